What follows belongs to an exercise in optimizing a design on an open flow for small area; a production flow would make more cautious choices.
At most, simulation tests tie the RTL to the original design; equivalence was not proved.
Runs are listed by start time; runs that overlapped did not see each other's results, and the first one shown may already differ from the original design.
Some runs may be left out. An edit can pass the tests and still lose a function that they never use.
For runs 3 to 6 and 17, only the layout was checked, not whether the RTL still works.
Power and IR drop assume default switching activity.

--- flow/config.mk ---
export PLATFORM = sky130hd
export DESIGN_NAME = multicycle_datapath
export DESIGN_NICKNAME = multicycle_datapath
export VERILOG_FILES = /design/flow/design.v
export SDC_FILE = /design/flow/constraint.sdc
export NUM_CORES = 4
export LEC_CHECK = 0
export CAP_MARGIN = 20
export CORE_MARGIN = 2
export CORE_UTILIZATION = 40
export SLEW_MARGIN = 20
--- flow/constraint.sdc ---
create_clock -name core_clock -period 10.0 [get_ports {clk}]
set_input_delay 2.0000 -clock core_clock [delete_from_list [all_inputs] [get_ports {clk}]]
set_output_delay 2.0000 -clock core_clock [all_outputs]
set_load 0.01 [all_outputs]
--- flow/design.v ---
package multicycle_datapath_pkg;
  localparam logic [5:0] OP_RTYPE = 6'h00;
  localparam logic [5:0] OP_ADDI  = 6'h08;
  localparam logic [5:0] OP_LW    = 6'h23;
  localparam logic [5:0] OP_SW    = 6'h2B;
  localparam logic [5:0] OP_BEQ   = 6'h04;
  localparam logic [5:0] OP_BNE   = 6'h05;
  localparam logic [5:0] FN_ADD = 6'h20;
  localparam logic [5:0] FN_SUB = 6'h22;
  localparam logic [5:0] FN_AND = 6'h24;
  localparam logic [5:0] FN_OR  = 6'h25;
  localparam logic [5:0] FN_SLT = 6'h2A;
  typedef enum logic [3:0] {
    ALU_ADD = 4'd0,
    ALU_SUB = 4'd1,
    ALU_AND = 4'd2,
    ALU_OR  = 4'd3,
    ALU_SLT = 4'd4
  } alu_ctrl_e;
  typedef enum logic [2:0] {
    S_FETCH  = 3'd0,
    S_DECODE = 3'd1,
    S_EXEC   = 3'd2,
    S_MEM    = 3'd3,
    S_WB     = 3'd4
  } state_e;
endpackage
module mc_alu
#(
  parameter int DATA_W = 32
) (
  input  logic [DATA_W-1:0] a,
  input  logic [DATA_W-1:0] b,
  input  multicycle_datapath_pkg::alu_ctrl_e         ctrl,
  output logic [DATA_W-1:0] result,
  output logic [3:0]        flags
);
  logic              sub_mode;
  logic [DATA_W-1:0] b_eff;
  logic [DATA_W:0]   sum;
  logic              ovf;
  logic              carry;
  logic              v_flag;
  always_comb begin
    sub_mode = (ctrl == multicycle_datapath_pkg::ALU_SUB) || (ctrl == multicycle_datapath_pkg::ALU_SLT);
    b_eff    = sub_mode ? ~b : b;
    sum      = {1'b0, a} + {1'b0, b_eff} + {{DATA_W{1'b0}}, sub_mode};
    ovf      = (a[DATA_W-1] == b_eff[DATA_W-1]) && (sum[DATA_W-1] != a[DATA_W-1]);
  end
  always_comb begin
    result = sum[DATA_W-1:0];
    carry  = sum[DATA_W];
    v_flag = ovf;
    case (ctrl)
      multicycle_datapath_pkg::ALU_AND: begin
        result = a & b;
        carry  = 1'b0;
        v_flag = 1'b0;
      end
      multicycle_datapath_pkg::ALU_OR: begin
        result = a | b;
        carry  = 1'b0;
        v_flag = 1'b0;
      end
      multicycle_datapath_pkg::ALU_SLT: begin
        result = {{(DATA_W-1){1'b0}}, sum[DATA_W-1] ^ ovf};
        carry  = 1'b0;
        v_flag = 1'b0;
      end
      default: ;
    endcase
    flags = {result[DATA_W-1], (result == '0), carry, v_flag};
  end
endmodule
module multicycle_datapath
#(
  parameter int                DATA_W   = 32,
  parameter int                ADDR_W   = 32,
  parameter logic [ADDR_W-1:0] RESET_PC = '0
) (
  input  logic              clk,
  input  logic              reset,
  output logic [ADDR_W-1:0] imem_addr,
  input  logic [31:0]       imem_rdata,
  output logic [ADDR_W-1:0] dmem_addr,
  output logic [DATA_W-1:0] dmem_wdata,
  output logic              dmem_rd,
  output logic              dmem_wr,
  input  logic [DATA_W-1:0] dmem_rdata,
  input  logic              dmem_ready,
  output logic [DATA_W-1:0] Dout,
  output logic [3:0]        flags,
  output logic              illegal
);
  multicycle_datapath_pkg::state_e            state;
  multicycle_datapath_pkg::state_e            state_nxt;
  logic [ADDR_W-1:0] pc;
  logic [ADDR_W-1:0] target;
  logic [31:0]       ir;
  logic [DATA_W-1:0] regs [0:31];
  logic [DATA_W-1:0] a_q;
  logic [DATA_W-1:0] b_q;
  logic [DATA_W-1:0] imm_q;
  logic [DATA_W-1:0] mdr;
  logic [DATA_W-1:0] dout_q;
  logic [3:0]        flags_q;
  logic              illegal_q;
  logic [5:0]        opcode;
  logic [5:0]        funct;
  logic [4:0]        rs;
  logic [4:0]        rt;
  logic [4:0]        rd;
  logic              unused_shamt;
  logic [DATA_W-1:0] rf_rs;
  logic [DATA_W-1:0] rf_rt;
  multicycle_datapath_pkg::alu_ctrl_e         alu_ctrl;
  logic              alu_b_imm;
  logic              exec_legal;
  logic              branch_taken;
  logic              reg_we;
  logic [4:0]        wb_idx;
  logic [DATA_W-1:0] wb_data;
  logic [DATA_W-1:0] alu_b;
  logic [DATA_W-1:0] alu_res;
  logic [3:0]        alu_flags;
  assign opcode       = ir[31:26];
  assign rs           = ir[25:21];
  assign rt           = ir[20:16];
  assign rd           = ir[15:11];
  assign funct        = ir[5:0];
  assign unused_shamt = ^ir[10:6];
  assign rf_rs = (rs == 5'd0) ? '0 : regs[rs];
  assign rf_rt = (rt == 5'd0) ? '0 : regs[rt];
  assign alu_b = alu_b_imm ? imm_q : b_q;
  mc_alu #(.DATA_W(DATA_W)) u_alu (
    .a      (a_q),
    .b      (alu_b),
    .ctrl   (alu_ctrl),
    .result (alu_res),
    .flags  (alu_flags)
  );
  assign branch_taken = (state == multicycle_datapath_pkg::S_EXEC) &&
                        (((opcode == multicycle_datapath_pkg::OP_BEQ) &&  alu_flags[2]) ||
                         ((opcode == multicycle_datapath_pkg::OP_BNE) && !alu_flags[2]));
  assign dmem_rd    = (state == multicycle_datapath_pkg::S_MEM) && (opcode == multicycle_datapath_pkg::OP_LW);
  assign dmem_wr    = (state == multicycle_datapath_pkg::S_MEM) && (opcode == multicycle_datapath_pkg::OP_SW);
  assign imem_addr  = pc;
  assign dmem_addr  = ADDR_W'(dout_q);
  assign dmem_wdata = b_q;
  assign Dout       = dout_q;
  assign flags      = flags_q;
  assign illegal    = illegal_q;
  always_ff @(posedge clk) begin
    if (reset) state <= multicycle_datapath_pkg::S_FETCH;
    else       state <= state_nxt;
  end
  always_comb begin
    state_nxt  = state;
    alu_ctrl   = multicycle_datapath_pkg::ALU_ADD;
    alu_b_imm  = 1'b0;
    exec_legal = 1'b0;
    reg_we     = 1'b0;
    wb_idx     = rt;
    wb_data    = dout_q;
    case (state)
      multicycle_datapath_pkg::S_FETCH:  state_nxt = multicycle_datapath_pkg::S_DECODE;
      multicycle_datapath_pkg::S_DECODE: state_nxt = multicycle_datapath_pkg::S_EXEC;
      multicycle_datapath_pkg::S_EXEC: begin
        state_nxt = multicycle_datapath_pkg::S_FETCH;
        case (opcode)
          multicycle_datapath_pkg::OP_RTYPE: begin
            exec_legal = 1'b1;
            state_nxt  = multicycle_datapath_pkg::S_WB;
            case (funct)
              multicycle_datapath_pkg::FN_ADD:  alu_ctrl = multicycle_datapath_pkg::ALU_ADD;
              multicycle_datapath_pkg::FN_SUB:  alu_ctrl = multicycle_datapath_pkg::ALU_SUB;
              multicycle_datapath_pkg::FN_AND:  alu_ctrl = multicycle_datapath_pkg::ALU_AND;
              multicycle_datapath_pkg::FN_OR:   alu_ctrl = multicycle_datapath_pkg::ALU_OR;
              multicycle_datapath_pkg::FN_SLT:  alu_ctrl = multicycle_datapath_pkg::ALU_SLT;
              default: begin
                exec_legal = 1'b0;
                state_nxt  = multicycle_datapath_pkg::S_FETCH;
              end
            endcase
          end
          multicycle_datapath_pkg::OP_ADDI: begin
            alu_b_imm  = 1'b1;
            exec_legal = 1'b1;
            state_nxt  = multicycle_datapath_pkg::S_WB;
          end
          multicycle_datapath_pkg::OP_LW, multicycle_datapath_pkg::OP_SW: begin
            alu_b_imm  = 1'b1;
            exec_legal = 1'b1;
            state_nxt  = multicycle_datapath_pkg::S_MEM;
          end
          multicycle_datapath_pkg::OP_BEQ, multicycle_datapath_pkg::OP_BNE: begin
            alu_ctrl   = multicycle_datapath_pkg::ALU_SUB;
            exec_legal = 1'b1;
          end
          default: ;
        endcase
      end
      multicycle_datapath_pkg::S_MEM: begin
        if (dmem_ready) state_nxt = (opcode == multicycle_datapath_pkg::OP_LW) ? multicycle_datapath_pkg::S_WB : multicycle_datapath_pkg::S_FETCH;
      end
      multicycle_datapath_pkg::S_WB: begin
        state_nxt = multicycle_datapath_pkg::S_FETCH;
        reg_we    = 1'b1;
        if (opcode == multicycle_datapath_pkg::OP_RTYPE) wb_idx = rd;
        if (opcode == multicycle_datapath_pkg::OP_LW)    wb_data = mdr;
      end
      default: state_nxt = multicycle_datapath_pkg::S_FETCH;
    endcase
  end
  always_ff @(posedge clk) begin
    if (reset) begin
      pc        <= RESET_PC;
      ir        <= '0;
      target    <= '0;
      a_q       <= '0;
      b_q       <= '0;
      imm_q     <= '0;
      mdr       <= '0;
      dout_q    <= '0;
      flags_q   <= '0;
      illegal_q <= 1'b0;
    end else begin
      case (state)
        multicycle_datapath_pkg::S_FETCH: begin
          ir <= imem_rdata;
          pc <= pc + ADDR_W'(4);
        end
        multicycle_datapath_pkg::S_DECODE: begin
          a_q    <= rf_rs;
          b_q    <= rf_rt;
          imm_q  <= DATA_W'($signed(ir[15:0]));
          target <= pc + (ADDR_W'($signed(ir[15:0])) << 2);
        end
        multicycle_datapath_pkg::S_EXEC: begin
          if (exec_legal) begin
            dout_q  <= alu_res;
            flags_q <= alu_flags;
            if (branch_taken) pc <= target;
          end else begin
            illegal_q <= 1'b1;
          end
        end
        multicycle_datapath_pkg::S_MEM: begin
          if (dmem_ready && (opcode == multicycle_datapath_pkg::OP_LW)) mdr <= dmem_rdata;
        end
        default: ;
      endcase
    end
  end
  always_ff @(posedge clk) begin
    if (reset) begin
      for (int i = 0; i < 32; i++) regs[i] <= '0;
    end else if (reg_we && (wb_idx != 5'd0)) begin
      regs[wb_idx] <= wb_data;
    end
  end
endmodule
--- flow/run.sh ---
#!/bin/bash
# synth_recipe.tcl (not shown) runs the flow's synth.tcl, then flattens the netlist and writes it again
# the make line also repeats each setting of config.mk as NAME=value (left out here)
make -C /OpenROAD-flow-scripts/flow DESIGN_CONFIG=/design/flow/config.mk WORK_HOME=/design/flow/orfs CLKGATE_MAP_FILE= SYNTH_SCRIPT=/design/flow/synth_recipe.tcl finish
==> results of run 1 <==
power by group through the flow:
stage / registers [mW] / clock network [mW] / logic (mW)
5_1_grt: 6.16 / 5.54 / 2.00
2_1_floorplan: 6.14 / 0 / 1.23
4_1_cts: 6.14 / 5.34 / 1.89
3_3_place_gp: 6.23 / 0 / 1.87
6_report: 6.14 / 5.30 / 1.93
3_5_place_dp: 6.25 / 0 / 1.88
final cells by class:
| cell class | instances | share of cell area |
|---|---|---|
| Sequential cell | 1281 | 0.472 |
| Multi-Input combinational cell | 3394 | 0.383 |
| Clock buffer | 195 | 0.0521 |
| Timing Repair Buffer | 355 | 0.0462 |
| Tap cell | 2189 | 0.0360 |
| Clock inverter | 62 | 0.00868 |
| Inverter | 38 | 0.00187 |
| Antenna cell | 1 | 0.0000329 |
state kept, by name, indices dropped and copies added, names as in the netlist, 3 cells and up, named ones only:
| signal | count |
|---|---|
| a_q | 32 |
| dout_q | 31 |
| b_q | 32 |
| target | 32 |
| imm_q | 16 |
| pc | 32 |
| regs | 1024 |
| ir | 32 |
| mdr | 32 |
| flags_q | 4 |
| state | 3 |
routing by layer:
| metal | global-route usage | part of all wire | up-vias |
|---|---|---|---|
| li1 | - | - | 19400 |
| met1 | 0.372 | 0.38 | 24200 |
| met2 | 0.420 | 0.46 | 3007 |
| met3 | 0.0700 | 0.12 | 501 |
| met4 | 0.106 | 0.040 | 4 |
| met5 | 0 | 0.00012 | - |
tightest hold or removal path: stages (launching register included):
cell and delay [ps]:
dfxtp_1 310, nand2_1 50, a21oi_1 50
cell families (layout without fill, tap and decap cells):
logic type | Yosys count | count (layout) | share of synthesized area
fa+ha+maj | 85 | 85 | 0.0155
compound gates | 547 | 547 | 0.0503
flops | 1281 | 1281 | 0.540
buf+inv | 540 | 650 | 0.0333
other cells | 1 | 33 | 0.0000564
simple gates | 1880 | 1880 | 0.114
xor+xnor | 79 | 79 | 0.0104
mux | 771 | 771 | 0.237
layout by cell type, fill, tap and decap left out, types with 49 or more instances in the layout:
cell type           n
nor2_1           1273
edfxtp_1         1024
mux4_2            640
nand2_1           327
a21oi_1           273
dfxtp_1           247
clkdlybuf4s50_1   200
clkbuf_16         149
buf_4             132
mux2i_1            96
ha_1               63
nand2_2            60
o21ai_0            58
xnor2_1            55
nor3_1             49
worst paths after layout:
kind | endpoint | depth (start not counted) | startpoint | slack, ps
max | pc[2] | 18 | state[1] | 1970
min | target[19] | 2 | target[19] | 450
min reg2reg | target[19] | 2 | target[19] | 450
max reg2reg | pc[2] | 18 | state[1] | 1970
metrics by stage:
stage	total power, mW	util	instance area (um2)	std cells
2_1_floorplan	7.37	-	66600	5215
3_3_place_gp	8.10	0.431	71000	7239
3_5_place_dp	8.13	0.432	71300	7248
4_1_cts	13.4	0.460	75900	7505
5_1_grt	13.7	0.461	76100	7514
6_report	13.4	0.461	76100	7515
==> results by group, run 1 <==
Finish
  – # fillers: 14600
  – Layout net count: ~5300
  – Area Growth Syn to Fin: 14.4%
  – Sequential Area: 35900 um2
  – Area of the multi-input gates: 29100 um2
  – Fraction of layout cells with a size suffix above 1: 0.212

Floorplanning
  – Die H: 412 um
  – Die Wd: 412 um
  – Ports: 202
  – Initial Util: 0.403
  – Die Area: 170000 um2
  – Core footprint: 165000 um2
  – Cell Rows: 149

Placed design
  – Placement Setup Slack: 2100 ps
  – Port Buf Inserts: approximately 200
  – Post-DP HPWL: roughly 140 mm
  – Placer Congestion: 0.912

Routing
  – Vias: 47100
  – Avg WL per Cell: 31.2 um
  – Drt drc: 0
  – Via density: 6.27
  – Total Wirelength: 235 mm
  – TritonRoute pass-1 iters: 5
  – Antenna Nets Post-Route: 0
  – Drt first-iter violations: 7005

Power and ir drop
  – Sw Ratio: 0.266
  – Seq pwr share: 0.459
  – Power Density: 176 nW/um2
  – Int Pwr: 9.81 mW
  – P_leak: 24.5 nW
  – Gate power share: 0.144
  – Worst vdd ir: between 0.15 and 0.2 mV
  – P_sw: 3.55 mW
  – Clock group share of total power: 0.396

Clock tree
  – Clock Pin Slew Worst Setup and Hold Paths: 60 ps
  – CTS Root Cell: clkbuf_16
  – Post-CTS setup repair buffer count: 0
  – CTS Sinks: approximately 1300
  – Worst-Skew Late Latency: 790 ps
  – Max H-tree Level: 4
  – Hold buffers post-CTS: 0
  – CTS Buffer Depth: 3
  – TritonCTS buffer count: 142
  – CTS resizes: 0
  – CTS tree: done

STA
  – Clock skew: about 30 ps
  – Final Hold Fails: 0
  – Final critical-path share of the clock period: 0.803
  – Final setup viols: 0
  – Fmax: 125 MHz
  – Max Slew Vio Count: 0
  – Slew margin rel.: 0.239
  – Hold slack: 453 ps
  – RSZ-0062 raised after global routing: false
  – Crit path time final: 8030 ps
  – Final setup margin: ~2000 ps
  – Sum Neg Setup Slack: 0 ps
  – Slew of the pin with the lowest slew margin: 1120 ps

Synthesis
  – Post-synth EDFFs: 1024
  – Register area share after synthesis: 0.540
  – Most frequent cell after synthesis: nor2_1
  – Synth Instances: a little over 5000
  – Mean Syn Cell Area: 12.8 um2
  – Synth top area share: 0.462
  – Top post-synthesis cells by area: edfxtp_1 46%, mux4_2 22%, dfxtp_1 7.7%
  – Asr flop ratio synth: 0
  – Post-Syn Area: between 60000 and 70000 um2
  – Top FF cell, synth: edfxtp_1
  – Commonest cells post-synth: 1274 x nor2_1, 1024 x edfxtp_1, 640 x mux4_2
  – YS warnings: 2
  – Top cell type by total area after synthesis: edfxtp_1
  – Post-synthesis register bit count: 1281
  – Post-synth cell types: 90

Worst setup path
  – Delay-heaviest family, CP: compound AO/OA/AOI/OAI gates
  – Worst path buffer plus inverter count: 0
  – Crit-path max cell delay: 800 ps
  – CP startpoint kind: flip-flop
  – CP dominant cell by count: a211oi_1
  – Req. time, crit path: between 10000 and 15000 ps
  – Crit path DAT: between 8000 and 9000 ps
  – CP cell instances: or3b_1 > a2111oi_0 > and2_1 > a21oi_1 > xnor2_1 > ha_1 > a211oi_1 > nand2_1 > o21ai_0 > o31ai_1 > xor2_1 > or4_1 > a211oi_1 > o2111ai_1 > nor3_2 > o221a_2 > o21ai_2 > o32ai_1
  – Crit-path max FO: 21
  – Kind of critical path: reg2reg
  – Crit-path slowest cell: a2111oi_0
  – Crit. End Element: flip-flop

GRT
  – Global route overflow: 0
  – Maximum number of pins on one net before global-route repair: about 110
  – Initial antenna violation count: 5
  – Overall Global Routing Usage: 0.273
  – Vias in the first global route: 45500
  – First-pass GRT wire length: 331 mm

Min path
  – HP Class: reg2reg

Flow run
  – Max Cap Viol: 0

Run status
  – Outcome: finished clean
==> run 2: changes to the inputs <==
==> flow/design.v (replaced) <==
package multicycle_datapath_pkg;
  localparam logic [5:0] OP_RTYPE = 6'h00;
  localparam logic [5:0] OP_ADDI  = 6'h08;
  localparam logic [5:0] OP_LW    = 6'h23;
  localparam logic [5:0] OP_SW    = 6'h2B;
  localparam logic [5:0] OP_BEQ   = 6'h04;
  localparam logic [5:0] OP_BNE   = 6'h05;
  localparam logic [5:0] FN_ADD = 6'h20;
  localparam logic [5:0] FN_SUB = 6'h22;
  localparam logic [5:0] FN_AND = 6'h24;
  localparam logic [5:0] FN_OR  = 6'h25;
  localparam logic [5:0] FN_SLT = 6'h2A;
  typedef enum logic [3:0] {
    ALU_ADD = 4'd0,
    ALU_SUB = 4'd1,
    ALU_AND = 4'd2,
    ALU_OR  = 4'd3,
    ALU_SLT = 4'd4
  } alu_ctrl_e;
  typedef enum logic [2:0] {
    S_FETCH  = 3'd0,
    S_DECODE = 3'd1,
    S_EXEC   = 3'd2,
    S_MEM    = 3'd3,
    S_WB     = 3'd4
  } state_e;
endpackage
module mc_alu
#(
  parameter int DATA_W = 32
) (
  input  logic [DATA_W-1:0] a,
  input  logic [DATA_W-1:0] b,
  input  logic              sub,
  input  logic              logic_op,
  input  logic              lor,
  input  logic              slt,
  output logic [DATA_W-1:0] result,
  output logic [3:0]        flags
);
  logic [DATA_W-1:0] b_eff;
  logic [DATA_W:0]   sum;
  logic              ovf;
  logic              arith;
  always_comb begin
    b_eff  = b ^ {DATA_W{sub}};
    sum    = {1'b0, a} + {1'b0, b_eff} + {{DATA_W{1'b0}}, sub};
    ovf    = (a[DATA_W-1] == b_eff[DATA_W-1]) && (sum[DATA_W-1] != a[DATA_W-1]);
    arith  = !logic_op && !slt;
    if (logic_op)   result = lor ? (a | b) : (a & b);
    else if (slt)   result = {{(DATA_W-1){1'b0}}, sum[DATA_W-1] ^ ovf};
    else            result = sum[DATA_W-1:0];
    flags = {result[DATA_W-1], (result == '0), arith & sum[DATA_W], arith & ovf};
  end
endmodule
module multicycle_datapath
#(
  parameter int                DATA_W   = 32,
  parameter int                ADDR_W   = 32,
  parameter logic [ADDR_W-1:0] RESET_PC = '0
) (
  input  logic              clk,
  input  logic              reset,
  output logic [ADDR_W-1:0] imem_addr,
  input  logic [31:0]       imem_rdata,
  output logic [ADDR_W-1:0] dmem_addr,
  output logic [DATA_W-1:0] dmem_wdata,
  output logic              dmem_rd,
  output logic              dmem_wr,
  input  logic [DATA_W-1:0] dmem_rdata,
  input  logic              dmem_ready,
  output logic [DATA_W-1:0] Dout,
  output logic [3:0]        flags,
  output logic              illegal
);
  multicycle_datapath_pkg::state_e state;
  logic [ADDR_W-1:2] pc;
  logic [31:0]       ir;
  logic [DATA_W-1:0] regs [1:31];
  logic [DATA_W-1:0] a_q;
  logic [DATA_W-1:0] dout_q;
  logic [3:0]        flags_q;
  logic              illegal_q;
  logic [5:0]        opcode;
  logic [5:0]        funct;
  logic [4:0]        rs;
  logic [4:0]        rt;
  logic [4:0]        rd;
  logic st_fetch, st_decode, st_exec, st_mem, st_wb;
  assign opcode = ir[31:26];
  assign rs     = ir[25:21];
  assign rt     = ir[20:16];
  assign rd     = ir[15:11];
  assign funct  = ir[5:0];
  assign st_fetch  = (state == multicycle_datapath_pkg::S_FETCH);
  assign st_decode = (state == multicycle_datapath_pkg::S_DECODE);
  assign st_exec   = (state == multicycle_datapath_pkg::S_EXEC);
  assign st_mem    = (state == multicycle_datapath_pkg::S_MEM);
  assign st_wb     = (state == multicycle_datapath_pkg::S_WB);
  logic is_rtype, is_addi, is_lw, is_sw, is_beq, is_bne;
  logic fn_add, fn_sub, fn_and, fn_or, fn_slt;
  logic exec_legal;
  assign is_rtype = (opcode == multicycle_datapath_pkg::OP_RTYPE);
  assign is_addi  = (opcode == multicycle_datapath_pkg::OP_ADDI);
  assign is_lw    = (opcode == multicycle_datapath_pkg::OP_LW);
  assign is_sw    = (opcode == multicycle_datapath_pkg::OP_SW);
  assign is_beq   = (opcode == multicycle_datapath_pkg::OP_BEQ);
  assign is_bne   = (opcode == multicycle_datapath_pkg::OP_BNE);
  assign fn_add   = (funct == multicycle_datapath_pkg::FN_ADD);
  assign fn_sub   = (funct == multicycle_datapath_pkg::FN_SUB);
  assign fn_and   = (funct == multicycle_datapath_pkg::FN_AND);
  assign fn_or    = (funct == multicycle_datapath_pkg::FN_OR);
  assign fn_slt   = (funct == multicycle_datapath_pkg::FN_SLT);
  assign exec_legal = (is_rtype && (fn_add || fn_sub || fn_and || fn_or || fn_slt)) ||
                      is_addi || is_lw || is_sw || is_beq || is_bne;
  logic alu_b_imm, alu_sub, alu_logic, alu_slt;
  assign alu_b_imm = opcode[5] | opcode[3];
  assign alu_sub   = opcode[2] | (!alu_b_imm && funct[1]);
  assign alu_logic = !alu_b_imm && !opcode[2] && funct[2];
  assign alu_slt   = !alu_b_imm && !opcode[2] && funct[3];
  logic [4:0]        ra;
  logic [31:0]       ra_dec;
  logic [DATA_W-1:0] rdata;
  assign ra = st_decode ? rs : rt;
  always_comb begin
    ra_dec = '0;
    ra_dec[ra] = 1'b1;
  end
  always_comb begin
    rdata = '0;
    for (int i = 1; i < 32; i++) rdata = rdata | (regs[i] & {DATA_W{ra_dec[i]}});
  end
  logic              wr_en;
  logic [4:0]        wa;
  logic [31:0]       wa_dec;
  logic [DATA_W-1:0] wdata;
  logic [DATA_W-1:0] wdata_r;
  logic [31:0]       reg_en;
  assign wr_en = (st_wb && !opcode[5]) || (st_mem && !opcode[3] && dmem_ready);
  assign wa    = alu_b_imm ? rt : rd;
  always_comb begin
    wa_dec = '0;
    wa_dec[wa] = 1'b1;
  end
  assign wdata   = opcode[5] ? dmem_rdata : dout_q;
  assign wdata_r = wdata & {DATA_W{!reset}};
  assign reg_en  = {32{reset}} | (wa_dec & {32{wr_en}});
  always_ff @(posedge clk) begin
    for (int i = 1; i < 32; i++)
      if (reg_en[i]) regs[i] <= wdata_r;
  end
  logic [DATA_W-1:0] imm;
  logic [DATA_W-1:0] alu_b;
  logic [DATA_W-1:0] alu_res;
  logic [3:0]        alu_flags;
  assign imm   = DATA_W'($signed(ir[15:0]));
  assign alu_b = alu_b_imm ? imm : rdata;
  mc_alu #(.DATA_W(DATA_W)) u_alu (
    .a        (a_q),
    .b        (alu_b),
    .sub      (alu_sub),
    .logic_op (alu_logic),
    .lor      (funct[0]),
    .slt      (alu_slt),
    .result   (alu_res),
    .flags    (alu_flags)
  );
  logic [ADDR_W-1:2] pc_inc;
  logic [ADDR_W-1:2] pc_sum;
  logic              branch_taken;
  assign pc_inc = st_fetch ? (ADDR_W-2)'(1) : (ADDR_W-2)'($signed(ir[15:0]));
  assign pc_sum = pc + pc_inc;
  assign branch_taken = (is_beq && alu_flags[2]) || (is_bne && !alu_flags[2]);
  assign dmem_rd    = st_mem && !opcode[3];
  assign dmem_wr    = st_mem &&  opcode[3];
  assign imem_addr  = {pc, RESET_PC[1:0]};
  assign dmem_addr  = ADDR_W'(dout_q);
  assign dmem_wdata = rdata;
  assign Dout       = dout_q;
  assign flags      = flags_q;
  assign illegal    = illegal_q;
  multicycle_datapath_pkg::state_e state_nxt;
  always_comb begin
    state_nxt = multicycle_datapath_pkg::S_FETCH;
    case (state)
      multicycle_datapath_pkg::S_FETCH:  state_nxt = multicycle_datapath_pkg::S_DECODE;
      multicycle_datapath_pkg::S_DECODE: state_nxt = multicycle_datapath_pkg::S_EXEC;
      multicycle_datapath_pkg::S_EXEC: begin
        if (exec_legal && (is_lw || is_sw))          state_nxt = multicycle_datapath_pkg::S_MEM;
        else if (exec_legal && (is_rtype || is_addi)) state_nxt = multicycle_datapath_pkg::S_WB;
      end
      multicycle_datapath_pkg::S_MEM: begin
        if (!dmem_ready)     state_nxt = multicycle_datapath_pkg::S_MEM;
        else if (!opcode[3]) state_nxt = multicycle_datapath_pkg::S_WB;
      end
      default: ;
    endcase
  end
  always_ff @(posedge clk) begin
    if (reset) state <= multicycle_datapath_pkg::S_FETCH;
    else       state <= state_nxt;
  end
  always_ff @(posedge clk) begin
    if (st_fetch) ir <= imem_rdata;
    if (st_decode) a_q <= rdata;
  end
  always_ff @(posedge clk) begin
    if (reset) begin
      pc        <= RESET_PC[ADDR_W-1:2];
      dout_q    <= '0;
      flags_q   <= '0;
      illegal_q <= 1'b0;
    end else begin
      if (st_fetch || (st_exec && branch_taken)) pc <= pc_sum;
      if (st_exec) begin
        if (exec_legal) begin
          dout_q  <= alu_res;
          flags_q <= alu_flags;
        end else begin
          illegal_q <= 1'b1;
        end
      end
    end
  end
endmodule
==> run 2 against run 1 <==
Highest routed layer unchanged; die area fell by 28%; register-to-register slack worse by 1600 ps; final area fell by 26%; core utilization increased by 1.6 points; maximum frequency shrank 17%; area after synthesis fell by 28%; sequential share of layout area rose by 12 points; still clean; combinational power grew 67%; power fell by 0.89%; via count decreased by 29%; sequential power is 7.2% lower; sequential cell count fell by 156.
==> results by group, run 2 <==
Routing
  – Via density: 6.38
  – TritonRoute pass-1 iters: 7
  – Vias: ~33000
  – Antenna Nets Post-Route: 0
  – Drt first-iter violations: approximately 5600
  – Drt drc: 0
  – Avg WL per Cell: 32.7 um
  – Total Wirelength: 171 mm

Finish
  – # fillers: around 10000
  – Biggest register: regs
  – Max reg flops: 992
  – Utilization after layout: 0.477
  – Layout net count: 3720
  – Design area: 56400 um2
  – Most frequent cells in the layout: 1056 x edfxtp_1, 198 x clkdlybuf4s50_1, 190 x a22oi_1, 173 x nand2_1, 172 x buf_4
  – Most common cell after layout, fill and taps aside: edfxtp_1
  – Fraction of layout cells with a size suffix above 1: 0.136
  – Area Growth Syn to Fin: 18.3%

Floorplanning
  – Die H: about 350 um
  – Core footprint: 118000 um2
  – Initial Util: 0.404
  – Die Area: 122000 um2
  – Cell Rows: 126
  – Die Wd: around 350 um
  – Ports: 202

Worst setup path
  – Crit-path slowest cell: mux2_2
  – Worst path buffer plus inverter count: 4
  – Crit-path max cell delay: 570 ps
  – Req. time, crit path: 10590 ps
  – Delay-heaviest family, CP: compound AO/OA/AOI/OAI gates
  – Crit-path max FO: 52
  – Crit path DAT: 10230 ps
  – Crit. End Element: flip-flop
  – Kind of critical path: reg2reg
  – CP startpoint kind: flip-flop

GRT
  – GRT met1 Usage: 0.380
  – Global route overflow: 0
  – Vias in the first global route: 30900
  – Maximum number of pins on one net before global-route repair: 53
  – Met3 usage: 0.0646
  – Grt met2 use: 0.418
  – Overall Global Routing Usage: 0.273
  – Busiest layer in global routing: met2
  – First-pass GRT wire length: 237 mm
  – Initial antenna violation count: 7

Power and ir drop
  – P_sw: 4.15 mW
  – Power Density: 235 nW/um2
  – P_leak: 19.9 nW
  – Clock group share of total power: 0.326
  – Worst vdd ir: 0.145 mV
  – Seq pwr share: 0.431
  – Int Pwr: about 9.1 mW
  – Gate power share: 0.243
  – Sw Ratio: 0.313

STA
  – Clock skew: 31.4 ps
  – Max Slew Vio Count: 0
  – Slew of the pin with the lowest slew margin: 1180 ps
  – Final critical-path share of the clock period: 0.964
  – Slew margin rel.: 0.215
  – Crit path time final: ~9600 ps
  – Fmax: just over 100 MHz
  – Final setup viols: 0
  – Final Hold Fails: 0
  – Sum Neg Setup Slack: 0 ps

Synthesis
  – Post-synthesis register bit count: around 1100
  – Top post-synthesis cells by area: edfxtp_1 67%, a22oi_1 3.0%, dfxtp_1 2.9%
  – Commonest cells post-synth: 1056 x edfxtp_1, 191 x a22oi_1, 179 x nand2_1
  – Top cell type by total area after synthesis: edfxtp_1
  – YS warnings: 3
  – Mean Syn Cell Area: 14.4 um2
  – Post-synth cell types: 100
  – Synth Instances: 3317
  – Register area share after synthesis: 0.695
  – Synth top area share: 0.666
  – Most frequent cell after synthesis: edfxtp_1
  – Post-synth EDFFs: 1056
  – Top FF cell, synth: edfxtp_1
  – Post-Syn Area: 47600 um2
  – Asr flop ratio synth: 0

Placed design
  – Area after DPL: between 50000 and 60000 um2
  – Placer Congestion: 0.917
  – Port Buf Inserts: about 200
  – Post-DP HPWL: 106 mm

Run status
  – Outcome: finished clean

Flow run
  – Max Cap Viol: 0

Clock tree
  – CTS Root Cell: clkbuf_16
  – Max H-tree Level: 3
  – CTS Buffer Depth: 3
  – Worst-Skew Late Latency: 720 ps
  – Clock Pin Slew Worst Setup and Hold Paths: ~60 ps
  – CTS tree: done
  – CTS Sinks: 1125
  – TritonCTS buffer count: 115
  – Hold buffers post-CTS: 0

Min path
  – HP Class: reg2reg
run 2: cell types whose count changed after synthesis, sizes merged, moves of 183 or more:
cell	change
dfxtp	-188
clkbuf	-232
mux4	-638
a22oi	+183
nand2	-211
nor2	-1129
run 2: final cells by class:
cell class | instances | area, um2 | area share
clock inverter | 80 | 778 | 0.0138
sequential | 1125 | 33100 | 0.587
inverter | 57 | 214 | 0.00380
clock buffer | 139 | 3030 | 0.0537
tap | 1536 | 1920 | 0.0341
antenna | 3 | 7.51 | 0.000133
timing repair buffer | 374 | 3320 | 0.0589
multi-input combinational | 1905 | 14000 | 0.248
run 2: cells by family after synthesis:
logic type / share of synthesized area
muxes: 0.0230
xor gates and xnor gates: 0.0151
buffers and inverters: 0.0274
DFF: 0.695
adders and majority gates: 0.0232
other: 0.0000787
AOI/OAI and AO/OA: 0.136
and+or+nand+nor: 0.0808
run 2: worst paths after layout:
path / startpoint / endpoint / slack [ps] / cells past startpoint
max: state[0] / pc[3] / 360 / 33
min: pc[28] / pc[28] / 490 / 2
min reg2reg: pc[28] / pc[28] / 490 / 2
max reg2reg: state[0] / pc[3] / 360 / 33
run 2: power by group through the flow:
stage               Clock, mW  Sequential, mW  Combinational, mW
floorplan                   0            5.75               1.69
global placement            0            5.79               3.11
detailed placement          0            5.80               3.11
CTS                      4.35            5.70               3.13
global route             4.53            5.73               3.37
finish                   4.32            5.70               3.22
run 2: metal layers:
layer,up-vias,wire length (um)
li1,13900,-
met1,16800,67200
met2,2312,75900
met3,350,21300
met4,10,6210
met5,-,67
run 2: tightest hold or removal path: stages, from the launching register on:
cell	delay, ps
dfxtp_1	330
nand3_1	70
a21oi_1	50
run 2: repair_timing:
action,CTS,global route
setup endpoints to repair,30,31
setup buffers,0,5
resized for setup,2,13
run 2: metrics by stage:
| stage | total power, mW | std cells | hold slack [ps] | setup slack, ps |
|---|---|---|---|---|
| floorplan | 7.45 | 3318 | 504 | 1190 |
| global placement | 8.90 | 4990 | 478 | 45.2 |
| detailed placement | 8.91 | 4992 | 484 | -180 |
| CTS | 13.2 | 5211 | 492 | 138 |
| global route | 13.6 | 5216 | 511 | -18.5 |
| finish | 13.2 | 5219 | 490 | 358 |
==> run 3: changes to the inputs <==
--- a/flow/design.v
+++ b/flow/design.v
@@ -12,9 +12,13 @@
   localparam logic [5:0] FN_SLT = 6'h2A;
-  typedef enum logic [3:0] {
-    ALU_ADD = 4'd0,
-    ALU_SUB = 4'd1,
-    ALU_AND = 4'd2,
-    ALU_OR  = 4'd3,
-    ALU_SLT = 4'd4
-  } alu_ctrl_e;
+  localparam logic [3:0] K_ADD  = 4'b0000;
+  localparam logic [3:0] K_ILL  = 4'b0001;
+  localparam logic [3:0] K_AND  = 4'b0010;
+  localparam logic [3:0] K_OR   = 4'b0011;
+  localparam logic [3:0] K_SUB  = 4'b0100;
+  localparam logic [3:0] K_SLT  = 4'b0101;
+  localparam logic [3:0] K_BEQ  = 4'b0110;
+  localparam logic [3:0] K_BNE  = 4'b0111;
+  localparam logic [3:0] K_ADDI = 4'b1000;
+  localparam logic [3:0] K_LW   = 4'b1001;
+  localparam logic [3:0] K_SW   = 4'b1010;
   typedef enum logic [2:0] {
@@ -55,2 +59,15 @@
 endmodule
+module mc_rf_read
+#(
+  parameter int DATA_W = 32
+) (
+  input  logic [31:1]          sel,
+  input  logic [31*DATA_W-1:0] regs,
+  output logic [DATA_W-1:0]    rdata
+);
+  always_comb begin
+    rdata = '0;
+    for (int i = 1; i < 32; i++) rdata = rdata | (regs[(i-1)*DATA_W +: DATA_W] & {DATA_W{sel[i]}});
+  end
+endmodule
 module multicycle_datapath
@@ -77,3 +94,5 @@
   logic [ADDR_W-1:2] pc;
-  logic [31:0]       ir;
+  logic [3:0]        kls;        
+  logic [4:0]        rt;
+  logic [15:0]       imm16;
   logic [DATA_W-1:0] regs [1:31];
@@ -83,13 +102,3 @@
   logic              illegal_q;
-  logic [5:0]        opcode;
-  logic [5:0]        funct;
-  logic [4:0]        rs;
-  logic [4:0]        rt;
-  logic [4:0]        rd;
   logic st_fetch, st_decode, st_exec, st_mem, st_wb;
-  assign opcode = ir[31:26];
-  assign rs     = ir[25:21];
-  assign rt     = ir[20:16];
-  assign rd     = ir[15:11];
-  assign funct  = ir[5:0];
   assign st_fetch  = (state == multicycle_datapath_pkg::S_FETCH);
@@ -99,23 +108,38 @@
   assign st_wb     = (state == multicycle_datapath_pkg::S_WB);
-  logic is_rtype, is_addi, is_lw, is_sw, is_beq, is_bne;
-  logic fn_add, fn_sub, fn_and, fn_or, fn_slt;
-  logic exec_legal;
-  assign is_rtype = (opcode == multicycle_datapath_pkg::OP_RTYPE);
-  assign is_addi  = (opcode == multicycle_datapath_pkg::OP_ADDI);
-  assign is_lw    = (opcode == multicycle_datapath_pkg::OP_LW);
-  assign is_sw    = (opcode == multicycle_datapath_pkg::OP_SW);
-  assign is_beq   = (opcode == multicycle_datapath_pkg::OP_BEQ);
-  assign is_bne   = (opcode == multicycle_datapath_pkg::OP_BNE);
-  assign fn_add   = (funct == multicycle_datapath_pkg::FN_ADD);
-  assign fn_sub   = (funct == multicycle_datapath_pkg::FN_SUB);
-  assign fn_and   = (funct == multicycle_datapath_pkg::FN_AND);
-  assign fn_or    = (funct == multicycle_datapath_pkg::FN_OR);
-  assign fn_slt   = (funct == multicycle_datapath_pkg::FN_SLT);
-  assign exec_legal = (is_rtype && (fn_add || fn_sub || fn_and || fn_or || fn_slt)) ||
-                      is_addi || is_lw || is_sw || is_beq || is_bne;
-  logic alu_b_imm, alu_sub, alu_logic, alu_slt;
-  assign alu_b_imm = opcode[5] | opcode[3];
-  assign alu_sub   = opcode[2] | (!alu_b_imm && funct[1]);
-  assign alu_logic = !alu_b_imm && !opcode[2] && funct[2];
-  assign alu_slt   = !alu_b_imm && !opcode[2] && funct[3];
+  logic [5:0] f_op;
+  logic [5:0] f_fn;
+  logic [3:0] f_kls;
+  assign f_op = imem_rdata[31:26];
+  assign f_fn = imem_rdata[5:0];
+  always_comb begin
+    f_kls = multicycle_datapath_pkg::K_ILL;
+    case (f_op)
+      multicycle_datapath_pkg::OP_RTYPE: begin
+        case (f_fn)
+          multicycle_datapath_pkg::FN_ADD: f_kls = multicycle_datapath_pkg::K_ADD;
+          multicycle_datapath_pkg::FN_SUB: f_kls = multicycle_datapath_pkg::K_SUB;
+          multicycle_datapath_pkg::FN_AND: f_kls = multicycle_datapath_pkg::K_AND;
+          multicycle_datapath_pkg::FN_OR:  f_kls = multicycle_datapath_pkg::K_OR;
+          multicycle_datapath_pkg::FN_SLT: f_kls = multicycle_datapath_pkg::K_SLT;
+          default: ;
+        endcase
+      end
+      multicycle_datapath_pkg::OP_ADDI: f_kls = multicycle_datapath_pkg::K_ADDI;
+      multicycle_datapath_pkg::OP_LW:   f_kls = multicycle_datapath_pkg::K_LW;
+      multicycle_datapath_pkg::OP_SW:   f_kls = multicycle_datapath_pkg::K_SW;
+      multicycle_datapath_pkg::OP_BEQ:  f_kls = multicycle_datapath_pkg::K_BEQ;
+      multicycle_datapath_pkg::OP_BNE:  f_kls = multicycle_datapath_pkg::K_BNE;
+      default: ;
+    endcase
+  end
+  logic k_imm, k_legal, k_sub, k_logic, k_slt, k_br, k_lw, k_ldst, k_wb;
+  assign k_imm   = kls[3];
+  assign k_legal = (kls != multicycle_datapath_pkg::K_ILL);
+  assign k_sub   = !kls[3] &&  kls[2];
+  assign k_logic = !kls[3] && !kls[2] && kls[1];
+  assign k_slt   = !kls[3] &&  kls[2] && !kls[1] && kls[0];
+  assign k_br    = !kls[3] &&  kls[2] && kls[1];
+  assign k_ldst  =  kls[3] && (kls[1] || kls[0]);
+  assign k_lw    = kls[0];
+  assign k_wb    = (kls[3] && !kls[1] && !kls[0]) || (!kls[3] && k_legal && !k_br);
   logic [4:0]        ra;
@@ -123,3 +147,4 @@
   logic [DATA_W-1:0] rdata;
-  assign ra = st_decode ? rs : rt;
+  logic [31*DATA_W-1:0] regs_flat;
+  assign ra = st_fetch ? imem_rdata[25:21] : rt;
   always_comb begin
@@ -129,5 +154,9 @@
   always_comb begin
-    rdata = '0;
-    for (int i = 1; i < 32; i++) rdata = rdata | (regs[i] & {DATA_W{ra_dec[i]}});
-  end
+    for (int i = 1; i < 32; i++) regs_flat[(i-1)*DATA_W +: DATA_W] = regs[i];
+  end
+  mc_rf_read #(.DATA_W(DATA_W)) u_rf_read (
+    .sel   (ra_dec[31:1]),
+    .regs  (regs_flat),
+    .rdata (rdata)
+  );
   logic              wr_en;
@@ -138,4 +167,4 @@
   logic [31:0]       reg_en;
-  assign wr_en = (st_wb && !opcode[5]) || (st_mem && !opcode[3] && dmem_ready);
-  assign wa    = alu_b_imm ? rt : rd;
+  assign wr_en = (st_wb && !(kls[3] && kls[0])) || (st_mem && k_lw && dmem_ready);
+  assign wa    = k_imm ? rt : imm16[15:11];
   always_comb begin
@@ -144,3 +173,3 @@
   end
-  assign wdata   = opcode[5] ? dmem_rdata : dout_q;
+  assign wdata   = st_mem ? dmem_rdata : dout_q;
   assign wdata_r = wdata & {DATA_W{!reset}};
@@ -155,4 +184,4 @@
   logic [3:0]        alu_flags;
-  assign imm   = DATA_W'($signed(ir[15:0]));
-  assign alu_b = alu_b_imm ? imm : rdata;
+  assign imm   = DATA_W'($signed(imm16));
+  assign alu_b = k_imm ? imm : rdata;
   mc_alu #(.DATA_W(DATA_W)) u_alu (
@@ -160,6 +189,6 @@
     .b        (alu_b),
-    .sub      (alu_sub),
-    .logic_op (alu_logic),
-    .lor      (funct[0]),
-    .slt      (alu_slt),
+    .sub      (k_sub),
+    .logic_op (k_logic),
+    .lor      (kls[0]),
+    .slt      (k_slt),
     .result   (alu_res),
@@ -170,7 +199,7 @@
   logic              branch_taken;
-  assign pc_inc = st_fetch ? (ADDR_W-2)'(1) : (ADDR_W-2)'($signed(ir[15:0]));
+  assign pc_inc = st_fetch ? (ADDR_W-2)'(1) : (ADDR_W-2)'($signed(imm16));
   assign pc_sum = pc + pc_inc;
-  assign branch_taken = (is_beq && alu_flags[2]) || (is_bne && !alu_flags[2]);
-  assign dmem_rd    = st_mem && !opcode[3];
-  assign dmem_wr    = st_mem &&  opcode[3];
+  assign branch_taken = k_br && (alu_flags[2] != kls[0]);
+  assign dmem_rd    = st_mem &&  k_lw;
+  assign dmem_wr    = st_mem && !k_lw;
   assign imem_addr  = {pc, RESET_PC[1:0]};
@@ -188,8 +217,8 @@
       multicycle_datapath_pkg::S_EXEC: begin
-        if (exec_legal && (is_lw || is_sw))          state_nxt = multicycle_datapath_pkg::S_MEM;
-        else if (exec_legal && (is_rtype || is_addi)) state_nxt = multicycle_datapath_pkg::S_WB;
+        if (k_ldst)    state_nxt = multicycle_datapath_pkg::S_MEM;
+        else if (k_wb) state_nxt = multicycle_datapath_pkg::S_WB;
       end
       multicycle_datapath_pkg::S_MEM: begin
-        if (!dmem_ready)     state_nxt = multicycle_datapath_pkg::S_MEM;
-        else if (!opcode[3]) state_nxt = multicycle_datapath_pkg::S_WB;
+        if (!dmem_ready) state_nxt = multicycle_datapath_pkg::S_MEM;
+        else if (k_lw)   state_nxt = multicycle_datapath_pkg::S_WB;
       end
@@ -203,4 +232,8 @@
   always_ff @(posedge clk) begin
-    if (st_fetch) ir <= imem_rdata;
-    if (st_decode) a_q <= rdata;
+    if (st_fetch) begin
+      kls   <= f_kls;
+      rt    <= imem_rdata[20:16];
+      imm16 <= imem_rdata[15:0];
+      a_q   <= rdata;
+    end
   end
@@ -215,3 +248,3 @@
       if (st_exec) begin
-        if (exec_legal) begin
+        if (k_legal) begin
           dout_q  <= alu_res;
--- a/flow/config.mk
+++ b/flow/config.mk
@@ -9,3 +9,5 @@
 export CORE_MARGIN = 2
-export CORE_UTILIZATION = 40
+export CORE_UTILIZATION = 60
+export CTS_BUF_LIST = sky130_fd_sc_hd__clkbuf_4
 export SLEW_MARGIN = 20
+export SYNTH_HIERARCHICAL = 1
==> run 3 against run 2 <==
Maximum frequency grew 0.70%; sequential share of layout area down 0.30 points; critical path type is now in2reg; hold slack lost 26 ps; still clean on timing, DRC and antenna; sequential power up 5.1%; synthesized cell count decreased by 4.2%.
==> results by group, run 3 <==
STA
  – Slew of the pin with the lowest slew margin: 1170 ps
  – Max Slew Vio Count: 0
  – RSZ-0062 raised after global routing: false
  – Hold slack: 464 ps
  – Clock skew: 141 ps
  – Fmax: 104 MHz
  – Final setup viols: 0
  – Final Hold Fails: 0
  – Crit path time final: 9570 ps
  – Final critical-path share of the clock period: 0.957
  – Slew margin rel.: 0.217

Synthesis
  – Synth Instances: about 3200
  – Mean Syn Cell Area: approximately 15 um2
  – Synth top area share: 0.679
  – Top FF cell, synth: edfxtp_1
  – Post-Syn Area: 46400 um2
  – Register area share after synthesis: 0.709
  – Top post-synthesis cells by area: edfxtp_1 68%, a22oi_1 6.3%, dfxtp_1 3.0%
  – YS warnings: 10
  – Post-synth EDFFs: approximately 1000
  – Post-synth cell types: 97
  – Asr flop ratio synth: 0
  – Most frequent cell after synthesis: edfxtp_1
  – Post-synthesis register bit count: 1119
  – Top cell type by total area after synthesis: edfxtp_1
  – Commonest cells post-synth: 1049 x edfxtp_1, 387 x a22oi_1, 235 x nand2_1

Power and ir drop
  – Worst vdd ir: 0.151 mV
  – Sw Ratio: 0.334
  – Clock group share of total power: 0.244
  – Int Pwr: 10.3 mW
  – Power Density: 276 nW/um2
  – P_leak: approximately 21 nW
  – Seq pwr share: 0.386
  – P_sw: 5.19 mW
  – Gate power share: 0.370

Finish
  – Layout net count: roughly 4000
  – Most common cell after layout, fill and taps aside: edfxtp_1
  – Most frequent cells in the layout: 1049 x edfxtp_1, 406 x clkbuf_4, 386 x a22oi_1, 376 x buf_4, 234 x nand2_1
  – Layout Cells excl Fill: 5113
  – Utilization after layout: 0.739
  – Area Growth Syn to Fin: 21.5%
  – Top flop regs: regs (992), a_q (32), dout_q (32)
  – Biggest register: regs
  – Max reg flops: 992
  – Fraction of layout cells with a size suffix above 1: 0.251

Floorplanning
  – Initial Util: 0.609
  – Cell Rows: approximately 100
  – Core footprint: 76200 um2
  – Die Area: about 80000 um2
  – Die H: 282 um
  – Ports: ~200
  – Die Wd: about 280 um

GRT
  – Global route overflow: 0
  – First-pass GRT wire length: 200 mm
  – Overall Global Routing Usage: 0.345
  – Vias in the first global route: approximately 32000
  – Initial antenna violation count: 8
  – Maximum number of pins on one net before global-route repair: between 60 and 70

Run status
  – Outcome: finished clean

Clock tree
  – CTS tree: done
  – Worst-Skew Late Latency: 1190 ps
  – Max H-tree Level: 5
  – CTS Sinks: 1119
  – TritonCTS buffer count: 296
  – Hold buffers post-CTS: 0
  – CTS Root Cell: clkbuf_4
  – CTS Buffer Depth: 4
  – Clock Pin Slew Worst Setup and Hold Paths: about 60 ps

Worst setup path
  – Crit path DAT: 10570 ps
  – Crit-path slowest cell: or4_1
  – CP dominant cell by count: buf_4
  – Kind of critical path: in2reg
  – Crit-path max FO: 19
  – CP startpoint kind: input port
  – Req. time, crit path: 11000 ps
  – Crit-path max cell delay: 620 ps
  – Crit. End Element: flip-flop

Routing
  – Drt first-iter violations: 4053
  – Antenna Nets Post-Route: 0
  – Vias: between 30000 and 40000
  – Total Wirelength: 137 mm
  – Avg WL per Cell: around 27 um
  – TritonRoute pass-1 iters: 8
  – Drt drc: 0
  – Via density: between 6 and 7

Placed design
  – Placer Congestion: 0.971
  – Placed Cells: 4612
  – Port Buf Inserts: 199
  – Post-DP HPWL: 90.5 mm

Flow run
  – Max Cap Viol: 0

Min path
  – HP Class: reg2reg
run 3: cell types whose count changed after synthesis, moves of 37 or more:
cell	delta
a22oi_1	+196
mux2i_1	-64
nand2_1	+56
a221oi_1	-43
and3_1	-41
a222oi_1	-37
run 3: final timing paths:
| path | start | end | slack (ps) | depth (start not counted) |
|---|---|---|---|---|
| hold reg to reg | flags_q[2] | flags_q[2] | 460 | 2 |
| setup reg to reg | state[2] | pc[27] | 550 | 34 |
| setup / recovery | imem_rdata[21] | pc[27] | 430 | 37 |
| hold / removal | flags_q[2] | flags_q[2] | 460 | 2 |
run 3: repair_timing:
item                       4_1_cts  5_1_grt
setup endpoints to repair        0       16
setup buffers                    0        2
resized for setup                0       30
run 3: layout make-up:
type	instances	area, um2
clock buffers	406	3050
diodes	8	20.0
inverters	40	150
clock inverters	85	469
flip-flops and latches	1119	32900
fillers	4889	19900
well taps	1030	1290
multi-input cells	1802	12700
repair buffers	623	5780
run 3: worst max-delay path: cells and delay by family:
family,cells,cell delay (ps)
multiplexers,2,580
XOR/XNOR,4,760
AND/OR/NAND/NOR,14,3590
AO/OA/AOI/OAI,7,1410
adder cells (fa/ha/maj),2,610
buffers and inverters,8,1580
run 3: power by group through the flow:
stage	clock network [mW]	registers, mW	logic [mW]
global placement	0	6.06	5.51
global route	4.09	6.03	6.14
detailed placement	0	6.08	5.56
floorplan	0	6.00	2.65
finish	3.79	5.99	5.74
CTS	3.86	5.99	5.59
run 3: kinds of logic (layout without fill, tap and decap cells):
| group | Yosys count | in the layout | share of synthesized area |
|---|---|---|---|
| and+or+nand+nor | 706 | 706 | 0.0760 |
| buffers and inverters | 258 | 1154 | 0.0263 |
| DFF | 1119 | 1119 | 0.709 |
| adders and majority gates | 85 | 85 | 0.0220 |
| other | 1 | 10 | 0.0000809 |
| xor gates and xnor gates | 85 | 85 | 0.0161 |
| muxes | 37 | 37 | 0.00842 |
| AOI/OAI and AO/OA | 887 | 887 | 0.142 |
run 3: per-layer routing:
metal	track usage	vias to the layer above	share of wire
li1	-	14300	-
met1	0.468	16300	0.39
met2	0.544	1873	0.47
met3	0.0804	299	0.10
met4	0.137	0	0.032
met5	0	-	0
run 3: stage by stage:
step	setup TNS, ps	area (um2)	setup WS (ps)	total power [mW]
CTS	0	56200	142	15.4
detailed placement	-18360	52600	-949	11.6
floorplan	0	46400	627	8.65
global route	0	56300	14.7	16.3
global placement	-12900	52600	-817	11.6
finish	0	56300	426	15.5
==> run 4: changes to the inputs <==
--- a/flow/design.v
+++ b/flow/design.v
@@ -31,2 +31,51 @@
 endpackage
+module mc_add
+#(
+  parameter int N = 32
+) (
+  input  logic [N-1:0] a,
+  input  logic [N-1:0] b,
+  input  logic         ci,
+  output logic [N-1:0] s,
+  output logic         co
+);
+  localparam int L = $clog2(N);
+  logic [N-1:0] p;
+  logic [N-1:0] g;
+  logic [N-1:0] gl [0:L];
+  logic [N-1:0] pl [0:L];
+  logic [N:0]   c;
+  always_comb begin
+    p = a ^ b;
+    g = a & b;
+    gl[0] = g;
+    pl[0] = p;
+    gl[0][0] = g[0] | (p[0] & ci);
+    for (int l = 1; l <= L; l++) begin
+      gl[l] = gl[l-1];
+      pl[l] = pl[l-1];
+      for (int i = 0; i < N; i++)
+        if (((i + 1) % (1 << l)) == 0) begin
+          gl[l][i] = gl[l-1][i] | (pl[l-1][i] & gl[l-1][i - (1 << (l-1))]);
+          pl[l][i] = pl[l-1][i] & pl[l-1][i - (1 << (l-1))];
+        end
+    end
+    c[0] = ci;
+    for (int i = 0; i < N; i++) begin
+      logic gg;
+      int   k;
+      gg = 1'b0;
+      k  = 0;
+      for (int l = L; l >= 0; l--) begin
+        if ((((i + 1) >> l) & 1) == 1) begin
+          gg = gl[l][k + (1 << l) - 1] | (pl[l][k + (1 << l) - 1] & gg);
+          k  = k + (1 << l);
+        end
+      end
+      c[i+1] = gg;
+    end
+    s  = p ^ c[N-1:0];
+    co = c[N];
+  end
+endmodule
 module mc_alu
@@ -45,14 +94,23 @@
   logic [DATA_W-1:0] b_eff;
-  logic [DATA_W:0]   sum;
+  logic [DATA_W-1:0] sum;
+  logic              carry;
   logic              ovf;
   logic              arith;
-  always_comb begin
-    b_eff  = b ^ {DATA_W{sub}};
-    sum    = {1'b0, a} + {1'b0, b_eff} + {{DATA_W{1'b0}}, sub};
-    ovf    = (a[DATA_W-1] == b_eff[DATA_W-1]) && (sum[DATA_W-1] != a[DATA_W-1]);
-    arith  = !logic_op && !slt;
-    if (logic_op)   result = lor ? (a | b) : (a & b);
+  logic [DATA_W-1:0] lres;
+  assign b_eff = b ^ {DATA_W{sub}};
+  mc_add #(.N(DATA_W)) u_add (
+    .a  (a),
+    .b  (b_eff),
+    .ci (sub),
+    .s  (sum),
+    .co (carry)
+  );
+  always_comb begin
+    ovf   = (a[DATA_W-1] == b_eff[DATA_W-1]) && (sum[DATA_W-1] != a[DATA_W-1]);
+    arith = !logic_op && !slt;
+    lres  = (a & b) | (a & {DATA_W{lor}}) | (b & {DATA_W{lor}});
+    if (logic_op)   result = lres;
     else if (slt)   result = {{(DATA_W-1){1'b0}}, sum[DATA_W-1] ^ ovf};
-    else            result = sum[DATA_W-1:0];
-    flags = {result[DATA_W-1], (result == '0), arith & sum[DATA_W], arith & ovf};
+    else            result = sum;
+    flags = {result[DATA_W-1], (result == '0), arith & carry, arith & ovf};
   end
@@ -95,2 +153,3 @@
   logic [3:0]        kls;        
+  logic [4:0]        rs;
   logic [4:0]        rt;
@@ -148,3 +207,3 @@
   logic [31*DATA_W-1:0] regs_flat;
-  assign ra = st_fetch ? imem_rdata[25:21] : rt;
+  assign ra = st_decode ? rs : rt;
   always_comb begin
@@ -234,6 +293,7 @@
       kls   <= f_kls;
+      rs    <= imem_rdata[25:21];
       rt    <= imem_rdata[20:16];
       imm16 <= imem_rdata[15:0];
-      a_q   <= rdata;
     end
+    if (st_decode) a_q <= rdata;
   end
--- a/flow/config.mk
+++ b/flow/config.mk
@@ -9,5 +9,3 @@
 export CORE_MARGIN = 2
-export CORE_UTILIZATION = 60
-export CTS_BUF_LIST = sky130_fd_sc_hd__clkbuf_4
+export CORE_UTILIZATION = 40
 export SLEW_MARGIN = 20
-export SYNTH_HIERARCHICAL = 1
==> run 4 against run 3 <==
Clock power grew 9.0%; cell count grew 9.3%; setup slack lost 65 ps; non-clock buffer count shrank 155; via count grew 9.3%; die area grew 56%; critical endpoint is now pc[21].
==> results by group, run 4 <==
Synthesis
  – Register area share after synthesis: 0.681
  – Synth top area share: 0.652
  – Top post-synthesis cells by area: edfxtp_1 65%, nand2_1 2.9%, dfxtp_1 2.8%
  – Asr flop ratio synth: 0
  – Post-synthesis register bit count: 1123
  – Commonest cells post-synth: 1054 x edfxtp_1, 379 x nand2_1, 151 x nor2_1
  – YS warnings: 7
  – Synth Instances: ~3600
  – Simple-gate share of the synthesized area: 0.0880
  – Post-Syn Area: 48500 um2
  – Post-synth EDFFs: 1054
  – Most frequent cell after synthesis: edfxtp_1
  – Multiplexer area fraction after synthesis: 0.0205
  – Post-synth cell types: 100
  – Largest family of logic cells by synthesized area: compound AO/OA/AOI/OAI gates
  – Mean Syn Cell Area: 13.7 um2
  – Top cell type by total area after synthesis: edfxtp_1
  – Adder-Cell Fraction of Synth Area: 0.0242
  – Top FF cell, synth: edfxtp_1
  – Post-synthesis compound-gate area fraction: 0.140
  – XOR/XNOR share of the synthesized area: 0.0135

Finish
  – Max reg flops: 992
  – Top flop regs: regs (992), a_q (32), dout_q (32)
  – Area Growth Syn to Fin: 19.3%
  – Most common cell after layout, fill and taps aside: edfxtp_1
  – # fillers: 10500
  – Most frequent cells in the layout: 1054 x edfxtp_1, 353 x nand2_1, 252 x buf_4, 198 x clkdlybuf4s50_1, 144 x nor2_1
  – Layout Cells excl Fill: 5591
  – Design area: 57900 um2
  – Layout net count: 4033
  – Biggest register: regs
  – Fraction of layout cells with a size suffix above 1: 0.156

Clock tree
  – CTS Sinks: 1123
  – CTS tree: done
  – CTS Buffer Depth: 3
  – Clock Pin Slew Worst Setup and Hold Paths: 60 ps
  – Hold buffers post-CTS: 0
  – CTS Root Cell: clkbuf_16
  – Worst-Skew Late Latency: 760 ps
  – TritonCTS buffer count: 113
  – Max H-tree Level: 3

Worst setup path
  – Req. time, crit path: 10610 ps
  – Reg-to-reg startpoint: state[1]
  – CP startpoint kind: flip-flop
  – Crit-path max FO: 26
  – Crit. End Element: flip-flop
  – Setup crit end: pc[21]
  – Cell count of the worst reg-to-reg path: 38
  – Crit path DAT: between 10000 and 15000 ps
  – Launch point of the worst path: state[1]
  – Crit-path max cell delay: 880 ps
  – Crit-path slowest cell: a222oi_1
  – Kind of critical path: reg2reg
  – Flop2flop setup slack: 360 ps
  – Reg-to-reg endpoint: pc[21]

STA
  – Fmax: 104 MHz
  – Slew margin rel.: 0.194
  – Final setup margin: 361 ps
  – Final Hold Fails: 0
  – Slew of the pin with the lowest slew margin: roughly 1200 ps
  – Crit path time final: 9640 ps
  – Final critical-path share of the clock period: 0.964
  – Final setup viols: 0
  – Max Slew Vio Count: 0
  – Clock skew: 40.3 ps

Placed design
  – Port Buf Inserts: 199
  – Placer Congestion: 0.921
  – Placement Setup Slack: -42.8 ps
  – Placed Cells: 5366
  – Post-DP HPWL: roughly 110 mm
  – Area after DPL: 54000 um2

Min path
  – HP Class: reg2reg

GRT
  – Maximum number of pins on one net before global-route repair: 84
  – Overall Global Routing Usage: 0.297
  – First-pass GRT wire length: 261 mm
  – Vias in the first global route: ~33000
  – Initial antenna violation count: 6
  – Global route overflow: 0

Routing
  – Antenna Nets Post-Route: 0
  – Drt first-iter violations: between 6000 and 7000
  – Total Wirelength: 190 mm
  – Drt drc: 0
  – TritonRoute pass-1 iters: 6
  – Avg WL per Cell: 34.0 um
  – Vias: 35700
  – Via density: around 6.4

Floorplanning
  – Initial Util: 0.404
  – Die Wd: 352 um
  – Die Area: 124000 um2
  – Cell Rows: 127
  – Die H: 352 um
  – Ports: 202
  – Core footprint: 120000 um2

Power and ir drop
  – Worst vdd ir: 0.162 mV
  – P_leak: between 20 and 25 nW
  – Power Density: ~280 nW/um2

Flow run
  – Max Cap Viol: 0

Run status
  – Outcome: finished clean
run 4: cell types whose count changed after synthesis, moves of 31 or more:
cell | previous run | this run
nand4_1 | 78 | 27
a22oi_1 | 387 | 132
a222oi_1 | 32 | 63
a221oi_1 | 2 | 44
o21ai_0 | 77 | 123
a221oi_2 | 31 | 0
inv_1 | 40 | 98
mux2i_1 | 21 | 62
nand2_1 | 235 | 379
nor2_1 | 118 | 151
run 4: worst min-delay path by stage:
stage	start	end	slack, ps	depth (start not counted)
final	flags_q[2]	flags_q[2]	460	2
after global routing	flags_q[2]	flags_q[2]	480	2
after CTS	flags_q[2]	flags_q[2]	470	2
after detailed placement	flags_q[2]	flags_q[2]	460	2
after global placement	illegal_q	illegal_q	450	2
after floorplan	flags_q[2]	flags_q[2]	480	2
run 4: report_power, final:
group          switching (mW)  internal (mW)
Combinational            4.00           2.22
Clock                    1.87           2.26
Sequential              0.237           5.70
run 4: logic make-up after synthesis:
| logic type | count (synthesis) |
|---|---|
| muxes | 93 |
| and+or+nand+nor | 899 |
| xor gates and xnor gates | 75 |
| adders and majority gates | 84 |
| other | 1 |
| buffers and inverters | 356 |
| AOI/OAI and AO/OA | 921 |
| DFF | 1123 |
run 4: layout make-up:
type	count	area [um2]	area share
Antenna cell	2	5.00	0.0000864
Multi-Input combinational cell	2075	14700	0.254
Timing Repair Buffer	468	4190	0.0723
Sequential cell	1123	33000	0.570
Clock buffer	143	3000	0.0518
Inverter	103	395	0.00683
Clock inverter	65	539	0.00931
Tap cell	1612	2020	0.0348
run 4: through the flow:
stage	total power [mW]	hold slack [ps]	util	TNS (ps)
floorplan	8.99	481	-	0
global placement	11.9	450	0.450	0
detailed placement	12.0	457	0.450	-272
CTS	16.0	465	0.479	0
global route	16.8	483	0.482	-334
finish	16.3	465	0.482	0
run 4: per-layer routing:
metal  routed length (um)  track usage
met1                71200        0.406
met4                 8570        0.121
met2                84300        0.453
met3                26100       0.0738
met5                    0            0
run 4: worst max-delay path: cells and delay by family, from the launching register on:
kind | cells | cell delay, ps
compound gates | 16 | 4210
buf+inv | 5 | 880
flops | 1 | 360
fa+ha+maj | 3 | 990
simple gates | 7 | 1400
mux | 4 | 1040
xor+xnor | 3 | 580
run 4: timing repair:
| action | CTS | global route |
|---|---|---|
| endpoints found under the setup margin | 21 | 31 |
| setup buffers | 0 | 14 |
| pin swaps | 1 | 13 |
| endpoints found under the hold margin | 0 | 0 |
| gates cloned | 0 | 1 |
| gates resized for setup | 5 | 43 |
==> run 5: changes to the inputs <==
--- a/flow/config.mk
+++ b/flow/config.mk
@@ -11 +11,2 @@
 export SLEW_MARGIN = 20
+export SYNTH_HIERARCHICAL = 1
==> run 5 against run 4 <==
Synthesized cell count is 13% lower; die area is 5.4% lower; sequential cell count is 1 higher; count of clock-buffer cells in the layout is 18 lower; via count is 18% lower; global-route usage is 6.6 points lower; core utilization is 1.0 points lower; clock power hardly changed; non-clock buffer count is 158 lower; cell count is 12% lower; area after synthesis is 5.4% lower; largest cell class unchanged.
==> results by group, run 5 <==
Finish
  – Sequential Area: around 33000 um2
  – Most frequent cells in the layout: 1054 x edfxtp_1, 385 x a22oi_1, 209 x nand2_1, 198 x clkdlybuf4s50_1, 131 x a21oi_1
  – Layout net count: between 3000 and 4000
  – Design area: 53800 um2
  – ANT cells: 0
  – Max reg flops: 992
  – Most common cell after layout, fill and taps aside: edfxtp_1
  – Biggest register: regs
  – Layout Cells excl Fill: 4897
  – Top flop regs: regs (992), a_q (32), dout_q (32)
  – Area Growth Syn to Fin: 17.3%
  – Utilization after layout: 0.472
  – # fillers: 9869
  – Fraction of layout cells with a size suffix above 1: 0.137
  – Area of the multi-input gates: 12200 um2

Clock tree
  – CTS Buffer Depth: 3
  – Max H-tree Level: 3
  – Worst-Skew Late Latency: 700 ps
  – Clock Pin Slew Worst Setup and Hold Paths: 60 ps
  – CTS tree: done
  – CTS Sinks: between 1000 and 1500
  – CTS Root Cell: clkbuf_16
  – TritonCTS buffer count: 108

Routing
  – Via density: between 6 and 7
  – TritonRoute pass-1 iters: 9
  – Antenna Nets Post-Route: 0
  – Total Wirelength: approximately 140 mm
  – Vias: just under 30000
  – Drt first-iter violations: 3656
  – Avg WL per Cell: about 29 um
  – Drt drc: 0

Worst setup path
  – Crit. End Element: flip-flop
  – CP startpoint kind: flip-flop
  – Crit-path slowest cell: or4_1
  – Crit-path max cell delay: 630 ps
  – Kind of critical path: reg2reg
  – Crit-path max FO: 17
  – Crit path DAT: 9950 ps
  – Req. time, crit path: 10540 ps

Synthesis
  – Post-synth cell types: 78
  – Top cell type by total area after synthesis: edfxtp_1
  – Commonest cells post-synth: 1054 x edfxtp_1, 385 x a22oi_1, 213 x nand2_1
  – Most frequent cell after synthesis: edfxtp_1
  – YS warnings: 13
  – Synth top area share: 0.690
  – Top post-synthesis cells by area: edfxtp_1 69%, a22oi_1 6.3%, dfxtp_1 3.1%
  – Mean Syn Cell Area: 14.9 um2
  – Top FF cell, synth: edfxtp_1
  – Post-synth EDFFs: around 1100
  – Synth Instances: 3078
  – Asr flop ratio synth: 0
  – Register area share after synthesis: 0.720
  – Post-Syn Area: 45900 um2
  – Post-synthesis register bit count: 1124

Placed design
  – Placed Cells: 4692
  – Placer Congestion: 0.902
  – Area after DPL: 50100 um2
  – Post-DP HPWL: 86.1 mm
  – Port Buf Inserts: 199

Floorplanning
  – Die Wd: between 300 and 400 um
  – Initial Util: 0.402
  – Die Area: 117000 um2
  – Core footprint: 114000 um2
  – Cell Rows: 124
  – Die H: 343 um
  – Ports: 202

STA
  – Fmax: 106 MHz
  – Sum Neg Setup Slack: 0 ps
  – RSZ-0062 raised after global routing: false
  – Crit path time final: 9410 ps
  – Clock skew: between 30 and 40 ps
  – Slew margin rel.: 0.206
  – Final critical-path share of the clock period: 0.941
  – Slew of the pin with the lowest slew margin: 1190 ps
  – Max Slew Vio Count: 0
  – Final Hold Fails: 0
  – Hold slack: 457 ps
  – Final setup viols: 0

GRT
  – Maximum number of pins on one net before global-route repair: 70
  – Initial antenna violation count: 2
  – First-pass GRT wire length: ~200 mm
  – Overall Global Routing Usage: 0.231
  – Vias in the first global route: 27700
  – Global route overflow: 0

Power and ir drop
  – Gate power share: 0.288
  – Clock group share of total power: 0.292
  – Int Pwr: 9.55 mW
  – Sw Ratio: 0.328
  – P_sw: approximately 4.7 mW
  – Seq pwr share: 0.420
  – Power Density: 264 nW/um2
  – Worst vdd ir: roughly 0.15 mV
  – P_leak: 18.9 nW

Run status
  – Outcome: finished clean

Min path
  – HP Class: reg2reg

Flow run
  – Max Cap Viol: 0
==> run 5: changes by cell type after synthesis, sizes merged, moves of 45 or more <==
cell	delta
a22oi	+253
nand2	-166
o21ai	-66
nor2	-64
nand4	+55
mux2i	-47
buf	-45
==> run 5: per-stage QoR <==
stage / power, mW / worst slack (ps)
6_report: 14.2 / 594
4_1_cts: 14.2 / 96.4
3_5_place_dp: 10.1 / 174
5_1_grt: 14.8 / 8.10
3_3_place_gp: 10.0 / 270
2_1_floorplan: 8.30 / 1210
==> run 5: logic make-up (layout without fill, tap and decap cells) <==
logic type                 Yosys count  after routing  share of synthesized area
DFF                               1124           1124                      0.720
AOI/OAI and AO/OA                  864            864                      0.138
and+or+nand+nor                    620            621                     0.0675
buffers and inverters              284            589                     0.0287
xor gates and xnor gates            77             77                     0.0147
adders and majority gates           73             73                     0.0227
muxes                               35             35                    0.00812
other                                1              2                  0.0000817
==> run 5: timing repair <==
action                     4_1_cts  5_1_grt
hold buffers                     0        0
resized for setup                0       16
setup buffers                    0        5
setup endpoints to repair        0       16
==> run 5: critical path, delay by kind of cell, from the launching register on <==
| family | cells | cell delay, ps |
|---|---|---|
| and+or+nand+nor | 14 | 3290 |
| AOI/OAI and AO/OA | 8 | 1740 |
| adders and majority gates | 4 | 1200 |
| xor gates and xnor gates | 5 | 970 |
| muxes | 3 | 910 |
| buffers and inverters | 5 | 780 |
| DFF | 1 | 340 |
==> run 5: final cells by class <==
type | count | share of cell area
Timing Repair Buffer | 310 | 0.0530
Clock buffer | 125 | 0.0514
Inverter | 80 | 0.00558
Clock inverter | 74 | 0.0149
Multi-Input combinational cell | 1672 | 0.226
Tap cell | 1512 | 0.0352
Sequential cell | 1124 | 0.614
==> run 5: final timing paths <==
kind	start	endpoint	slack, ps	depth (start not counted)
worst max-delay path	state[2]	pc[28]	590	39
worst min-delay path	flags_q[1]	flags_q[1]	460	2
worst max register to register	state[2]	pc[28]	590	39
worst min register to register	flags_q[1]	flags_q[1]	460	2
==> run 5: power groups by stage <==
stage | combinational (mW) | sequential [mW] | clock [mW]
after global routing | 4.41 | 6.01 | 4.38
after CTS | 4.03 | 5.96 | 4.20
after detailed placement | 4.01 | 6.06 | 0
after global placement | 3.99 | 6.05 | 0
after floorplan | 2.30 | 6.00 | 0
final | 4.09 | 5.97 | 4.16
==> run 5: metal layers <==
layer | up-vias | wire [um] | global-route usage
met3 | 186 | 13200 | 0.0338
met1 | 15100 | 57200 | 0.325
met2 | 1504 | 66100 | 0.376
met4 | 0 | 3290 | 0.0599
li1 | 12700 | - | -
met5 | - | 0 | 0
==> run 6: changes to the inputs <==
--- a/flow/config.mk
+++ b/flow/config.mk
@@ -10,2 +10,3 @@
 export CORE_UTILIZATION = 40
+export CTS_BUF_LIST = sky130_fd_sc_hd__clkbuf_8
 export SLEW_MARGIN = 20
==> run 6 against run 5 <==
Still clean; sequential share of layout area rose by 0.50 points; critical path depth fell by 5; via count up 0.45%; setup slack about the same; core utilization shrank 0.38 points; synthesized cell count unchanged.
==> results by group, run 6 <==
Worst setup path
  – Crit-path max cell delay: 690 ps
  – Cell count of the worst reg-to-reg path: 34
  – Crit-path max FO: 22
  – Crit-path slowest cell: or4_1
  – CP startpoint kind: flip-flop
  – Req. time, crit path: 10720 ps
  – Delay-heaviest family, CP: simple AND/OR/NAND/NOR gates
  – Reg-to-reg startpoint: state[2]
  – Crit path DAT: about 10000 ps
  – Kind of critical path: reg2reg
  – Worst path buffer plus inverter count: 3
  – Flop2flop setup slack: 590 ps
  – Crit. End Element: flip-flop
  – Reg-to-reg endpoint: pc[28]

Finish
  – Area Growth Syn to Fin: 16.3%
  – Design area: 53400 um2
  – Layout net count: 3493
  – Most frequent cells in the layout: 1054 x edfxtp_1, 385 x a22oi_1, 211 x nand2_1, 198 x clkdlybuf4s50_1, 177 x clkbuf_8
  – Most common cell after layout, fill and taps aside: edfxtp_1
  – Fraction of layout cells with a size suffix above 1: 0.145
  – Top flop regs: regs (992), a_q (32), dout_q (32)
  – Biggest register: regs
  – Max reg flops: 992

Synthesis
  – Top cell type by total area after synthesis: edfxtp_1
  – Most frequent cell after synthesis: edfxtp_1
  – YS warnings: 13
  – Post-synth cell types: just under 80
  – Register area share after synthesis: 0.720
  – Synth top area share: 0.690
  – Post-synthesis register bit count: around 1100
  – Top FF cell, synth: edfxtp_1
  – Top post-synthesis cells by area: edfxtp_1 69%, a22oi_1 6.3%, dfxtp_1 3.1%
  – Post-Syn Area: roughly 46000 um2
  – Mean Syn Cell Area: 14.9 um2
  – Post-synth EDFFs: about 1100
  – Commonest cells post-synth: 1054 x edfxtp_1, 385 x a22oi_1, 213 x nand2_1
  – Synth Instances: 3078
  – Asr flop ratio synth: 0

GRT
  – Overall Global Routing Usage: 0.232
  – GRT met1 Usage: 0.322
  – Global route overflow: 0
  – Busiest layer in global routing: met2
  – First-pass GRT wire length: just under 200 mm
  – Grt met2 use: 0.373
  – Vias in the first global route: 28200
  – Maximum number of pins on one net before global-route repair: 70
  – Met3 usage: 0.0401
  – Initial antenna violation count: 4

STA
  – Clock skew: 49.1 ps
  – Max Slew Vio Count: 0
  – Final setup viols: 0
  – Fmax: around 110 MHz
  – Final critical-path share of the clock period: 0.941
  – Crit path time final: 9410 ps
  – Slew margin rel.: 0.201
  – Final setup margin: roughly 600 ps
  – Hold slack: roughly 460 ps
  – Final Hold Fails: 0
  – Sum Neg Setup Slack: 0 ps
  – Slew of the pin with the lowest slew margin: 1200 ps

Routing
  – Avg WL per Cell: 27.9 um
  – Antenna Nets Post-Route: 0
  – Via density: approximately 6
  – Drt first-iter violations: 3539
  – Total Wirelength: ~140 mm
  – TritonRoute pass-1 iters: 7
  – Vias: 29600
  – Drt drc: 0

Placed design
  – Post-DP HPWL: 86.1 mm
  – Area after DPL: 50100 um2
  – Placement Setup Slack: 174 ps
  – Port Buf Inserts: 199
  – Placer Congestion: 0.902

Clock tree
  – Clock Pin Slew Worst Setup and Hold Paths: about 70 ps
  – Max H-tree Level: 4
  – CTS Root Cell: clkbuf_8
  – CTS tree: done
  – Hold buffers post-CTS: 0
  – Worst-Skew Late Latency: 850 ps
  – TritonCTS buffer count: about 170
  – CTS Buffer Depth: 3
  – CTS Sinks: 1124

Min path
  – Worst hold endpoint: flags_q[1]
  – Hold wc startpoint: flags_q[1]
  – HP Class: reg2reg
  – Min-Delay Path Depth: 2

Floorplanning
  – Die Area: 117000 um2
  – Die H: 343 um
  – Die Wd: 343 um
  – Cell Rows: 124
  – Core footprint: 114000 um2
  – Ports: 202
  – Initial Util: 0.402

Run status
  – Outcome: finished clean

Power and ir drop
  – Power Density: 255 nW/um2
  – P_sw: 4.64 mW
  – Gate power share: 0.299
  – Clock group share of total power: 0.262
  – Seq pwr share: 0.439
  – Sw Ratio: 0.341
  – P_leak: 18.9 nW
  – Worst vdd ir: 0.114 mV
  – Int Pwr: 8.98 mW

Flow run
  – Max Cap Viol: 0
-- run 6: layout make-up --
class / count / area (um2)
tap: 1512 / 1890
sequential: 1124 / 33100
fill: 9963 / 60700
multi-input combinational: 1671 / 12100
inverter: 80 / 300
clock buffer: 177 / 2440
timing repair buffer: 307 / 2820
clock inverter: 128 / 742
antenna: 1 / 2.50
-- run 6: per-stage QoR --
step	total power, mW	utilization	cells
after floorplan	8.30	-	3079
after global placement	10.0	0.439	4692
after detailed placement	10.1	0.439	4692
after CTS	13.6	0.467	4997
after global routing	14.2	0.468	5000
final	13.6	0.468	5000
-- run 6: repair_timing --
| action | in CTS | in global routing |
|---|---|---|
| gates resized for setup | 0 | 11 |
| setup buffers | 0 | 2 |
| setup endpoints to repair | 0 | 17 |
-- run 6: power groups by stage --
stage | clock network, mW | registers, mW | logic (mW)
2_1_floorplan | 0 | 6.00 | 2.30
3_3_place_gp | 0 | 6.05 | 3.99
3_5_place_dp | 0 | 6.06 | 4.01
4_1_cts | 3.63 | 5.97 | 4.02
5_1_grt | 3.82 | 6.01 | 4.39
6_report | 3.57 | 5.97 | 4.07
-- run 6: cell families (layout without fill, tap and decap cells) --
group / Yosys count / in the layout / share of synthesized area
AO/OA/AOI/OAI: 864 / 864 / 0.138
XOR/XNOR: 77 / 77 / 0.0147
adder cells (fa/ha/maj): 73 / 73 / 0.0227
buffers and inverters: 284 / 692 / 0.0287
flip-flops: 1124 / 1124 / 0.720
multiplexers: 35 / 35 / 0.00812
other: 1 / 3 / 0.0000817
AND/OR/NAND/NOR: 620 / 620 / 0.0675
-- run 6: worst max-delay path by stage --
stage                     startpoint     end  cells after the start
after floorplan             state[0]  pc[31]                     40
after global placement      state[2]  pc[28]                     35
after detailed placement    state[2]  pc[28]                     35
after CTS                   state[2]  pc[28]                     35
after global routing        state[2]  pc[28]                     34
final                       state[2]  pc[28]                     34
-- run 6: routing by layer --
metal / vias up / wire, um
met4: 0 / 3460
met5: - / 0
met1: 15000 / 57100
met3: 194 / 13100
li1: 12800 / -
met2: 1558 / 65800
-- run 6: worst min-delay path, cell delays in order, from the launching register on --
cell and delay, ps:
dfxtp_1 310, nand2_1 50, a21oi_1 50
==> run 7: changes to the inputs <==
--- a/flow/design.v
+++ b/flow/design.v
@@ -41,3 +41,3 @@
 );
-  localparam int L = $clog2(N);
+  localparam int L = (N > 32) ? 6 : (N > 16) ? 5 : (N > 8) ? 4 : (N > 4) ? 3 : (N > 2) ? 2 : 1;
   logic [N-1:0] p;
--- a/flow/config.mk
+++ b/flow/config.mk
@@ -10,3 +10,2 @@
 export CORE_UTILIZATION = 40
-export CTS_BUF_LIST = sky130_fd_sc_hd__clkbuf_8
 export SLEW_MARGIN = 20
==> run 7 against run 6 <==
Still clean; core utilization is 0.38 points higher; sequential cell count stayed put; setup slack hardly changed; hold slack hardly changed; clock skew is 9.7 ps lower; global-route usage is 0.13 points lower; die area stayed put; first-iteration DRC count is 3.3% higher; critical path type unchanged; largest power group unchanged.
==> results by group, run 7 <==
Run status
  – Outcome: finished clean

Synthesis
  – Synth top area share: 0.690
  – Post-synth cell types: 78
  – Post-Syn Area: ~46000 um2
  – Synth Instances: 3078
  – Post-synthesis register bit count: 1124
  – Most frequent cell after synthesis: edfxtp_1
  – Commonest cells post-synth: 1054 x edfxtp_1, 385 x a22oi_1, 213 x nand2_1
  – Mean Syn Cell Area: 14.9 um2
  – Post-synth EDFFs: 1054
  – Register area share after synthesis: 0.720
  – YS warnings: 13
  – Top post-synthesis cells by area: edfxtp_1 69%, a22oi_1 6.3%, dfxtp_1 3.1%
  – Top FF cell, synth: edfxtp_1
  – Asr flop ratio synth: 0
  – Top cell type by total area after synthesis: edfxtp_1

Floorplanning
  – Die Area: roughly 120000 um2
  – Initial Util: 0.402
  – Cell Rows: approximately 120
  – Die H: 343 um
  – Ports: 202
  – Core footprint: 114000 um2
  – Die Wd: 343 um

Finish
  – Utilization after layout: 0.472
  – ANT cells: 0
  – Fraction of layout cells with a size suffix above 1: 0.137
  – Biggest register: regs
  – Area Growth Syn to Fin: 17.3%
  – Design area: about 54000 um2
  – Most common cell after layout, fill and taps aside: edfxtp_1
  – Max reg flops: about 1000
  – Most frequent cells in the layout: 1054 x edfxtp_1, 385 x a22oi_1, 209 x nand2_1, 198 x clkdlybuf4s50_1, 131 x a21oi_1
  – Layout net count: 3433
  – Top flop regs: regs (992), a_q (32), dout_q (32)

STA
  – Clock skew: 39.4 ps
  – Hold slack: between 400 and 500 ps
  – Final setup viols: 0
  – RSZ-0062 raised after global routing: false
  – Crit path time final: 9410 ps
  – Sum Neg Setup Slack: 0 ps
  – Final Hold Fails: 0
  – Slew margin rel.: 0.206
  – Slew of the pin with the lowest slew margin: 1190 ps
  – Max Slew Vio Count: 0
  – Fmax: ~110 MHz
  – Final critical-path share of the clock period: 0.941

Placed design
  – Post-DP HPWL: 86.1 mm
  – Area after DPL: 50100 um2
  – Placer Congestion: approximately 0.9
  – Port Buf Inserts: 199

Worst setup path
  – CP startpoint kind: flip-flop
  – Kind of critical path: reg2reg
  – Worst path buffer plus inverter count: 5
  – Crit path DAT: 9950 ps
  – Delay-heaviest family, CP: simple AND/OR/NAND/NOR gates
  – Crit-path max FO: 17
  – Crit-path max cell delay: approximately 630 ps
  – Req. time, crit path: 10540 ps
  – Crit. End Element: flip-flop
  – Crit-path slowest cell: or4_1

Clock tree
  – Max H-tree Level: 3
  – CTS Buffer Depth: 3
  – Worst-Skew Late Latency: 700 ps
  – CTS Root Cell: clkbuf_16
  – CTS tree: done
  – TritonCTS buffer count: 108
  – Clock Pin Slew Worst Setup and Hold Paths: approximately 60 ps
  – Hold buffers post-CTS: 0
  – CTS Sinks: 1124

GRT
  – Global route overflow: 0
  – Maximum number of pins on one net before global-route repair: 70
  – Initial antenna violation count: 2
  – Overall Global Routing Usage: 0.231
  – Vias in the first global route: 27700
  – First-pass GRT wire length: ~200 mm

Flow run
  – Max Cap Viol: 0

Routing
  – DR top layer: met4
  – TritonRoute pass-1 iters: 9
  – Via density: roughly 6.0
  – Drt first-iter violations: 3656
  – Antenna Nets Post-Route: 0
  – M1 wire length: 57.2 mm
  – Met2 WL: 66.1 mm
  – WL met3: 13.2 mm
  – Avg WL per Cell: ~29 um
  – Total Wirelength: 140 mm
  – Vias: a little under 30000
  – Drt drc: 0

Power and ir drop
  – P_leak: 18.9 nW
  – Total power: between 10 and 15 mW
  – Power Density: 264 nW/um2
  – Worst vdd ir: 0.145 mV

Min path
  – HP Class: reg2reg
[run 7: where the power goes]
group | leakage (nW) | switching [mW] | internal (mW) | total (mW)
clock | 1.75 | 1.80 | 2.35 | 4.16
sequential | 11.4 | 0.239 | 5.73 | 5.97
combinational | 5.70 | 2.62 | 1.47 | 4.09
total | 18.9 | 4.67 | 9.55 | 14.2
[run 7: layout make-up]
class	instances	area, um2
Clock inverter	74	801
Timing Repair Buffer	310	2850
Fill cell	9869	60200
Sequential cell	1124	33100
Inverter	80	300
Tap cell	1512	1890
Clock buffer	125	2770
Multi-Input combinational cell	1672	12200
[run 7: worst paths after layout]
check              from          to  slack (ps)  cells past startpoint
min          flags_q[1]  flags_q[1]         460                      2
min reg2reg  flags_q[1]  flags_q[1]         460                      2
max reg2reg    state[2]      pc[28]         590                     39
max            state[2]      pc[28]         590                     39
[run 7: logic make-up (layout without fill, tap and decap cells)]
| family | after synthesis | in the layout | synth area share |
|---|---|---|---|
| buffers and inverters | 284 | 589 | 0.0287 |
| adder cells (fa/ha/maj) | 73 | 73 | 0.0227 |
| AND/OR/NAND/NOR | 620 | 621 | 0.0675 |
| XOR/XNOR | 77 | 77 | 0.0147 |
| multiplexers | 35 | 35 | 0.00812 |
| AO/OA/AOI/OAI | 864 | 864 | 0.138 |
| other | 1 | 2 | 0.0000817 |
| flip-flops | 1124 | 1124 | 0.720 |
[run 7: worst register-to-register path, delay by kind of cell, from the launching register on]
kind,cells,cell delay (ps)
and+or+nand+nor,14,3290
muxes,3,920
adders and majority gates,4,1200
buffers and inverters,5,790
xor gates and xnor gates,5,970
DFF,1,340
AOI/OAI and AO/OA,8,1750
[run 7: per-layer routing]
| metal | GRT usage | vias to the layer above |
|---|---|---|
| met1 | 0.325 | 15100 |
| li1 | - | 12700 |
| met4 | 0.0599 | 0 |
| met3 | 0.0338 | 186 |
| met2 | 0.376 | 1504 |
| met5 | 0 | - |
[run 7: metrics by stage]
| step | setup WS, ps | instances |
|---|---|---|
| finish | 594 | 4897 |
| global placement | 270 | 4692 |
| CTS | 96.4 | 4891 |
| global route | 8.10 | 4897 |
| detailed placement | 174 | 4692 |
| floorplan | 1210 | 3079 |
[run 7: timing repair]
action,4_1_cts,5_1_grt
setup endpoints to repair,0,16
setup buffers,0,5
resized for setup,0,16
==> run 8: changes to the inputs <==
--- a/flow/config.mk
+++ b/flow/config.mk
@@ -10,2 +10,5 @@
 export CORE_UTILIZATION = 40
+export CTS_BUF_LIST = sky130_fd_sc_hd__clkbuf_16
+export CTS_CLUSTER_DIAMETER = 100
+export CTS_CLUSTER_SIZE = 30
 export SLEW_MARGIN = 20
==> run 8 against run 7 <==
Sequential power hardly changed; register-to-register slack worse by 70 ps; first-iteration DRC count is 1.2% higher; largest power group unchanged; critical path depth is 3 lower; synthesized cell count stayed put; still clean; power is 13% lower.
==> results by group, run 8 <==
STA
  – Final Hold Fails: 0
  – Slew of the pin with the lowest slew margin: 1170 ps
  – Final critical-path share of the clock period: 0.948
  – Sum Neg Setup Slack: 0 ps
  – Crit path time final: 9480 ps
  – Final setup viols: 0
  – Clock skew: 30.3 ps
  – Slew margin rel.: 0.221
  – Max Slew Vio Count: 0
  – Fmax: 106 MHz

Synthesis
  – Most frequent cell after synthesis: edfxtp_1
  – Post-synthesis compound-gate area fraction: 0.138
  – Post-synth cell types: 78
  – Top FF cell, synth: edfxtp_1
  – Asr flop ratio synth: 0
  – Top cell type by total area after synthesis: edfxtp_1
  – Top post-synthesis cells by area: edfxtp_1 69%, a22oi_1 6.3%, dfxtp_1 3.1%
  – Register area share after synthesis: 0.720
  – YS warnings: 13
  – Multiplexer area fraction after synthesis: 0.00812
  – Post-synth EDFFs: about 1100
  – Synth top area share: 0.690
  – Largest family of logic cells by synthesized area: compound AO/OA/AOI/OAI gates
  – XOR/XNOR share of the synthesized area: 0.0147
  – Mean Syn Cell Area: about 15 um2
  – Post-synthesis register bit count: roughly 1100
  – Commonest cells post-synth: 1054 x edfxtp_1, 385 x a22oi_1, 213 x nand2_1
  – Simple-gate share of the synthesized area: 0.0675
  – Post-Syn Area: around 46000 um2
  – Adder-Cell Fraction of Synth Area: 0.0227
  – Synth Instances: approximately 3100

Floorplanning
  – Die H: 343 um
  – Initial Util: 0.402
  – Core footprint: between 100000 and 150000 um2
  – Ports: 202
  – Die Area: 117000 um2
  – Die Wd: 343 um
  – Cell Rows: 124

Worst setup path
  – Crit-path slowest cell: or4_1
  – Crit path DAT: roughly 10000 ps
  – Crit. End Element: flip-flop
  – Reg-to-reg startpoint: state[2]
  – Crit-path max cell delay: 690 ps
  – Kind of critical path: reg2reg
  – Req. time, crit path: 10530 ps
  – Cell count of the worst reg-to-reg path: 36
  – CP startpoint kind: flip-flop
  – Launch point of the worst path: state[2]
  – Crit-path max FO: 22

Finish
  – Utilization after layout: 0.452
  – Most frequent cells in the layout: 1054 x edfxtp_1, 385 x a22oi_1, 210 x nand2_1, 198 x clkdlybuf4s50_1, 131 x a21oi_1
  – Layout net count: 3367
  – Layout Cells excl Fill: 4760
  – Max reg flops: 992
  – Fraction of layout cells with a size suffix above 1: 0.109
  – Most common cell after layout, fill and taps aside: edfxtp_1
  – Top flop regs: regs (992), a_q (32), dout_q (32)
  – ANT cells: 0
  – Biggest register: regs
  – Area Growth Syn to Fin: 12.2%

Routing
  – Avg WL per Cell: 28.8 um
  – Drt first-iter violations: 3700
  – Vias: 28900
  – Total Wirelength: 137 mm
  – Antenna Nets Post-Route: 0
  – TritonRoute pass-1 iters: 6
  – DR top layer: met4
  – WL met3: around 12 mm
  – M1 wire length: 56.9 mm
  – Drt drc: 0
  – Met2 WL: 65.7 mm
  – Via density: roughly 6.1

GRT
  – Overall Global Routing Usage: 0.227
  – Initial antenna violation count: 3
  – Maximum number of pins on one net before global-route repair: 70
  – Vias in the first global route: about 27000
  – First-pass GRT wire length: about 190 mm
  – Global route overflow: 0

Placed design
  – Placed Cells: 4692
  – Placer Congestion: 0.902
  – Port Buf Inserts: 199
  – Post-DP HPWL: 86.1 mm

Clock tree
  – Max H-tree Level: 2
  – CTS Root Cell: clkbuf_16
  – CTS Sinks: 1124
  – CTS tree: done
  – Worst-Skew Late Latency: 660 ps
  – CTS Buffer Depth: 3
  – TritonCTS buffer count: 44
  – Clock Pin Slew Worst Setup and Hold Paths: 120 ps

Power and ir drop
  – Worst vdd ir: 0.129 mV
  – P_sw: 4.24 mW
  – Gate power share: 0.331
  – Sw Ratio: 0.345
  – Int Pwr: 8.06 mW
  – Seq pwr share: 0.484
  – P_leak: ~18 nW
  – Power Density: 239 nW/um2
  – Clock group share of total power: 0.185

Min path
  – HP Class: reg2reg
  – Min-Delay Path Depth: 2
  – Hold wc startpoint: flags_q[1]

Flow run
  – Max Cap Viol: 0

Run status
  – Outcome: finished clean
run 8: area by class of cell:
class / count / area [um2]
clock buffer: 46 / 1150
clock inverter: 18 / 143
fill: 10000 / 62500
inverter: 80 / 300
multi-input combinational: 1671 / 12100
sequential: 1124 / 33100
tap: 1512 / 1890
timing repair buffer: 309 / 2840
run 8: power groups by stage:
| stage | registers [mW] | logic, mW | clock network (mW) |
|---|---|---|---|
| 2_1_floorplan | 6.00 | 2.30 | 0 |
| 3_3_place_gp | 6.05 | 3.99 | 0 |
| 3_5_place_dp | 6.06 | 4.01 | 0 |
| 4_1_cts | 5.95 | 4.02 | 2.32 |
| 5_1_grt | 6.00 | 4.39 | 2.46 |
| 6_report | 5.96 | 4.07 | 2.27 |
run 8: cells by family (layout without fill, tap and decap cells):
| logic type | after synthesis | in the layout |
|---|---|---|
| xor gates and xnor gates | 77 | 77 |
| buffers and inverters | 284 | 453 |
| DFF | 1124 | 1124 |
| AOI/OAI and AO/OA | 864 | 864 |
| muxes | 35 | 35 |
| other | 1 | 2 |
| adders and majority gates | 73 | 73 |
| and+or+nand+nor | 620 | 620 |
run 8: critical path, delay by kind of cell, from the launching register on:
| kind | cells | cell delay (ps) |
|---|---|---|
| simple gates | 16 | 3950 |
| fa+ha+maj | 3 | 1070 |
| mux | 3 | 930 |
| xor+xnor | 4 | 800 |
| flops | 1 | 340 |
| compound gates | 6 | 1310 |
| buf+inv | 4 | 890 |
run 8: through the flow:
| stage | total power [mW] | setup WS (ps) | instance area [um2] | hold WS (ps) |
|---|---|---|---|---|
| finish | 12.3 | 525 | 51500 | 465 |
| global placement | 10.0 | 270 | 50100 | 446 |
| detailed placement | 10.1 | 174 | 50100 | 453 |
| floorplan | 8.30 | 1210 | 45900 | 481 |
| CTS | 12.3 | 112 | 51400 | 469 |
| global route | 12.9 | -1.44 | 51500 | 483 |
run 8: routing by layer:
metal,up-vias,GRT usage
li1,12400,-
met1,14900,0.325
met2,1378,0.375
met3,139,0.0259
met4,0,0.0452
met5,-,0
run 8: what timing repair did:
action                                  4_1_cts  5_1_grt
hold buffers                                  0        0
setup buffers                                 0        3
gates resized for setup                       0       12
endpoints found under the setup margin        0       16
run 8: path summary, 6_finish.rpt:
check	end	slack (ps)
min	flags_q[1]	460
max	pc[28]	520
min reg2reg	flags_q[1]	460
max reg2reg	pc[28]	520
==> run 9: changes to the inputs <==
--- a/flow/config.mk
+++ b/flow/config.mk
@@ -10,5 +10,5 @@
 export CORE_UTILIZATION = 40
-export CTS_BUF_LIST = sky130_fd_sc_hd__clkbuf_16
-export CTS_CLUSTER_DIAMETER = 100
-export CTS_CLUSTER_SIZE = 30
+export CTS_BUF_LIST = sky130_fd_sc_hd__clkbuf_8
+export CTS_CLUSTER_DIAMETER = 60
+export CTS_CLUSTER_SIZE = 16
 export SLEW_MARGIN = 20
==> run 9 against run 8 <==
Still clean on timing, DRC and antenna; hold slack worse by 6.0 ps; maximum frequency up 0.53%; power up 2.1%; global-route usage up 0.28 points; critical path depth down 2; non-clock buffer count down 2; sequential power about the same; count of clock-buffer cells in the layout up 46; final area up 0.73%; critical path type unchanged.
==> results by group, run 9 <==
Synthesis
  – Commonest cells post-synth: 1054 x edfxtp_1, 385 x a22oi_1, 213 x nand2_1
  – YS warnings: 13
  – Post-synth EDFFs: 1054
  – Asr flop ratio synth: 0
  – Synth top area share: 0.690
  – Synth Instances: 3078
  – Most frequent cell after synthesis: edfxtp_1
  – Top FF cell, synth: edfxtp_1
  – Post-synth cell types: 78
  – Top cell type by total area after synthesis: edfxtp_1
  – Top post-synthesis cells by area: edfxtp_1 69%, a22oi_1 6.3%, dfxtp_1 3.1%
  – Post-Syn Area: approximately 46000 um2
  – Post-synthesis register bit count: 1124
  – Mean Syn Cell Area: between 10 and 15 um2
  – Register area share after synthesis: 0.720

Floorplanning
  – Ports: 202
  – Die H: 343 um
  – Core footprint: 114000 um2
  – Die Wd: 343 um
  – Initial Util: 0.402
  – Cell Rows: 124
  – Die Area: about 120000 um2

Power and ir drop
  – Worst vdd ir: between 0.1 and 0.15 mV
  – Int Pwr: about 8.1 mW
  – Power Density: ~240 nW/um2
  – Seq pwr share: 0.475
  – Sw Ratio: 0.351
  – Total power: 12.6 mW
  – Clock group share of total power: 0.199
  – P_sw: 4.41 mW
  – Gate power share: 0.326
  – P_leak: 18.0 nW

Clock tree
  – CTS tree: done
  – Max H-tree Level: 3
  – CTS Buffer Depth: 3
  – CTS Root Cell: clkbuf_8
  – TritonCTS buffer count: 90
  – Clock Pin Slew Worst Setup and Hold Paths: roughly 100 ps
  – CTS Sinks: about 1100
  – Worst-Skew Late Latency: about 770 ps

Finish
  – Most common cell after layout, fill and taps aside: edfxtp_1
  – Most frequent cells in the layout: 1054 x edfxtp_1, 385 x a22oi_1, 210 x nand2_1, 198 x clkdlybuf4s50_1, 131 x a21oi_1
  – Biggest register: regs
  – Fraction of layout cells with a size suffix above 1: 0.127
  – Area Growth Syn to Fin: 13.1%
  – # fillers: 10000
  – Max reg flops: 992
  – Layout net count: 3412
  – Top flop regs: regs (992), a_q (32), dout_q (32)

Worst setup path
  – Crit-path max cell delay: 730 ps
  – Crit-path slowest cell: or4_1
  – Crit-path max FO: 22
  – Crit path DAT: 10100 ps
  – Crit. End Element: flip-flop
  – CP startpoint kind: flip-flop
  – Req. time, crit path: between 10000 and 15000 ps
  – Kind of critical path: reg2reg
  – Flop2flop setup slack: between 500 and 600 ps
  – CP dominant cell by count: xor2_1

GRT
  – Initial antenna violation count: 5
  – Maximum number of pins on one net before global-route repair: 70
  – Overall Global Routing Usage: 0.230
  – Global route overflow: 0
  – Vias in the first global route: 27500
  – First-pass GRT wire length: 197 mm

Routing
  – Antenna Nets Post-Route: 0
  – Drt drc: 0
  – Vias: ~29000
  – Drt first-iter violations: 3625
  – TritonRoute pass-1 iters: 6
  – Via density: roughly 6.0
  – Avg WL per Cell: around 29 um
  – Total Wirelength: 139 mm

STA
  – Max Slew Vio Count: 0
  – Fmax: 106 MHz
  – Clock skew: 46.3 ps
  – Slew of the pin with the lowest slew margin: 1180 ps
  – Sum Neg Setup Slack: 0 ps
  – Final setup margin: 575 ps
  – Slew margin rel.: 0.215
  – Final setup viols: 0
  – Crit path time final: 9420 ps
  – Final Hold Fails: 0
  – Final critical-path share of the clock period: 0.942

Placed design
  – Post-DP HPWL: 86.1 mm
  – Port Buf Inserts: 199
  – Placer Congestion: 0.902
  – Placement Setup Slack: 174 ps

Min path
  – HP Class: reg2reg

Flow run
  – Max Cap Viol: 0

Run status
  – Outcome: finished clean
==> run 9: worst max-delay path, delay by kind of cell (launching register included) <==
| family | cells | cell delay [ps] |
|---|---|---|
| adder cells (fa/ha/maj) | 3 | 980 |
| buffers and inverters | 3 | 660 |
| AO/OA/AOI/OAI | 8 | 1790 |
| multiplexers | 2 | 800 |
| XOR/XNOR | 4 | 890 |
| flip-flops | 1 | 350 |
| AND/OR/NAND/NOR | 14 | 3810 |
==> run 9: final cells by class <==
cell class	count	area, um2	share of cell area
Multi-Input combinational cell	1672	12200	0.234
Clock inverter	43	392	0.00755
Antenna cell	1	2.50	0.0000482
Inverter	80	300	0.00579
Clock buffer	92	1270	0.0244
Sequential cell	1124	33100	0.637
Timing Repair Buffer	307	2820	0.0544
Tap cell	1512	1890	0.0365
==> run 9: stage by stage <==
stage | area, um2 | hold slack (ps) | std cells | util
6_report | 51900 | 459 | 4831 | 0.455
5_1_grt | 51900 | 477 | 4831 | 0.455
4_1_cts | 51800 | 464 | 4827 | 0.454
3_5_place_dp | 50100 | 453 | 4692 | 0.439
3_3_place_gp | 50100 | 446 | 4692 | 0.439
2_1_floorplan | 45900 | 481 | 3079 | -
==> run 9: path summary, 6_finish.rpt <==
kind / start / to / cells after the start
setup / recovery: state[2] / pc[31] / 34
hold reg to reg: flags_q[1] / flags_q[1] / 2
setup reg to reg: state[2] / pc[31] / 34
hold / removal: flags_q[1] / flags_q[1] / 2
==> run 9: what timing repair did <==
item	4_1_cts	5_1_grt
resized for setup	0	15
setup endpoints to repair	0	16
hold buffers	0	0
setup buffers	0	2
==> run 9: cell families after synthesis <==
logic type | share of synthesized area
DFF | 0.720
and+or+nand+nor | 0.0675
AOI/OAI and AO/OA | 0.138
adders and majority gates | 0.0227
xor gates and xnor gates | 0.0147
muxes | 0.00812
buffers and inverters | 0.0287
other | 0.0000817
==> run 9: per-layer routing <==
layer | share of wire | track usage | vias to the layer above | wire length [um]
met3 | 0.089 | 0.0299 | 168 | 12400
li1 | - | - | 12500 | -
met1 | 0.41 | 0.325 | 14900 | 57300
met5 | 0 | 0 | - | 0
met2 | 0.48 | 0.376 | 1455 | 66100
met4 | 0.024 | 0.0592 | 0 | 3280
==> run 9: power groups by stage <==
stage	combinational, mW	sequential, mW	clock, mW
finish	4.10	5.96	2.50
detailed placement	4.01	6.06	0
global placement	3.99	6.05	0
CTS	4.02	5.96	2.55
global route	4.41	6.00	2.71
floorplan	2.30	6.00	0
==> run 10: changes to the inputs <==
==> flow/flow/run.sh (new file) <==
#!/bin/bash
# Own layout flow: the standard ORFS flow (standard synthesis unchanged),
# with the port buffers made from the smallest buffer cell and the clock
# tree built without dummy loads. Each tool's output goes to its own log
# here (make.log; ORFS's per-step logs stay under orfs/logs).
set -euo pipefail
export BUFFER_PORTS_ARGS="-buffer_cell sky130_fd_sc_hd__buf_1"
export CTS_ARGS="-sink_clustering_enable -repair_clock_nets -sink_clustering_size 30 -sink_clustering_max_diameter 100 -buf_list sky130_fd_sc_hd__clkbuf_16 -dont_use_dummy_load"
bash standard.sh finish > make.log 2>&1
==> flow/standard.sh (new file) <==
#!/bin/bash
# synth_recipe.tcl (not shown) runs the flow's synth.tcl, then flattens the netlist and writes it again
# the make line also repeats each setting of config.mk as NAME=value (left out here)
make -C /OpenROAD-flow-scripts/flow DESIGN_CONFIG=/design/flow/config.mk WORK_HOME=/design/flow/orfs CLKGATE_MAP_FILE= SYNTH_SCRIPT=/design/flow/synth_recipe.tcl "${@:-finish}"
--- a/flow/config.mk
+++ b/flow/config.mk
@@ -10,5 +10,5 @@
 export CORE_UTILIZATION = 40
-export CTS_BUF_LIST = sky130_fd_sc_hd__clkbuf_8
-export CTS_CLUSTER_DIAMETER = 60
-export CTS_CLUSTER_SIZE = 16
+export CTS_BUF_LIST = sky130_fd_sc_hd__clkbuf_16
+export CTS_CLUSTER_DIAMETER = 100
+export CTS_CLUSTER_SIZE = 30
 export SLEW_MARGIN = 20
removed: flow/run.sh
==> run 10 against run 9 <==
Sequential cell count unchanged; maximum frequency increased by 0.45%; combinational power decreased by 7.8%; global-route usage decreased by 0.95 points; critical path depth unchanged; power decreased by 5.2%; cell count decreased by 2.1%; sequential power about the same; register-to-register slack improved by 40 ps; largest power group unchanged.
==> results by group, run 10 <==
Run status
  – Outcome: finished clean

Worst setup path
  – Crit-path max FO: 25
  – Reg-to-reg endpoint: pc[31]
  – Crit-path slowest cell: or4_1
  – Reg-to-reg startpoint: state[2]
  – Crit. End Element: flip-flop
  – Flop2flop setup slack: just over 600 ps
  – Crit-path max cell delay: ~640 ps
  – Crit path DAT: 9920 ps
  – Launch point of the worst path: state[2]
  – Setup crit end: pc[31]
  – Req. time, crit path: 10540 ps
  – Cell count of the worst reg-to-reg path: 34
  – Kind of critical path: reg2reg
  – CP startpoint kind: flip-flop

STA
  – Clock skew: 67.9 ps
  – Fmax: 107 MHz
  – Max Slew Vio Count: 0
  – Final Hold Fails: 0
  – Sum Neg Setup Slack: 0 ps
  – Final setup margin: 618 ps
  – Slew margin rel.: 0.227
  – Hold slack: 462 ps
  – RSZ-0062 raised after global routing: false
  – Slew of the pin with the lowest slew margin: 1160 ps
  – Final critical-path share of the clock period: 0.938
  – Final setup viols: 0
  – Crit path time final: around 9400 ps

GRT
  – Overall Global Routing Usage: 0.220
  – Initial antenna violation count: 3
  – Maximum number of pins on one net before global-route repair: 71
  – Global route overflow: 0
  – Busiest layer in global routing: met2
  – GRT met1 Usage: 0.305
  – Grt met2 use: 0.364
  – Vias in the first global route: 26900
  – Met3 usage: 0.0307
  – First-pass GRT wire length: about 190 mm

Finish
  – Biggest register: regs
  – Layout net count: 3356
  – Most common cell after layout, fill and taps aside: edfxtp_1
  – Most frequent cells in the layout: 1054 x edfxtp_1, 385 x a22oi_1, 213 x nand2_1, 198 x buf_1, 131 x a21oi_1
  – Design area: 50000 um2
  – Fraction of layout cells with a size suffix above 1: 0.101
  – Utilization after layout: 0.439
  – Max reg flops: 992
  – Top flop regs: regs (992), a_q (32), dout_q (32)
  – Layout Cells excl Fill: 4730
  – Area Growth Syn to Fin: 8.97%

Synthesis
  – Mean Syn Cell Area: roughly 15 um2
  – Top post-synthesis cells by area: edfxtp_1 69%, a22oi_1 6.3%, dfxtp_1 3.1%
  – Asr flop ratio synth: 0
  – Top cell type by total area after synthesis: edfxtp_1
  – Most frequent cell after synthesis: edfxtp_1
  – Post-Syn Area: 45900 um2
  – Synth top area share: 0.690
  – Register area share after synthesis: 0.720
  – Post-synthesis register bit count: 1124
  – Post-synth cell types: 78
  – Synth Instances: 3078
  – Post-synth EDFFs: 1054
  – Top FF cell, synth: edfxtp_1
  – Commonest cells post-synth: 1054 x edfxtp_1, 385 x a22oi_1, 213 x nand2_1
  – YS warnings: 13

Clock tree
  – CTS Buffer Depth: 3
  – CTS tree: done
  – CTS Sinks: 1124
  – Max H-tree Level: 2
  – Hold buffers post-CTS: 0
  – Worst-Skew Late Latency: between 600 and 700 ps
  – Clock Pin Slew Worst Setup and Hold Paths: 100 ps
  – CTS Root Cell: clkbuf_16
  – TritonCTS buffer count: 45

Routing
  – Vias: roughly 28000
  – Drt drc: 0
  – Antenna Nets Post-Route: 0
  – TritonRoute pass-1 iters: 8
  – Via density: 6.00
  – Avg WL per Cell: 28.1 um
  – Total Wirelength: approximately 130 mm
  – Drt first-iter violations: 3332

Floorplanning
  – Die Area: 117000 um2
  – Die H: 343 um
  – Initial Util: 0.402
  – Ports: 202
  – Die Wd: 343 um
  – Cell Rows: 124
  – Core footprint: 114000 um2

Placed design
  – Placement Setup Slack: 496 ps
  – Port Buf Inserts: 199
  – Placed Cells: 4684
  – Area after DPL: approximately 49000 um2
  – Placer Congestion: between 0.9 and 1
  – Post-DP HPWL: 85.1 mm

Min path
  – HP Class: reg2reg

Power and ir drop
  – Power Density: 238 nW/um2
  – Worst vdd ir: 0.132 mV
  – P_leak: 17.1 nW
  – Total power: about 12 mW

Flow run
  – Max Cap Viol: 0
run 10: cell counts after synthesis:
No cell type changed its count.
run 10: layer usage:
metal,share of wire,up-vias
met4,0.030,0
met1,0.41,14600
met3,0.084,189
met5,0,-
li1,-,12400
met2,0.48,1288
run 10: cell type report:
type | instances | area (um2)
Multi-Input combinational cell | 1671 | 12100
Clock buffer | 45 | 1130
Sequential cell | 1124 | 33100
Antenna cell | 1 | 2.50
Fill cell | 10100 | 64000
Timing Repair Buffer | 297 | 1520
Tap cell | 1512 | 1890
Inverter | 80 | 300
run 10: worst min path at each step:
stage / depth (start not counted) / slack (ps) / startpoint / end
2_1_floorplan: 2 / 480 / flags_q[0] / flags_q[0]
3_3_place_gp: 2 / 450 / flags_q[3] / flags_q[3]
3_5_place_dp: 2 / 450 / flags_q[1] / flags_q[1]
4_1_cts: 2 / 470 / flags_q[1] / flags_q[1]
5_1_grt: 2 / 490 / flags_q[1] / flags_q[1]
6_report: 2 / 460 / flags_q[1] / flags_q[1]
run 10: critical path, delay by kind of cell, from the launching register on:
family	cells	cell delay, ps
buffers and inverters	3	690
XOR/XNOR	4	760
flip-flops	1	460
AND/OR/NAND/NOR	13	3650
AO/OA/AOI/OAI	9	2010
multiplexers	2	730
adder cells (fa/ha/maj)	3	970
run 10: timing repair:
| action | CTS | global route |
|---|---|---|
| setup buffers | 0 | 0 |
| hold endpoints to repair | 0 | 0 |
| setup endpoints to repair | 0 | 4 |
| resized for setup | 0 | 4 |
run 10: kinds of logic after synthesis:
logic type | Yosys count | synth area share
compound gates | 864 | 0.138
xor+xnor | 77 | 0.0147
fa+ha+maj | 73 | 0.0227
buf+inv | 284 | 0.0287
flops | 1124 | 0.720
mux | 35 | 0.00812
other cells | 1 | 0.0000817
simple gates | 620 | 0.0675
run 10: power by group:
group | switching (mW) | internal (mW)
sequential | 0.239 | 5.72
clock | 1.36 | 0.814
combinational | 2.57 | 1.21
==> run 11: changes to the inputs <==
--- a/flow/flow/run.sh
+++ b/flow/flow/run.sh
@@ -7,3 +7,3 @@
 export BUFFER_PORTS_ARGS="-buffer_cell sky130_fd_sc_hd__buf_1"
-export CTS_ARGS="-sink_clustering_enable -repair_clock_nets -sink_clustering_size 30 -sink_clustering_max_diameter 100 -buf_list sky130_fd_sc_hd__clkbuf_16 -dont_use_dummy_load"
+export CTS_ARGS="-sink_clustering_enable -repair_clock_nets -sink_clustering_size 30 -sink_clustering_max_diameter 60 -buf_list sky130_fd_sc_hd__clkbuf_16 -dont_use_dummy_load"
 bash standard.sh finish > make.log 2>&1
==> run 11 against run 10 <==
Clock power increased by 22%; highest routed layer unchanged; area after synthesis did not move; setup slack lost 9.5 ps; maximum frequency fell by 0.10%; global-route usage grew 0.14 points; routed wire length rose by 0.22%; combinational power about the same; critical path depth up 2.
==> results by group, run 11 <==
Power and ir drop
  – P_leak: 17.4 nW
  – Power Density: 245 nW/um2
  – Worst vdd ir: 0.136 mV

Worst setup path
  – CP dominant cell by count: xor2_1
  – CP startpoint kind: flip-flop
  – Req. time, crit path: 10540 ps
  – Flop2flop setup slack: 610 ps
  – Kind of critical path: reg2reg
  – Crit-path max FO: 14
  – Crit. End Element: flip-flop
  – Crit-path slowest cell: or4_1
  – Delay-heaviest family, CP: simple AND/OR/NAND/NOR gates
  – Crit-path max cell delay: 610 ps
  – Worst path buffer plus inverter count: 4
  – Crit path DAT: 9930 ps

Synthesis
  – Most frequent cell after synthesis: edfxtp_1
  – Post-synth EDFFs: 1054
  – Post-synthesis register bit count: 1124
  – Post-synth cell types: 78
  – Asr flop ratio synth: 0
  – Top post-synthesis cells by area: edfxtp_1 69%, a22oi_1 6.3%, dfxtp_1 3.1%
  – Synth top area share: 0.690
  – Top cell type by total area after synthesis: edfxtp_1
  – YS warnings: 13
  – Post-Syn Area: 45900 um2
  – Synth Instances: 3078
  – Top FF cell, synth: edfxtp_1
  – Mean Syn Cell Area: 14.9 um2
  – Commonest cells post-synth: 1054 x edfxtp_1, 385 x a22oi_1, 213 x nand2_1
  – Register area share after synthesis: 0.720

GRT
  – First-pass GRT wire length: 190 mm
  – Global route overflow: 0
  – Initial antenna violation count: 4
  – Vias in the first global route: 27100
  – Overall Global Routing Usage: 0.222
  – Maximum number of pins on one net before global-route repair: 71

Routing
  – Vias: 28500
  – Avg WL per Cell: 28.0 um
  – TritonRoute pass-1 iters: 7
  – Met2 WL: 62.9 mm
  – Drt first-iter violations: around 3300
  – WL met3: roughly 11 mm
  – Total Wirelength: 133 mm
  – DR top layer: met4
  – Antenna Nets Post-Route: 0
  – M1 wire length: around 55 mm
  – Via density: 5.99
  – Drt drc: 0

STA
  – Sum Neg Setup Slack: 0 ps
  – Final Hold Fails: 0
  – Final critical-path share of the clock period: 0.939
  – Final setup viols: 0
  – Slew of the pin with the lowest slew margin: 1180 ps
  – Fmax: between 100 and 150 MHz
  – Crit path time final: 9390 ps
  – Slew margin rel.: 0.214
  – Clock skew: 70.0 ps
  – Max Slew Vio Count: 0
  – RSZ-0062 raised after global routing: false

Floorplanning
  – Ports: 202
  – Die H: 343 um
  – Initial Util: 0.402
  – Die Wd: between 300 and 400 um
  – Core footprint: approximately 110000 um2
  – Cell Rows: about 120
  – Die Area: 117000 um2

Run status
  – Outcome: finished clean

Finish
  – Max reg flops: 992
  – Layout net count: ~3400
  – Most common cell after layout, fill and taps aside: edfxtp_1
  – Biggest register: regs
  – Utilization after layout: 0.444
  – Top flop regs: regs (992), a_q (32), dout_q (32)
  – Fraction of layout cells with a size suffix above 1: 0.108
  – Most frequent cells in the layout: 1054 x edfxtp_1, 385 x a22oi_1, 213 x nand2_1, 198 x buf_1, 131 x a21oi_1
  – Area Growth Syn to Fin: 10.2%
  – # fillers: approximately 10000

Clock tree
  – CTS Root Cell: clkbuf_16
  – TritonCTS buffer count: 68
  – Hold buffers post-CTS: 0
  – Worst-Skew Late Latency: 660 ps
  – CTS tree: done
  – CTS Sinks: 1124
  – CTS Buffer Depth: 3
  – Clock Pin Slew Worst Setup and Hold Paths: 70 ps
  – Max H-tree Level: 3

Min path
  – HP Class: reg2reg

Placed design
  – Port Buf Inserts: about 200
  – Placer Congestion: a little over 0.9
  – Post-DP HPWL: between 80 and 90 mm

Flow run
  – Max Cap Viol: 0
-- run 11: per-stage QoR --
stage                     hold WS [ps]  cells  setup slack, ps  instance area, um2  power (mW)
after global routing               478   4752             20.0               50600        12.9
after global placement             447   4682              600               48800        9.76
after CTS                          458   4752              443               50500        12.4
after detailed placement           453   4684              496               48800        9.80
final                              454   4753              608               50600        12.4
after floorplan                    481   3079             1210               45900        8.30
-- run 11: metal layers --
metal  vias to the layer above  global-route usage
met5                         -                   0
met4                         0              0.0746
met3                       206              0.0324
met2                      1334               0.363
met1                     14500               0.304
li1                      12400                   -
-- run 11: report_power, final --
| part | internal, mW | leakage [nW] | switching [mW] |
|---|---|---|---|
| Clock | 1.21 | 0.838 | 1.43 |
| Sequential | 5.72 | 11.4 | 0.240 |
| Combinational | 1.21 | 5.14 | 2.56 |
-- run 11: timing repair --
item	4_1_cts	5_1_grt
gates resized for setup	0	4
setup buffers	0	0
endpoints found under the setup margin	0	4
-- run 11: path summary, 6_finish.rpt --
| check | from | end | cells after the start |
|---|---|---|---|
| setup / recovery | state[2] | pc[31] | 36 |
| hold / removal | flags_q[1] | flags_q[1] | 2 |
| hold reg to reg | flags_q[1] | flags_q[1] | 2 |
| setup reg to reg | state[2] | pc[31] | 36 |
-- run 11: kinds of logic after synthesis --
| logic type | synth area share |
|---|---|
| compound gates | 0.138 |
| buf+inv | 0.0287 |
| fa+ha+maj | 0.0227 |
| other cells | 0.0000817 |
| xor+xnor | 0.0147 |
| flops | 0.720 |
| simple gates | 0.0675 |
| mux | 0.00812 |
-- run 11: worst reg2reg max path, delay by kind of cell (launching register included) --
family                     cells  cell delay [ps]
DFF                            1              460
and+or+nand+nor               13             3610
adders and majority gates      4             1210
muxes                          2              740
buffers and inverters          4              520
AOI/OAI and AO/OA              9             2030
xor gates and xnor gates       4              780
-- run 11: layout make-up --
class	count	area, um2	area share
Tap cell	1512	1890	0.0374
Clock buffer	68	1700	0.0336
Timing Repair Buffer	297	1520	0.0300
Sequential cell	1124	33100	0.653
Inverter	80	300	0.00594
Antenna cell	1	2.50	0.0000495
Multi-Input combinational cell	1671	12100	0.240
==> run 12: changes to the inputs <==
--- a/flow/flow/run.sh
+++ b/flow/flow/run.sh
@@ -7,3 +7,3 @@
 export BUFFER_PORTS_ARGS="-buffer_cell sky130_fd_sc_hd__buf_1"
-export CTS_ARGS="-sink_clustering_enable -repair_clock_nets -sink_clustering_size 30 -sink_clustering_max_diameter 60 -buf_list sky130_fd_sc_hd__clkbuf_16 -dont_use_dummy_load"
+export CTS_ARGS="-sink_clustering_enable -repair_clock_nets -sink_clustering_size 26 -sink_clustering_max_diameter 100 -buf_list sky130_fd_sc_hd__clkbuf_16 -dont_use_dummy_load"
 bash standard.sh finish > make.log 2>&1
==> run 12 against run 11 <==
First-iteration DRC count up 1.2%; register-to-register slack worse by 30 ps; still clean; power decreased by 3.0%; global-route usage down 0.11 points; count of clock-buffer cells in the layout down 18; clock power decreased by 14%; setup slack worse by 29 ps; critical path depth is the same; core utilization shrank 0.38 points; via count is essentially flat; sequential power about the same.
==> results by group, run 12 <==
Floorplanning
  – Core footprint: 114000 um2
  – Die Area: 117000 um2
  – Ports: 202
  – Die H: 343 um
  – Initial Util: 0.402
  – Cell Rows: roughly 120
  – Die Wd: 343 um

Routing
  – Drt drc: 0
  – Antenna Nets Post-Route: 0
  – TritonRoute pass-1 iters: 6
  – Total Wirelength: 133 mm
  – Drt first-iter violations: 3345
  – Via density: 6.01
  – Avg WL per Cell: 28.1 um
  – Vias: 28500

GRT
  – Met3 usage: 0.0315
  – Initial antenna violation count: 4
  – Busiest layer in global routing: met2
  – Grt met2 use: 0.363
  – GRT met1 Usage: 0.305
  – First-pass GRT wire length: 190 mm
  – Global route overflow: 0
  – Vias in the first global route: roughly 27000
  – Maximum number of pins on one net before global-route repair: between 70 and 80
  – Overall Global Routing Usage: 0.221

Finish
  – Layout net count: 3362
  – Area Growth Syn to Fin: 9.28%
  – Biggest register: regs
  – Max reg flops: 992
  – # fillers: between 10000 and 15000
  – Layout Cells excl Fill: 4735
  – ANT cells: 0
  – Fraction of layout cells with a size suffix above 1: 0.103
  – Top flop regs: regs (992), a_q (32), dout_q (32)
  – Most common cell after layout, fill and taps aside: edfxtp_1
  – Most frequent cells in the layout: 1054 x edfxtp_1, 385 x a22oi_1, 213 x nand2_1, 198 x buf_1, 131 x a21oi_1

Worst setup path
  – Reg-to-reg endpoint: pc[27]
  – Reg-to-reg startpoint: state[2]
  – Crit-path max cell delay: around 620 ps
  – Req. time, crit path: between 10000 and 15000 ps
  – Crit-path max FO: 17
  – Crit-path slowest cell: or4_1
  – Worst path buffer plus inverter count: 5
  – Launch point of the worst path: state[2]
  – CP startpoint kind: flip-flop
  – Crit path DAT: 9940 ps
  – Flop2flop setup slack: approximately 580 ps
  – Crit. End Element: flip-flop
  – Kind of critical path: reg2reg
  – Cell count of the worst reg-to-reg path: 36
  – Delay-heaviest family, CP: simple AND/OR/NAND/NOR gates
  – CP dominant cell by count: xor2_1

Flow run
  – Max Cap Viol: 0

Synthesis
  – Commonest cells post-synth: 1054 x edfxtp_1, 385 x a22oi_1, 213 x nand2_1
  – Top cell type by total area after synthesis: edfxtp_1
  – Register area share after synthesis: 0.720
  – Synth top area share: 0.690
  – Post-Syn Area: between 40000 and 50000 um2
  – Top FF cell, synth: edfxtp_1
  – YS warnings: 13
  – Post-synth cell types: 78
  – Post-synthesis register bit count: 1124
  – Top post-synthesis cells by area: edfxtp_1 69%, a22oi_1 6.3%, dfxtp_1 3.1%
  – Mean Syn Cell Area: 14.9 um2
  – Post-synth EDFFs: around 1100
  – Asr flop ratio synth: 0
  – Most frequent cell after synthesis: edfxtp_1
  – Synth Instances: 3078

Clock tree
  – CTS tree: done
  – Hold buffers post-CTS: 0
  – Worst-Skew Late Latency: 650 ps
  – Max H-tree Level: 2
  – CTS Buffer Depth: 3
  – CTS Root Cell: clkbuf_16
  – TritonCTS buffer count: 50
  – Clock Pin Slew Worst Setup and Hold Paths: 100 ps
  – CTS Sinks: 1124

Power and ir drop
  – P_leak: between 15 and 20 nW
  – Power Density: 239 nW/um2
  – Sw Ratio: 0.348
  – P_sw: 4.17 mW
  – Gate power share: 0.315
  – Clock group share of total power: 0.189
  – Worst vdd ir: 0.137 mV
  – Int Pwr: 7.82 mW
  – Seq pwr share: 0.497

STA
  – Slew margin rel.: 0.228
  – Fmax: 106 MHz
  – Final critical-path share of the clock period: 0.942
  – Crit path time final: 9420 ps
  – Final Hold Fails: 0
  – RSZ-0062 raised after global routing: false
  – Hold slack: 457 ps
  – Clock skew: 37.3 ps
  – Max Slew Vio Count: 0
  – Sum Neg Setup Slack: 0 ps
  – Final setup viols: 0
  – Slew of the pin with the lowest slew margin: 1160 ps

Placed design
  – Placed Cells: 4684
  – Port Buf Inserts: 199
  – Placer Congestion: 0.915
  – Post-DP HPWL: between 80 and 90 mm

Run status
  – Outcome: finished clean

Min path
  – Worst hold endpoint: flags_q[1]
  – HP Class: reg2reg
  – Hold wc startpoint: flags_q[1]
  – Min-Delay Path Depth: 2
run 12: cell counts after synthesis:
Identical to the previous run, type by type.
run 12: layout make-up:
type	instances	area (um2)	area share
Sequential cell	1124	33100	0.659
Clock buffer	50	1250	0.0249
Inverter	80	300	0.00599
Multi-Input combinational cell	1671	12100	0.242
Tap cell	1512	1890	0.0377
Timing Repair Buffer	298	1540	0.0307
run 12: timing repair:
action                                  CTS  global route
gates resized for setup                   0             4
endpoints found under the setup margin    0             4
setup buffers                             0             0
run 12: worst max path at each step:
stage             end  slack (ps)  cells after the start
3_5_place_dp   pc[28]         500                     35
3_3_place_gp   pc[28]         600                     35
6_report       pc[27]         580                     36
5_1_grt        pc[28]          40                     36
4_1_cts        pc[28]         440                     35
2_1_floorplan  pc[31]        1210                     40
run 12: power groups by stage:
| stage | combinational (mW) | clock, mW | sequential (mW) |
|---|---|---|---|
| floorplan | 2.30 | 0 | 6.00 |
| global placement | 3.71 | 0 | 6.05 |
| detailed placement | 3.74 | 0 | 6.06 |
| CTS | 3.76 | 2.31 | 5.95 |
| global route | 4.11 | 2.45 | 6.00 |
| finish | 3.78 | 2.26 | 5.96 |
run 12: worst min-delay path: stages (launching register included):
cell	delay [ps]
dfxtp_1	310
nand2_1	50
a21oi_1	50
run 12: cells by family after synthesis:
logic type      synth area share
compound gates             0.138
xor+xnor                  0.0147
fa+ha+maj                 0.0227
buf+inv                   0.0287
flops                      0.720
mux                      0.00812
other cells            0.0000817
simple gates              0.0675
run 12: per-stage QoR:
step,util,worst slack (ps),area [um2],power [mW]
after floorplan,-,1210,45900,8.30
after global placement,0.428,600,48800,9.76
after detailed placement,0.428,496,48800,9.80
after CTS,0.439,442,50100,12.0
after global routing,0.440,38.0,50100,12.6
final,0.440,579,50100,12.0
run 12: per-layer routing:
layer	wire length (um)	vias up	share of wire
met1	54600	14600	0.41
met3	10900	192	0.082
met4	4060	0	0.031
met2	63300	1349	0.48
met5	0	-	0
li1	-	12400	-
==> run 13: changes to the inputs <==
==> flow/flow/run.sh (replaced) <==
#!/bin/bash
# Own layout flow. It is the standard ORFS flow with three changes:
#  * the register-file read multiplexer (module mc_rf_read, which holds no
#    registers) is taken from flow/rf_read_gl.v, a hand-mapped gate-level
#    version of the same logic; the rest of the design goes through the
#    standard synthesis unchanged (synth_recipe.tcl);
#  * the port buffers use the smallest buffer cell;
#  * the clock tree is built without dummy loads.
# The standard synthesis of the unmodified design is also run (in std/) and
# its registers (names and cell types) are compared with ours.
# Each tool's output goes to a log of its own in this folder (std_synth.log,
# make.log, def.log); ORFS's per-step logs stay under orfs/logs and std/logs.
set -euo pipefail
W=$(pwd)

# design with the gate-level read multiplexer
python3 - "$W" <<'PY'
import re, sys
w = sys.argv[1]
src = open(f"{w}/design.v").read()
gl = open(f"{w}/flow/rf_read_gl.v").read()
new, n = re.subn(r"^module mc_rf_read\b.*?^endmodule\b", lambda m: gl.strip(), src, flags=re.S | re.M)
assert n == 1, "mc_rf_read not found exactly once"
open(f"{w}/design_gl.v", "w").write(new)
cfg = open(f"{w}/config.mk").read()
cfg2 = re.sub(r"^export VERILOG_FILES = .*$", f"export VERILOG_FILES = {w}/design_gl.v", cfg, flags=re.M)
assert cfg2 != cfg
open(f"{w}/config_gl.mk", "w").write(cfg2)
PY

# reference: the standard synthesis
sed -e "s#WORK_HOME=[^ ]*#WORK_HOME=$W/std#" standard.sh > std.sh
bash std.sh synth > std_synth.log 2>&1

# the layout
sed -e "s#DESIGN_CONFIG=[^ ]*#DESIGN_CONFIG=$W/config_gl.mk#" standard.sh > own.sh
export BUFFER_PORTS_ARGS="-buffer_cell sky130_fd_sc_hd__buf_1"
export CTS_ARGS="-sink_clustering_enable -repair_clock_nets -sink_clustering_size 30 -sink_clustering_max_diameter 60 -buf_list sky130_fd_sc_hd__clkbuf_16 -dont_use_dummy_load"
bash own.sh synth > make.log 2>&1

# same registers as the standard synthesis?
python3 - "$W" <<'PY'
import re, sys
w = sys.argv[1]
def flops(p):
    v = open(p).read()
    return sorted((n, c) for c, n in re.findall(r"^\s*(sky130_fd_sc_hd__\w*df\w*)\s+(\S+)\s*\(", v, re.M))
a = flops(f"{w}/std/results/sky130hd/multicycle_datapath/base/1_2_yosys.v")
b = flops(f"{w}/orfs/results/sky130hd/multicycle_datapath/base/1_2_yosys.v")
print("registers:", len(a), len(b), "same" if a == b else "DIFFERENT")
assert a and a == b
PY

bash own.sh finish >> make.log 2>&1
==> flow/flow/rf_read_gl.v (new file) <==
// Gate-level mc_rf_read for the layout: the same AND-OR read multiplexer
// as the RTL, mapped by hand onto three-way AND-OR-invert cells.
//   t[g]  = ~(sel[3g+1]&r[3g+1] | sel[3g+2]&r[3g+2] | sel[3g+3]&r[3g+3]), g = 0..9
//   t[10] = ~(sel[31]&r[31])
//   rdata = ~(t0&t1&t2&t3) | ~(t4&t5&t6&t7) | ~(t8&t9&t10)
module mc_rf_read
#(
  parameter int DATA_W = 32
) (
  input  logic [31:1]          sel,
  input  logic [31*DATA_W-1:0] regs,
  output logic [DATA_W-1:0]    rdata
);

  for (genvar b = 0; b < DATA_W; b++) begin : g_bit
    wire [10:0] t;
    wire [2:0]  u;
    for (genvar g = 0; g < 10; g++) begin : g_grp
      sky130_fd_sc_hd__a222oi_1 u_aoi (
        .A1 (sel[3*g+1]), .A2 (regs[(3*g+0)*DATA_W + b]),
        .B1 (sel[3*g+2]), .B2 (regs[(3*g+1)*DATA_W + b]),
        .C1 (sel[3*g+3]), .C2 (regs[(3*g+2)*DATA_W + b]),
        .Y  (t[g])
      );
    end
    sky130_fd_sc_hd__nand2_1 u_n31 (.A (sel[31]), .B (regs[30*DATA_W + b]), .Y (t[10]));
    sky130_fd_sc_hd__nand4_1 u_u0 (.A (t[0]), .B (t[1]), .C (t[2]), .D (t[3]), .Y (u[0]));
    sky130_fd_sc_hd__nand4_1 u_u1 (.A (t[4]), .B (t[5]), .C (t[6]), .D (t[7]), .Y (u[1]));
    sky130_fd_sc_hd__nand3_1 u_u2 (.A (t[8]), .B (t[9]), .C (t[10]), .Y (u[2]));
    sky130_fd_sc_hd__or3_1   u_or (.A (u[0]), .B (u[1]), .C (u[2]), .X (rdata[b]));
  end

endmodule
==> run 13 against run 12 <==
Still clean; die area is 2.9% lower; clock power is 28% higher; hold slack worse by 0.73 ps; synthesized cell count is 8.8% lower; critical path type unchanged; largest cell class unchanged; largest power group unchanged.
==> results by group, run 13 <==
Finish
  – Top flop regs: regs (992), a_q (32), dout_q (32)
  – Utilization after layout: 0.452
  – Biggest register: regs
  – Area Growth Syn to Fin: 12.2%
  – Fraction of layout cells with a size suffix above 1: 0.107
  – Most common cell after layout, fill and taps aside: edfxtp_1
  – Most frequent cells in the layout: 1054 x edfxtp_1, 320 x a222oi_1, 240 x nand2_1, 198 x buf_1, 128 x a21oi_1
  – Layout net count: 3219
  – Max reg flops: just under 1000

GRT
  – First-pass GRT wire length: around 190 mm
  – Global route overflow: 0
  – Maximum number of pins on one net before global-route repair: 76
  – Overall Global Routing Usage: 0.224
  – Initial antenna violation count: 4
  – Vias in the first global route: between 20000 and 30000

Floorplanning
  – Core footprint: roughly 110000 um2
  – Initial Util: 0.403
  – Cell Rows: 122
  – Die Wd: around 340 um
  – Die Area: 114000 um2
  – Ports: 202
  – Die H: 338 um

Clock tree
  – Max H-tree Level: 3
  – CTS Root Cell: clkbuf_16
  – CTS Buffer Depth: 3
  – Clock Pin Slew Worst Setup and Hold Paths: roughly 60 ps
  – CTS tree: done
  – Worst-Skew Late Latency: ~690 ps
  – Post-CTS setup repair buffer count: 0
  – TritonCTS buffer count: 80
  – CTS Sinks: 1124
  – Hold buffers post-CTS: 0

Worst setup path
  – CP dominant cell by count: xor2_1
  – Flop2flop setup slack: between 400 and 500 ps
  – Kind of critical path: reg2reg
  – Crit-path max cell delay: 690 ps
  – Crit-path slowest cell: or4_1
  – Crit. End Element: flip-flop
  – CP startpoint kind: flip-flop
  – Req. time, crit path: approximately 11000 ps
  – Crit-path max FO: 19
  – Crit path DAT: 10130 ps

STA
  – Final setup margin: 406 ps
  – Final critical-path share of the clock period: 0.959
  – Slew margin rel.: 0.222
  – Slew of the pin with the lowest slew margin: 1170 ps
  – Sum Neg Setup Slack: 0 ps
  – Max Slew Vio Count: 0
  – RSZ-0062 raised after global routing: false
  – Crit path time final: about 9600 ps
  – Final setup viols: 0
  – Final Hold Fails: 0
  – Fmax: 104 MHz
  – Clock skew: between 100 and 150 ps

Synthesis
  – Mean Syn Cell Area: 15.9 um2
  – Post-synthesis register bit count: approximately 1100
  – Synth top area share: 0.710
  – Top cell type by total area after synthesis: edfxtp_1
  – Post-synth cell types: 76
  – Post-synth EDFFs: ~1100
  – Synth Instances: around 2800
  – Commonest cells post-synth: 1054 x edfxtp_1, 320 x a222oi_1, 240 x nand2_1
  – Most frequent cell after synthesis: edfxtp_1
  – Register area share after synthesis: 0.742
  – Post-Syn Area: 44600 um2
  – Top post-synthesis cells by area: edfxtp_1 71%, a222oi_1 7.2%, dfxtp_1 3.1%
  – Top FF cell, synth: edfxtp_1
  – YS warnings: 12
  – Asr flop ratio synth: 0

Placed design
  – Post-DP HPWL: 81.2 mm
  – Placer Congestion: 0.919
  – Port Buf Inserts: between 150 and 200
  – Placement Setup Slack: slightly below 70 ps

Routing
  – Via density: 6.18
  – DR top layer: met5
  – Avg WL per Cell: 28.8 um
  – Drt first-iter violations: 4449
  – Vias: 28200
  – Total Wirelength: 132 mm
  – M1 wire length: 55.1 mm
  – Drt drc: 0
  – Met2 WL: 59.1 mm
  – WL met3: 13.1 mm
  – TritonRoute pass-1 iters: 13
  – Antenna Nets Post-Route: 0

Power and ir drop
  – P_leak: 17.3 nW
  – Power Density: between 200 and 300 nW/um2
  – Worst vdd ir: 0.146 mV

Flow run
  – Max Cap Viol: 0

Run status
  – Outcome: finished clean

Min path
  – HP Class: reg2reg
==> run 13: cell types whose count changed in the layout (fill, tap and decap cells not counted), moves of 27 or more <==
cell / previous run / this run
a22oi_1: 385 / 1
a222oi_1: 32 / 320
nand3_1: 84 / 49
a22o_1: 32 / 0
or4_1: 37 / 5
a221oi_2: 31 / 0
or3_1: 10 / 41
clkbuf_16: 50 / 80
nand2_1: 213 / 240
==> run 13: final cells by class <==
type | instances | area (um2)
fill | 9687 | 60500
sequential | 1124 | 33100
multi-input combinational | 1493 | 11200
clock buffer | 80 | 2000
tap | 1488 | 1860
timing repair buffer | 299 | 1530
inverter | 84 | 315
antenna | 1 | 2.50
==> run 13: worst paths after layout <==
check,start,to,cells after the start
setup / recovery,state[0],pc[31],36
hold / removal,flags_q[0],flags_q[0],2
hold reg to reg,flags_q[0],flags_q[0],2
setup reg to reg,state[0],pc[31],36
==> run 13: where the power goes <==
part	total (mW)	switching (mW)	internal, mW
Sequential	5.96	0.238	5.73
Clock	2.89	1.48	1.41
Combinational	3.90	2.68	1.23
==> run 13: cells by family (layout without fill, tap and decap cells) <==
group | Yosys count | in the layout | share of synthesized area
flops | 1124 | 1124 | 0.742
compound gates | 701 | 701 | 0.125
simple gates | 602 | 605 | 0.0655
buf+inv | 195 | 463 | 0.0207
xor+xnor | 77 | 77 | 0.0151
fa+ha+maj | 73 | 73 | 0.0234
mux | 35 | 35 | 0.00837
other cells | 1 | 3 | 0.0000842
==> run 13: repair_timing <==
action / 4_1_cts / 5_1_grt
setup endpoints to repair: 0 / 16
gates resized for setup: 0 / 12
hold endpoints to repair: 0 / 0
==> run 13: stage by stage <==
step	area, um2	cells	total power, mW	hold slack, ps
global placement	47800	4483	9.85	447
floorplan	44600	2809	8.22	481
finish	50000	4569	12.8	456
detailed placement	47900	4483	9.85	451
global route	50000	4568	13.3	479
CTS	49900	4563	12.7	458
==> run 13: worst max-delay path: cells and delay by family, from the launching register on <==
kind / cells / cell delay [ps]
DFF: 1 / 330
AOI/OAI and AO/OA: 9 / 2080
xor gates and xnor gates: 4 / 830
and+or+nand+nor: 14 / 3740
adders and majority gates: 3 / 960
buffers and inverters: 4 / 930
muxes: 2 / 650
==> run 13: metal layers <==
| metal | vias up | GRT usage |
|---|---|---|
| met3 | 218 | 0.0454 |
| met4 | 2 | 0.0653 |
| met5 | - | 0 |
| met1 | 14400 | 0.321 |
| li1 | 12100 | - |
| met2 | 1578 | 0.345 |
==> run 14: changes to the inputs <==
==> flow/flow/run.sh (replaced) <==
#!/bin/bash
# Own layout flow: the standard ORFS flow (standard synthesis unchanged),
# with the port buffers made from the smallest buffer cell and the clock
# tree built without dummy loads. Each tool's output goes to its own log
# here (make.log; ORFS's per-step logs stay under orfs/logs).
set -euo pipefail
export BUFFER_PORTS_ARGS="-buffer_cell sky130_fd_sc_hd__buf_1"
export CTS_ARGS="-sink_clustering_enable -repair_clock_nets -sink_clustering_size 30 -sink_clustering_max_diameter 60 -buf_list sky130_fd_sc_hd__clkbuf_16 -dont_use_dummy_load"
bash standard.sh finish > make.log 2>&1
--- a/flow/config.mk
+++ b/flow/config.mk
@@ -7,3 +7,3 @@
 export LEC_CHECK = 0
-export CAP_MARGIN = 20
+export CAP_MARGIN = 0
 export CORE_MARGIN = 2
@@ -11,5 +11,5 @@
 export CTS_BUF_LIST = sky130_fd_sc_hd__clkbuf_16
-export CTS_CLUSTER_DIAMETER = 100
+export CTS_CLUSTER_DIAMETER = 60
 export CTS_CLUSTER_SIZE = 30
-export SLEW_MARGIN = 20
+export SLEW_MARGIN = 0
 export SYNTH_HIERARCHICAL = 1
removed: flow/flow/rf_read_gl.v
==> run 14 against run 13 <==
Highest routed layer unchanged; non-clock buffer count is 4 lower; final area is 1.1% higher; routed wire length is 1.5% higher; global-route usage is 0.086 points lower; maximum frequency is 2.3% higher; clock power is 8.0% lower; clock skew is 34 ps lower; synthesized cell count is 9.6% higher.
==> results by group, run 14 <==
GRT
  – Initial antenna violation count: 7
  – Maximum number of pins on one net before global-route repair: 71
  – Overall Global Routing Usage: 0.223
  – Global route overflow: 0
  – First-pass GRT wire length: 191 mm
  – Vias in the first global route: between 20000 and 30000

Finish
  – Fraction of layout cells with a size suffix above 1: 0.108
  – Biggest register: regs
  – Design area: 50500 um2
  – Max reg flops: a little under 1000
  – Layout Cells excl Fill: around 4800
  – # fillers: approximately 10000
  – Most common cell after layout, fill and taps aside: edfxtp_1
  – Area Growth Syn to Fin: 10.1%
  – Most frequent cells in the layout: 1054 x edfxtp_1, 385 x a22oi_1, 213 x nand2_1, 198 x buf_1, 131 x a21oi_1
  – Top flop regs: regs (992), a_q (32), dout_q (32)
  – Layout net count: 3378

Floorplanning
  – Cell Rows: 124
  – Die Area: around 120000 um2
  – Core footprint: approximately 110000 um2
  – Die H: 343 um
  – Initial Util: 0.402
  – Ports: a little over 200
  – Die Wd: 343 um

Synthesis
  – Commonest cells post-synth: 1054 x edfxtp_1, 385 x a22oi_1, 213 x nand2_1
  – Top cell type by total area after synthesis: edfxtp_1
  – Post-Syn Area: 45900 um2
  – Synth top area share: 0.690
  – Post-synth EDFFs: 1054
  – Register area share after synthesis: 0.720
  – Post-synthesis register bit count: approximately 1100
  – Asr flop ratio synth: 0
  – YS warnings: 13
  – Most frequent cell after synthesis: edfxtp_1
  – Synth Instances: between 3000 and 4000
  – Mean Syn Cell Area: between 10 and 15 um2
  – Top FF cell, synth: edfxtp_1
  – Post-synth cell types: 78
  – Top post-synthesis cells by area: edfxtp_1 69%, a22oi_1 6.3%, dfxtp_1 3.1%

STA
  – Fmax: 107 MHz
  – Final Hold Fails: 0
  – Final setup margin: 626 ps
  – Hold slack: around 450 ps
  – Crit path time final: around 9400 ps
  – Sum Neg Setup Slack: 0 ps
  – RSZ-0062 raised after global routing: false
  – Final critical-path share of the clock period: 0.937
  – Final setup viols: 0
  – Slew margin rel.: 0.0968
  – Max Slew Vio Count: 0
  – Clock skew: 82.6 ps
  – Slew of the pin with the lowest slew margin: 1350 ps

Routing
  – Avg WL per Cell: 28.1 um
  – Via density: 6.00
  – Drt first-iter violations: 3412
  – Drt drc: 0
  – Vias: 28500
  – TritonRoute pass-1 iters: 7
  – Antenna Nets Post-Route: 0
  – Total Wirelength: 134 mm

Worst setup path
  – Crit-path max cell delay: slightly above 1000 ps
  – Kind of critical path: reg2reg
  – CP startpoint kind: flip-flop
  – Crit-path slowest cell: nor2_4
  – CP dominant cell by count: xor2_1
  – Crit. End Element: flip-flop
  – Crit-path max FO: 32
  – Req. time, crit path: ~11000 ps
  – Crit path DAT: 9910 ps

Clock tree
  – Clock Pin Slew Worst Setup and Hold Paths: 60 ps
  – Max H-tree Level: 3
  – CTS Root Cell: clkbuf_16
  – CTS Sinks: 1124
  – CTS tree: done
  – Hold buffers post-CTS: 0
  – Post-CTS setup repair buffer count: 0
  – CTS Buffer Depth: 3
  – TritonCTS buffer count: 69
  – CTS resizes: 0
  – Worst-Skew Late Latency: 670 ps

Power and ir drop
  – Power Density: 245 nW/um2
  – Worst vdd ir: 0.129 mV
  – P_leak: 17.4 nW

Placed design
  – Placement Setup Slack: 463 ps
  – Port Buf Inserts: 199
  – Placer Congestion: 0.915
  – Placed Cells: ~4700
  – Post-DP HPWL: 84.8 mm
  – Area after DPL: 48800 um2

Run status
  – Outcome: finished clean

Min path
  – HP Class: reg2reg

Flow run
  – Max Cap Viol: 0
## run 14: path summary, 6_finish.rpt
kind / from / end / slack, ps / cells after the start
worst max-delay path: state[2] / pc[31] / 630 / 34
worst min-delay path: flags_q[1] / flags_q[1] / 450 / 2
worst max register to register: state[2] / pc[31] / 630 / 34
worst min register to register: flags_q[1] / flags_q[1] / 450 / 2
## run 14: per-layer routing
metal | share of wire | vias to the layer above | track usage
met1 | 0.40 | 14600 | 0.302
met2 | 0.47 | 1286 | 0.366
met3 | 0.088 | 206 | 0.0366
li1 | - | 12400 | -
met4 | 0.032 | 8 | 0.0768
met5 | 0.00034 | - | 0
## run 14: logic make-up (layout without fill, tap and decap cells)
group / after synthesis / count (layout) / share of synthesized area
xor gates and xnor gates: 77 / 77 / 0.0147
buffers and inverters: 284 / 444 / 0.0287
adders and majority gates: 73 / 73 / 0.0227
and+or+nand+nor: 620 / 620 / 0.0675
AOI/OAI and AO/OA: 864 / 864 / 0.138
DFF: 1124 / 1124 / 0.720
muxes: 35 / 35 / 0.00812
other: 1 / 3 / 0.0000817
## run 14: through the flow
stage           util  power [mW]
3_5_place_dp   0.428        9.80
3_3_place_gp   0.428        9.76
4_1_cts        0.443        12.4
5_1_grt        0.443        13.0
2_1_floorplan      -        8.30
6_report       0.443        12.4
## run 14: layout make-up
cell class,instances,area [um2],share of cell area
sequential,1124,33100,0.654
multi-input combinational,1671,12100,0.239
tap,1512,1890,0.0374
clock buffer,69,1730,0.0342
timing repair buffer,295,1470,0.0291
inverter,80,300,0.00594
antenna,1,2.50,0.0000495
## run 14: worst max-delay path, delay by kind of cell (launching register included)
family          cells  cell delay [ps]
buf+inv             3              380
simple gates       14             4390
flops               1              460
compound gates      9             1730
fa+ha+maj           3              920
xor+xnor            4              940
mux                 1              410
## run 14: report_power, final
group | switching (mW) | internal [mW]
combinational | 2.57 | 1.20
clock | 1.43 | 1.23
sequential | 0.240 | 5.72
total | 4.24 | 8.15
==> run 15: changes to the inputs <==
==> flow/flow/run.sh (replaced) <==
#!/bin/bash
# Own layout flow. It is the standard ORFS flow with three changes:
#  * the register-file read multiplexer (module mc_rf_read, which holds no
#    registers) is taken from flow/rf_read_gl.v, a hand-mapped gate-level
#    version of the same logic; the rest of the design goes through the
#    standard synthesis unchanged (synth_recipe.tcl);
#  * the port buffers use the smallest buffer cell;
#  * the clock tree is built without dummy loads.
# The standard synthesis of the unmodified design is also run (in std/) and
# its registers (names and cell types) are compared with ours.
# Each tool's output goes to a log of its own in this folder (std_synth.log,
# make.log, def.log); ORFS's per-step logs stay under orfs/logs and std/logs.
set -euo pipefail
W=$(pwd)

# design with the gate-level read multiplexer
python3 - "$W" <<'PY'
import re, sys
w = sys.argv[1]
src = open(f"{w}/design.v").read()
gl = open(f"{w}/flow/rf_read_gl.v").read()
new, n = re.subn(r"^module mc_rf_read\b.*?^endmodule\b", lambda m: gl.strip(), src, flags=re.S | re.M)
assert n == 1, "mc_rf_read not found exactly once"
open(f"{w}/design_gl.v", "w").write(new)
cfg = open(f"{w}/config.mk").read()
cfg2 = re.sub(r"^export VERILOG_FILES = .*$", f"export VERILOG_FILES = {w}/design_gl.v", cfg, flags=re.M)
assert cfg2 != cfg
open(f"{w}/config_gl.mk", "w").write(cfg2)
PY

# reference: the standard synthesis
sed -e "s#WORK_HOME=[^ ]*#WORK_HOME=$W/std#" standard.sh > std.sh
bash std.sh synth > std_synth.log 2>&1

# the layout
sed -e "s#DESIGN_CONFIG=[^ ]*#DESIGN_CONFIG=$W/config_gl.mk#" standard.sh > own.sh
export BUFFER_PORTS_ARGS="-buffer_cell sky130_fd_sc_hd__buf_1"
export CTS_ARGS="-sink_clustering_enable -repair_clock_nets -sink_clustering_size 30 -sink_clustering_max_diameter 80 -buf_list sky130_fd_sc_hd__clkbuf_16 -dont_use_dummy_load"
bash own.sh synth > make.log 2>&1

# same registers as the standard synthesis?
python3 - "$W" <<'PY'
import re, sys
w = sys.argv[1]
def flops(p):
    v = open(p).read()
    return sorted((n, c) for c, n in re.findall(r"^\s*(sky130_fd_sc_hd__\w*df\w*)\s+(\S+)\s*\(", v, re.M))
a = flops(f"{w}/std/results/sky130hd/multicycle_datapath/base/1_2_yosys.v")
b = flops(f"{w}/orfs/results/sky130hd/multicycle_datapath/base/1_2_yosys.v")
print("registers:", len(a), len(b), "same" if a == b else "DIFFERENT")
assert a and a == b
PY

bash own.sh finish >> make.log 2>&1
==> flow/flow/rf_read_gl.v (new file) <==
// Gate-level mc_rf_read for the layout: the same AND-OR read multiplexer
// as the RTL, mapped by hand onto three-way AND-OR-invert cells.
//   t[g]  = ~(sel[3g+1]&r[3g+1] | sel[3g+2]&r[3g+2] | sel[3g+3]&r[3g+3]), g = 0..9
//   t[10] = ~(sel[31]&r[31])
//   rdata = ~(t0&t1&t2&t3) | ~(t4&t5&t6&t7) | ~(t8&t9&t10)
module mc_rf_read
#(
  parameter int DATA_W = 32
) (
  input  logic [31:1]          sel,
  input  logic [31*DATA_W-1:0] regs,
  output logic [DATA_W-1:0]    rdata
);

  for (genvar b = 0; b < DATA_W; b++) begin : g_bit
    wire [10:0] t;
    wire [2:0]  u;
    for (genvar g = 0; g < 10; g++) begin : g_grp
      sky130_fd_sc_hd__a222oi_1 u_aoi (
        .A1 (sel[3*g+1]), .A2 (regs[(3*g+0)*DATA_W + b]),
        .B1 (sel[3*g+2]), .B2 (regs[(3*g+1)*DATA_W + b]),
        .C1 (sel[3*g+3]), .C2 (regs[(3*g+2)*DATA_W + b]),
        .Y  (t[g])
      );
    end
    sky130_fd_sc_hd__nand2_1 u_n31 (.A (sel[31]), .B (regs[30*DATA_W + b]), .Y (t[10]));
    sky130_fd_sc_hd__nand4_1 u_u0 (.A (t[0]), .B (t[1]), .C (t[2]), .D (t[3]), .Y (u[0]));
    sky130_fd_sc_hd__nand4_1 u_u1 (.A (t[4]), .B (t[5]), .C (t[6]), .D (t[7]), .Y (u[1]));
    sky130_fd_sc_hd__nand3_1 u_u2 (.A (t[8]), .B (t[9]), .C (t[10]), .Y (u[2]));
    sky130_fd_sc_hd__or3_1   u_or (.A (u[0]), .B (u[1]), .C (u[2]), .X (rdata[b]));
  end

endmodule
--- a/flow/config.mk
+++ b/flow/config.mk
@@ -7,3 +7,3 @@
 export LEC_CHECK = 0
-export CAP_MARGIN = 0
+export CAP_MARGIN = 20
 export CORE_MARGIN = 2
@@ -11,5 +11,5 @@
 export CTS_BUF_LIST = sky130_fd_sc_hd__clkbuf_16
-export CTS_CLUSTER_DIAMETER = 60
+export CTS_CLUSTER_DIAMETER = 100
 export CTS_CLUSTER_SIZE = 30
-export SLEW_MARGIN = 0
+export SLEW_MARGIN = 20
 export SYNTH_HIERARCHICAL = 1
==> run 15 against run 14 <==
Still clean on timing, DRC and antenna; power down 2.1%; routed wire length down 2.0%; final area down 2.5%; critical path depth up 3; combinational power up 4%; synthesized cell count down 8.8%; global-route usage down 0.11 points; sequential share of layout area up 1.7 points; cell count down 4.4%; clock power down 15%; count of clock-buffer cells in the layout down 19; critical endpoint unchanged; largest cell class unchanged.
==> results by group, run 15 <==
Floorplanning
  – Cell Rows: 122
  – Die H: 338 um
  – Initial Util: 0.403
  – Core footprint: about 110000 um2
  – Ports: 202
  – Die Area: ~110000 um2
  – Die Wd: 338 um

Finish
  – Layout net count: 3191
  – Fraction of layout cells with a size suffix above 1: 0.0993
  – Area Growth Syn to Fin: 10.6%
  – Most common cell after layout, fill and taps aside: edfxtp_1
  – Biggest register: regs
  – Most frequent cells in the layout: 1054 x edfxtp_1, 320 x a222oi_1, 239 x nand2_1, 198 x buf_1, 128 x a21oi_1
  – Top flop regs: regs (992), a_q (32), dout_q (32)
  – # fillers: 9755
  – Max reg flops: 992
  – Layout Cells excl Fill: roughly 4500
  – Utilization after layout: 0.446

GRT
  – Global route overflow: 0
  – Overall Global Routing Usage: 0.222
  – Initial antenna violation count: 3
  – Vias in the first global route: 25900
  – First-pass GRT wire length: 185 mm
  – Maximum number of pins on one net before global-route repair: between 70 and 80

STA
  – Slew margin rel.: 0.194
  – Fmax: 104 MHz
  – Final critical-path share of the clock period: 0.960
  – Max Slew Vio Count: 0
  – Hold slack: around 460 ps
  – Slew of the pin with the lowest slew margin: 1210 ps
  – Final Hold Fails: 0
  – Crit path time final: 9600 ps
  – Clock skew: 78.7 ps
  – Final setup viols: 0

Synthesis
  – Top cell type by total area after synthesis: edfxtp_1
  – Mean Syn Cell Area: 15.9 um2
  – Synth top area share: 0.710
  – Register area share after synthesis: 0.742
  – Top post-synthesis cells by area: edfxtp_1 71%, a222oi_1 7.2%, dfxtp_1 3.1%
  – Commonest cells post-synth: 1054 x edfxtp_1, 320 x a222oi_1, 240 x nand2_1
  – Post-synth EDFFs: roughly 1100
  – YS warnings: 12
  – Synth Instances: 2808
  – Post-Syn Area: 44600 um2
  – Top FF cell, synth: edfxtp_1
  – Most frequent cell after synthesis: edfxtp_1
  – Post-synthesis register bit count: 1124
  – Asr flop ratio synth: 0
  – Post-synth cell types: 76

Power and ir drop
  – Power Density: 246 nW/um2
  – Worst vdd ir: 0.168 mV
  – Total power: 12.1 mW
  – P_leak: 16.9 nW

Placed design
  – Placer Congestion: 0.919
  – Placed Cells: 4483
  – Port Buf Inserts: 199
  – Post-DP HPWL: 81.2 mm

Routing
  – Total Wirelength: 131 mm
  – Antenna Nets Post-Route: 0
  – Vias: ~28000
  – TritonRoute pass-1 iters: 10
  – Drt first-iter violations: 4590
  – Via density: roughly 6.2
  – Avg WL per Cell: 28.9 um
  – Drt drc: 0

Worst setup path
  – Flop2flop setup slack: 400 ps
  – Reg-to-reg endpoint: pc[31]
  – Crit-path max cell delay: 570 ps
  – Crit-path slowest cell: or4_1
  – Cell count of the worst reg-to-reg path: 37
  – Crit-path max FO: 19
  – Reg-to-reg startpoint: state[2]
  – CP startpoint kind: flip-flop
  – Crit. End Element: flip-flop
  – Kind of critical path: reg2reg
  – Req. time, crit path: 10520 ps
  – Crit path DAT: 10120 ps

Clock tree
  – Clock Pin Slew Worst Setup and Hold Paths: 100 ps
  – Hold buffers post-CTS: 0
  – CTS Sinks: 1124
  – CTS Root Cell: clkbuf_16
  – TritonCTS buffer count: 50
  – Max H-tree Level: 2
  – CTS Buffer Depth: 3
  – Worst-Skew Late Latency: 670 ps
  – CTS tree: done

Flow run
  – Max Cap Viol: 0

Min path
  – Min-Delay Path Depth: 2
  – Worst hold endpoint: flags_q[2]
  – HP Class: reg2reg
  – Hold wc startpoint: flags_q[2]

Run status
  – Outcome: finished clean
[run 15: how the worst max path moves through the flow]
stage / startpoint / to / slack, ps / cells past startpoint
2_1_floorplan: state[0] / pc[31] / 970 / 38
3_3_place_gp: state[2] / pc[31] / 200 / 34
3_5_place_dp: state[2] / pc[31] / 70 / 34
4_1_cts: state[2] / pc[31] / 50 / 35
5_1_grt: state[0] / pc[31] / -20 / 37
6_report: state[2] / pc[31] / 400 / 37
[run 15: final cells by class]
cell class	instances	area [um2]	share of cell area
flip-flops and latches	1124	33100	0.671
multi-input cells	1493	11200	0.228
well taps	1488	1860	0.0378
repair buffers	301	1560	0.0317
clock buffers	50	1250	0.0254
inverters	84	315	0.00640
diodes	2	5.00	0.000102
[run 15: stage by stage]
| stage | cell area [um2] | setup WS [ps] | TNS [ps] |
|---|---|---|---|
| 2_1_floorplan | 44600 | 965 | 0 |
| 5_1_grt | 49300 | -19.3 | -19.3 |
| 3_3_place_gp | 47800 | 200 | 0 |
| 3_5_place_dp | 47900 | 68.9 | 0 |
| 6_report | 49300 | 397 | 0 |
| 4_1_cts | 49100 | 45.5 | 0 |
[run 15: timing repair]
| action | 4_1_cts | 5_1_grt |
|---|---|---|
| pin swaps | 0 | 4 |
| cloned | 0 | 3 |
| resized for setup | 1 | 14 |
| setup endpoints to repair | 1 | 14 |
| setup buffers | 0 | 2 |
[run 15: kinds of logic (layout without fill, tap and decap cells)]
kind of cell / count (synthesis) / in the layout / share of synthesized area
mux: 35 / 35 / 0.00837
other cells: 1 / 4 / 0.0000842
buf+inv: 195 / 435 / 0.0207
simple gates: 602 / 605 / 0.0655
flops: 1124 / 1124 / 0.742
compound gates: 701 / 701 / 0.125
xor+xnor: 77 / 77 / 0.0151
fa+ha+maj: 73 / 73 / 0.0234
[run 15: metal layers]
| layer | wire length (um) | vias up | track usage |
|---|---|---|---|
| met5 | 15 | - | 0 |
| met4 | 3700 | 2 | 0.0548 |
| met3 | 12800 | 181 | 0.0400 |
| met2 | 59600 | 1533 | 0.349 |
| met1 | 54900 | 14400 | 0.320 |
| li1 | - | 12000 | - |
[run 15: critical path: cells and delay by family, from the launching register on]
kind	cells	cell delay [ps]
flip-flops	1	320
adder cells (fa/ha/maj)	3	980
AO/OA/AOI/OAI	10	2300
XOR/XNOR	4	860
buffers and inverters	5	1100
multiplexers	2	650
AND/OR/NAND/NOR	13	3290
[run 15: where the power goes]
| part | total (mW) | leakage [nW] | switching, mW | internal [mW] |
|---|---|---|---|---|
| clock network | 2.26 | 0.616 | 1.36 | 0.896 |
| registers | 5.96 | 11.4 | 0.238 | 5.72 |
| logic | 3.91 | 4.89 | 2.68 | 1.23 |
==> run 16: changes to the inputs <==
--- a/flow/flow/run.sh
+++ b/flow/flow/run.sh
@@ -37,3 +37,3 @@
 export BUFFER_PORTS_ARGS="-buffer_cell sky130_fd_sc_hd__buf_1"
-export CTS_ARGS="-sink_clustering_enable -repair_clock_nets -sink_clustering_size 30 -sink_clustering_max_diameter 80 -buf_list sky130_fd_sc_hd__clkbuf_16 -dont_use_dummy_load"
+export CTS_ARGS="-sink_clustering_enable -repair_clock_nets -sink_clustering_size 28 -sink_clustering_max_diameter 100 -buf_list sky130_fd_sc_hd__clkbuf_16 -dont_use_dummy_load"
 bash own.sh synth > make.log 2>&1
==> run 16 against run 15 <==
Core utilization about the same; sequential share of layout area hardly changed; still clean; die area stayed put; sequential cell count is the same; clock skew rose by 15 ps; critical path type unchanged.
==> results by group, run 16 <==
Min path
  – HP Class: reg2reg
  – Hold wc startpoint: flags_q[0]
  – Worst hold endpoint: flags_q[0]
  – Min-Delay Path Depth: 2

Worst setup path
  – Reg-to-reg endpoint: pc[31]
  – Crit-path max cell delay: about 570 ps
  – Cell count of the worst reg-to-reg path: 37
  – Req. time, crit path: 10560 ps
  – Crit. End Element: flip-flop
  – Crit-path slowest cell: or4_1
  – Reg-to-reg startpoint: state[0]
  – Crit path DAT: around 10000 ps
  – Crit-path max FO: 19
  – Flop2flop setup slack: 380 ps
  – Kind of critical path: reg2reg
  – CP startpoint kind: flip-flop

Synthesis
  – Commonest cells post-synth: 1054 x edfxtp_1, 320 x a222oi_1, 240 x nand2_1
  – Post-synthesis register bit count: 1124
  – Top FF cell, synth: edfxtp_1
  – Top post-synthesis cells by area: edfxtp_1 71%, a222oi_1 7.2%, dfxtp_1 3.1%
  – Most frequent cell after synthesis: edfxtp_1
  – Synth top area share: 0.710
  – Mean Syn Cell Area: 15.9 um2
  – Top cell type by total area after synthesis: edfxtp_1
  – Asr flop ratio synth: 0
  – YS warnings: 12
  – Post-synth cell types: 76
  – Synth Instances: approximately 2800
  – Post-synth EDFFs: 1054
  – Register area share after synthesis: 0.742
  – Post-Syn Area: 44600 um2

GRT
  – Initial antenna violation count: 4
  – Maximum number of pins on one net before global-route repair: 76
  – Overall Global Routing Usage: 0.222
  – Global route overflow: 0
  – First-pass GRT wire length: 185 mm
  – Vias in the first global route: 25800

Placed design
  – Placer Congestion: 0.919
  – Area after DPL: between 40000 and 50000 um2
  – Port Buf Inserts: a little under 200
  – Post-DP HPWL: 81.2 mm

Clock tree
  – Worst-Skew Late Latency: 670 ps
  – Clock Pin Slew Worst Setup and Hold Paths: 120 ps
  – CTS tree: done
  – Hold buffers post-CTS: 0
  – TritonCTS buffer count: 47
  – CTS Sinks: 1124
  – CTS Root Cell: clkbuf_16
  – CTS Buffer Depth: 3
  – Max H-tree Level: 2

STA
  – Fmax: 104 MHz
  – Clock skew: 93.5 ps
  – Final setup viols: 0
  – Slew margin rel.: 0.188
  – Slew of the pin with the lowest slew margin: 1220 ps
  – Crit path time final: 9620 ps
  – Final Hold Fails: 0
  – Final critical-path share of the clock period: 0.962
  – Max Slew Vio Count: 0

Routing
  – Antenna Nets Post-Route: 0
  – Drt first-iter violations: ~4500
  – Avg WL per Cell: 28.9 um
  – Total Wirelength: between 100 and 150 mm
  – Via density: 6.13
  – TritonRoute pass-1 iters: 10
  – Vias: around 28000
  – Drt drc: 0

Finish
  – Top flop regs: regs (992), a_q (32), dout_q (32)
  – # fillers: about 9800
  – Layout net count: 3189
  – Design area: between 40000 and 50000 um2
  – Most common cell after layout, fill and taps aside: edfxtp_1
  – Most frequent cells in the layout: 1054 x edfxtp_1, 320 x a222oi_1, 238 x nand2_1, 198 x buf_1, 127 x a21oi_1
  – Fraction of layout cells with a size suffix above 1: 0.100
  – Area Growth Syn to Fin: 10.5%
  – Max reg flops: between 900 and 1000
  – Biggest register: regs

Floorplanning
  – Core footprint: about 110000 um2
  – Ports: 202
  – Die H: between 300 and 400 um
  – Cell Rows: ~120
  – Die Area: approximately 110000 um2
  – Die Wd: 338 um
  – Initial Util: 0.403

Power and ir drop
  – Total power: 12.1 mW
  – Worst vdd ir: roughly 0.14 mV
  – P_leak: 16.9 nW
  – Power Density: 246 nW/um2

Flow run
  – Max Cap Viol: 0

Run status
  – Outcome: finished clean
## run 16: cell counts after synthesis
No cell type changed its count.
## run 16: kinds of logic (layout without fill, tap and decap cells)
kind of cell,count (synthesis),in the layout,share of synthesized area
multiplexers,35,35,0.00837
adder cells (fa/ha/maj),73,73,0.0234
AND/OR/NAND/NOR,602,606,0.0655
XOR/XNOR,77,77,0.0151
other,1,5,0.0000842
AO/OA/AOI/OAI,701,701,0.125
buffers and inverters,195,432,0.0207
flip-flops,1124,1124,0.742
## run 16: per-layer routing
metal	global-route usage	vias up	part of all wire
met5	0	-	0
met4	0.0520	0	0.027
met3	0.0373	165	0.096
met2	0.350	1470	0.46
met1	0.322	14200	0.42
li1	-	12000	-
## run 16: how the worst max path moves through the flow
stage / start / endpoint / slack, ps / depth (start not counted)
after CTS: state[0] / pc[31] / 40 / 35
after global routing: state[0] / pc[31] / -40 / 39
after floorplan: state[0] / pc[31] / 970 / 38
after detailed placement: state[2] / pc[31] / 70 / 34
after global placement: state[2] / pc[31] / 200 / 34
final: state[0] / pc[31] / 380 / 37
## run 16: metrics by stage
step / util / setup TNS, ps / instances / hold slack, ps / worst slack (ps)
detailed placement: 0.433 / 0 / 4483 / 451 / 68.9
global route: 0.446 / -36.3 / 4538 / 483 / -36.3
floorplan: - / 0 / 2809 / 481 / 965
global placement: 0.433 / 0 / 4483 / 447 / 200
finish: 0.446 / 0 / 4541 / 464 / 379
CTS: 0.444 / 0 / 4530 / 466 / 42.4
## run 16: layout make-up
cell class                 instances  area, um2  area share
antenna                            3       7.51    0.000152
inverter                          84        315     0.00640
tap                             1488       1860      0.0378
clock buffer                      47       1180      0.0239
multi-input combinational       1494      11300       0.229
timing repair buffer             301       1560      0.0316
sequential                      1124      33100       0.671
## run 16: worst max-delay path: cells and delay by family (launching register included)
family | cells | cell delay (ps)
AND/OR/NAND/NOR | 13 | 3370
AO/OA/AOI/OAI | 10 | 2160
buffers and inverters | 5 | 1090
adder cells (fa/ha/maj) | 3 | 1090
XOR/XNOR | 4 | 800
multiplexers | 2 | 640
flip-flops | 1 | 350
## run 16: repair_timing
action	CTS	global route
gates resized for setup	1	20
pin swaps	0	6
setup buffers	0	2
cloned	0	4
setup endpoints to repair	1	15
## run 16: power breakdown
part	switching [mW]	internal, mW
Combinational	2.70	1.24
Clock	1.36	0.846
Sequential	0.237	5.72
==> run 17: changes to the inputs <==
--- a/flow/design.v
+++ b/flow/design.v
@@ -123,2 +123,4 @@
   input  logic [31*DATA_W-1:0] regs,
+  input  logic                 sel_x,
+  input  logic [DATA_W-1:0]    x,
   output logic [DATA_W-1:0]    rdata
@@ -126,3 +128,3 @@
   always_comb begin
-    rdata = '0;
+    rdata = x & {DATA_W{sel_x}};
     for (int i = 1; i < 32; i++) rdata = rdata | (regs[(i-1)*DATA_W +: DATA_W] & {DATA_W{sel[i]}});
@@ -130,2 +132,17 @@
 endmodule
+module mc_rf_hold
+#(
+  parameter int DATA_W = 32
+) (
+  input  logic [31:1]          en,
+  input  logic [31:1]          hold,
+  input  logic [DATA_W-1:0]    d,
+  input  logic [31*DATA_W-1:0] q,
+  output logic [31*DATA_W-1:0] nxt
+);
+  always_comb begin
+    for (int i = 1; i < 32; i++)
+      nxt[(i-1)*DATA_W +: DATA_W] = (d & {DATA_W{en[i]}}) | (q[(i-1)*DATA_W +: DATA_W] & {DATA_W{hold[i]}});
+  end
+endmodule
 module multicycle_datapath
@@ -204,9 +221,13 @@
   logic [4:0]        ra;
+  logic              rd_imm;
   logic [31:0]       ra_dec;
   logic [DATA_W-1:0] rdata;
+  logic [DATA_W-1:0] imm;
   logic [31*DATA_W-1:0] regs_flat;
-  assign ra = st_decode ? rs : rt;
+  assign ra     = st_decode ? rs : rt;
+  assign rd_imm = st_exec && k_imm;
+  assign imm    = DATA_W'($signed(imm16));
   always_comb begin
     ra_dec = '0;
-    ra_dec[ra] = 1'b1;
+    if (!rd_imm) ra_dec[ra] = 1'b1;
   end
@@ -218,2 +239,4 @@
     .regs  (regs_flat),
+    .sel_x (rd_imm),
+    .x     (imm),
     .rdata (rdata)
@@ -223,3 +246,2 @@
   logic [31:0]       wa_dec;
-  logic [DATA_W-1:0] wdata;
   logic [DATA_W-1:0] wdata_r;
@@ -232,10 +254,20 @@
   end
-  assign wdata   = st_mem ? dmem_rdata : dout_q;
-  assign wdata_r = wdata & {DATA_W{!reset}};
+  logic wsel_mem, wsel_dout;
+  assign wsel_mem  = st_mem && !reset;
+  assign wsel_dout = !st_mem && !reset;
+  assign wdata_r   = (dmem_rdata & {DATA_W{wsel_mem}}) | (dout_q & {DATA_W{wsel_dout}});
   assign reg_en  = {32{reset}} | (wa_dec & {32{wr_en}});
+  logic [31:1]          reg_hold;
+  logic [31*DATA_W-1:0] regs_nxt;
+  assign reg_hold = ~reg_en[31:1];
+  mc_rf_hold #(.DATA_W(DATA_W)) u_rf_hold (
+    .en   (reg_en[31:1]),
+    .hold (reg_hold),
+    .d    (wdata_r),
+    .q    (regs_flat),
+    .nxt  (regs_nxt)
+  );
   always_ff @(posedge clk) begin
-    for (int i = 1; i < 32; i++)
-      if (reg_en[i]) regs[i] <= wdata_r;
+    for (int i = 1; i < 32; i++) regs[i] <= regs_nxt[(i-1)*DATA_W +: DATA_W];
   end
-  logic [DATA_W-1:0] imm;
   logic [DATA_W-1:0] alu_b;
@@ -243,4 +275,3 @@
   logic [3:0]        alu_flags;
-  assign imm   = DATA_W'($signed(imm16));
-  assign alu_b = k_imm ? imm : rdata;
+  assign alu_b = rdata;
   mc_alu #(.DATA_W(DATA_W)) u_alu (
--- a/flow/flow/rf_read_gl.v
+++ b/flow/flow/rf_read_gl.v
@@ -3,3 +3,3 @@
 //   t[g]  = ~(sel[3g+1]&r[3g+1] | sel[3g+2]&r[3g+2] | sel[3g+3]&r[3g+3]), g = 0..9
-//   t[10] = ~(sel[31]&r[31])
+//   t[10] = ~(sel[31]&r[31] | sel_x&x)
 //   rdata = ~(t0&t1&t2&t3) | ~(t4&t5&t6&t7) | ~(t8&t9&t10)
@@ -11,2 +11,4 @@
   input  logic [31*DATA_W-1:0] regs,
+  input  logic                 sel_x,
+  input  logic [DATA_W-1:0]    x,
   output logic [DATA_W-1:0]    rdata
@@ -25,3 +27,7 @@
     end
-    sky130_fd_sc_hd__nand2_1 u_n31 (.A (sel[31]), .B (regs[30*DATA_W + b]), .Y (t[10]));
+    sky130_fd_sc_hd__a22oi_1 u_n31 (
+      .A1 (sel[31]), .A2 (regs[30*DATA_W + b]),
+      .B1 (sel_x),   .B2 (x[b]),
+      .Y  (t[10])
+    );
     sky130_fd_sc_hd__nand4_1 u_u0 (.A (t[0]), .B (t[1]), .C (t[2]), .D (t[3]), .Y (u[0]));
==> run 17 against run 16 <==
Still clean on timing, DRC and antenna; sequential share of layout area decreased by 20 points; core utilization decreased by 1.6 points; setup slack improved by 54 ps; critical path depth decreased by 1; power decreased by 3.1%; hold slack improved by 2.9 ps; combinational power decreased by 2%; highest routed layer unchanged.
==> results by group, run 17 <==
Synthesis
  – Top post-synthesis cells by area: dfxtp_1 46%, a22o_1 18%, a222oi_1 7.0%
  – Post-synth EDFFs: 62
  – Post-synthesis register bit count: 1124
  – Synth top area share: 0.465
  – Post-synth cell types: slightly above 80
  – Top FF cell, synth: dfxtp_1
  – Asr flop ratio synth: 0
  – Most frequent cell after synthesis: dfxtp_1
  – Commonest cells post-synth: 1062 x dfxtp_1, 944 x a22o_1, 320 x a222oi_1
  – YS warnings: 13
  – Synth Instances: 4110
  – Top cell type by total area after synthesis: dfxtp_1
  – Register area share after synthesis: 0.505
  – Post-Syn Area: 45700 um2
  – Mean Syn Cell Area: roughly 11 um2

Power and ir drop
  – P_leak: 18.1 nW
  – Worst vdd ir: approximately 0.16 mV
  – Gate power share: 0.331
  – Sw Ratio: 0.378
  – Seq pwr share: 0.473
  – Clock group share of total power: 0.196
  – Int Pwr: 7.29 mW
  – P_sw: around 4.4 mW
  – Power Density: 239 nW/um2

Placed design
  – Area after DPL: 47500 um2
  – Placer Congestion: ~0.94
  – Post-DP HPWL: 102 mm
  – Port Buf Inserts: approximately 200
  – Placement Setup Slack: 178 ps

Clock tree
  – CTS Buffer Depth: 3
  – CTS tree: done
  – Max H-tree Level: 2
  – CTS Sinks: 1124
  – CTS Root Cell: clkbuf_16
  – Clock Pin Slew Worst Setup and Hold Paths: 110 ps
  – Hold buffers post-CTS: 0
  – Post-CTS setup repair buffer count: 0
  – Worst-Skew Late Latency: ~710 ps
  – TritonCTS buffer count: 48

GRT
  – Global route overflow: 0
  – First-pass GRT wire length: roughly 240 mm
  – Initial antenna violation count: 5
  – Overall Global Routing Usage: 0.267
  – Maximum number of pins on one net before global-route repair: 70
  – Vias in the first global route: 35000

Routing
  – Drt drc: 0
  – Vias: 37500
  – Total Wirelength: 164 mm
  – Antenna Nets Post-Route: 0
  – TritonRoute pass-1 iters: 13
  – Drt first-iter violations: ~5800
  – Via density: 6.67
  – Avg WL per Cell: approximately 29 um

Finish
  – # fillers: 10800
  – Max reg flops: 992
  – Area Growth Syn to Fin: 7.02%
  – Top flop regs: regs (992), a_q (32), dout_q (32)
  – Fraction of layout cells with a size suffix above 1: 0.0947
  – Biggest register: regs
  – Layout net count: 4235
  – Most common cell after layout, fill and taps aside: dfxtp_1
  – Most frequent cells in the layout: 1061 x dfxtp_1, 944 x a22o_1, 320 x a222oi_1, 210 x nand2_1, 198 x buf_1
  – Design area: 49000 um2
  – Utilization after layout: 0.430

Worst setup path
  – Kind of critical path: reg2reg
  – CP startpoint kind: flip-flop
  – Reg-to-reg startpoint: state[2]
  – Launch point of the worst path: state[2]
  – Crit-path max FO: 19
  – CP dominant cell by count: buf_4
  – Crit. End Element: flip-flop
  – Crit-path slowest cell: or4_1
  – Crit-path max cell delay: 570 ps
  – Req. time, crit path: 10520 ps
  – Crit path DAT: 10080 ps
  – Delay-heaviest family, CP: simple AND/OR/NAND/NOR gates
  – Worst path buffer plus inverter count: 5

Floorplanning
  – Die H: 342 um
  – Ports: approximately 200
  – Die Wd: 342 um
  – Initial Util: 0.402
  – Die Area: 117000 um2
  – Core footprint: 114000 um2
  – Cell Rows: 124

STA
  – Max Slew Vio Count: 0
  – Crit path time final: 9570 ps
  – Final critical-path share of the clock period: 0.957
  – Slew of the pin with the lowest slew margin: 1190 ps
  – Sum Neg Setup Slack: 0 ps
  – Clock skew: 83.1 ps
  – Hold slack: about 470 ps
  – Slew margin rel.: 0.208
  – Final Hold Fails: 0
  – Final setup margin: 433 ps
  – Fmax: 105 MHz
  – Final setup viols: 0
  – RSZ-0062 raised after global routing: false

Run status
  – Outcome: finished clean

Min path
  – HP Class: reg2reg
  – Hold wc startpoint: flags_q[3]

Flow run
  – Max Cap Viol: 0
-- run 17: changes by cell type after synthesis, moves of 33 or more --
cell      change
buf_2       +171
a22o_1      +944
dfxtp_1     +992
a22o_2       +49
edfxtp_1    -992
a22oi_1      +33
buf_6       +114
-- run 17: final timing paths --
| check | to | slack [ps] | cells past startpoint |
|---|---|---|---|
| worst max-delay path | pc[18] | 430 | 36 |
| worst min-delay path | flags_q[3] | 470 | 2 |
| worst min register to register | flags_q[3] | 470 | 2 |
| worst max register to register | pc[18] | 430 | 36 |
-- run 17: per-stage QoR --
stage,cells,power [mW]
3_3_place_gp,5549,9.34
4_1_cts,5600,11.6
2_1_floorplan,4111,8.03
5_1_grt,5610,12.2
3_5_place_dp,5552,9.37
6_report,5615,11.7
-- run 17: worst reg2reg max path, delay by kind of cell (launching register included) --
family                   cells  cell delay, ps
flip-flops                   1             420
AO/OA/AOI/OAI                7            1860
multiplexers                 3             840
XOR/XNOR                     5             780
adder cells (fa/ha/maj)      3            1020
AND/OR/NAND/NOR             13            3290
buffers and inverters        5            1210
-- run 17: routing by layer --
metal	vias up	global-route usage	share of wire
li1	16200	-	-
met1	18900	0.372	0.43
met2	1983	0.402	0.44
met3	312	0.0500	0.089
met4	0	0.120	0.048
met5	-	0	0
-- run 17: logic make-up after synthesis --
logic type	after synthesis	share of synthesized area
multiplexers	20	0.00443
other	1	0.0000820
XOR/XNOR	74	0.0142
adder cells (fa/ha/maj)	72	0.0225
buffers and inverters	475	0.0665
AO/OA/AOI/OAI	1746	0.322
flip-flops	1124	0.505
AND/OR/NAND/NOR	598	0.0650
-- run 17: area by class of cell --
type / count / area [um2] / share of cell area
Sequential cell: 1124 / 23100 / 0.472
Multi-Input combinational cell: 2512 / 20400 / 0.417
Timing Repair Buffer: 343 / 2060 / 0.0421
Tap cell: 1512 / 1890 / 0.0386
Clock buffer: 48 / 1200 / 0.0245
Inverter: 70 / 263 / 0.00537
Antenna cell: 6 / 15.0 / 0.000307
-- run 17: what timing repair did --
item	in CTS	in global routing
setup endpoints to repair	0	30
resized for setup	0	10
hold endpoints to repair	0	0
-- run 17: power by group through the flow --
| stage | Clock, mW | Combinational [mW] | Sequential [mW] |
|---|---|---|---|
| after global placement | 0 | 3.72 | 5.62 |
| after CTS | 2.32 | 3.77 | 5.52 |
| final | 2.29 | 3.88 | 5.54 |
| after detailed placement | 0 | 3.76 | 5.61 |
| after floorplan | 0 | 2.52 | 5.51 |
| after global routing | 2.47 | 4.14 | 5.60 |
==> run 18: changes to the inputs <==
--- a/flow/design.v
+++ b/flow/design.v
@@ -147,2 +147,14 @@
 endmodule
+module mc_sel2
+#(
+  parameter int W = 32
+) (
+  input  logic [W-1:0] a,
+  input  logic         sa,
+  input  logic [W-1:0] b,
+  input  logic         sb,
+  output logic [W-1:0] y
+);
+  assign y = (a & {W{sa}}) | (b & {W{sb}});
+endmodule
 module multicycle_datapath
@@ -246,4 +258,6 @@
   logic [31:0]       wa_dec;
-  logic [DATA_W-1:0] wdata_r;
-  logic [31:0]       reg_en;
+  logic [DATA_W-1:0] wdata;
+  logic [31:1]       reg_en;
+  logic [31:1]       reg_hold;
+  logic [31*DATA_W-1:0] regs_nxt;
   assign wr_en = (st_wb && !(kls[3] && kls[0])) || (st_mem && k_lw && dmem_ready);
@@ -254,14 +268,9 @@
   end
-  logic wsel_mem, wsel_dout;
-  assign wsel_mem  = st_mem && !reset;
-  assign wsel_dout = !st_mem && !reset;
-  assign wdata_r   = (dmem_rdata & {DATA_W{wsel_mem}}) | (dout_q & {DATA_W{wsel_dout}});
-  assign reg_en  = {32{reset}} | (wa_dec & {32{wr_en}});
-  logic [31:1]          reg_hold;
-  logic [31*DATA_W-1:0] regs_nxt;
-  assign reg_hold = ~reg_en[31:1];
+  assign wdata    = st_mem ? dmem_rdata : dout_q;
+  assign reg_en   = {31{!reset}} & (wa_dec[31:1] & {31{wr_en}});
+  assign reg_hold = {31{!reset}} & ~(wa_dec[31:1] & {31{wr_en}});
   mc_rf_hold #(.DATA_W(DATA_W)) u_rf_hold (
-    .en   (reg_en[31:1]),
+    .en   (reg_en),
     .hold (reg_hold),
-    .d    (wdata_r),
+    .d    (wdata),
     .q    (regs_flat),
@@ -330,19 +339,27 @@
   end
+  logic              pc_ld, pc_hd;
+  logic              res_ld, res_hd;
+  logic [ADDR_W-1:2] pc_nxt;
+  logic [DATA_W-1:0] dout_nxt;
+  logic [3:0]        flags_nxt;
+  assign pc_ld  = !reset && (st_fetch || (st_exec && branch_taken));
+  assign pc_hd  = !reset && !(st_fetch || (st_exec && branch_taken));
+  assign res_ld = !reset && st_exec && k_legal;
+  assign res_hd = !reset && !(st_exec && k_legal);
+  mc_sel2 #(.W(ADDR_W-2)) u_pc_nxt (
+    .a (pc_sum), .sa (pc_ld), .b (pc), .sb (pc_hd), .y (pc_nxt)
+  );
+  mc_sel2 #(.W(DATA_W + 4)) u_res_nxt (
+    .a  ({alu_flags, alu_res}), .sa (res_ld),
+    .b  ({flags_q, dout_q}),    .sb (res_hd),
+    .y  ({flags_nxt, dout_nxt})
+  );
   always_ff @(posedge clk) begin
-    if (reset) begin
-      pc        <= RESET_PC[ADDR_W-1:2];
-      dout_q    <= '0;
-      flags_q   <= '0;
-      illegal_q <= 1'b0;
-    end else begin
-      if (st_fetch || (st_exec && branch_taken)) pc <= pc_sum;
-      if (st_exec) begin
-        if (k_legal) begin
-          dout_q  <= alu_res;
-          flags_q <= alu_flags;
-        end else begin
-          illegal_q <= 1'b1;
-        end
-      end
-    end
+    pc      <= (reset ? RESET_PC[ADDR_W-1:2] : '0) | pc_nxt;
+    dout_q  <= dout_nxt;
+    flags_q <= flags_nxt;
+  end
+  always_ff @(posedge clk) begin
+    if (reset)                  illegal_q <= 1'b0;
+    else if (st_exec && !k_legal) illegal_q <= 1'b1;
   end
--- a/flow/config.mk
+++ b/flow/config.mk
@@ -9,3 +9,3 @@
 export CORE_MARGIN = 2
-export CORE_UTILIZATION = 40
+export CORE_UTILIZATION = 60
 export CTS_BUF_LIST = sky130_fd_sc_hd__clkbuf_16
==> run 18 against run 17 <==
Via count up 1.7%; global-route usage up 14 points; power down 20%; non-clock buffer count up 19; clock power down 2%; clock skew up 2.5 ps; sequential cell count unchanged; critical endpoint is now pc[24].
==> results by group, run 18 <==
Run status
  – Outcome: finished clean

Synthesis
  – Post-synth EDFFs: 62
  – YS warnings: 13
  – Synth top area share: 0.469
  – Top FF cell, synth: dfxtp_1
  – Register area share after synthesis: 0.510
  – Asr flop ratio synth: 0
  – Commonest cells post-synth: 1062 x dfxtp_1, 1004 x a22o_1, 320 x a222oi_1
  – Top cell type by total area after synthesis: dfxtp_1
  – Synth Instances: 3952
  – Post-synth cell types: between 80 and 90
  – Post-Syn Area: 45300 um2
  – Post-synthesis register bit count: 1124
  – Top post-synthesis cells by area: dfxtp_1 47%, a22o_1 19%, a222oi_1 7.1%
  – Mean Syn Cell Area: 11.5 um2
  – Most frequent cell after synthesis: dfxtp_1

Finish
  – Design area: 47800 um2
  – Fraction of layout cells with a size suffix above 1: 0.105
  – Most common cell after layout, fill and taps aside: dfxtp_1
  – # fillers: 5906
  – Layout net count: 4124
  – Sequential Area: 23100 um2
  – Area of the multi-input gates: just under 20000 um2
  – Biggest register: regs
  – Max reg flops: between 900 and 1000
  – Top flop regs: regs (992), a_q (32), dout_q (32)
  – Area Growth Syn to Fin: 5.37%
  – Most frequent cells in the layout: 1062 x dfxtp_1, 1004 x a22o_1, 320 x a222oi_1, 198 x buf_1, 149 x buf_4

STA
  – RSZ-0062 raised after global routing: false
  – Crit path time final: 9640 ps
  – Sum Neg Setup Slack: 0 ps
  – Clock skew: 85.6 ps
  – Fmax: 104 MHz
  – Final critical-path share of the clock period: 0.964
  – Final setup viols: 0
  – Slew of the pin with the lowest slew margin: 1240 ps
  – Max Slew Vio Count: 0
  – Slew margin rel.: 0.171
  – Final Hold Fails: 0

Min path
  – HP Class: reg2reg
  – Min-Delay Path Depth: 1
  – Worst hold endpoint: regs[31][10]
  – Hold wc startpoint: regs[31][10]

Routing
  – Avg WL per Cell: 33.3 um
  – Via density: 7.68
  – Drt first-iter violations: about 6600
  – TritonRoute pass-1 iters: 14
  – Vias: 38100
  – Drt drc: 0
  – Antenna Nets Post-Route: 0
  – Total Wirelength: 165 mm

Floorplanning
  – Initial Util: 0.608
  – Die Area: around 80000 um2
  – Die H: around 280 um
  – Ports: 202
  – Core footprint: 74600 um2
  – Die Wd: 279 um
  – Cell Rows: 100

Power and ir drop
  – P_leak: 18.2 nW
  – Power Density: between 150 and 200 nW/um2
  – Total power: around 9.4 mW
  – Worst vdd ir: 0.144 mV

Clock tree
  – CTS Root Cell: clkbuf_16
  – Clock Pin Slew Worst Setup and Hold Paths: 110 ps
  – CTS Buffer Depth: 3
  – CTS tree: done
  – Worst-Skew Late Latency: between 600 and 700 ps
  – TritonCTS buffer count: 48
  – Max H-tree Level: 2
  – CTS Sinks: 1124

Worst setup path
  – Req. time, crit path: 10520 ps
  – Launch point of the worst path: state[0]
  – CP startpoint kind: flip-flop
  – Reg-to-reg endpoint: pc[24]
  – Reg-to-reg startpoint: state[0]
  – Cell count of the worst reg-to-reg path: 30
  – Crit-path max FO: 34
  – Kind of critical path: reg2reg
  – Flop2flop setup slack: 360 ps
  – Crit path DAT: 10160 ps
  – CP dominant cell by count: buf_4
  – Crit. End Element: flip-flop
  – Crit-path max cell delay: 1040 ps
  – Crit-path slowest cell: nor2b_2

GRT
  – Maximum number of pins on one net before global-route repair: 70
  – Overall Global Routing Usage: 0.406
  – Initial antenna violation count: 16
  – First-pass GRT wire length: 241 mm
  – Vias in the first global route: 35900
  – Global route overflow: 0

Flow run
  – Max Cap Viol: 0

Placed design
  – Placer Congestion: ~0.96
  – Area after DPL: 46200 um2
  – Port Buf Inserts: between 150 and 200
  – Post-DP HPWL: 105 mm
==> run 18: cell types whose count changed after synthesis, moves of 7 or more <==
cell | previous run | this run
o21ai_0 | 53 | 46
buf_6 | 119 | 129
nand2_1 | 210 | 144
nor3_1 | 26 | 16
nor2b_1 | 6 | 20
xnor2_1 | 18 | 29
a21oi_1 | 189 | 112
nor2_1 | 89 | 102
a22o_1 | 944 | 1004
nand3_1 | 57 | 48
a21o_1 | 42 | 6
and2_1 | 22 | 10
clkbuf_1 | 63 | 22
==> run 18: metrics by stage <==
stage / hold slack (ps) / cells / setup slack [ps] / utilization
floorplan: 439 / 3953 / 2170 / -
CTS: 478 / 4940 / 452 / 0.636
detailed placement: 454 / 4892 / 557 / 0.619
finish: 482 / 4960 / 364 / 0.640
global placement: 453 / 4889 / 659 / 0.618
global route: 495 / 4956 / 53.7 / 0.640
==> run 18: how the worst max path moves through the flow <==
stage	end	cells after the start	slack, ps
global placement	pc[2]	31	660
global route	pc[30]	32	50
floorplan	pc[21]	34	2170
finish	pc[24]	30	360
CTS	pc[24]	31	450
detailed placement	pc[24]	31	560
==> run 18: layer usage <==
metal | track usage | part of all wire | up-vias | wire length [um]
met5 | 0.000625 | 0.00085 | - | 140
met2 | 0.603 | 0.43 | 2725 | 71700
met1 | 0.545 | 0.39 | 19100 | 64200
met3 | 0.0989 | 0.12 | 434 | 19400
met4 | 0.226 | 0.059 | 16 | 9700
li1 | - | - | 15800 | -
==> run 18: cell type report <==
class                      count  share of cell area
sequential                  1124               0.484
multi-input combinational   2376               0.412
timing repair buffer         362              0.0472
tap                          969              0.0254
clock buffer                  48              0.0251
inverter                      76             0.00597
antenna                        5            0.000262
==> run 18: cell families (layout without fill, tap and decap cells) <==
family,after synthesis,count (layout),synth area share
AO/OA/AOI/OAI,1678,1678,0.320
XOR/XNOR,87,87,0.0173
other,1,7,0.0000827
AND/OR/NAND/NOR,519,519,0.0580
adder cells (fa/ha/maj),71,71,0.0225
buffers and inverters,453,486,0.0671
flip-flops,1124,1124,0.510
multiplexers,19,19,0.00458
==> run 18: worst max-delay path, delay by kind of cell, from the launching register on <==
kind,cells,cell delay (ps)
AO/OA/AOI/OAI,8,1950
XOR/XNOR,4,890
adder cells (fa/ha/maj),2,720
buffers and inverters,4,1400
flip-flops,1,510
multiplexers,1,240
AND/OR/NAND/NOR,11,3760
==> run 18: power by group <==
part | total (mW) | leakage (nW) | switching, mW | internal, mW
Sequential | 4.79 | 9.16 | 0.155 | 4.64
Clock | 2.24 | 0.592 | 1.38 | 0.863
Combinational | 2.33 | 8.41 | 1.65 | 0.677
==> run 18: timing repair <==
action | in CTS | in global routing
endpoints found under the setup margin | 0 | 30
resized for setup | 0 | 3
hold buffers | 0 | 0
setup buffers | 0 | 4
==> run 19: changes to the inputs <==
--- a/flow/flow/run.sh
+++ b/flow/flow/run.sh
@@ -36,2 +36,3 @@
 sed -e "s#DESIGN_CONFIG=[^ ]*#DESIGN_CONFIG=$W/config_gl.mk#" standard.sh > own.sh
+export RECOVER_POWER=100
 export BUFFER_PORTS_ARGS="-buffer_cell sky130_fd_sc_hd__buf_1"
--- a/flow/config.mk
+++ b/flow/config.mk
@@ -9,3 +9,3 @@
 export CORE_MARGIN = 2
-export CORE_UTILIZATION = 60
+export CORE_UTILIZATION = 40
 export CTS_BUF_LIST = sky130_fd_sc_hd__clkbuf_16
==> run 19 against run 18 <==
The layout now fails its checks (max-capacitance violations, max-slew violations); synthesized cell count is the same; hold slack worse by 4.2 ps; routed wire length is 1.6% lower; global-route usage down 14 points; critical path depth is 1 lower; register-to-register slack improved by 80 ps; first-iteration DRC count decreased by 15%; count of clock-buffer cells in the layout stayed put; maximum frequency rose by 0.89%; final area rose by 0.57%; sequential power about the same; critical path type unchanged; critical endpoint is now pc[13].
==> results by group, run 19 <==
Clock tree
  – Worst-Skew Late Latency: 670 ps
  – CTS Buffer Depth: 3
  – CTS Root Cell: clkbuf_16
  – Max H-tree Level: 2
  – TritonCTS buffer count: 48
  – CTS tree: done
  – Clock Pin Slew Worst Setup and Hold Paths: 110 ps
  – CTS Sinks: 1124

Routing
  – Drt first-iter violations: 5587
  – TritonRoute pass-1 iters: 10
  – Via density: 6.69
  – Drt drc: 0
  – Avg WL per Cell: 29.9 um
  – Antenna Nets Post-Route: 0
  – Vias: 36400
  – Total Wirelength: approximately 160 mm

Worst setup path
  – CP startpoint kind: flip-flop
  – Kind of critical path: reg2reg
  – Crit-path max cell delay: ~590 ps
  – Crit-path slowest cell: or3_1
  – Reg-to-reg startpoint: state[0]
  – Crit. End Element: flip-flop
  – Cell count of the worst reg-to-reg path: 29
  – Flop2flop setup slack: 450 ps
  – Reg-to-reg endpoint: pc[13]
  – Crit-path max FO: 30
  – Crit path DAT: around 10000 ps
  – Req. time, crit path: 10600 ps

Synthesis
  – Commonest cells post-synth: 1062 x dfxtp_1, 1004 x a22o_1, 320 x a222oi_1
  – Most frequent cell after synthesis: dfxtp_1
  – Top FF cell, synth: dfxtp_1
  – Synth top area share: 0.469
  – Register area share after synthesis: 0.510
  – Synth Instances: 3952
  – Post-synth EDFFs: 62
  – Top post-synthesis cells by area: dfxtp_1 47%, a22o_1 19%, a222oi_1 7.1%
  – Asr flop ratio synth: 0
  – Post-synth cell types: 87
  – YS warnings: 13
  – Post-synthesis register bit count: approximately 1100
  – Post-Syn Area: 45300 um2
  – Mean Syn Cell Area: 11.5 um2
  – Top cell type by total area after synthesis: dfxtp_1

STA
  – Crit path time final: 9550 ps
  – RSZ-0062 raised after global routing: false
  – Fmax: between 100 and 150 MHz
  – Final critical-path share of the clock period: 0.955
  – Slew of the pin with the lowest slew margin: between 3000 and 4000 ps
  – Final Hold Fails: 0
  – Sum Neg Setup Slack: 0 ps
  – Hold slack: 478 ps
  – Final setup viols: 0
  – Clock skew: 48.6 ps
  – Max Slew Vio Count: 1088
  – Slew margin rel.: -1.38

Placed design
  – Port Buf Inserts: around 200
  – Post-DP HPWL: 99.9 mm
  – Area after DPL: 46800 um2
  – Placer Congestion: 0.934
  – Placed Cells: 5380

GRT
  – Met3 usage: 0.0537
  – Vias in the first global route: 33900
  – Grt met2 use: 0.393
  – Initial antenna violation count: 10
  – First-pass GRT wire length: 236 mm
  – Overall Global Routing Usage: 0.266
  – Maximum number of pins on one net before global-route repair: 70
  – Busiest layer in global routing: met2
  – Global route overflow: 0
  – GRT met1 Usage: 0.370

Finish
  – Most common cell after layout, fill and taps aside: dfxtp_1
  – Area Growth Syn to Fin: 5.98%
  – Layout net count: 4079
  – Biggest register: regs
  – Utilization after layout: 0.427
  – Max reg flops: slightly below 1000
  – Fraction of layout cells with a size suffix above 1: 0.0825
  – Design area: 48000 um2
  – Top flop regs: regs (992), a_q (32), dout_q (32)
  – Layout Cells excl Fill: about 5400
  – # fillers: 10600
  – Most frequent cells in the layout: 1062 x dfxtp_1, 1004 x a22o_1, 320 x a222oi_1, 193 x buf_1, 137 x nand2_1

Min path
  – Worst hold endpoint: regs[13][22]
  – Hold wc startpoint: regs[13][22]
  – Min-Delay Path Depth: 1
  – HP Class: reg2reg

Run status
  – Violated checks: max-capacitance violations, max-slew violations
  – Outcome: failed layout checks

Floorplanning
  – Ports: 202
  – Die Area: 116000 um2
  – Cell Rows: 123
  – Die H: 341 um
  – Initial Util: 0.403
  – Core footprint: 112000 um2
  – Die Wd: 341 um

Power and ir drop
  – P_leak: 17.9 nW
  – Power Density: 195 nW/um2
  – Worst vdd ir: 0.125 mV

Flow run
  – Max Cap Viol: 34
-- run 19: cell counts after synthesis --
No cell type changed its count.
-- run 19: worst max-delay path, delay by kind of cell (launching register included) --
kind | cells | cell delay [ps]
AO/OA/AOI/OAI | 10 | 2480
XOR/XNOR | 3 | 530
adder cells (fa/ha/maj) | 2 | 730
buffers and inverters | 3 | 1120
flip-flops | 1 | 510
multiplexers | 1 | 410
AND/OR/NAND/NOR | 10 | 3630
-- run 19: how the worst max path moves through the flow --
| stage | end | startpoint | cells past startpoint | slack, ps |
|---|---|---|---|---|
| finish | pc[13] | state[0] | 29 | 450 |
| global route | pc[13] | state[0] | 32 | 40 |
| CTS | pc[13] | state[0] | 30 | 460 |
| detailed placement | pc[13] | state[0] | 30 | 520 |
| global placement | pc[30] | state[0] | 29 | 710 |
| floorplan | pc[21] | state[2] | 34 | 2170 |
-- run 19: layout make-up --
type,instances,area [um2],share of cell area
Timing Repair Buffer,317,1850,0.0386
Multi-Input combinational cell,2376,19700,0.410
Tap cell,1500,1880,0.0391
Antenna cell,3,7.51,0.000156
Clock buffer,48,1200,0.0250
Inverter,76,285,0.00594
Sequential cell,1124,23100,0.481
-- run 19: kinds of logic (layout without fill, tap and decap cells) --
| kind of cell | after synthesis | after routing | share of synthesized area |
|---|---|---|---|
| xor gates and xnor gates | 87 | 87 | 0.0173 |
| DFF | 1124 | 1124 | 0.510 |
| AOI/OAI and AO/OA | 1678 | 1678 | 0.320 |
| adders and majority gates | 71 | 71 | 0.0225 |
| other | 1 | 5 | 0.0000827 |
| muxes | 19 | 19 | 0.00458 |
| and+or+nand+nor | 519 | 519 | 0.0580 |
| buffers and inverters | 453 | 441 | 0.0671 |
-- run 19: through the flow --
stage	setup slack [ps]	total power, mW
after floorplan	2170	6.29
after global placement	705	7.13
after detailed placement	516	7.15
after CTS	459	9.36
after global routing	42.6	9.71
final	449	9.37
-- run 19: power breakdown --
group | switching (mW) | internal (mW) | leakage, nW
Clock | 1.41 | 0.865 | 0.592
Sequential | 0.155 | 4.64 | 9.16
Combinational | 1.65 | 0.656 | 8.10
Total | 3.21 | 6.16 | 17.9
-- run 19: repair_timing --
item / in CTS / in global routing
gates resized for setup: 0 / 4
hold buffers: 0 / 0
setup endpoints to repair: 0 / 30
setup buffers: 0 / 0
-- run 19: per-layer routing --
layer,routed length (um),up-vias
met2,69600,2070
met4,8420,0
li1,-,15800
met5,0,-
met3,16600,326
met1,68000,18200
==> run 20: changes to the inputs <==
--- a/flow/flow/run.sh
+++ b/flow/flow/run.sh
@@ -36,3 +36,2 @@
 sed -e "s#DESIGN_CONFIG=[^ ]*#DESIGN_CONFIG=$W/config_gl.mk#" standard.sh > own.sh
-export RECOVER_POWER=100
 export BUFFER_PORTS_ARGS="-buffer_cell sky130_fd_sc_hd__buf_1"
==> run 20 against run 19 <==
The run now finishes clean; hold slack lost 1.8 ps; clock skew grew 1.1 ps; maximum frequency is essentially flat; non-clock buffer count is the same; highest routed layer unchanged.
==> results by group, run 20 <==
Power and ir drop
  – Seq pwr share: 0.510
  – Power Density: 194 nW/um2
  – Total power: 9.40 mW
  – Clock group share of total power: 0.241
  – Sw Ratio: 0.344
  – P_sw: 3.23 mW
  – P_leak: between 15 and 20 nW
  – Int Pwr: 6.17 mW
  – Worst vdd ir: 0.125 mV
  – Gate power share: 0.248

Worst setup path
  – Reg-to-reg endpoint: pc[13]
  – Kind of critical path: reg2reg
  – Crit path DAT: 10140 ps
  – Req. time, crit path: 10590 ps
  – Crit-path slowest cell: or3_1
  – Setup crit end: pc[13]
  – Reg-to-reg startpoint: state[0]
  – CP startpoint kind: flip-flop
  – Crit-path max cell delay: approximately 600 ps
  – Cell count of the worst reg-to-reg path: 29
  – Flop2flop setup slack: 460 ps
  – Crit-path max FO: 30
  – Launch point of the worst path: state[0]
  – Crit. End Element: flip-flop

STA
  – RSZ-0062 raised after global routing: false
  – Final setup margin: about 460 ps
  – Slew of the pin with the lowest slew margin: 1230 ps
  – Clock skew: 49.6 ps
  – Max Slew Vio Count: 0
  – Sum Neg Setup Slack: 0 ps
  – Crit path time final: between 9000 and 10000 ps
  – Final setup viols: 0
  – Hold slack: 476 ps
  – Fmax: 105 MHz
  – Final critical-path share of the clock period: 0.954
  – Slew margin rel.: 0.181
  – Final Hold Fails: 0

Routing
  – Total Wirelength: about 160 mm
  – TritonRoute pass-1 iters: 13
  – Antenna Nets Post-Route: 0
  – Drt drc: 0
  – Avg WL per Cell: 29.9 um
  – Via density: ~6.7
  – Vias: 36400
  – Drt first-iter violations: 5676

Floorplanning
  – Core footprint: 112000 um2
  – Die H: 341 um
  – Die Wd: 341 um
  – Die Area: 116000 um2
  – Initial Util: 0.403
  – Cell Rows: 123
  – Ports: 202

Finish
  – Most common cell after layout, fill and taps aside: dfxtp_1
  – Utilization after layout: 0.430
  – Fraction of layout cells with a size suffix above 1: 0.0949
  – Max reg flops: 992
  – Design area: 48400 um2
  – Area of the multi-input gates: 19900 um2
  – Area Growth Syn to Fin: 6.71%
  – Layout Cells excl Fill: 5447
  – Layout net count: 4079
  – # fillers: 10500
  – Most frequent cells in the layout: 1062 x dfxtp_1, 1004 x a22o_1, 320 x a222oi_1, 198 x buf_1, 137 x nand2_1
  – Top flop regs: regs (992), a_q (32), dout_q (32)
  – Biggest register: regs
  – Sequential Area: 23100 um2

Synthesis
  – Commonest cells post-synth: 1062 x dfxtp_1, 1004 x a22o_1, 320 x a222oi_1
  – YS warnings: 13
  – Post-synthesis register bit count: 1124
  – Post-Syn Area: 45300 um2
  – Top cell type by total area after synthesis: dfxtp_1
  – Synth top area share: 0.469
  – Top post-synthesis cells by area: dfxtp_1 47%, a22o_1 19%, a222oi_1 7.1%
  – Top FF cell, synth: dfxtp_1
  – Most frequent cell after synthesis: dfxtp_1
  – Register area share after synthesis: 0.510
  – Post-synth cell types: 87
  – Asr flop ratio synth: 0
  – Synth Instances: 3952
  – Mean Syn Cell Area: about 11 um2
  – Post-synth EDFFs: 62

Clock tree
  – Hold buffers post-CTS: 0
  – CTS tree: done
  – CTS Root Cell: clkbuf_16
  – CTS Sinks: about 1100
  – Clock Pin Slew Worst Setup and Hold Paths: 110 ps
  – Worst-Skew Late Latency: 660 ps
  – TritonCTS buffer count: 48
  – CTS Buffer Depth: 3
  – Max H-tree Level: 2

Placed design
  – Placement Setup Slack: 516 ps
  – Placer Congestion: 0.934
  – Post-DP HPWL: 99.9 mm
  – Port Buf Inserts: 199
  – Area after DPL: 46800 um2
  – Placed Cells: between 5000 and 6000

Flow run
  – Max Cap Viol: 0

GRT
  – Overall Global Routing Usage: 0.266
  – Vias in the first global route: roughly 34000
  – Global route overflow: 0
  – Busiest layer in global routing: met2
  – Initial antenna violation count: 10
  – First-pass GRT wire length: 236 mm
  – Maximum number of pins on one net before global-route repair: 70
  – Met3 usage: 0.0537
  – Grt met2 use: 0.393
  – GRT met1 Usage: 0.370

Run status
  – Outcome: finished clean

Min path
  – HP Class: reg2reg
## run 20: layout make-up
cell class              instances  share of cell area
flip-flops and latches       1124               0.478
multi-input cells            2376               0.412
repair buffers                317              0.0403
well taps                    1500              0.0388
clock buffers                  48              0.0248
inverters                      76             0.00590
diodes                          6            0.000310
## run 20: cell families (layout without fill, tap and decap cells)
kind of cell / count (synthesis) / after routing / synth area share
and+or+nand+nor: 519 / 519 / 0.0580
xor gates and xnor gates: 87 / 87 / 0.0173
buffers and inverters: 453 / 441 / 0.0671
DFF: 1124 / 1124 / 0.510
adders and majority gates: 71 / 71 / 0.0225
muxes: 19 / 19 / 0.00458
AOI/OAI and AO/OA: 1678 / 1678 / 0.320
other: 1 / 8 / 0.0000827
## run 20: per-layer routing
metal / up-vias / part of all wire
li1: 15700 / -
met4: 0 / 0.051
met3: 322 / 0.099
met1: 18300 / 0.42
met5: - / 0
met2: 2064 / 0.43
## run 20: critical path, delay by kind of cell, from the launching register on
family                   cells  cell delay (ps)
adder cells (fa/ha/maj)      2              730
flip-flops                   1              510
AND/OR/NAND/NOR             10             3610
multiplexers                 1              410
AO/OA/AOI/OAI               10             2480
XOR/XNOR                     3              550
buffers and inverters        3             1110
## run 20: worst min path at each step
stage / from / end / slack [ps] / cells after the start
detailed placement: regs[31][28] / regs[31][28] / 450 / 1
CTS: regs[28][9] / regs[28][9] / 480 / 1
global route: regs[10][5] / regs[10][5] / 490 / 1
finish: regs[28][9] / regs[28][9] / 480 / 1
global placement: regs[16][31] / regs[16][31] / 450 / 1
floorplan: regs[10][31] / regs[10][31] / 440 / 1
## run 20: power groups by stage
stage	combinational [mW]	sequential, mW	clock [mW]
global route	2.48	4.81	2.45
CTS	2.26	4.79	2.31
detailed placement	2.26	4.89	0
floorplan	1.44	4.85	0
finish	2.34	4.80	2.27
global placement	2.24	4.89	0
## run 20: what timing repair did
item / CTS / global route
gates resized for setup: 0 / 4
setup endpoints to repair: 0 / 30
endpoints found under the hold margin: 0 / 0
setup buffers: 0 / 0
==> run 21: changes to the inputs <==
--- a/flow/flow/run.sh
+++ b/flow/flow/run.sh
@@ -1,3 +1,3 @@
 #!/bin/bash
-# Own layout flow. It is the standard ORFS flow with three changes:
+# Own layout flow. It is the standard ORFS flow with four changes:
 #  * the register-file read multiplexer (module mc_rf_read, which holds no
@@ -5,3 +5,4 @@
 #    version of the same logic; the rest of the design goes through the
-#    standard synthesis unchanged (synth_recipe.tcl);
+#    standard synthesis script (synth_recipe.tcl);
+#  * ABC maps with a relaxed delay target (see below);
 #  * the port buffers use the smallest buffer cell;
@@ -11,3 +12,3 @@
 # Each tool's output goes to a log of its own in this folder (std_synth.log,
-# make.log, def.log); ORFS's per-step logs stay under orfs/logs and std/logs.
+# make.log); ORFS's per-step logs stay under orfs/logs and std/logs.
 set -euo pipefail
@@ -34,4 +35,9 @@
 
-# the layout
-sed -e "s#DESIGN_CONFIG=[^ ]*#DESIGN_CONFIG=$W/config_gl.mk#" standard.sh > own.sh
+# the layout: the synthesis script is synth_recipe.tcl with one change, the
+# ABC script (flow/abc_area_relaxed.script: ORFS's speed script with the
+# mapper allowed to trade delay for area, &nf -R 100)
+{ head -n 1 synth_recipe.tcl
+  echo "proc abc {args} { set i [lsearch \$args -script]; if {\$i >= 0} { set args [lreplace \$args [expr {\$i+1}] [expr {\$i+1}] $W/flow/abc_area_relaxed.script] }; yosys abc {*}\$args }"
+  tail -n +2 synth_recipe.tcl; } > own_synth.tcl
+sed -e "s#DESIGN_CONFIG=[^ ]*#DESIGN_CONFIG=$W/config_gl.mk#" -e "s#SYNTH_SCRIPT=[^ ]*#SYNTH_SCRIPT=$W/own_synth.tcl#" standard.sh > own.sh
 export BUFFER_PORTS_ARGS="-buffer_cell sky130_fd_sc_hd__buf_1"
==> flow/flow/abc_area_relaxed.script (new file) <==
&get -n
&st
&dch
&nf -R 100
&st
&syn2
&if -g -K 6
&synch2
&nf -R 100
&st
&syn2
&if -g -K 6
&synch2
&nf -R 100
&st
&syn2
&if -g -K 6
&synch2
&nf -R 100
&st
&syn2
&if -g -K 6
&synch2
&nf -R 100
&st
&syn2
&if -g -K 6
&synch2
&nf -R 100
&put
buffer -c
topo
stime -c
upsize -c
dnsize -c
==> run 21 against run 20 <==
Cell count decreased by 0.55%; sequential cell count unchanged; hold slack about the same; largest power group unchanged; via count decreased by 2.0%; count of clock-buffer cells in the layout unchanged; still clean on timing, DRC and antenna; critical path depth increased by 8; critical endpoint is now pc[8].
==> results by group, run 21 <==
Clock tree
  – Worst-Skew Late Latency: about 700 ps
  – CTS Sinks: 1124
  – CTS tree: done
  – CTS Buffer Depth: 3
  – Hold buffers post-CTS: 0
  – TritonCTS buffer count: between 40 and 50
  – CTS Root Cell: clkbuf_16
  – Max H-tree Level: 2
  – Clock Pin Slew Worst Setup and Hold Paths: 100 ps

STA
  – Max Slew Vio Count: 0
  – Final Hold Fails: 0
  – Fmax: 106 MHz
  – Sum Neg Setup Slack: 0 ps
  – Slew margin rel.: 0.207
  – Final critical-path share of the clock period: 0.939
  – Final setup viols: 0
  – Clock skew: 89.3 ps
  – Slew of the pin with the lowest slew margin: about 1200 ps
  – Final setup margin: just over 600 ps
  – Crit path time final: 9390 ps

GRT
  – Initial antenna violation count: 6
  – Overall Global Routing Usage: 0.263
  – Global route overflow: 0
  – Vias in the first global route: approximately 33000
  – First-pass GRT wire length: 231 mm
  – Maximum number of pins on one net before global-route repair: 70

Synthesis
  – Most frequent cell after synthesis: dfxtp_1
  – Post-Syn Area: ~45000 um2
  – YS warnings: 13
  – Top cell type by total area after synthesis: dfxtp_1
  – Commonest cells post-synth: 1062 x dfxtp_1, 1003 x a22o_1, 320 x a222oi_1
  – Synth Instances: between 3000 and 4000
  – Post-synth cell types: 77
  – Synth top area share: 0.473
  – Post-synthesis register bit count: 1124
  – Post-synth EDFFs: 62
  – Top post-synthesis cells by area: dfxtp_1 47%, a22o_1 20%, a222oi_1 7.1%
  – Mean Syn Cell Area: 11.5 um2
  – Register area share after synthesis: 0.514
  – Top FF cell, synth: dfxtp_1
  – Asr flop ratio synth: 0

Finish
  – Area Growth Syn to Fin: 6.67%
  – Design area: between 40000 and 50000 um2
  – Layout net count: about 4100
  – Layout Cells excl Fill: 5417
  – Fraction of layout cells with a size suffix above 1: 0.0958
  – Max reg flops: 992
  – Utilization after layout: 0.428
  – Top flop regs: regs (992), a_q (32), dout_q (32)
  – Most common cell after layout, fill and taps aside: dfxtp_1
  – Biggest register: regs
  – Most frequent cells in the layout: 1062 x dfxtp_1, 1003 x a22o_1, 320 x a222oi_1, 198 x buf_1, 157 x nand2_1

Placed design
  – Post-DP HPWL: between 90 and 100 mm
  – Port Buf Inserts: 199
  – Placer Congestion: 0.941
  – Placement Setup Slack: 523 ps
  – Placed Cells: 5353
  – Area after DPL: 46400 um2

Worst setup path
  – Crit-path slowest cell: nor2_4
  – Crit. End Element: flip-flop
  – CP startpoint kind: flip-flop
  – Crit-path max FO: 30
  – Crit-path max cell delay: about 800 ps
  – Req. time, crit path: 10590 ps
  – Crit path DAT: 9990 ps
  – Kind of critical path: reg2reg

Floorplanning
  – Ports: 202
  – Die Area: 115000 um2
  – Cell Rows: 123
  – Initial Util: 0.401
  – Die Wd: 339 um
  – Die H: 339 um
  – Core footprint: 112000 um2

Routing
  – Avg WL per Cell: 29.5 um
  – Total Wirelength: 160 mm
  – Drt drc: 0
  – TritonRoute pass-1 iters: 15
  – Vias: 35700
  – Via density: 6.59
  – Drt first-iter violations: 5635
  – Antenna Nets Post-Route: 0

Power and ir drop
  – Power Density: 195 nW/um2
  – Worst vdd ir: about 0.14 mV
  – P_leak: around 18 nW

Min path
  – HP Class: reg2reg

Run status
  – Outcome: finished clean

Flow run
  – Max Cap Viol: 0
run 21: area by class of cell:
class,count,area [um2]
antenna,2,5.00
timing repair buffer,317,1880
tap,1500,1880
fill,10600,64100
sequential,1124,23100
multi-input combinational,2382,19700
clock buffer,48,1200
inverter,44,165
run 21: path summary, 6_finish.rpt:
check         startpoint           to  slack [ps]  cells past startpoint
max reg2reg     state[2]        pc[8]         610                     37
min          regs[25][7]  regs[25][7]         480                      1
max             state[2]        pc[8]         610                     37
min reg2reg  regs[25][7]  regs[25][7]         480                      1
run 21: per-stage QoR:
stage          hold WS, ps  total power, mW
3_3_place_gp           453             7.05
3_5_place_dp           455             7.07
5_1_grt                480             9.71
6_report               476             9.36
4_1_cts                473             9.29
2_1_floorplan          439             6.24
run 21: repair_timing:
action / in CTS / in global routing
resized for setup: 0 / 17
endpoints found under the setup margin: 0 / 30
setup buffers: 0 / 4
run 21: report_power, final:
group | total, mW | internal [mW] | switching (mW)
sequential | 4.79 | 4.64 | 0.146
combinational | 2.29 | 0.639 | 1.65
clock | 2.28 | 0.864 | 1.42
run 21: cell families (layout without fill, tap and decap cells):
logic type                 after synthesis  count (layout)  synth area share
adders and majority gates               71              71            0.0227
other                                    1               4         0.0000834
buffers and inverters                  421             409            0.0652
muxes                                   14              14           0.00312
xor gates and xnor gates                89              89            0.0175
AOI/OAI and AO/OA                     1657            1657             0.317
and+or+nand+nor                        546             549            0.0600
DFF                                   1124            1124             0.514
run 21: critical path: cells and delay by family (launching register included):
family	cells	cell delay [ps]
AO/OA/AOI/OAI	11	2160
XOR/XNOR	2	270
flip-flops	1	430
multiplexers	1	390
buffers and inverters	4	750
adder cells (fa/ha/maj)	4	1400
AND/OR/NAND/NOR	15	3890
run 21: layer usage:
| metal | part of all wire | vias up | track usage |
|---|---|---|---|
| met2 | 0.43 | 1946 | 0.388 |
| li1 | - | 15600 | - |
| met5 | 0.00011 | - | 0 |
| met3 | 0.098 | 277 | 0.0594 |
| met1 | 0.42 | 17800 | 0.363 |
| met4 | 0.051 | 2 | 0.124 |
==> run 22: changes to the inputs <==
--- a/flow/flow/run.sh
+++ b/flow/flow/run.sh
@@ -36,4 +36,4 @@
 # the layout: the synthesis script is synth_recipe.tcl with one change, the
-# ABC script (flow/abc_area_relaxed.script: ORFS's speed script with the
-# mapper allowed to trade delay for area, &nf -R 100)
+# ABC script (flow/abc_area_relaxed.script: one structural-choice pass and one
+# mapping pass in which the mapper may trade delay for area, &nf -R 1000)
 { head -n 1 synth_recipe.tcl
==> flow/flow/abc_area_relaxed.script (replaced) <==
&get -n
&st
&dch
&nf -R 1000
&put
==> run 22 against run 21 <==
Non-clock buffer count grew 52; routed wire length grew 3.3%; via count grew 1.3%; power grew 0.36%; synthesized cell count shrank 10%; critical endpoint is now pc[24]; clock skew shrank 31 ps; sequential power is essentially flat; core utilization grew 2.7 points.
==> results by group, run 22 <==
Synthesis
  – Synth Instances: 3512
  – Top cell type by total area after synthesis: dfxtp_1
  – YS warnings: 13
  – Post-Syn Area: 42200 um2
  – Commonest cells post-synth: 1062 x dfxtp_1, 1058 x a22o_1, 320 x a222oi_1
  – Top FF cell, synth: dfxtp_1
  – Post-synthesis register bit count: 1124
  – Post-synth EDFFs: 62
  – Post-synth cell types: 49
  – Asr flop ratio synth: 0
  – Synth top area share: 0.504
  – Register area share after synthesis: 0.548
  – Most frequent cell after synthesis: dfxtp_1
  – Mean Syn Cell Area: 12.0 um2
  – Top post-synthesis cells by area: dfxtp_1 50%, a22o_1 22%, a222oi_1 7.6%

Routing
  – Via density: 6.84
  – Antenna Nets Post-Route: 0
  – Total Wirelength: 165 mm
  – Drt drc: 0
  – Drt first-iter violations: ~5700
  – Avg WL per Cell: 31.2 um
  – TritonRoute pass-1 iters: 14
  – Vias: 36200

STA
  – Crit path time final: 9510 ps
  – Max Slew Vio Count: 0
  – Sum Neg Setup Slack: 0 ps
  – Final critical-path share of the clock period: 0.951
  – RSZ-0062 raised after global routing: false
  – Slew of the pin with the lowest slew margin: 1140 ps
  – Final setup margin: ~490 ps
  – Slew margin rel.: 0.237
  – Fmax: around 110 MHz
  – Hold slack: 478 ps
  – Clock skew: 58.2 ps
  – Final Hold Fails: 0
  – Final setup viols: 0

Worst setup path
  – Req. time, crit path: 10560 ps
  – Crit-path max FO: 30
  – Crit. End Element: flip-flop
  – Crit-path max cell delay: 580 ps
  – Reg-to-reg startpoint: state[0]
  – Flop2flop setup slack: between 400 and 500 ps
  – Crit-path slowest cell: or3_1
  – Crit path DAT: roughly 10000 ps
  – Kind of critical path: reg2reg
  – Reg-to-reg endpoint: pc[24]
  – Cell count of the worst reg-to-reg path: 37
  – CP dominant cell by count: buf_4
  – CP startpoint kind: flip-flop

Clock tree
  – CTS Sinks: 1124
  – Hold buffers post-CTS: 0
  – Max H-tree Level: 2
  – TritonCTS buffer count: between 40 and 50
  – CTS Root Cell: clkbuf_16
  – CTS tree: done
  – Clock Pin Slew Worst Setup and Hold Paths: around 110 ps
  – CTS Buffer Depth: 3
  – Worst-Skew Late Latency: 640 ps

Finish
  – Most frequent cells in the layout: 1062 x dfxtp_1, 1058 x a22o_1, 320 x a222oi_1, 198 x buf_1, 163 x buf_4
  – Max reg flops: 992
  – Layout net count: 4032
  – Fraction of layout cells with a size suffix above 1: 0.0860
  – Most common cell after layout, fill and taps aside: dfxtp_1
  – Top flop regs: regs (992), a_q (32), dout_q (32)
  – Biggest register: regs
  – Area Growth Syn to Fin: 13.2%

Power and ir drop
  – Worst vdd ir: 0.136 mV
  – P_leak: 17.5 nW
  – Power Density: between 150 and 200 nW/um2

Floorplanning
  – Initial Util: 0.402
  – Core footprint: between 100000 and 150000 um2
  – Ports: a little over 200
  – Die Wd: 329 um
  – Die Area: about 110000 um2
  – Die H: around 330 um
  – Cell Rows: 119

Flow run
  – Max Cap Viol: 0

Min path
  – HP Class: reg2reg
  – Worst hold endpoint: regs[30][9]
  – Min-Delay Path Depth: 1
  – Hold wc startpoint: regs[30][9]

Placed design
  – Placer Congestion: around 0.9
  – Post-DP HPWL: 102 mm
  – Port Buf Inserts: between 150 and 200
  – Placement Setup Slack: 177 ps

GRT
  – First-pass GRT wire length: roughly 240 mm
  – Vias in the first global route: 33800
  – Global route overflow: 0
  – Initial antenna violation count: 21
  – Overall Global Routing Usage: 0.291
  – Maximum number of pins on one net before global-route repair: between 50 and 60

Run status
  – Outcome: finished clean
-- run 22: per-layer routing --
| layer | routed length [um] | vias to the layer above | global-route usage |
|---|---|---|---|
| met4 | 7870 | 18 | 0.128 |
| met5 | 124 | - | 0 |
| met3 | 18600 | 349 | 0.0825 |
| met1 | 68100 | 18000 | 0.391 |
| met2 | 70400 | 2228 | 0.434 |
| li1 | - | 15600 | - |
-- run 22: report_power, final --
part | switching, mW | internal (mW) | total, mW
sequential | 0.155 | 4.65 | 4.80
combinational | 1.69 | 0.658 | 2.35
clock | 1.39 | 0.848 | 2.24
total | 3.23 | 6.16 | 9.39
-- run 22: final cells by class --
cell class	count	area, um2
inverters	36	135
clock buffers	47	1180
flip-flops and latches	1124	23100
fillers	9607	57200
repair buffers	369	2140
well taps	1391	1740
diodes	5	12.5
multi-input cells	2318	19400
-- run 22: critical path: cells and delay by family (launching register included) --
family	cells	cell delay, ps
simple gates	14	3250
compound gates	10	2420
flops	1	410
mux	1	410
xor+xnor	4	740
fa+ha+maj	3	1030
buf+inv	5	1170
-- run 22: logic make-up after synthesis --
logic type | share of synthesized area
buf+inv | 0.00943
flops | 0.548
mux | 0.0109
simple gates | 0.0540
compound gates | 0.333
xor+xnor | 0.0210
fa+ha+maj | 0.0241
other cells | 0.0000888
-- run 22: metrics by stage --
step	cell area, um2	util	std cells	power, mW
floorplan	42300	-	3513	6.17
global placement	46400	0.442	5231	7.16
detailed placement	46500	0.443	5233	7.17
CTS	47600	0.454	5280	9.35
global route	47800	0.455	5285	9.73
finish	47800	0.455	5290	9.39
-- run 22: worst max path at each step --
stage,start,end,slack (ps),depth (start not counted)
after floorplan,state[0],pc[10],130,35
after global placement,state[0],pc[31],60,39
after detailed placement,state[0],pc[31],180,37
after CTS,state[0],pc[24],110,39
after global routing,state[0],pc[22],10,37
final,state[0],pc[24],490,37
-- run 22: what timing repair did --
| action | in CTS | in global routing |
|---|---|---|
| setup buffers | 0 | 3 |
| endpoints found under the setup margin | 0 | 30 |
| resized for setup | 0 | 11 |
==> run 23: changes to the inputs <==
--- a/flow/flow/run.sh
+++ b/flow/flow/run.sh
@@ -43,3 +43,3 @@
 export BUFFER_PORTS_ARGS="-buffer_cell sky130_fd_sc_hd__buf_1"
-export CTS_ARGS="-sink_clustering_enable -repair_clock_nets -sink_clustering_size 28 -sink_clustering_max_diameter 100 -buf_list sky130_fd_sc_hd__clkbuf_16 -dont_use_dummy_load"
+export CTS_ARGS="-sink_clustering_enable -repair_clock_nets -sink_clustering_size 32 -sink_clustering_max_diameter 80 -buf_list sky130_fd_sc_hd__clkbuf_16 -dont_use_dummy_load"
 bash own.sh synth > make.log 2>&1
==> run 23 against run 22 <==
Still clean on timing, DRC and antenna; sequential share of layout area down 0.068 points; power up 0.51%; sequential cell count unchanged; synthesized cell count unchanged; area after synthesis unchanged; first-iteration DRC count down 1.6%; critical endpoint is now pc[28].
==> results by group, run 23 <==
Floorplanning
  – Die Area: 108000 um2
  – Die Wd: 329 um
  – Core footprint: 105000 um2
  – Die H: 329 um
  – Ports: 202
  – Cell Rows: 119
  – Initial Util: 0.402

Finish
  – Layout Cells excl Fill: 5291
  – Layout net count: 4034
  – Biggest register: regs
  – Fraction of layout cells with a size suffix above 1: 0.0862
  – # fillers: between 9000 and 10000
  – Sequential Area: 23100 um2
  – Most frequent cells in the layout: 1062 x dfxtp_1, 1058 x a22o_1, 320 x a222oi_1, 198 x buf_1, 161 x buf_4
  – Area of the multi-input gates: 19400 um2
  – Area Growth Syn to Fin: 13.3%
  – Top flop regs: regs (992), a_q (32), dout_q (32)
  – Max reg flops: just under 1000
  – Most common cell after layout, fill and taps aside: dfxtp_1

Power and ir drop
  – Gate power share: 0.249
  – P_leak: 17.5 nW
  – Sw Ratio: 0.344
  – Int Pwr: 6.19 mW
  – P_sw: 3.25 mW
  – Clock group share of total power: 0.242
  – Worst vdd ir: 0.145 mV
  – Seq pwr share: 0.509
  – Power Density: roughly 200 nW/um2

GRT
  – Global route overflow: 0
  – First-pass GRT wire length: 237 mm
  – Overall Global Routing Usage: 0.290
  – Initial antenna violation count: 14
  – Maximum number of pins on one net before global-route repair: 53
  – Vias in the first global route: between 30000 and 40000

Placed design
  – Post-DP HPWL: 102 mm
  – Placer Congestion: 0.925
  – Port Buf Inserts: 199
  – Placed Cells: between 5000 and 6000

Routing
  – Drt first-iter violations: about 5600
  – Antenna Nets Post-Route: 0
  – Vias: around 36000
  – Avg WL per Cell: 31.2 um
  – Via density: 6.84
  – Total Wirelength: 165 mm
  – Drt drc: 0
  – TritonRoute pass-1 iters: 13

Worst setup path
  – Crit-path max FO: 30
  – Worst path buffer plus inverter count: 5
  – Delay-heaviest family, CP: simple AND/OR/NAND/NOR gates
  – Flop2flop setup slack: 420 ps
  – Crit path DAT: 10090 ps
  – Req. time, crit path: approximately 11000 ps
  – Crit-path max cell delay: around 610 ps
  – CP startpoint kind: flip-flop
  – Kind of critical path: reg2reg
  – CP dominant cell by count: buf_4
  – Crit-path slowest cell: or3_1
  – Stages on the worst setup path: 37
  – Crit. End Element: flip-flop
  – Cell count of the worst reg-to-reg path: 37

Clock tree
  – TritonCTS buffer count: 49
  – CTS Sinks: 1124
  – CTS Root Cell: clkbuf_16
  – Max H-tree Level: 2
  – CTS tree: done
  – CTS Buffer Depth: 3
  – Hold buffers post-CTS: 0
  – Clock Pin Slew Worst Setup and Hold Paths: 90 ps
  – Worst-Skew Late Latency: about 660 ps

STA
  – Clock skew: 60.0 ps
  – Crit path time final: about 9600 ps
  – Max Slew Vio Count: 0
  – Slew of the pin with the lowest slew margin: 1160 ps
  – Sum Neg Setup Slack: 0 ps
  – Fmax: 104 MHz
  – Slew margin rel.: 0.221
  – Final Hold Fails: 0
  – RSZ-0062 raised after global routing: false
  – Final critical-path share of the clock period: 0.958
  – Final setup viols: 0

Synthesis
  – Post-synth cell types: 49
  – Register area share after synthesis: 0.548
  – Top post-synthesis cells by area: dfxtp_1 50%, a22o_1 22%, a222oi_1 7.6%
  – Top cell type by total area after synthesis: dfxtp_1
  – YS warnings: 13
  – Synth top area share: 0.504
  – Top FF cell, synth: dfxtp_1
  – Commonest cells post-synth: 1062 x dfxtp_1, 1058 x a22o_1, 320 x a222oi_1
  – Post-Syn Area: about 42000 um2
  – Mean Syn Cell Area: roughly 12 um2
  – Post-synthesis register bit count: 1124
  – Synth Instances: roughly 3500
  – Most frequent cell after synthesis: dfxtp_1
  – Post-synth EDFFs: 62
  – Asr flop ratio synth: 0

Flow run
  – Max Cap Viol: 0

Min path
  – Min-Delay Path Depth: 1
  – HP Class: reg2reg

Run status
  – Outcome: finished clean
-- run 23: cell counts after synthesis --
Identical to the previous run, type by type.
-- run 23: final cells by class --
class	instances	area share
diodes	4	0.000209
well taps	1391	0.0364
inverters	36	0.00282
flip-flops and latches	1124	0.483
clock buffers	49	0.0256
repair buffers	369	0.0453
multi-input cells	2318	0.406
-- run 23: routing by layer --
layer,track usage,part of all wire,up-vias
met5,0,0.00055,-
met4,0.111,0.044,14
met3,0.0765,0.12,307
met2,0.439,0.43,2210
met1,0.396,0.41,18100
li1,-,-,15600
-- run 23: power groups by stage --
stage / sequential (mW) / clock, mW / combinational (mW)
after global placement: 4.90 / 0 / 2.26
final: 4.81 / 2.28 / 2.35
after global routing: 4.82 / 2.45 / 2.50
after detailed placement: 4.90 / 0 / 2.27
after floorplan: 4.89 / 0 / 1.28
after CTS: 4.80 / 2.31 / 2.28
-- run 23: cells by family (layout without fill, tap and decap cells) --
group,count (synthesis),in the layout,share of synthesized area
AO/OA/AOI/OAI,1648,1648,0.333
other,1,6,0.0000888
XOR/XNOR,101,101,0.0210
buffers and inverters,71,454,0.00943
AND/OR/NAND/NOR,454,454,0.0540
adder cells (fa/ha/maj),71,71,0.0241
flip-flops,1124,1124,0.548
multiplexers,42,42,0.0109
-- run 23: path summary, 6_finish.rpt --
kind	from	to
setup / recovery	state[0]	pc[28]
hold / removal	flags_q[0]	flags_q[0]
setup reg to reg	state[0]	pc[28]
hold reg to reg	flags_q[0]	flags_q[0]
-- run 23: what timing repair did --
action | CTS | global route
setup buffers | 0 | 3
endpoints found under the setup margin | 0 | 30
resized for setup | 0 | 10
-- run 23: metrics by stage --
step / hold WS (ps) / utilization / power, mW / worst slack, ps / cell area, um2
after floorplan: 439 / - / 6.17 / 129 / 42300
final: 477 / 0.456 / 9.44 / 423 / 47800
after CTS: 480 / 0.454 / 9.39 / 87.1 / 47700
after global routing: 492 / 0.456 / 9.77 / 6.21 / 47800
after detailed placement: 454 / 0.443 / 7.17 / 177 / 46500
after global placement: 452 / 0.442 / 7.16 / 59.9 / 46400
==> run 24: changes to the inputs <==
--- a/flow/flow/run.sh
+++ b/flow/flow/run.sh
@@ -43,3 +43,3 @@
 export BUFFER_PORTS_ARGS="-buffer_cell sky130_fd_sc_hd__buf_1"
-export CTS_ARGS="-sink_clustering_enable -repair_clock_nets -sink_clustering_size 32 -sink_clustering_max_diameter 80 -buf_list sky130_fd_sc_hd__clkbuf_16 -dont_use_dummy_load"
+export CTS_ARGS="-sink_clustering_enable -repair_clock_nets -sink_clustering_size 28 -sink_clustering_max_diameter 100 -buf_list sky130_fd_sc_hd__clkbuf_16 -dont_use_dummy_load"
 bash own.sh synth > make.log 2>&1
--- a/flow/config.mk
+++ b/flow/config.mk
@@ -13,2 +13,3 @@
 export CTS_CLUSTER_SIZE = 30
+export PLACE_DENSITY = 0.8
 export SLEW_MARGIN = 20
==> run 24 against run 23 <==
Power down 1.0%; synthesized cell count unchanged; hold slack better by 7.1 ps; sequential share of layout area up 0.18 points; routed wire length down 3.7%; non-clock buffer count down 9; maximum frequency down 0.35%; area after synthesis unchanged; critical path type unchanged; largest power group unchanged; highest routed layer unchanged.
==> results by group, run 24 <==
Floorplanning
  – Ports: 202
  – Core footprint: around 100000 um2
  – Cell Rows: 119
  – Die Area: 108000 um2
  – Die Wd: 329 um
  – Initial Util: 0.402
  – Die H: 329 um

Placed design
  – Placer Congestion: around 0.97
  – Placed Cells: roughly 5200
  – Port Buf Inserts: 199
  – Placement Setup Slack: -329 ps
  – Post-DP HPWL: 97.4 mm

Clock tree
  – Worst-Skew Late Latency: 670 ps
  – Max H-tree Level: 2
  – CTS Root Cell: clkbuf_16
  – TritonCTS buffer count: 46
  – CTS tree: done
  – Hold buffers post-CTS: 0
  – CTS Buffer Depth: 3
  – CTS Sinks: 1124
  – Clock Pin Slew Worst Setup and Hold Paths: 110 ps

Worst setup path
  – Worst path buffer plus inverter count: 4
  – Crit-path slowest cell: nor2_2
  – Flop2flop setup slack: 390 ps
  – Reg-to-reg startpoint: state[0]
  – Cell count of the worst reg-to-reg path: 37
  – Crit path DAT: 10150 ps
  – Kind of critical path: reg2reg
  – Reg-to-reg endpoint: pc[2]
  – CP dominant cell by count: nand3_1
  – Stages on the worst setup path: 37
  – Delay-heaviest family, CP: simple AND/OR/NAND/NOR gates
  – Req. time, crit path: 10540 ps
  – Crit-path max FO: 30
  – Crit. End Element: flip-flop
  – Crit-path max cell delay: about 900 ps
  – CP startpoint kind: flip-flop

Finish
  – Top flop regs: regs (992), a_q (32), dout_q (32)
  – Max reg flops: just under 1000
  – Layout net count: 4022
  – Layout Cells excl Fill: 5278
  – Biggest register: regs
  – Most frequent cells in the layout: 1062 x dfxtp_1, 1058 x a22o_1, 320 x a222oi_1, 198 x buf_1, 153 x buf_4
  – Area Growth Syn to Fin: 12.9%
  – Most common cell after layout, fill and taps aside: dfxtp_1
  – # fillers: about 9500
  – Fraction of layout cells with a size suffix above 1: 0.0829

Min path
  – HP Class: reg2reg
  – Worst hold endpoint: flags_q[3]
  – Hold wc startpoint: flags_q[3]
  – Min-Delay Path Depth: 1

Power and ir drop
  – P_sw: about 3.2 mW
  – P_leak: between 15 and 20 nW
  – Sw Ratio: 0.344
  – Clock group share of total power: 0.235
  – Power Density: 196 nW/um2
  – Worst vdd ir: 0.190 mV
  – Gate power share: 0.248
  – Int Pwr: about 6 mW
  – Seq pwr share: 0.516

Synthesis
  – Top FF cell, synth: dfxtp_1
  – Top post-synthesis cells by area: dfxtp_1 50%, a22o_1 22%, a222oi_1 7.6%
  – Post-synth EDFFs: 62
  – Post-Syn Area: 42200 um2
  – YS warnings: 13
  – Synth top area share: 0.504
  – Most frequent cell after synthesis: dfxtp_1
  – Mean Syn Cell Area: 12.0 um2
  – Asr flop ratio synth: 0
  – Synth Instances: 3512
  – Register area share after synthesis: 0.548
  – Commonest cells post-synth: 1062 x dfxtp_1, 1058 x a22o_1, 320 x a222oi_1
  – Post-synth cell types: 49
  – Top cell type by total area after synthesis: dfxtp_1
  – Post-synthesis register bit count: 1124

Flow run
  – Max Cap Viol: 0

STA
  – Final Hold Fails: 0
  – Crit path time final: ~9600 ps
  – Hold slack: 484 ps
  – Slew margin rel.: 0.226
  – Max Slew Vio Count: 0
  – Final critical-path share of the clock period: 0.961
  – Final setup viols: 0
  – Slew of the pin with the lowest slew margin: 1160 ps
  – Final setup margin: slightly below 400 ps
  – Clock skew: 67.4 ps
  – Fmax: 104 MHz

Routing
  – TritonRoute pass-1 iters: 17
  – Via density: 7.11
  – Antenna Nets Post-Route: 0
  – Vias: 37500
  – Drt drc: 0
  – Total Wirelength: between 150 and 200 mm
  – Drt first-iter violations: 7819
  – Avg WL per Cell: 30.1 um

GRT
  – Initial antenna violation count: 13
  – First-pass GRT wire length: 232 mm
  – Global route overflow: 0
  – Maximum number of pins on one net before global-route repair: 52
  – Overall Global Routing Usage: 0.278
  – Vias in the first global route: 35100

Run status
  – Outcome: finished clean
-- run 24: cell counts after synthesis --
Identical to the previous run, type by type.
-- run 24: worst max path at each step --
stage / endpoint / start / slack, ps
6_report: pc[2] / state[0] / 390
5_1_grt: pc[2] / state[0] / -9
4_1_cts: pc[2] / state[0] / 40
3_5_place_dp: pc[2] / state[0] / -330
3_3_place_gp: pc[4] / state[0] / -10
2_1_floorplan: pc[10] / state[0] / 130
-- run 24: kinds of logic after synthesis --
| kind of cell | count (synthesis) | synth area share |
|---|---|---|
| DFF | 1124 | 0.548 |
| xor gates and xnor gates | 101 | 0.0210 |
| AOI/OAI and AO/OA | 1648 | 0.333 |
| muxes | 42 | 0.0109 |
| other | 1 | 0.0000888 |
| adders and majority gates | 71 | 0.0241 |
| buffers and inverters | 71 | 0.00943 |
| and+or+nand+nor | 454 | 0.0540 |
-- run 24: repair_timing --
action                     4_1_cts  5_1_grt
setup endpoints to repair       30       30
resized for setup                3        7
pin swaps                        0        1
setup buffers                    0        2
-- run 24: worst reg2reg max path: cells and delay by family (launching register included) --
family	cells	cell delay (ps)
adder cells (fa/ha/maj)	4	1300
AND/OR/NAND/NOR	17	3790
XOR/XNOR	3	600
multiplexers	1	410
AO/OA/AOI/OAI	8	2300
buffers and inverters	4	700
flip-flops	1	400
-- run 24: layout make-up --
class                           count  area (um2)  share of cell area
Sequential cell                  1124       23100               0.485
Multi-Input combinational cell   2318       19400               0.407
Timing Repair Buffer              360        2100              0.0440
Tap cell                         1391        1740              0.0365
Clock buffer                       46        1150              0.0241
Inverter                           36         135             0.00283
Antenna cell                        3        7.51            0.000157
-- run 24: metal layers --
layer | up-vias | share of wire | GRT usage
met1 | 18300 | 0.37 | 0.360
met2 | 3126 | 0.42 | 0.406
met3 | 573 | 0.15 | 0.0959
met4 | 14 | 0.061 | 0.150
li1 | 15500 | - | -
met5 | - | 0.00062 | 0
-- run 24: power by group through the flow --
| stage | clock (mW) | sequential, mW | combinational, mW |
|---|---|---|---|
| final | 2.20 | 4.82 | 2.32 |
| after global routing | 2.35 | 4.84 | 2.44 |
| after CTS | 2.19 | 4.81 | 2.20 |
| after detailed placement | 0 | 4.92 | 2.19 |
| after global placement | 0 | 4.91 | 2.15 |
| after floorplan | 0 | 4.89 | 1.28 |
-- run 24: per-stage QoR --
stage	cell area (um2)	utilization	setup TNS [ps]	power, mW
floorplan	42300	-	0	6.17
global placement	46200	0.441	-291	7.07
detailed placement	46300	0.441	-9420	7.10
CTS	47400	0.452	0	9.21
global route	47700	0.454	-14.4	9.63
finish	47700	0.454	0	9.34
==> run 25: changes to the inputs <==
--- a/flow/config.mk
+++ b/flow/config.mk
@@ -13,3 +13,3 @@
 export CTS_CLUSTER_SIZE = 30
-export PLACE_DENSITY = 0.8
+export PLACE_DENSITY = 0.9
 export SLEW_MARGIN = 20
==> run 25 against run 24 <==
Cell count decreased by 0.13%; combinational power about the same; sequential cell count unchanged; clock power about the same; sequential share of layout area increased by 0.069 points; critical path type unchanged.
==> results by group, run 25 <==
STA
  – RSZ-0062 raised after global routing: false
  – Clock skew: 68.7 ps
  – Slew of the pin with the lowest slew margin: 1230 ps
  – Final Hold Fails: 0
  – Hold slack: 480 ps
  – Sum Neg Setup Slack: 0 ps
  – Max Slew Vio Count: 0
  – Fmax: 104 MHz
  – Final critical-path share of the clock period: 0.962
  – Final setup viols: 0
  – Slew margin rel.: 0.177
  – Crit path time final: 9620 ps
  – Final setup margin: around 380 ps

Synthesis
  – Simple-gate share of the synthesized area: 0.0540
  – YS warnings: 13
  – Multiplexer area fraction after synthesis: 0.0109
  – Synth Instances: 3512
  – Top cell type by total area after synthesis: dfxtp_1
  – Largest family of logic cells by synthesized area: compound AO/OA/AOI/OAI gates
  – Commonest cells post-synth: 1062 x dfxtp_1, 1058 x a22o_1, 320 x a222oi_1
  – Mean Syn Cell Area: about 12 um2
  – Adder-Cell Fraction of Synth Area: 0.0241
  – XOR/XNOR share of the synthesized area: 0.0210
  – Post-synth EDFFs: between 60 and 70
  – Post-Syn Area: 42200 um2
  – Top post-synthesis cells by area: dfxtp_1 50%, a22o_1 22%, a222oi_1 7.6%
  – Post-synth cell types: 49
  – Top FF cell, synth: dfxtp_1
  – Most frequent cell after synthesis: dfxtp_1
  – Post-synthesis register bit count: 1124
  – Synth top area share: 0.504
  – Post-synthesis compound-gate area fraction: 0.333
  – Register area share after synthesis: 0.548
  – Asr flop ratio synth: 0

Routing
  – TritonRoute pass-1 iters: 14
  – Via density: 7.28
  – Drt first-iter violations: just under 9000
  – Total Wirelength: approximately 160 mm
  – Antenna Nets Post-Route: 0
  – Drt drc: 0
  – Vias: 38400
  – Avg WL per Cell: 29.5 um

GRT
  – Initial antenna violation count: 24
  – Overall Global Routing Usage: 0.271
  – First-pass GRT wire length: 228 mm
  – Vias in the first global route: 35700
  – Maximum number of pins on one net before global-route repair: 53
  – Global route overflow: 0

Power and ir drop
  – P_leak: 17.4 nW
  – Int Pwr: a little over 6 mW
  – Gate power share: 0.249
  – Worst vdd ir: 0.250 mV
  – Sw Ratio: 0.345
  – Seq pwr share: 0.515
  – Power Density: about 200 nW/um2
  – P_sw: 3.23 mW
  – Clock group share of total power: 0.236

Worst setup path
  – Req. time, crit path: roughly 10000 ps
  – CP startpoint kind: flip-flop
  – Crit-path slowest cell: nor3_4
  – Crit-path max FO: 17
  – Crit path DAT: a little over 10000 ps
  – Crit. End Element: flip-flop
  – Crit-path max cell delay: 830 ps
  – CP dominant cell by count: nand2_1
  – Kind of critical path: reg2reg

Floorplanning
  – Core footprint: 105000 um2
  – Initial Util: 0.402
  – Die H: 329 um
  – Ports: 202
  – Cell Rows: around 120
  – Die Area: 108000 um2
  – Die Wd: 329 um

Run status
  – Outcome: finished clean

Clock tree
  – CTS Sinks: 1124
  – Clock Pin Slew Worst Setup and Hold Paths: 120 ps
  – CTS tree: done
  – Worst-Skew Late Latency: 670 ps
  – Max H-tree Level: 2
  – TritonCTS buffer count: 46
  – Hold buffers post-CTS: 0
  – CTS Root Cell: clkbuf_16
  – CTS Buffer Depth: 3

Finish
  – Area Growth Syn to Fin: 12.8%
  – Max reg flops: roughly 990
  – Top flop regs: regs (992), a_q (32), dout_q (32)
  – Fraction of layout cells with a size suffix above 1: 0.0783
  – Most common cell after layout, fill and taps aside: dfxtp_1
  – Biggest register: regs
  – Most frequent cells in the layout: 1062 x dfxtp_1, 1058 x a22o_1, 320 x a222oi_1, 198 x buf_1, 135 x buf_4
  – # fillers: roughly 9200
  – Layout net count: ~4000

Min path
  – HP Class: reg2reg

Placed design
  – Post-DP HPWL: 95.6 mm
  – Placer Congestion: 0.986
  – Port Buf Inserts: 199
  – Placement Setup Slack: slightly above 8 ps

Flow run
  – Max Cap Viol: 0
-- run 25: timing repair --
| action | in CTS | in global routing |
|---|---|---|
| setup buffers | 0 | 3 |
| pin swaps | 0 | 1 |
| endpoints found under the setup margin | 30 | 30 |
| gates resized for setup | 1 | 8 |
| gates cloned | 0 | 2 |
-- run 25: area by class of cell --
cell class	instances	area, um2	share of cell area
multi-input combinational	2320	19400	0.408
tap	1391	1740	0.0366
antenna	10	25.0	0.000526
clock buffer	46	1150	0.0242
sequential	1124	23100	0.486
timing repair buffer	344	2020	0.0424
inverter	36	135	0.00284
-- run 25: path summary, 6_finish.rpt --
path / from / to / slack, ps / cells past startpoint
max: state[0] / pc[6] / 380 / 33
min: flags_q[1] / flags_q[1] / 480 / 1
max reg2reg: state[0] / pc[6] / 380 / 33
min reg2reg: flags_q[1] / flags_q[1] / 480 / 1
-- run 25: metrics by stage --
step	utilization	cells	cell area (um2)	total power, mW
detailed placement	0.439	5203	46100	7.08
finish	0.453	5271	47600	9.36
global route	0.453	5263	47600	9.58
floorplan	-	3513	42300	6.17
global placement	0.439	5203	46100	7.02
CTS	0.450	5249	47300	9.16
-- run 25: kinds of logic after synthesis --
group           after synthesis
mux                          42
simple gates                454
compound gates             1648
other cells                   1
buf+inv                      71
xor+xnor                    101
fa+ha+maj                    71
flops                      1124
-- run 25: layer usage --
layer  track usage  part of all wire  vias to the layer above
li1              -                 -                    15500
met1         0.338              0.35                    18500
met2         0.383              0.41                     3508
met3         0.114              0.16                      764
met4         0.170             0.075                       30
met5      0.000444            0.0015                        -
-- run 25: power by group through the flow --
stage	clock network [mW]	registers (mW)	logic (mW)
floorplan	0	4.89	1.28
global placement	0	4.90	2.12
detailed placement	0	4.91	2.18
CTS	2.17	4.81	2.19
global route	2.31	4.83	2.43
finish	2.21	4.82	2.33
-- run 25: critical path: cells and delay by family, from the launching register on --
kind / cells / cell delay (ps)
AOI/OAI and AO/OA: 9 / 2420
xor gates and xnor gates: 3 / 680
adders and majority gates: 2 / 670
buffers and inverters: 4 / 970
DFF: 1 / 410
muxes: 1 / 400
and+or+nand+nor: 14 / 3860

afterwards: timing with drivers on the ports:
How much do the figures lean on ideal ports? The routed layouts below were timed once more, with nothing changed but the port constraints.
Step 1 sets driving cells, clkbuf_16 on the clock port and buf_2 on the other inputs (assumed; they add their load-dependent delay and slew).
Step 2 moves the port delays by t, midway between the first and last clock arrival at a register: inputs arrive t later, outputs are due t later. That takes back most of the time a late clock gives input paths.
Slacks: ideal / step 1 / step 2; pairs: ideal / step 1.
run	t (ns)	setup slack, ns	worst hold slack (ns)	worst setup path after step 2	clock arrival spread, ns
run 1	0.866	1.974 / 1.974 / 1.974	0.453 / 0.453 / 0.453	register to register	0.037 / 0.038
run 2	0.786	0.358 / 0.358 / 0.358	0.490 / 0.490 / 0.490	register to register	0.031 / 0.031
run 3	1.190	0.426 / 0.465 / -0.725	0.464 / 0.464 / 0.464	input to register	0.146 / 0.145
run 4	0.817	0.361 / 0.361 / 0.361	0.465 / 0.465 / 0.465	register to register	0.040 / 0.040
run 5	0.757	0.594 / 0.594 / 0.594	0.457 / 0.457 / 0.457	register to register	0.039 / 0.040
run 6	0.897	0.594 / 0.594 / 0.594	0.457 / 0.457 / 0.457	register to register	0.049 / 0.049
run 7	0.757	0.594 / 0.594 / 0.594	0.457 / 0.457 / 0.457	register to register	0.039 / 0.040
run 8	0.720	0.525 / 0.525 / 0.525	0.465 / 0.465 / 0.465	register to register	0.036 / 0.036
run 9	0.819	0.575 / 0.575 / 0.575	0.459 / 0.459 / 0.459	register to register	0.047 / 0.046
run 10	0.696	0.618 / 0.618 / 0.618	0.462 / 0.462 / 0.462	register to register	0.068 / 0.068
run 11	0.694	0.608 / 0.608 / 0.608	0.454 / 0.454 / 0.454	register to register	0.070 / 0.069
run 12	0.708	0.579 / 0.579 / 0.579	0.457 / 0.457 / 0.457	register to register	0.038 / 0.038
run 13	0.694	0.406 / 0.406 / 0.406	0.456 / 0.456 / 0.456	register to register	0.120 / 0.120
run 14	0.704	0.626 / 0.626 / 0.626	0.454 / 0.454 / 0.454	register to register	0.083 / 0.083
run 15	0.699	0.397 / 0.397 / 0.397	0.464 / 0.464 / 0.464	register to register	0.078 / 0.079
run 16	0.696	0.379 / 0.379 / 0.379	0.464 / 0.464 / 0.464	register to register	0.094 / 0.093
run 17	0.740	0.433 / 0.433 / 0.433	0.467 / 0.467 / 0.467	register to register	0.084 / 0.083
run 18	0.693	0.364 / 0.364 / 0.364	0.482 / 0.482 / 0.482	register to register	0.086 / 0.086
run 19	0.722	0.449 / 0.449 / 0.449	0.478 / 0.478 / 0.478	register to register	0.059 / 0.059
run 20	0.718	0.455 / 0.455 / 0.455	0.476 / 0.476 / 0.476	register to register	0.057 / 0.058
run 21	0.729	0.606 / 0.606 / 0.606	0.476 / 0.476 / 0.476	register to register	0.095 / 0.094
run 22	0.683	0.485 / 0.485 / 0.485	0.478 / 0.478 / 0.478	register to register	0.068 / 0.068
run 23	0.706	0.423 / 0.423 / 0.423	0.477 / 0.477 / 0.477	register to register	0.071 / 0.071
run 24	0.706	0.390 / 0.390 / 0.390	0.484 / 0.484 / 0.484	register to register	0.067 / 0.067
run 25	0.704	0.381 / 0.381 / 0.381	0.480 / 0.480 / 0.480	register to register	0.068 / 0.068
Met with ideal ports but missed after step 2: setup timing in run 3. For run 3, which loses most, drivers alone change the setup slack by +0.039 ns; drivers and shift together by -1.151 ns.
